This design comes from an exercise in tuning for small area, a short achievable clock period and few clock cycles per item on the open sky130 flow, not from production work. At most, simulation tests tie the RTL to the original design; equivalence was not proved. Order is by start time. A run may have started before the one above it ended, and the first run may already hold edits. The series may have gaps, and a smaller design here may also do less where the tests do not look. The RTL of runs 5 and 11 to 13 was laid out without a check of its function. Power figures rest on the tool's default switching activity, not on a simulated workload.

==> flow/design.v <==
`timescale 1ns / 1ps
module vssm_front #(
  parameter int SlotW   = 3,
  parameter int PosW    = 24,
  parameter int GainW   = 16,
  parameter int SampleW = 16
) (
  input  logic                      clk_i,
  input  logic                      rst_ni,
  input  logic                      push_i,
  output logic                      full_o,
  input  logic [1:0]                kind_i,
  input  logic [SlotW-1:0]          slot_i,
  input  logic [PosW-1:0]           wave_length_i,
  input  logic [GainW-1:0]          gain_i,
  input  logic                      repeat_req_i,
  input  logic signed [SampleW-1:0] sample_value_i,
  output logic                      cmd_valid_o,
  output logic [1:0]                cmd_kind_o,
  output logic [SlotW-1:0]          cmd_slot_o,
  output logic [PosW-1:0]           cmd_wave_length_o,
  output logic [GainW-1:0]          cmd_gain_o,
  output logic                      cmd_repeat_o,
  output logic signed [SampleW-1:0] cmd_sample_o,
  input  logic                      cmd_pop_i
);
  localparam logic [1:0] KIND_PLAY   = 2'd0;
  localparam logic [1:0] KIND_STOP   = 2'd1;
  localparam logic [1:0] KIND_SAMPLE = 2'd2;
  localparam int CmdW = 2 + SlotW + PosW + GainW + 1 + SampleW;
  logic [CmdW-1:0] queue_q [2];
  logic            wr_ptr_q, rd_ptr_q;
  logic [1:0]      count_q, count_d;
  logic            do_push, do_pop;
  logic [CmdW-1:0] cmd_in;
  logic [SlotW-1:0]   in_slot;
  logic [PosW-1:0]    in_len;
  logic [GainW-1:0]   in_gain;
  logic               in_rep;
  logic [SampleW-1:0] in_smp;
  assign full_o      = (count_q == 2'd2);
  assign cmd_valid_o = (count_q != 2'd0);
  assign {cmd_kind_o, cmd_slot_o, cmd_wave_length_o, cmd_gain_o, cmd_repeat_o,
          cmd_sample_o} = queue_q[rd_ptr_q];
  assign do_push     = push_i && !full_o;
  assign do_pop      = cmd_pop_i && cmd_valid_o;
  always_comb begin
    in_slot = '0;
    in_len  = '0;
    in_gain = '0;
    in_rep  = 1'b0;
    in_smp  = '0;
    case (kind_i)
      KIND_PLAY: begin
        in_len  = wave_length_i;
        in_gain = gain_i;
        in_rep  = repeat_req_i;
      end
      KIND_STOP: begin
        in_slot = slot_i;
      end
      KIND_SAMPLE: begin
        in_slot = slot_i;
        in_smp  = sample_value_i;
      end
      default: begin
      end
    endcase
    cmd_in = {kind_i, in_slot, in_len, in_gain, in_rep, in_smp};
  end
  always_comb begin
    count_d = count_q;
    if (do_push && !do_pop) begin
      count_d = count_q + 1'b1;
    end else if (do_pop && !do_push) begin
      count_d = count_q - 1'b1;
    end
  end
  always_ff @(posedge clk_i or negedge rst_ni) begin
    if (!rst_ni) begin
      wr_ptr_q <= 1'b0;
      rd_ptr_q <= 1'b0;
      count_q  <= '0;
    end else begin
      count_q <= count_d;
      if (do_push) begin
        wr_ptr_q <= ~wr_ptr_q;
      end
      if (do_pop) begin
        rd_ptr_q <= ~rd_ptr_q;
      end
    end
  end
  always_ff @(posedge clk_i) begin
    if (do_push) begin
      queue_q[wr_ptr_q] <= cmd_in;
    end
  end
endmodule
`timescale 1ns / 1ps
module vssm_back #(
  parameter int Voices  = 8,
  parameter int SlotW   = 3,
  parameter int PosW    = 24,
  parameter int GainW   = 16,
  parameter int SampleW = 16,
  parameter int MixW    = 24,
  parameter int CountW  = 4
) (
  input  logic                      clk_i,
  input  logic                      rst_ni,
  input  logic                      cmd_valid_i,
  input  logic [1:0]                cmd_kind_i,
  input  logic [SlotW-1:0]          cmd_slot_i,
  input  logic [PosW-1:0]           cmd_wave_length_i,
  input  logic [GainW-1:0]          cmd_gain_i,
  input  logic                      cmd_repeat_i,
  input  logic signed [SampleW-1:0] cmd_sample_i,
  output logic                      cmd_pop_o,
  output logic                      empty_o,
  output logic [SlotW-1:0]          slot_out_o,
  output logic                      ok_o,
  output logic [PosW-1:0]           next_position_o,
  output logic                      voice_active_o,
  output logic signed [MixW-1:0]    mix_o,
  output logic [CountW-1:0]         active_voices_o,
  input  logic                      pop_i
);
  localparam int VoiceIdxW = (Voices > 1) ? $clog2(Voices) : 1;
  localparam int ProdW     = SampleW + GainW + 1;
  localparam int ScaledW   = ProdW - 14;
  localparam int SumW      = MixW + 2;
  localparam logic [1:0] KIND_PLAY   = 2'd0;
  localparam logic [1:0] KIND_STOP   = 2'd1;
  localparam logic [1:0] KIND_SAMPLE = 2'd2;
  localparam logic [1:0] KIND_FRAME  = 2'd3;
  localparam logic [SumW-1:0] MixMax = {{(SumW-MixW+1){1'b0}}, {(MixW-1){1'b1}}};
  localparam logic [SumW-1:0] MixMin = {{(SumW-MixW+1){1'b1}}, {(MixW-1){1'b0}}};
  localparam int ResW = SlotW + 1 + PosW + 1 + MixW + CountW;
  logic [PosW-1:0]      voice_len_q    [Voices];
  logic [PosW-1:0]      voice_pos_q    [Voices];
  logic [GainW-1:0]     voice_gain_q   [Voices];
  logic                 voice_repeat_q [Voices];
  logic                 voice_on_q     [Voices];
  logic [VoiceIdxW-1:0] free_stack_q   [Voices];
  logic [CountW-1:0]    free_count_q, free_count_d;
  logic [CountW-1:0]    active_total_q, active_total_d;
  logic signed [MixW-1:0] mix_acc_q, mix_acc_d;
  logic [ResW-1:0]    out_q [2];
  logic               out_wr_q, out_rd_q;
  logic [1:0]         out_cnt_q, out_cnt_d;
  logic               out_pop;
  logic                  go, in_range, hit, in_wave, at_end;
  logic [VoiceIdxW-1:0]  idx, top_idx, alloc_idx;
  logic [CountW-1:0]     count_m1;
  logic [PosW-1:0]       pos_cur, len_cur, pos_new;
  logic                  play_ok, stop_ok, smp_ok, free_it, wrap, add_it, frame, addr_kind;
  logic                  rep_cur;
  logic [GainW-1:0]      gain_cur;
  logic signed [ProdW-1:0]   prod, prod_rnd;
  logic signed [ScaledW-1:0] scaled;
  logic signed [SumW-1:0]    sum, sum_sat;
  logic [SumW-MixW:0]        sum_hi;
  logic [SlotW-1:0]      r_slot;
  logic                  r_ok;
  logic [PosW-1:0]       r_pos;
  logic                  r_active;
  logic [MixW-1:0]       r_mix;
  logic [CountW-1:0]     r_count;
  assign go        = cmd_valid_i && (out_cnt_q != 2'd2);
  assign cmd_pop_o = go;
  assign out_pop   = pop_i && !empty_o;
  assign empty_o   = (out_cnt_q == 2'd0);
  assign {slot_out_o, ok_o, next_position_o, voice_active_o, mix_o, active_voices_o} =
      out_q[out_rd_q];
  assign idx       = cmd_slot_i[VoiceIdxW-1:0];
  assign in_range  = (32'(cmd_slot_i) < 32'(Voices));
  assign hit       = in_range && voice_on_q[idx];
  assign count_m1  = free_count_q - 1'b1;
  assign top_idx   = count_m1[VoiceIdxW-1:0];
  assign alloc_idx = free_stack_q[top_idx];
  assign pos_cur  = voice_pos_q[idx];
  assign len_cur  = voice_len_q[idx];
  assign gain_cur = voice_gain_q[idx];
  assign rep_cur  = voice_repeat_q[idx];
  assign in_wave  = pos_cur < len_cur;
  assign pos_new  = in_wave ? pos_cur + 1'b1 : pos_cur;
  assign at_end   = pos_new >= len_cur;
  assign prod     = $signed({{(ProdW-SampleW){cmd_sample_i[SampleW-1]}}, cmd_sample_i}) *
                    $signed({{(ProdW-GainW){1'b0}}, gain_cur});
  assign prod_rnd = prod + $signed(ProdW'(8192));
  assign scaled   = prod_rnd[ScaledW+13:14];
  assign sum      = $signed({{(SumW-MixW){mix_acc_q[MixW-1]}}, mix_acc_q}) +
                    $signed({{(SumW-ScaledW){scaled[ScaledW-1]}}, scaled});
  assign sum_hi   = sum[SumW-1:MixW-1];
  assign sum_sat  = (!sum[SumW-1] && (sum_hi != '0)) ? MixMax :
                    ((sum[SumW-1] && (sum_hi != '1)) ? MixMin : sum);
  assign addr_kind = (cmd_kind_i == KIND_STOP) || (cmd_kind_i == KIND_SAMPLE);
  assign play_ok   = (cmd_kind_i == KIND_PLAY) && (free_count_q != '0);
  assign stop_ok   = (cmd_kind_i == KIND_STOP) && hit;
  assign smp_ok    = (cmd_kind_i == KIND_SAMPLE) && hit;
  assign free_it   = stop_ok || (smp_ok && at_end && !rep_cur);
  assign wrap      = smp_ok && at_end && rep_cur;
  assign add_it    = smp_ok && in_wave;
  assign frame     = (cmd_kind_i == KIND_FRAME);
  always_comb begin
    active_total_d = active_total_q;
    free_count_d   = free_count_q;
    if (play_ok) begin
      active_total_d = active_total_q + 1'b1;
      free_count_d   = count_m1;
    end else if (free_it) begin
      if (active_total_q != '0) begin
        active_total_d = active_total_q - 1'b1;
      end
      if (32'(free_count_q) < 32'(Voices)) begin
        free_count_d = free_count_q + 1'b1;
      end
    end
    mix_acc_d = mix_acc_q;
    if (frame) begin
      mix_acc_d = '0;
    end else if (add_it) begin
      mix_acc_d = sum_sat[MixW-1:0];
    end
  end
  always_comb begin
    r_slot   = '0;
    r_ok     = play_ok || stop_ok || smp_ok || frame;
    r_pos    = '0;
    r_active = 1'b0;
    r_mix    = '0;
    r_count  = active_total_d;
    if (play_ok) begin
      r_slot   = SlotW'(alloc_idx);
      r_active = 1'b1;
    end else if (addr_kind) begin
      r_slot = cmd_slot_i;
      if (in_range) begin
        if (free_it || wrap) begin
          r_pos = '0;
        end else if (smp_ok) begin
          r_pos = pos_new;
        end else begin
          r_pos = pos_cur;
        end
        r_active = hit && !free_it;
      end
    end else if (frame) begin
      r_mix = mix_acc_q;
    end
  end
  always_ff @(posedge clk_i or negedge rst_ni) begin
    if (!rst_ni) begin
      for (int i = 0; i < Voices; i++) begin
        voice_len_q[i]    <= '0;
        voice_pos_q[i]    <= '0;
        voice_gain_q[i]   <= '0;
        voice_repeat_q[i] <= 1'b0;
        voice_on_q[i]     <= 1'b0;
        free_stack_q[i]   <= VoiceIdxW'(Voices - 1 - i);
      end
      free_count_q   <= CountW'(Voices);
      active_total_q <= '0;
      mix_acc_q      <= '0;
    end else if (go) begin
      free_count_q   <= free_count_d;
      active_total_q <= active_total_d;
      mix_acc_q      <= mix_acc_d;
      if (play_ok) begin
        voice_len_q[alloc_idx]    <= cmd_wave_length_i;
        voice_pos_q[alloc_idx]    <= '0;
        voice_gain_q[alloc_idx]   <= cmd_gain_i;
        voice_repeat_q[alloc_idx] <= cmd_repeat_i;
        voice_on_q[alloc_idx]     <= 1'b1;
      end else if (free_it) begin
        if (32'(free_count_q) < 32'(Voices)) begin
          free_stack_q[free_count_q[VoiceIdxW-1:0]] <= idx;
        end
        voice_len_q[idx]    <= '0;
        voice_pos_q[idx]    <= '0;
        voice_gain_q[idx]   <= '0;
        voice_repeat_q[idx] <= 1'b0;
        voice_on_q[idx]     <= 1'b0;
      end else if (smp_ok) begin
        voice_pos_q[idx] <= wrap ? '0 : pos_new;
      end
    end
  end
  always_comb begin
    out_cnt_d = out_cnt_q;
    if (go && !out_pop) begin
      out_cnt_d = out_cnt_q + 1'b1;
    end else if (out_pop && !go) begin
      out_cnt_d = out_cnt_q - 1'b1;
    end
  end
  always_ff @(posedge clk_i or negedge rst_ni) begin
    if (!rst_ni) begin
      out_wr_q  <= 1'b0;
      out_rd_q  <= 1'b0;
      out_cnt_q <= '0;
    end else begin
      out_cnt_q <= out_cnt_d;
      if (go) begin
        out_wr_q <= ~out_wr_q;
      end
      if (out_pop) begin
        out_rd_q <= ~out_rd_q;
      end
    end
  end
  always_ff @(posedge clk_i) begin
    if (go) begin
      out_q[out_wr_q] <= {r_slot, r_ok, r_pos, r_active, r_mix, r_count};
    end
  end
endmodule
`timescale 1ns / 1ps
module voice_slot_sample_mixer (
  input  logic                clk_i,
  input  logic                rst_ni,
  input  logic                push,
  output logic                full,
  input  logic [1:0]          kind_i,
  input  logic [2:0]          slot_i,
  input  logic [23:0]         wave_length_i,
  input  logic [15:0]         gain_i,
  input  logic                repeat_req_i,
  input  logic signed [15:0]  sample_value_i,
  output logic                empty,
  input  logic                pop,
  output logic [2:0]          slot_out_o,
  output logic                ok_o,
  output logic [23:0]         next_position_o,
  output logic                voice_active_o,
  output logic signed [23:0]  mix_o,
  output logic [3:0]          active_voices_o
);
  logic               cmd_valid, cmd_pop;
  logic [1:0]         cmd_kind;
  logic [2:0]         cmd_slot;
  logic [23:0]        cmd_wave_length;
  logic [15:0]        cmd_gain;
  logic               cmd_repeat;
  logic signed [15:0] cmd_sample;
  vssm_front u_front (
    .clk_i             (clk_i),
    .rst_ni            (rst_ni),
    .push_i            (push),
    .full_o            (full),
    .kind_i            (kind_i),
    .slot_i            (slot_i),
    .wave_length_i     (wave_length_i),
    .gain_i            (gain_i),
    .repeat_req_i      (repeat_req_i),
    .sample_value_i    (sample_value_i),
    .cmd_valid_o       (cmd_valid),
    .cmd_kind_o        (cmd_kind),
    .cmd_slot_o        (cmd_slot),
    .cmd_wave_length_o (cmd_wave_length),
    .cmd_gain_o        (cmd_gain),
    .cmd_repeat_o      (cmd_repeat),
    .cmd_sample_o      (cmd_sample),
    .cmd_pop_i         (cmd_pop)
  );
  vssm_back u_back (
    .clk_i             (clk_i),
    .rst_ni            (rst_ni),
    .cmd_valid_i       (cmd_valid),
    .cmd_kind_i        (cmd_kind),
    .cmd_slot_i        (cmd_slot),
    .cmd_wave_length_i (cmd_wave_length),
    .cmd_gain_i        (cmd_gain),
    .cmd_repeat_i      (cmd_repeat),
    .cmd_sample_i      (cmd_sample),
    .cmd_pop_o         (cmd_pop),
    .empty_o           (empty),
    .slot_out_o        (slot_out_o),
    .ok_o              (ok_o),
    .next_position_o   (next_position_o),
    .voice_active_o    (voice_active_o),
    .mix_o             (mix_o),
    .active_voices_o   (active_voices_o),
    .pop_i             (pop)
  );
endmodule
==> flow/run.sh <==
#!/bin/bash
# synth_recipe.tcl (not shown) runs the flow's synth.tcl, then flattens the netlist and writes it again
# the make line also repeats each setting of config.mk as NAME=value (left out here)
make -C /OpenROAD-flow-scripts/flow DESIGN_CONFIG=/design/flow/config.mk WORK_HOME=/design/flow/orfs CLKGATE_MAP_FILE= SYNTH_SCRIPT=/design/flow/synth_recipe.tcl finish
==> flow/config.mk <==
export PLATFORM = sky130hd
export DESIGN_NAME = voice_slot_sample_mixer
export DESIGN_NICKNAME = voice_slot_sample_mixer
export VERILOG_FILES = /design/flow/design.v
export SDC_FILE = /design/flow/constraint.sdc
export NUM_CORES = 4
export LEC_CHECK = 0
export ABC_CLOCK_PERIOD_IN_PS = 8000
export CAP_MARGIN = 20
export CORE_MARGIN = 2
export CORE_UTILIZATION = 40
export SETUP_SLACK_MARGIN = 0.3
export SLEW_MARGIN = 20
==> flow/constraint.sdc <==
create_clock -name core_clock -period 11.0 [get_ports {clk_i}]
set_input_delay 2.2000 -clock core_clock [delete_from_list [all_inputs] [get_ports {clk_i}]]
set_output_delay 2.2000 -clock core_clock [all_outputs]
set_load 0.01 [all_outputs]
==> run notes, run 1 <==
outcome=finished clean; WL/cell=between 20 and 25 um; Die Span Y=about 350 um; worst-path fanout max=12; Setup WS pre-CTS=roughly 0.033 ns; layout cell share with drive strength beyond 1=12.7%; post-synthesis adder-cell area fraction=between 10 and 15%; clock latency (worst-skew pair)=approximately 0.67 ns; clock-pin slew on the worst setup and hold paths=approximately 0.060 ns; P&R area growth vs syn=14.6%; Synth Area per Inst=10.9 um^2; most frequent cells in the layout=577 x dfrtp_1, 492 x nand2_1, 344 x a22o_1; worst slew pin tran=approximately 1.2 ns; First DRT Iteration DRCs=approximately 3500; clock skew=0.0298 ns; Post-Route WL=around 140000 um; cell mode on critical path=fa_1; setup repair after global routing missed its margin=no; CP max-delay cell=fa_1; crit path DAT=roughly 11 ns; Final Hold Vio Count=0; fin. max-slew vios=0; hold crit path type=flop to flop; Clock Path Buffers=3; sequential element share of the synthesized area=a little under half; filler instances=10900; nature of the critical path startpoint=flop; CTS tree=built; post-layout min period=just over 10 ns; Die Footprint=roughly 120000 um^2; Mapped Nets=4843; DR vias=~35000; aggregate global routing overflow=0; Netlist cell types=95; port buffer count=~120; DIE WIDTH=about 350 um; nets@finish=4969; Simple-Gate Fraction of Synth Area=10.9%; final setup vio count=0; row count=126; Sum Neg Setup Slack=0 ns; Post-Syn Area=about 48000 um^2; Root Driver=clkbuf_16; first-pass GRT wire length=214000 um; initial antenna violation count=1; post-synthesis compound-gate area fraction=15.8%; vias in the first global route=roughly 35000; GRT Total Usage=between 20% and 30%; drt pass-1 iters=5; yosys warns=8; Top FF cell, synth=dfrtp_1; async set-reset flop share out of synthesis=a little under three quarters; DP Area=roughly 50000 um^2; clk sinks=830; CP Class=flop to flop; htree depth=3; crit path capture type=flop; proportion of synthesized area in mux cells=~6.3%; worst setup margin=0.611 ns; routed vias/inst=5.73; Fmax=about 0.096 GHz; post-route cell area=around 54000 um^2; xor/xnor cell area share of the yosys netlist=approximately 1.7%; Post-Syn Instances=around 4400; Data required, critical path=11.54 ns; largest net degree at the start of global routing=roughly 170; slowest stage delay, CP=roughly 0.57 ns; most common cell after layout, fill and taps aside=dfrtp_1; GP Congestion=slightly above 0.9; clock buffer count from CTS=90; Max Cap Violations=0; drt drc=0; EDFF count, synth=238; fin crit share=a little over nine tenths; core area=118000 um^2; dpl hpwl=92100 um; main combinational cell family by area after synthesis=compound AO/OA/AOI/OAI gates; I/O pin count=between 100 and 150; relative slew slack=21.3%; Yosys reg bits=830; Initial Util=40.3%; antenna viol nets, final=0
-- repair_timing --
action / 4_1_cts / 5_1_grt
pin swaps: 0 / 5
resized for setup: 8 / 28
hold buffers: 0 / 0
setup endpoints to repair: 23 / 24
cloned: 0 / 4
setup buffers: 3 / 18
-- registers in the layout (all words and copies together), names as in the netlist --
register	cells
u_back.voice_len_q	192
u_back.voice_pos_q	192
u_back.voice_gain_q	128
u_front.queue_q	124
u_back.out_q	114
u_back.free_stack_q	24
u_back.mix_acc_q	24
u_back.voice_on_q	8
u_back.voice_repeat_q	8
u_back.active_total_q	4
u_back.free_count_q	4
u_back.out_cnt_q	2
u_front.count_q	2
u_back.out_rd_q	1
u_back.out_wr_q	1
u_front.rd_ptr_q	1
u_front.wr_ptr_q	1
-- final cells by class --
cell class,count,area (um^2),area share [%]
multi-input combinational,2962,23800,43.6
sequential,830,22000,40.4
clock buffer,129,2660,4.88
timing repair buffer,287,2580,4.73
tap,1536,1920,3.53
inverter,325,1220,2.24
clock inverter,35,348,0.639
antenna,1,2.50,0.00459
-- worst max-delay path, delay by kind of cell (launching register included) --
| family | cells | cell delay [ns] |
|---|---|---|
| fa+ha+maj | 9 | 3.84 |
| compound gates | 12 | 2.82 |
| simple gates | 4 | 1.01 |
| buf+inv | 8 | 0.90 |
| mux | 2 | 0.84 |
| flops | 1 | 0.53 |
| xor+xnor | 2 | 0.30 |
-- Yosys cell counts (13+ instances only) --
master     count  area [um^2]
dfrtp_1      579        14500
nand2_1      494         1850
a22o_1       344         3010
inv_1        324         1220
nor2_1       320         1200
edfxtp_1     238         7150
o21ai_0      214         1070
ha_1         212         2650
fa_1         195         3900
clkbuf_1     164          616
mux2_2       134         1510
a21oi_1      123          616
and2_1       107          669
mux2i_1       82          821
nand3_1       62          310
xnor2_1       58          508
o21ai_1       46          230
buf_2         45          225
nor3_1        39          195
a21o_1        33          248
xor2_1        31          272
buf_1         28          105
mux4_2        28          631
a22oi_1       25          188
maj3_1        23          230
o221ai_1      23          201
o21a_1        21          158
o2bb2ai_1     21          184
a221oi_1      20          175
nand2b_1      19          119
o211ai_1      19          143
and3_1        18          113
a211oi_1      16          120
a31oi_1       16          100
o22ai_1       16          100
nand4_1       15         93.8
nor2b_1       15         93.8
a21boi_0      14          105
buf_4         14          105
dfstp_2       13          342
or2_2         13         81.3
-- per-layer routing --
metal | up-vias | global-route usage, % | wire length (um)
met2 | 1433 | 33.6 | 60400
met5 | - | 0 | 0
met4 | 0 | 6.54 | 3880
li1 | 15700 | - | -
met1 | 17600 | 33.8 | 64300
met3 | 235 | 4.59 | 11700
-- through the flow --
stage               hold WS, ns  util (%)  cells
floorplan                 0.442         -   4370
global placement          0.456      43.3   5915
detailed placement        0.466      43.3   5915
CTS                       0.479      45.9   6082
global route              0.500      46.2   6104
finish                    0.475      46.2   6105
-- path summary, 6_finish.rpt --
path / slack (ns) / startpoint / endpoint / cells after the start
worst min-delay path: 0.47 / u_back.voice_pos_q[4][22]$_DFFE_PN0P_ / u_back.voice_pos_q[4][22]$_DFFE_PN0P_ / 2
worst max-delay path: 0.61 / u_front.rd_ptr_q$_DFFE_PN0P_ / u_back.mix_acc_q[5]$_DFFE_PN0P_ / 37
worst max register to register: 0.61 / u_front.rd_ptr_q$_DFFE_PN0P_ / u_back.mix_acc_q[5]$_DFFE_PN0P_ / 37
worst min register to register: 0.47 / u_back.voice_pos_q[4][22]$_DFFE_PN0P_ / u_back.voice_pos_q[4][22]$_DFFE_PN0P_ / 2
max in group asynchronous: 7.25 / rst_ni / u_back.out_rd_q$_DFFE_PN0P_ / 3
min in group asynchronous: 1.60 / rst_ni / u_back.voice_len_q[6][5]$_DFFE_PN0P_ / 1
-- cells by family after synthesis --
| group | after synthesis |
|---|---|
| XOR/XNOR | 90 |
| AND/OR/NAND/NOR | 1150 |
| AO/OA/AOI/OAI | 1042 |
| buffers and inverters | 580 |
| flip-flops | 830 |
| multiplexers | 248 |
| adder cells (fa/ha/maj) | 430 |
Testbench counts, summed over its fixed seeds: cycles 12,016, items 12,000.
Power of run 1 is not shown: default switching activity piles up to over one toggle a cycle in this logic, so the estimate is an artifact.
==> run 2: changes to the inputs <==
==> flow/design.v (replaced) <==
`timescale 1ns / 1ps
module vssm_front #(
  parameter int SlotW   = 3,
  parameter int PosW    = 24,
  parameter int GainW   = 16,
  parameter int SampleW = 16
) (
  input  logic                      clk_i,
  input  logic                      rst_ni,
  input  logic                      push_i,
  input  logic                      full_i,
  input  logic [1:0]                kind_i,
  input  logic [SlotW-1:0]          slot_i,
  input  logic [PosW-1:0]           wave_length_i,
  input  logic [GainW-1:0]          gain_i,
  input  logic                      repeat_req_i,
  input  logic signed [SampleW-1:0] sample_value_i,
  output logic                      cmd_valid_o,
  output logic [1:0]                cmd_kind_o,
  output logic [SlotW-1:0]          cmd_slot_o,
  output logic [PosW-1:0]           cmd_wave_length_o,
  output logic [GainW-1:0]          cmd_gain_o,
  output logic                      cmd_repeat_o,
  output logic signed [SampleW-1:0] cmd_sample_o
);
  always_ff @(posedge clk_i or negedge rst_ni) begin
    if (!rst_ni) begin
      cmd_valid_o <= 1'b0;
    end else if (!full_i) begin
      cmd_valid_o <= push_i;
    end
  end
  always_ff @(posedge clk_i) begin
    if (!full_i) begin
      cmd_kind_o        <= kind_i;
      cmd_slot_o        <= slot_i;
      cmd_wave_length_o <= wave_length_i;
      cmd_gain_o        <= gain_i;
      cmd_repeat_o      <= repeat_req_i;
      cmd_sample_o      <= sample_value_i;
    end
  end
endmodule
`timescale 1ns / 1ps
module vssm_back (
  input  logic               clk_i,
  input  logic               rst_ni,
  input  logic               push_i,
  output logic               full_o,
  input  logic               cmd_valid_i,
  input  logic [1:0]         cmd_kind_i,
  input  logic [2:0]         cmd_slot_i,
  input  logic [23:0]        cmd_wave_length_i,
  input  logic [15:0]        cmd_gain_i,
  input  logic               cmd_repeat_i,
  input  logic signed [15:0] cmd_sample_i,
  output logic               empty_o,
  output logic [2:0]         slot_out_o,
  output logic               ok_o,
  output logic [23:0]        next_position_o,
  output logic               voice_active_o,
  output logic signed [23:0] mix_o,
  output logic [3:0]         active_voices_o,
  input  logic               pop_i
);
  localparam logic [1:0] KIND_PLAY   = 2'd0;
  localparam logic [1:0] KIND_STOP   = 2'd1;
  localparam logic [1:0] KIND_SAMPLE = 2'd2;
  localparam logic [1:0] KIND_FRAME  = 2'd3;
  localparam int ResW = 3 + 1 + 24 + 1 + 24 + 4;
  logic [23:0] len_q  [8];
  logic [23:0] pos_q  [8];
  logic [15:0] gain_q [8];
  logic [7:0]  rep_q;
  logic [7:0]  on_q;
  logic [2:0]  stk_q  [8];    
  logic [3:0]  act_q;         
  logic signed [23:0] acc_q;
  logic [ResW-1:0] hd_q, sp_q;
  logic            hd_v_q, sp_v_q;
  logic            full_q;
  logic            adv;       
  assign adv     = !sp_v_q;
  assign full_o  = full_q;
  assign empty_o = !hd_v_q;
  assign {slot_out_o, ok_o, next_position_o, voice_active_o, mix_o, active_voices_o} = hd_q;
  logic        c_go, is_play, is_stop, is_smp, is_frame, addr_kind;
  logic [2:0]  slot, alloc;
  logic [23:0] len_cur, pos_cur, pos_inc;
  logic [15:0] gain_cur;
  logic        rep_cur, hit, len_nz, last, at_end;
  logic        play_ok, stop_ok, smp_ok, free_it;
  logic [2:0]  r_slot;
  logic        r_ok, r_active;
  logic [23:0] r_pos;
  logic [3:0]  act_d;
  assign c_go      = cmd_valid_i && adv;
  assign is_play   = (cmd_kind_i == KIND_PLAY);
  assign is_stop   = (cmd_kind_i == KIND_STOP);
  assign is_smp    = (cmd_kind_i == KIND_SAMPLE);
  assign is_frame  = (cmd_kind_i == KIND_FRAME);
  assign addr_kind = is_stop || is_smp;
  assign slot      = cmd_slot_i;
  assign alloc     = stk_q[0];
  assign len_cur  = len_q[slot];
  assign pos_cur  = pos_q[slot];
  assign gain_cur = gain_q[slot];
  assign rep_cur  = rep_q[slot];
  assign hit      = on_q[slot];
  assign len_nz   = |len_cur;
  assign pos_inc  = pos_cur + 24'd1;
  always_comb begin
    last = pos_cur[0] ^ len_cur[0];
    for (int i = 0; i < 23; i++) begin
      last = last & ((pos_cur[i+1] ^ len_cur[i+1]) == (pos_cur[i] & ~len_cur[i]));
    end
  end
  assign at_end  = !len_nz || last;
  assign play_ok = is_play && !act_q[3];
  assign stop_ok = is_stop && hit;
  assign smp_ok  = is_smp && hit;
  assign free_it = stop_ok || (smp_ok && at_end && !rep_cur);
  assign r_ok     = play_ok || stop_ok || smp_ok || is_frame;
  assign r_slot   = play_ok ? alloc : (addr_kind ? slot : 3'd0);
  assign r_pos    = (smp_ok && !at_end) ? pos_inc : 24'd0;
  assign r_active = play_ok || (addr_kind && hit && !free_it);
  always_comb begin
    act_d = act_q;
    if (play_ok) begin
      act_d = act_q + 4'd1;
    end else if (free_it) begin
      act_d = act_q - 4'd1;
    end
  end
  always_ff @(posedge clk_i or negedge rst_ni) begin
    if (!rst_ni) begin
      on_q  <= '0;
      act_q <= '0;
      for (int i = 0; i < 8; i++) begin
        stk_q[i] <= 3'(i);
      end
    end else if (c_go) begin
      act_q <= act_d;
      if (play_ok) begin
        on_q[alloc] <= 1'b1;
        for (int i = 0; i < 7; i++) begin
          stk_q[i] <= stk_q[i+1];
        end
      end else if (free_it) begin
        on_q[slot] <= 1'b0;
        stk_q[0] <= slot;
        for (int i = 1; i < 8; i++) begin
          stk_q[i] <= stk_q[i-1];
        end
      end
    end
  end
  always_ff @(posedge clk_i) begin
    for (int i = 0; i < 8; i++) begin
      if (c_go && play_ok && (alloc == 3'(i))) begin
        len_q[i]  <= cmd_wave_length_i;
        gain_q[i] <= cmd_gain_i;
        rep_q[i]  <= cmd_repeat_i;
      end
      if (c_go && ((play_ok && (alloc == 3'(i))) || (is_smp && (slot == 3'(i))))) begin
        pos_q[i] <= r_pos;
      end
    end
  end
  logic              v1_q, ok1_q, act1_q, frame1_q, add1_q;
  logic [2:0]        slot1_q;
  logic [23:0]       pos1_q;
  logic [3:0]        cnt1_q;
  logic signed [15:0] smp1_q;
  logic [15:0]       gain1_q;
  logic signed [31:0] prod;
  always_ff @(posedge clk_i or negedge rst_ni) begin
    if (!rst_ni) begin
      v1_q <= 1'b0;
    end else if (adv) begin
      v1_q <= cmd_valid_i;
    end
  end
  always_ff @(posedge clk_i) begin
    if (adv) begin
      slot1_q  <= r_slot;
      ok1_q    <= r_ok;
      pos1_q   <= r_pos;
      act1_q   <= r_active;
      cnt1_q   <= act_d;
      frame1_q <= is_frame;
      add1_q   <= smp_ok && len_nz;
      smp1_q   <= cmd_sample_i;
      gain1_q  <= gain_cur;
    end
  end
  assign prod = $signed(smp1_q) * $signed({1'b0, gain1_q});
  logic              v2_q, ok2_q, act2_q, frame2_q, add2_q;
  logic [2:0]        slot2_q;
  logic [23:0]       pos2_q;
  logic [3:0]        cnt2_q;
  logic [18:0]       prod2_q;    
  logic signed [24:0] sum;
  logic signed [23:0] sum_sat;
  always_ff @(posedge clk_i or negedge rst_ni) begin
    if (!rst_ni) begin
      v2_q <= 1'b0;
    end else if (adv) begin
      v2_q <= v1_q;
    end
  end
  always_ff @(posedge clk_i) begin
    if (adv) begin
      slot2_q  <= slot1_q;
      ok2_q    <= ok1_q;
      pos2_q   <= pos1_q;
      act2_q   <= act1_q;
      cnt2_q   <= cnt1_q;
      frame2_q <= frame1_q;
      add2_q   <= add1_q;
      prod2_q  <= prod[31:13];
    end
  end
  assign sum     = $signed({acc_q[23], acc_q}) +
                   $signed({{7{prod2_q[18]}}, prod2_q[18:1]}) +
                   $signed({24'd0, prod2_q[0]});
  assign sum_sat = (sum[24] != sum[23]) ? (sum[24] ? 24'sh800000 : 24'sh7FFFFF) : sum[23:0];
  always_ff @(posedge clk_i or negedge rst_ni) begin
    if (!rst_ni) begin
      acc_q <= '0;
    end else if (adv && v2_q) begin
      if (frame2_q) begin
        acc_q <= '0;
      end else if (add2_q) begin
        acc_q <= sum_sat;
      end
    end
  end
  logic [ResW-1:0] in_word, hd_src;
  logic            wr;
  assign in_word = {slot2_q, ok2_q, pos2_q, act2_q, (frame2_q ? acc_q : 24'sd0), cnt2_q};
  assign wr      = v2_q && adv;
  assign hd_src  = sp_v_q ? sp_q : in_word;
  logic hd_v_d, sp_v_d;
  always_comb begin
    if (!hd_v_q) begin
      hd_v_d = wr;
    end else if (pop_i) begin
      hd_v_d = sp_v_q || wr;
    end else begin
      hd_v_d = 1'b1;
    end
    if (sp_v_q) begin
      sp_v_d = !pop_i;
    end else begin
      sp_v_d = hd_v_q && !pop_i && wr;
    end
  end
  always_ff @(posedge clk_i or negedge rst_ni) begin
    if (!rst_ni) begin
      hd_v_q <= 1'b0;
      sp_v_q <= 1'b0;
      full_q <= 1'b0;
    end else begin
      hd_v_q <= hd_v_d;
      sp_v_q <= sp_v_d;
      full_q <= (full_q || push_i) && sp_v_d;
    end
  end
  always_ff @(posedge clk_i) begin
    if (!hd_v_q || pop_i) begin
      hd_q <= hd_src;
    end
    if (!sp_v_q) begin
      sp_q <= in_word;
    end
  end
endmodule
`timescale 1ns / 1ps
module voice_slot_sample_mixer (
  input  logic                clk_i,
  input  logic                rst_ni,
  input  logic                push,
  output logic                full,
  input  logic [1:0]          kind_i,
  input  logic [2:0]          slot_i,
  input  logic [23:0]         wave_length_i,
  input  logic [15:0]         gain_i,
  input  logic                repeat_req_i,
  input  logic signed [15:0]  sample_value_i,
  output logic                empty,
  input  logic                pop,
  output logic [2:0]          slot_out_o,
  output logic                ok_o,
  output logic [23:0]         next_position_o,
  output logic                voice_active_o,
  output logic signed [23:0]  mix_o,
  output logic [3:0]          active_voices_o
);
  logic               cmd_valid;
  logic [1:0]         cmd_kind;
  logic [2:0]         cmd_slot;
  logic [23:0]        cmd_wave_length;
  logic [15:0]        cmd_gain;
  logic               cmd_repeat;
  logic signed [15:0] cmd_sample;
  vssm_front u_front (
    .clk_i             (clk_i),
    .rst_ni            (rst_ni),
    .push_i            (push),
    .full_i            (full),
    .kind_i            (kind_i),
    .slot_i            (slot_i),
    .wave_length_i     (wave_length_i),
    .gain_i            (gain_i),
    .repeat_req_i      (repeat_req_i),
    .sample_value_i    (sample_value_i),
    .cmd_valid_o       (cmd_valid),
    .cmd_kind_o        (cmd_kind),
    .cmd_slot_o        (cmd_slot),
    .cmd_wave_length_o (cmd_wave_length),
    .cmd_gain_o        (cmd_gain),
    .cmd_repeat_o      (cmd_repeat),
    .cmd_sample_o      (cmd_sample)
  );
  vssm_back u_back (
    .clk_i             (clk_i),
    .rst_ni            (rst_ni),
    .push_i            (push),
    .full_o            (full),
    .cmd_valid_i       (cmd_valid),
    .cmd_kind_i        (cmd_kind),
    .cmd_slot_i        (cmd_slot),
    .cmd_wave_length_i (cmd_wave_length),
    .cmd_gain_i        (cmd_gain),
    .cmd_repeat_i      (cmd_repeat),
    .cmd_sample_i      (cmd_sample),
    .empty_o           (empty),
    .slot_out_o        (slot_out_o),
    .ok_o              (ok_o),
    .next_position_o   (next_position_o),
    .voice_active_o    (voice_active_o),
    .mix_o             (mix_o),
    .active_voices_o   (active_voices_o),
    .pop_i             (pop)
  );
endmodule
==> run notes, run 2 <==
outcome=finished clean (unchanged); slowest stage delay, CP=0.79 ns (was 0.57 ns); yosys warns=6 (was 8); min-delay src=u_back.pos1_q[9]$_DFFE_PN_ (was u_back.voice_pos_q[4][22]$_DFFE_PN0P_); nets@finish=3609 (was 4969); core area=105000 um^2 (was 118000 um^2); worst slew pin tran=1.08 ns (was 1.18 ns); cell mode on critical path=fa_1 (unchanged); P&R area growth vs syn=13.6% (was 14.6%); Fmax=0.143 GHz (was 0.0963 GHz); aggregate global routing overflow=0 (unchanged); first-pass GRT wire length=150000 um (was 214000 um); filler instances=9389 (was 10900); Clock Path Buffers=3 (unchanged); htree depth=3 (unchanged); DR vias=24400 (was 35000); most common cell after layout, fill and taps aside=edfxtp_1 (was dfrtp_1); Post-Syn Area=42400 um^2 (was 47500 um^2); register area=25600 um^2 (was 22000 um^2); gr busiest metal=met2 (was met1); met2 Usage GRT=31.5% (was 33.6%); sequential element share of the synthesized area=60.4% (was 46.2%); hold crit path type=flop to flop (unchanged); routed vias/inst=5.27 (was 5.73); Synth Area per Inst=13.9 um^2 (was 10.9 um^2); M1 GR Usage=23.1% (was 33.8%); I/O pin count=125 (unchanged); crit path DAT=7.40 ns (was 10.93 ns); most frequent cells in the layout=760 x edfxtp_1, 287 x nand2_1, 263 x inv_1 (was 577 x dfrtp_1, 492 x nand2_1, 344 x a22o_1); Mapped Nets=3492 (was 4843); DP Area=45100 um^2 (was 51000 um^2); GRT Total Usage=18.2% (was 22.8%); Die Span Y=330 um (was 349 um); worst-path fanout max=16 (was 12); Buf/Inv on CP=5 (was 8); First DRT Iteration DRCs=1813 (was 3506); fin util=45.8% (was 46.2%); clock-pin slew on the worst setup and hold paths=0.06 ns (about the same); Initial Util=40.3% (about the same); Final Hold Vio Count=0 (unchanged); GP Congestion=0.853 (was 0.911); GRT met3 Usage=3.16% (was 4.59%); Sum Neg Setup Slack=0 ns (unchanged); clock buffer count from CTS=93 (was 90); worst hold stages=0 (was 2); row count=119 (was 126); cell taking the most area after synthesis=edfxtp_1 (was dfrtp_1); relative slew slack=28.1% (was 21.3%); clock latency (worst-skew pair)=0.70 ns (was 0.67 ns); post-cts resize count=0 (was 8); RR Endpoint=u_back.prod2_q[18]$_DFFE_PN_ (was u_back.mix_acc_q[5]$_DFFE_PN0P_); clk sinks=883 (was 830); port buffer count=124 (unchanged); Root Driver=clkbuf_16 (unchanged); dpl hpwl=62500 um (was 92100 um); setup repair after global routing missed its margin=no (unchanged); Die Footprint=109000 um^2 (was 122000 um^2); EDFF count, synth=760 (was 238); final setup vio count=0 (unchanged); reg-to-reg slack, setup=4.03 ns (was 0.61 ns); antenna viol nets, final=0 (unchanged); Netlist cell types=75 (was 95); vias in the first global route=25000 (was 34500); Post-Syn Instances=3052 (was 4370); Data required, critical path=11.44 ns (was 11.54 ns); crit path capture type=flop (unchanged); post-layout min period=6.97 ns (was 10.39 ns); DIE WIDTH=330 um (was 349 um); async set-reset flop share out of synthesis=7.47% (was 71.3%); clock skew=0.0520 ns (was 0.0298 ns); WHS Endpoint=u_back.pos2_q[9]$_DFFE_PN_ (was u_back.voice_pos_q[4][22]$_DFFE_PN0P_); crit path cell chain=nand2_1 -> fa_1 -> inv_1 -> fa_1 -> inv_1 -> fa_1 -> inv_1 -> fa_1 -> inv_1 -> fa_1 -> inv_1 -> fa_1 -> ha_1 -> a21o_1 -> or3_1 -> a211oi_1 -> nor4_1 -> nor3_1 -> a21oi_1 -> a21o_1 -> a21oi_1 -> xnor2_1; most common cell in the synthesized netlist=edfxtp_1 (was dfrtp_1); synth top area cells=edfxtp_1 54%, fa_1 9.2%, ha_1 5.3%, dfrtp_1 3.2%, dfxtp_1 2.7% (was dfrtp_1 30%, edfxtp_1 15%, fa_1 8.2%, a22o_1 6.3%, ha_1 5.6%); cts-stage hold buffer count=0 (unchanged); initial antenna violation count=4 (was 1); CP Class=flop to flop (unchanged); reg2reg start=u_back.gain1_q[7]$_DFFE_PN_ (was u_front.rd_ptr_q$_DFFE_PN0P_); area of the multi-input gates=15200 um^2 (was 23800 um^2); CTS tree=built (unchanged); post-route cell area=48200 um^2 (was 54500 um^2); Yosys reg bits=883 (was 830); synth cell count leaders=760 x edfxtp_1, 287 x nand2_1, 265 x inv_1 (was 579 x dfrtp_1, 494 x nand2_1, 344 x a22o_1); post-synth top area share=53.8% (was 30.5%); Max Cap Violations=0 (unchanged); fin. max-slew vios=0 (unchanged); CP max-delay cell=a211oi_1 (was fa_1); Post-Route WL=98200 um (was 140000 um); Fin Hold WS=0.403 ns (was 0.475 ns); WL/cell=21.2 um (was 23.0 um); fin crit share=63.4% (was 94.4%); layout cell share with drive strength beyond 1=9.55% (was 12.7%); largest net degree at the start of global routing=76 (was 165); # Post-CTS Setup Buffers=0 (was 3); worst reg-to-reg path cell count=22 (was 37); CP top delay family=adder cells (unchanged); nature of the critical path startpoint=flop (unchanged); drt drc=0 (unchanged); drt pass-1 iters=7 (was 5); Top FF cell, synth=edfxtp_1 (was dfrtp_1); top flop regs=u_back.len_q (192), u_back.pos_q (192), u_back.gain_q (128) (was u_back.voice_len_q (192), u_back.voice_pos_q (192), u_back.voice_gain_q (128))
## run 2: changes by cell type after synthesis, moves of 57 or more
cell / previous run / this run
dfrtp_1: 579 / 54
nand2_1: 494 / 287
inv_1: 324 / 265
nor2_1: 320 / 121
mux2_2: 134 / 70
o21ai_0: 214 / 78
edfxtp_1: 238 / 760
a22o_1: 344 / 32
clkbuf_1: 164 / 91
dfxtp_1: 0 / 57
## run 2: final cells by class
type,instances,share of cell area [%]
sequential,883,53.2
multi-input combinational,1764,31.6
clock buffer,125,5.29
tap,1391,3.61
timing repair buffer,161,3.14
inverter,266,2.08
clock inverter,48,1.03
antenna,2,0.0104
## run 2: worst max-delay path by stage
stage | to | slack, ns | from | cells after the start
6_report | u_back.prod2_q[18]$_DFFE_PN_ | 4.03 | u_back.gain1_q[7]$_DFFE_PN_ | 22
5_1_grt | u_back.prod2_q[18]$_DFFE_PN_ | 3.58 | u_back.gain1_q[12]$_DFFE_PN_ | 20
4_1_cts | u_back.prod2_q[18]$_DFFE_PN_ | 3.87 | u_back.gain1_q[7]$_DFFE_PN_ | 22
3_5_place_dp | u_back.prod2_q[18]$_DFFE_PN_ | 3.84 | u_back.smp1_q[1]$_DFFE_PN_ | 20
3_3_place_gp | u_back.prod2_q[18]$_DFFE_PN_ | 3.91 | u_back.smp1_q[4]$_DFFE_PN_ | 20
2_1_floorplan | u_back.prod2_q[18]$_DFFE_PN_ | 4.85 | u_back.smp1_q[1]$_DFFE_PN_ | 21
## run 2: cells by family after synthesis
| family | share of synthesized area [%] |
|---|---|
| DFF | 60.4 |
| muxes | 4.32 |
| AOI/OAI and AO/OA | 8.10 |
| adders and majority gates | 14.5 |
| buffers and inverters | 3.75 |
| and+or+nand+nor | 7.16 |
| xor gates and xnor gates | 1.76 |
## run 2: metrics by stage
stage / worst slack (ns) / instances
floorplan: 4.85 / 3052
global placement: 3.91 / 4465
detailed placement: 3.84 / 4465
CTS: 3.87 / 4638
global route: 3.58 / 4639
finish: 4.03 / 4640
## run 2: layer usage
metal  part of all wire (%)  vias up  routed length [um]
li1                       -    11300                   -
met1                     42    12400               41200
met2                     50      616               49000
met3                    5.2      160                5110
met4                    3.0        0                2910
met5                      0        -                   0
## run 2: worst reg2reg max path, delay by kind of cell, from the launching register on
family                     cells  cell delay [ns]
DFF                            1             0.71
adders and majority gates      7             3.14
and+or+nand+nor                4             1.02
buffers and inverters          5             0.26
AOI/OAI and AO/OA              5             1.52
xor gates and xnor gates       1             0.08
Testbench counts for the RTL of run 2, summed over its fixed seeds: cycles 12,032, items 12,000.
Power of run 2 is left out for the same reason.
==> run 3: changes to the inputs <==
==> flow/flow/run.sh (new file) <==
#!/bin/bash
set -euo pipefail
bash standard.sh SETUP_SLACK_MARGIN=7.0 finish > standard.log 2>&1
==> flow/standard.sh (new file) <==
#!/bin/bash
# synth_recipe.tcl (not shown) runs the flow's synth.tcl, then flattens the netlist and writes it again
# the make line also repeats each setting of config.mk as NAME=value (left out here)
make -C /OpenROAD-flow-scripts/flow DESIGN_CONFIG=/design/flow/config.mk WORK_HOME=/design/flow/orfs CLKGATE_MAP_FILE= SYNTH_SCRIPT=/design/flow/synth_recipe.tcl "${@:-finish}"
--- a/flow/config.mk
+++ b/flow/config.mk
@@ -6,5 +6,5 @@
 export NUM_CORES = 4
 export LEC_CHECK = 0
-export ABC_CLOCK_PERIOD_IN_PS = 8000
+export ABC_CLOCK_PERIOD_IN_PS = 3500
 export CAP_MARGIN = 20
 export CORE_MARGIN = 2
removed: flow/run.sh
==> run notes, run 3 <==
cell taking the most area after synthesis=edfxtp_1 (unchanged); Post-Route WL=112000 um (was 98200 um); crit path DAT=6.58 ns (was 7.40 ns); filler instances=8850 (was 9389); DP Area=45400 um^2 (was 45100 um^2); layout cell share with drive strength beyond 1=21.5% (was 9.55%); top flop regs=u_back.len_q (192), u_back.pos_q (192), u_back.gain_q (128) (unchanged); synth cell count leaders=760 x edfxtp_1, 287 x nand2_1, 265 x inv_1 (unchanged); post-synthesis compound-gate area fraction=8.10% (unchanged); Max Cap Violations=0 (unchanged); worst slew pin tran=1.08 ns (about the same); hold crit path type=flop to flop (unchanged); clock-pin slew on the worst setup and hold paths=0.06 ns (about the same); CTS tree=built (unchanged); Die Span Y=330 um (unchanged); yosys warns=6 (unchanged); Post-Syn Area=42400 um^2 (unchanged); row count=119 (unchanged); CP Class=flop to flop (unchanged); P&R area growth vs syn=24.0% (was 13.6%); largest net degree at the start of global routing=67 (was 76); EDFF count, synth=760 (unchanged); clock skew=0.0659 ns (was 0.0520 ns); clk sinks=883 (unchanged); dpl hpwl=60100 um (was 62500 um); antenna viol nets, final=0 (unchanged); cts-stage hold buffer count=0 (unchanged); Mapped Nets=3492 (unchanged); clock buffer count from CTS=95 (was 93); most frequent cells in the layout=760 x edfxtp_1, 280 x nand2_1, 241 x inv_1 (was 760 x edfxtp_1, 287 x nand2_1, 263 x inv_1); Top FF cell, synth=edfxtp_1 (unchanged); initial antenna violation count=3 (was 4); aggregate global routing overflow=0 (unchanged); core area=105000 um^2 (unchanged); I/O pin count=125 (unchanged); routed vias/inst=5.39 (was 5.27); Simple-Gate Fraction of Synth Area=7.16% (unchanged); crit path capture type=flop (unchanged); DIE WIDTH=330 um (unchanged); slowest stage delay, CP=0.58 ns (was 0.79 ns); clock latency (worst-skew pair)=0.70 ns (about the same); Buf/Inv on CP=6 (was 5); WL/cell=22.9 um (was 21.2 um); GP Congestion=0.843 (was 0.853); final setup vio count=0 (unchanged); DR vias=26400 (was 24400); reg2reg start=u_back.gain1_q[3]$_DFFE_PN_ (was u_back.gain1_q[7]$_DFFE_PN_); worst-path fanout max=4 (was 16); Final Hold Vio Count=0 (unchanged); Data required, critical path=11.43 ns (was 11.44 ns); setup repair after global routing missed its margin=yes (was no); GRT Total Usage=20.3% (was 18.2%); non-filler cells, final=4896 (was 4640); fin crit share=55.9% (was 63.4%); Post-Syn Instances=3052 (unchanged); nature of the critical path startpoint=flop (unchanged); Cell Count Post-Placement=4455 (was 4465); htree depth=3 (unchanged); Sum Neg Setup Slack=0 ns (unchanged); relative slew slack=27.5% (was 28.1%); post-route cell area=52600 um^2 (was 48200 um^2); Die Footprint=109000 um^2 (unchanged); vias in the first global route=26700 (was 25000); WHS Endpoint=u_back.smp1_q[2]$_DFFE_PN_ (was u_back.pos2_q[9]$_DFFE_PN_); first-pass GRT wire length=166000 um (was 150000 um); post-synthesis adder-cell area fraction=14.5% (unchanged); sequential element share of the synthesized area=60.4% (unchanged); Fin Hold WS=0.398 ns (was 0.403 ns); most common cell in the synthesized netlist=edfxtp_1 (unchanged); async set-reset flop share out of synthesis=7.47% (unchanged); Root Driver=clkbuf_16 (unchanged); drt pass-1 iters=5 (was 7); proportion of synthesized area in mux cells=4.32% (unchanged); Netlist cell types=75 (unchanged); post-layout min period=6.15 ns (was 6.97 ns); fin. max-slew vios=0 (unchanged); Yosys reg bits=883 (unchanged); Clock Path Buffers=3 (unchanged); Fmax=0.163 GHz (was 0.143 GHz); worst reg-to-reg path cell count=22 (unchanged); First DRT Iteration DRCs=2171 (was 1813); xor/xnor cell area share of the yosys netlist=1.76% (unchanged); CP top delay family=adder cells (unchanged); crit path cell chain=buf_6 -> nand2_2 -> fa_1 -> fa_1 -> inv_2 -> fa_1 -> inv_2 -> fa_2 -> fa_1 -> inv_2 -> fa_2 -> ha_4 -> a21o_1 -> or3_4 -> a211oi_4 -> buf_6 -> nor4_4 -> nor3_2 -> a21oi_2 -> a21o_1 -> buf_4 -> xor2_1 (was nand2_1 -> fa_1 -> inv_1 -> fa_1 -> inv_1 -> fa_1 -> inv_1 -> fa_1 -> inv_1 -> fa_1 -> inv_1 -> fa_1 -> ha_1 -> a21o_1 -> or3_1 -> a211oi_1 -> nor4_1 -> nor3_1 -> a21oi_1 -> a21o_1 -> a21oi_1 -> xnor2_1); Synth Area per Inst=13.9 um^2 (unchanged); synth top area cells=edfxtp_1 54%, fa_1 9.2%, ha_1 5.3%, dfrtp_1 3.2%, dfxtp_1 2.7% (unchanged); CP max-delay cell=fa_2 (was a211oi_1); drt drc=0 (unchanged); reg-to-reg slack, setup=4.85 ns (was 4.03 ns); cell mode on critical path=fa_1 (unchanged); Initial Util=40.3% (unchanged); post-synth top area share=53.8% (unchanged); outcome=finished clean (unchanged); main combinational cell family by area after synthesis=adder cells (unchanged); min-delay src=u_front.cmd_sample_o[2]$_DFFE_PN_ (was u_back.pos1_q[9]$_DFFE_PN_); nets@finish=3865 (was 3609); most common cell after layout, fill and taps aside=edfxtp_1 (unchanged); worst hold stages=0 (unchanged); port buffer count=124 (unchanged); RR Endpoint=u_back.prod2_q[17]$_DFFE_PN_ (was u_back.prod2_q[18]$_DFFE_PN_)
run 3: cell counts after synthesis:
Identical to the previous run, type by type.
run 3: worst register-to-register path: cells and delay by family, from the launching register on:
kind                       cells  cell delay, ns
and+or+nand+nor                4            0.67
adders and majority gates      7            3.21
AOI/OAI and AO/OA              4            0.77
buffers and inverters          6            0.66
DFF                            1            0.51
xor gates and xnor gates       1            0.13
run 3: kinds of logic (layout without fill, tap and decap cells):
family / count (synthesis) / in the layout
flip-flops: 883 / 883
AND/OR/NAND/NOR: 649 / 676
AO/OA/AOI/OAI: 495 / 498
buffers and inverters: 405 / 827
adder cells (fa/ha/maj): 374 / 374
multiplexers: 161 / 161
XOR/XNOR: 85 / 85
other: 0 / 1
run 3: timing repair:
action,4_1_cts,5_1_grt
endpoints found under the setup margin,446,445
setup buffers,194,17
resized for setup,225,94
hold endpoints to repair,0,0
pin swaps,71,49
gates cloned,32,21
run 3: per-stage QoR:
| stage | utilization [%] | setup WS, ns |
|---|---|---|
| after floorplan | - | 5.24 |
| after global placement | 43.2 | 4.35 |
| after detailed placement | 43.2 | 4.33 |
| after CTS | 49.3 | 4.94 |
| after global routing | 49.9 | 4.72 |
| final | 49.9 | 4.85 |
run 3: worst max-delay path by stage:
stage / startpoint / cells after the start / slack (ns) / to
floorplan: u_back.gain1_q[6]$_DFFE_PN_ / 20 / 5.24 / u_back.prod2_q[9]$_DFFE_PN_
global placement: u_back.gain1_q[12]$_DFFE_PN_ / 22 / 4.35 / u_back.prod2_q[18]$_DFFE_PN_
detailed placement: u_front.cmd_slot_o[1]$_DFFE_PN_ / 15 / 4.33 / u_back.stk_q[2][0]$_DFFE_PN0P_
CTS: u_back.gain1_q[3]$_DFFE_PN_ / 22 / 4.94 / u_back.prod2_q[18]$_DFFE_PN_
global route: u_back.smp1_q[1]$_DFFE_PN_ / 24 / 4.72 / u_back.prod2_q[17]$_DFFE_PN_
finish: u_back.gain1_q[3]$_DFFE_PN_ / 22 / 4.85 / u_back.prod2_q[17]$_DFFE_PN_
run 3: area by class of cell:
cell class	count	area [um^2]	area share (%)
diodes	1	2.50	0.00476
clock inverters	48	444	0.845
flip-flops and latches	883	25600	48.8
multi-input cells	1794	16800	32.0
clock buffers	128	2570	4.90
inverters	266	1020	1.94
repair buffers	384	4310	8.19
well taps	1391	1740	3.31
repair inverters	1	5.00	0.00952
run 3: metal layers:
layer / GRT usage, % / wire length, um / share of wire (%) / up-vias
li1: - / - / - / 11800
met1: 26.2 / 45700 / 41 / 13400
met2: 35.0 / 55300 / 49 / 897
met3: 3.25 / 7250 / 6.5 / 229
met4: 6.75 / 3680 / 3.3 / 2
met5: 0 / 8 / 0.0071 / -
Power of run 3 is left out for the same reason.
==> run 4: changes to the inputs <==
==> flow/run.sh (new file) <==
#!/bin/bash
# synth_recipe.tcl (not shown) runs the flow's synth.tcl, then flattens the netlist and writes it again
# the make line also repeats each setting of config.mk as NAME=value (left out here)
make -C /OpenROAD-flow-scripts/flow DESIGN_CONFIG=/design/flow/config.mk WORK_HOME=/design/flow/orfs CLKGATE_MAP_FILE= SYNTH_SCRIPT=/design/flow/synth_recipe.tcl finish
--- a/flow/config.mk
+++ b/flow/config.mk
@@ -10,4 +10,4 @@
 export CORE_MARGIN = 2
 export CORE_UTILIZATION = 40
-export SETUP_SLACK_MARGIN = 0.3
+export SETUP_SLACK_MARGIN = 5
 export SLEW_MARGIN = 20
removed: flow/flow/run.sh
removed: flow/standard.sh
==> run notes, run 4 <==
DP Area=45100 um^2 (was 45400 um^2); aggregate global routing overflow=0 (unchanged); nets@finish=3706 (was 3865); Data required, critical path=11.39 ns (was 11.43 ns); Initial Util=40.3% (unchanged); htree depth=3 (unchanged); DR vias=25100 (was 26400); synth top area cells=edfxtp_1 54%, fa_1 9.2%, ha_1 5.3%, dfrtp_1 3.2%, dfxtp_1 2.7% (unchanged); Post-Route WL=99800 um (was 112000 um); Mapped Nets=3492 (unchanged); DIE WIDTH=330 um (unchanged); Synth Area per Inst=13.9 um^2 (unchanged); Post-Syn Area=42400 um^2 (unchanged); async set-reset flop share out of synthesis=7.47% (unchanged); core area=105000 um^2 (unchanged); filler instances=9222 (was 8850); Top FF cell, synth=edfxtp_1 (unchanged); most frequent cells in the layout=760 x edfxtp_1, 283 x nand2_1, 262 x inv_1 (was 760 x edfxtp_1, 280 x nand2_1, 241 x inv_1); Sum Neg Setup Slack=0 ns (unchanged); hold crit path type=flop to flop (unchanged); drt pass-1 iters=5 (unchanged); Die Footprint=109000 um^2 (unchanged); clock skew=0.0612 ns (was 0.0659 ns); post-layout min period=6.21 ns (was 6.15 ns); P&R area growth vs syn=16.3% (was 24.0%); outcome=finished clean (unchanged); WL/cell=21.1 um (was 22.9 um); Netlist cell types=75 (unchanged); port buffer count=124 (unchanged); crit path capture type=flop (unchanged); setup repair after global routing missed its margin=yes (unchanged); Root Driver=clkbuf_16 (unchanged); fin crit share=56.5% (was 55.9%); nature of the critical path startpoint=flop (unchanged); GRT Total Usage=18.4% (was 20.3%); most common cell after layout, fill and taps aside=edfxtp_1 (unchanged); Post-Syn Instances=3052 (unchanged); worst slew pin tran=1.03 ns (was 1.08 ns); initial antenna violation count=3 (unchanged); first-pass GRT wire length=152000 um (was 166000 um); Clock Path Buffers=3 (unchanged); Final Hold Vio Count=0 (unchanged); cts-stage hold buffer count=0 (unchanged); clock-pin slew on the worst setup and hold paths=0.06 ns (about the same); sequential element share of the synthesized area=60.4% (unchanged); vias in the first global route=25700 (was 26700); worst-path fanout max=6 (was 4); Die Span Y=330 um (unchanged); yosys warns=6 (unchanged); CTS tree=built (unchanged); relative slew slack=29.3% (was 27.5%); fin. max-slew vios=0 (unchanged); First DRT Iteration DRCs=1869 (was 2171); Max Cap Violations=0 (unchanged); Fmax=0.161 GHz (was 0.163 GHz); clock buffer count from CTS=93 (was 95); I/O pin count=125 (unchanged); final setup vio count=0 (unchanged); top flop regs=u_back.len_q (192), u_back.pos_q (192), u_back.gain_q (128) (unchanged); row count=119 (unchanged); routed vias/inst=5.29 (was 5.39); synth cell count leaders=760 x edfxtp_1, 287 x nand2_1, 265 x inv_1 (unchanged); crit path DAT=6.60 ns (was 6.58 ns); Setup WS pre-CTS=3.97 ns (was 4.33 ns); EDFF count, synth=760 (unchanged); drt drc=0 (unchanged); CP Class=flop to flop (unchanged); clk sinks=883 (unchanged); worst setup margin=4.79 ns (was 4.85 ns); post-synth top area share=53.8% (unchanged); layout cell share with drive strength beyond 1=13.5% (was 21.5%); antenna viol nets, final=0 (unchanged); dpl hpwl=60700 um (was 60100 um); clock latency (worst-skew pair)=0.69 ns (was 0.70 ns); post-route cell area=49300 um^2 (was 52600 um^2); Yosys reg bits=883 (unchanged); GP Congestion=0.852 (was 0.843); cell taking the most area after synthesis=edfxtp_1 (unchanged); most common cell in the synthesized netlist=edfxtp_1 (unchanged); largest net degree at the start of global routing=117 (was 67)
-- run 4: changes by cell type in the layout (fill, tap and decap cells not counted), sizes merged, moves of 3 or more --
cell	delta
buf	-112
and3	-6
nor2	-16
clkinv	-3
bufbuf	-12
o21ai	-3
-- run 4: routing by layer --
| metal | up-vias | global-route usage [%] | routed length (um) |
|---|---|---|---|
| li1 | 11500 | - | - |
| met1 | 12800 | 23.3 | 41300 |
| met2 | 632 | 32.6 | 51000 |
| met3 | 146 | 2.43 | 4710 |
| met4 | 0 | 5.93 | 2870 |
| met5 | - | 0 | 0 |
-- run 4: kinds of logic after synthesis --
family	synth area share [%]
adder cells (fa/ha/maj)	14.5
buffers and inverters	3.75
flip-flops	60.4
XOR/XNOR	1.76
AO/OA/AOI/OAI	8.10
multiplexers	4.32
AND/OR/NAND/NOR	7.16
-- run 4: final timing paths --
| path | start | to | slack, ns | depth (start not counted) |
|---|---|---|---|---|
| worst min register to register | u_back.pos1_q[15]$_DFFE_PN_ | u_back.pos2_q[15]$_DFFE_PN_ | 0.40 | 0 |
| worst max register to register | u_back.smp1_q[12]$_DFFE_PN_ | u_back.prod2_q[17]$_DFFE_PN_ | 4.79 | 21 |
| worst max-delay path | u_back.smp1_q[12]$_DFFE_PN_ | u_back.prod2_q[17]$_DFFE_PN_ | 4.79 | 21 |
| min in group asynchronous | rst_ni | u_back.stk_q[6][0]$_DFFE_PN0P_ | 1.74 | 2 |
| worst min-delay path | u_back.pos1_q[15]$_DFFE_PN_ | u_back.pos2_q[15]$_DFFE_PN_ | 0.40 | 0 |
| max in group asynchronous | rst_ni | u_back.sp_v_q$_DFF_PN0_ | 8.55 | 2 |
-- run 4: layout make-up --
class                           count  area, um^2  area share (%)
Antenna cell                        1        2.50         0.00507
Clock buffer                      130        2670            5.42
Clock inverter                     44         437           0.885
Inverter                          266        1000            2.04
Multi-Input combinational cell   1765       15500            31.4
Sequential cell                   883       25600            52.0
Tap cell                         1391        1740            3.53
Timing Repair Buffer              257        2360            4.78
-- run 4: what timing repair did --
action	in CTS	in global routing
endpoints found under the setup margin	244	99
setup buffers	85	15
gates cloned	1	0
gates resized for setup	41	19
pin swaps	23	13
-- run 4: through the flow --
| stage | cells | utilization, % | hold WS [ns] |
|---|---|---|---|
| after global routing | 4737 | 46.9 | 0.412 |
| after detailed placement | 4461 | 42.9 | 0.405 |
| after floorplan | 3052 | - | 0.400 |
| after CTS | 4721 | 46.7 | 0.401 |
| final | 4737 | 46.9 | 0.403 |
| after global placement | 4461 | 42.9 | 0.400 |
-- run 4: worst max-delay path: stages (launching register included) --
cell	delay (ns)
edfxtp_1	0.52
buf_6	0.19
buf_4	0.13
and2_1	0.14
fa_1	0.53
inv_1	0.07
fa_1	0.55
fa_1	0.44
fa_1	0.49
inv_1	0.05
fa_1	0.45
fa_1	0.54
ha_4	0.22
and2_1	0.15
o31a_1	0.29
o211ai_1	0.28
a21oi_2	0.13
nor3_2	0.21
a21oi_2	0.09
a21o_1	0.22
buf_6	0.12
xor2_1	0.14
Power of run 4 is left out for the same reason.
==> run 5: changes to the inputs <==
==> flow/design.v (replaced) <==
`timescale 1ns / 1ps
module vssm_front (
  input  logic               clk_i,
  input  logic               rst_ni,
  input  logic               push_i,
  input  logic               full_i,
  input  logic [1:0]         kind_i,
  input  logic [2:0]         slot_i,
  input  logic [23:0]        wave_length_i,
  input  logic [15:0]        gain_i,
  input  logic               repeat_req_i,
  input  logic signed [15:0] sample_value_i,
  output logic               cmd_valid_o,
  output logic [1:0]         cmd_kind_o,
  output logic [40:0]        cmd_data_o
);
  localparam logic [1:0] KIND_PLAY = 2'd0;
  logic [7:0]  b_neg, b_one, b_two;
  logic [40:0] data_d;
  always_comb begin
    for (int j = 0; j < 8; j++) begin
      logic b2, b1, b0;
      b2 = sample_value_i[2*j+1];
      b1 = sample_value_i[2*j];
      b0 = (j == 0) ? 1'b0 : sample_value_i[2*j-1];
      b_neg[j] = b2 & ~(b1 & b0);
      b_one[j] = b1 ^ b0;
      b_two[j] = (b2 & ~b1 & ~b0) | (~b2 & b1 & b0);
    end
  end
  assign data_d = (kind_i == KIND_PLAY) ? {wave_length_i, gain_i, repeat_req_i}
                                        : {14'd0, slot_i, b_neg, b_one, b_two};
  always_ff @(posedge clk_i or negedge rst_ni) begin
    if (!rst_ni) begin
      cmd_valid_o <= 1'b0;
    end else if (!full_i) begin
      cmd_valid_o <= push_i;
    end
  end
  always_ff @(posedge clk_i) begin
    if (!full_i) begin
      cmd_kind_o <= kind_i;
      cmd_data_o <= data_d;
    end
  end
endmodule
`timescale 1ns / 1ps
module vssm_back (
  input  logic               clk_i,
  input  logic               rst_ni,
  input  logic               push_i,
  output logic               full_o,
  input  logic               cmd_valid_i,
  input  logic [1:0]         cmd_kind_i,
  input  logic [40:0]        cmd_data_i,
  output logic               empty_o,
  output logic [2:0]         slot_out_o,
  output logic               ok_o,
  output logic [23:0]        next_position_o,
  output logic               voice_active_o,
  output logic signed [23:0] mix_o,
  output logic [3:0]         active_voices_o,
  input  logic               pop_i
);
  localparam logic [1:0] KIND_PLAY   = 2'd0;
  localparam logic [1:0] KIND_STOP   = 2'd1;
  localparam logic [1:0] KIND_SAMPLE = 2'd2;
  localparam logic [1:0] KIND_FRAME  = 2'd3;
  localparam int ResW = 3 + 1 + 24 + 1 + 24 + 4;
  localparam int SpW  = 3 + 1 + 24 + 1 + 4 + 1;
  localparam int MW   = 33;
  logic [23:0] len_q  [8];
  logic [23:0] pos_q  [8];
  logic [15:0] gain_q [8];
  logic [7:0]  rep_q;
  logic [7:0]  on_q;
  logic [7:0]  lnz_q;         
  logic [7:0]  last_q;        
  logic [2:0]  stk_q  [8];    
  logic [3:0]  act_q;         
  logic signed [23:0] acc_q;
  logic [ResW-1:0] hd_q;
  logic [SpW-1:0]  sp_q;
  logic            empty_q, sp_v_q, full_q;
  logic            adv;       
  assign adv     = !sp_v_q;
  assign full_o  = full_q;
  assign empty_o = empty_q;
  assign {slot_out_o, ok_o, next_position_o, voice_active_o, mix_o, active_voices_o} = hd_q;
  logic        m_v, v_v;
  logic [1:0]  m_kind, v_kind;
  logic [2:0]  m_slot, v_slot;
  logic [40:0] m_data;        
  logic [MW-1:0] v_s, v_c;    
  logic        vs_play_ok, vs_free_it;
  logic [3:0]  act_d;
  logic [2:0]  x_slot, alloc_m;
  logic [15:0] g_eff;
  logic        m_play, fwd_m, fwd_v;
  assign x_slot  = cmd_data_i[26:24];
  assign m_play  = m_v && (m_kind == KIND_PLAY);
  assign alloc_m = vs_play_ok ? stk_q[1] : (vs_free_it ? v_slot : stk_q[0]);
  assign fwd_m   = m_play && !act_d[3] && (alloc_m == x_slot);
  assign fwd_v   = vs_play_ok && (stk_q[0] == x_slot);
  assign g_eff   = fwd_m ? m_data[16:1] : (fwd_v ? v_c[32:17] : gain_q[x_slot]);
  always_ff @(posedge clk_i or negedge rst_ni) begin
    if (!rst_ni) begin
      m_v <= 1'b0;
    end else if (adv) begin
      m_v <= cmd_valid_i;
    end
  end
  always_ff @(posedge clk_i) begin
    if (adv) begin
      m_kind <= cmd_kind_i;
      m_slot <= x_slot;
      m_data <= (cmd_kind_i == KIND_PLAY) ? cmd_data_i : {1'b0, g_eff, cmd_data_i[23:0]};
    end
  end
  logic [15:0]   m_gain;
  logic [7:0]    m_neg, m_one, m_two;
  logic [MW-1:0] row [9];
  assign m_gain = m_data[39:24];
  assign m_neg  = m_data[23:16];
  assign m_one  = m_data[15:8];
  assign m_two  = m_data[7:0];
  always_comb begin
    for (int j = 0; j < 9; j++) row[j] = '0;
    row[8] = MW'(33'h0_5556_2000);
    for (int j = 0; j < 8; j++) begin
      for (int k = 0; k < 17; k++) begin
        row[j][2*j+k] = ((m_one[j] & ((k < 16) ? m_gain[k] : 1'b0)) |
                         (m_two[j] & ((k > 0) ? m_gain[k-1] : 1'b0))) ^ m_neg[j];
      end
      row[j][2*j+17] = ~m_neg[j];
      if (j < 7) row[j+1][2*j] = m_neg[j];
      else       row[8][2*j]   = m_neg[j];
    end
  end
  logic [MW-1:0] s1, c1, s2, c2, s3, c3, s4, c4, s5, c5, s6, c6, ps, pc;
  assign s1 = row[0] ^ row[1] ^ row[2];
  assign c1 = ((row[0] & row[1]) | (row[0] & row[2]) | (row[1] & row[2])) << 1;
  assign s2 = row[3] ^ row[4] ^ row[5];
  assign c2 = ((row[3] & row[4]) | (row[3] & row[5]) | (row[4] & row[5])) << 1;
  assign s3 = row[6] ^ row[7] ^ row[8];
  assign c3 = ((row[6] & row[7]) | (row[6] & row[8]) | (row[7] & row[8])) << 1;
  assign s4 = s1 ^ c1 ^ s2;
  assign c4 = ((s1 & c1) | (s1 & s2) | (c1 & s2)) << 1;
  assign s5 = c2 ^ s3 ^ c3;
  assign c5 = ((c2 & s3) | (c2 & c3) | (s3 & c3)) << 1;
  assign s6 = s4 ^ c4 ^ s5;
  assign c6 = ((s4 & c4) | (s4 & s5) | (c4 & s5)) << 1;
  assign ps = s6 ^ c6 ^ c5;
  assign pc = ((s6 & c6) | (s6 & c5) | (c6 & c5)) << 1;
  always_ff @(posedge clk_i or negedge rst_ni) begin
    if (!rst_ni) begin
      v_v <= 1'b0;
    end else if (adv) begin
      v_v <= m_v;
    end
  end
  always_ff @(posedge clk_i) begin
    if (adv) begin
      v_kind <= m_kind;
      v_slot <= m_slot;
      if (m_kind == KIND_PLAY) begin
        v_s <= {m_data[40:17], 9'd0};
        v_c <= {m_data[16:0], 16'd0};
      end else begin
        v_s <= ps;
        v_c <= pc;
      end
    end
  end
  logic        c_go, is_play, is_stop, is_smp, is_frame, addr_kind;
  logic [2:0]  slot, alloc;
  logic [23:0] len_cur, pos_cur, pos_inc, new_len;
  logic [15:0] new_gain;
  logic        new_rep;
  logic        rep_cur, hit, len_nz, last, at_end, last2, len_one, last_d;
  logic        play_ok, stop_ok, smp_ok, free_it;
  logic [2:0]  r_slot;
  logic        r_ok, r_active;
  logic [23:0] r_pos;
  assign c_go      = v_v && adv;
  assign is_play   = v_v && (v_kind == KIND_PLAY);
  assign is_stop   = v_v && (v_kind == KIND_STOP);
  assign is_smp    = v_v && (v_kind == KIND_SAMPLE);
  assign is_frame  = v_v && (v_kind == KIND_FRAME);
  assign addr_kind = is_stop || is_smp;
  assign slot      = v_slot;
  assign alloc     = stk_q[0];
  assign new_len   = v_s[32:9];
  assign new_gain  = v_c[32:17];
  assign new_rep   = v_c[16];
  assign len_cur  = len_q[slot];
  assign pos_cur  = pos_q[slot];
  assign rep_cur  = rep_q[slot];
  assign hit      = on_q[slot];
  assign len_nz   = lnz_q[slot];
  assign last     = last_q[slot];
  assign pos_inc  = pos_cur + 24'd1;
  assign len_one  = (len_cur == 24'd1);
  always_comb begin
    last2 = (pos_cur[0] == len_cur[0]) && (pos_cur[1] ^ len_cur[1]);
    for (int i = 1; i < 23; i++) begin
      last2 = last2 & ((pos_cur[i+1] ^ len_cur[i+1]) == (pos_cur[i] & ~len_cur[i]));
    end
  end
  assign last_d = at_end ? len_one : last2;
  assign at_end  = !len_nz || last;
  assign play_ok = is_play && !act_q[3];
  assign stop_ok = is_stop && hit;
  assign smp_ok  = is_smp && hit;
  assign free_it = stop_ok || (smp_ok && at_end && !rep_cur);
  assign vs_play_ok = play_ok;
  assign vs_free_it = free_it;
  assign r_ok     = play_ok || stop_ok || smp_ok || is_frame;
  assign r_slot   = play_ok ? alloc : (addr_kind ? slot : 3'd0);
  assign r_pos    = (smp_ok && !at_end) ? pos_inc : 24'd0;
  assign r_active = play_ok || (addr_kind && hit && !free_it);
  always_comb begin
    act_d = act_q;
    if (play_ok) begin
      act_d = act_q + 4'd1;
    end else if (free_it) begin
      act_d = act_q - 4'd1;
    end
  end
  always_ff @(posedge clk_i or negedge rst_ni) begin
    if (!rst_ni) begin
      on_q  <= '0;
      act_q <= '0;
      for (int i = 0; i < 8; i++) begin
        stk_q[i] <= 3'(i);
      end
    end else if (c_go) begin
      act_q <= act_d;
      if (play_ok) begin
        on_q[alloc] <= 1'b1;
        for (int i = 0; i < 7; i++) begin
          stk_q[i] <= stk_q[i+1];
        end
      end else if (free_it) begin
        on_q[slot] <= 1'b0;
        stk_q[0] <= slot;
        for (int i = 1; i < 8; i++) begin
          stk_q[i] <= stk_q[i-1];
        end
      end
    end
  end
  always_ff @(posedge clk_i) begin
    for (int i = 0; i < 8; i++) begin
      if (c_go && play_ok && (alloc == 3'(i))) begin
        len_q[i]  <= new_len;
        gain_q[i] <= new_gain;
        rep_q[i]  <= new_rep;
        lnz_q[i]  <= (new_len != 24'd0);
        last_q[i] <= (new_len == 24'd1);
      end
      if (c_go && ((play_ok && (alloc == 3'(i))) || (is_smp && (slot == 3'(i))))) begin
        pos_q[i] <= r_pos;
      end
      if (c_go && is_smp && (slot == 3'(i))) begin
        last_q[i] <= last_d;
      end
    end
  end
  logic              c_lo;
  logic [14:0]       lo_sum;
  logic signed [24:0] sum;
  logic signed [23:0] sum_sat;
  assign lo_sum  = {1'b0, v_s[13:0]} + {1'b0, v_c[13:0]};
  assign c_lo    = lo_sum[14];
  assign sum     = $signed({acc_q[23], acc_q}) +
                   $signed({{6{~v_s[32]}}, ~v_s[32], v_s[31:14]}) +
                   $signed({6'd0, v_c[32:14]}) +
                   $signed({24'd0, c_lo});
  assign sum_sat = (sum[24] != sum[23]) ? (sum[24] ? 24'sh800000 : 24'sh7FFFFF) : sum[23:0];
  always_ff @(posedge clk_i or negedge rst_ni) begin
    if (!rst_ni) begin
      acc_q <= '0;
    end else if (c_go) begin
      if (is_frame) begin
        acc_q <= '0;
      end else if (smp_ok && len_nz) begin
        acc_q <= sum_sat;
      end
    end
  end
  logic [ResW-1:0] in_word, sp_word, hd_src;
  logic [SpW-1:0]  in_sp;
  logic            wr, hd_v, hd_v_d, sp_v_d;
  assign in_word = {r_slot, r_ok, r_pos, r_active, (is_frame ? acc_q : 24'sd0), act_d};
  assign in_sp   = {r_slot, r_ok, (is_frame ? acc_q : r_pos), r_active, act_d, is_frame};
  assign sp_word = {sp_q[33:30], (sp_q[0] ? 24'd0 : sp_q[29:6]), sp_q[5],
                    (sp_q[0] ? sp_q[29:6] : 24'd0), sp_q[4:1]};
  assign wr      = v_v && adv;
  assign hd_v    = !empty_q;
  assign hd_src  = sp_v_q ? sp_word : in_word;
  always_comb begin
    if (!hd_v) begin
      hd_v_d = wr;
    end else if (pop_i) begin
      hd_v_d = sp_v_q || wr;
    end else begin
      hd_v_d = 1'b1;
    end
    if (sp_v_q) begin
      sp_v_d = !pop_i;
    end else begin
      sp_v_d = hd_v && !pop_i && wr;
    end
  end
  always_ff @(posedge clk_i or negedge rst_ni) begin
    if (!rst_ni) begin
      empty_q <= 1'b1;
      sp_v_q  <= 1'b0;
      full_q  <= 1'b0;
    end else begin
      empty_q <= !hd_v_d;
      sp_v_q  <= sp_v_d;
      full_q  <= (full_q || push_i) && sp_v_d;
    end
  end
  always_ff @(posedge clk_i) begin
    if (!hd_v || pop_i) begin
      hd_q <= hd_src;
    end
    if (!sp_v_q) begin
      sp_q <= in_sp;
    end
  end
endmodule
`timescale 1ns / 1ps
module voice_slot_sample_mixer (
  input  logic                clk_i,
  input  logic                rst_ni,
  input  logic                push,
  output logic                full,
  input  logic [1:0]          kind_i,
  input  logic [2:0]          slot_i,
  input  logic [23:0]         wave_length_i,
  input  logic [15:0]         gain_i,
  input  logic                repeat_req_i,
  input  logic signed [15:0]  sample_value_i,
  output logic                empty,
  input  logic                pop,
  output logic [2:0]          slot_out_o,
  output logic                ok_o,
  output logic [23:0]         next_position_o,
  output logic                voice_active_o,
  output logic signed [23:0]  mix_o,
  output logic [3:0]          active_voices_o
);
  logic        cmd_valid;
  logic [1:0]  cmd_kind;
  logic [40:0] cmd_data;
  vssm_front u_front (
    .clk_i          (clk_i),
    .rst_ni         (rst_ni),
    .push_i         (push),
    .full_i         (full),
    .kind_i         (kind_i),
    .slot_i         (slot_i),
    .wave_length_i  (wave_length_i),
    .gain_i         (gain_i),
    .repeat_req_i   (repeat_req_i),
    .sample_value_i (sample_value_i),
    .cmd_valid_o    (cmd_valid),
    .cmd_kind_o     (cmd_kind),
    .cmd_data_o     (cmd_data)
  );
  vssm_back u_back (
    .clk_i           (clk_i),
    .rst_ni          (rst_ni),
    .push_i          (push),
    .full_o          (full),
    .cmd_valid_i     (cmd_valid),
    .cmd_kind_i      (cmd_kind),
    .cmd_data_i      (cmd_data),
    .empty_o         (empty),
    .slot_out_o      (slot_out_o),
    .ok_o            (ok_o),
    .next_position_o (next_position_o),
    .voice_active_o  (voice_active_o),
    .mix_o           (mix_o),
    .active_voices_o (active_voices_o),
    .pop_i           (pop)
  );
endmodule
==> flow/flow/run.sh (new file) <==
#!/bin/bash
set -euo pipefail
bash standard.sh SETUP_SLACK_MARGIN=7.5 finish > standard.log 2>&1
==> flow/standard.sh (new file) <==
#!/bin/bash
# synth_recipe.tcl (not shown) runs the flow's synth.tcl, then flattens the netlist and writes it again
# the make line also repeats each setting of config.mk as NAME=value (left out here)
make -C /OpenROAD-flow-scripts/flow DESIGN_CONFIG=/design/flow/config.mk WORK_HOME=/design/flow/orfs CLKGATE_MAP_FILE= SYNTH_SCRIPT=/design/flow/synth_recipe.tcl "${@:-finish}"
--- a/flow/config.mk
+++ b/flow/config.mk
@@ -6,8 +6,8 @@
 export NUM_CORES = 4
 export LEC_CHECK = 0
-export ABC_CLOCK_PERIOD_IN_PS = 3500
+export ABC_CLOCK_PERIOD_IN_PS = 3000
 export CAP_MARGIN = 20
 export CORE_MARGIN = 2
 export CORE_UTILIZATION = 40
-export SETUP_SLACK_MARGIN = 5
+export SETUP_SLACK_MARGIN = 0.3
 export SLEW_MARGIN = 20
removed: flow/run.sh
==> run notes, run 5 <==
filler instances=8612 (was 9222); final setup vio count=0 (unchanged); DIE WIDTH=328 um (was 330 um); most common cell after layout, fill and taps aside=edfxtp_1 (unchanged); Top FF cell, synth=edfxtp_1 (unchanged); Post-Syn Instances=3063 (was 3052); dpl hpwl=70700 um (was 60700 um); crit path capture type=flop (unchanged); most frequent cells in the layout=778 x edfxtp_1, 251 x buf_4, 193 x nand2_1 (was 760 x edfxtp_1, 283 x nand2_1, 262 x inv_1); WL/cell=26.1 um (was 21.1 um); layout cell share with drive strength beyond 1=31.2% (was 13.5%); cell taking the most area after synthesis=edfxtp_1 (unchanged); nature of the critical path startpoint=flop (unchanged); clock skew=0.0536 ns (was 0.0612 ns); CP top delay family=compound AO/OA/AOI/OAI gates (was adder cells); first-pass GRT wire length=182000 um (was 152000 um); CP Class=flop to flop (unchanged); initial antenna violation count=1 (was 3); drt drc=0 (unchanged); most common cell in the synthesized netlist=edfxtp_1 (unchanged); cell mode on critical path=a21o_1 (was fa_1); post-route cell area=53700 um^2 (was 49300 um^2); clk sinks=844 (was 883); async set-reset flop share out of synthesis=7.82% (was 7.47%); drt pass-1 iters=7 (was 5); outcome=finished clean (unchanged); top flop regs=u_back.len_q (192), u_back.pos_q (192), u_back.gain_q (128) (unchanged); GP Congestion=0.888 (was 0.852); Mapped Nets=3371 (was 3492); largest net degree at the start of global routing=67 (was 117); Data required, critical path=11.54 ns (was 11.39 ns); fin crit share=45.4% (was 56.5%); post-synth top area share=55.6% (was 53.8%); Sum Neg Setup Slack=0 ns (unchanged); relative slew slack=30.0% (was 29.3%); vias in the first global route=28300 (was 25700); worst-path fanout max=6 (unchanged); GRT Total Usage=22.5% (was 18.4%); P&R area growth vs syn=27.7% (was 16.3%); Post-Syn Area=42100 um^2 (was 42400 um^2); fin. max-slew vios=0 (unchanged); Clock Path Buffers=3 (unchanged); Fmax=0.200 GHz (was 0.161 GHz); post-layout min period=4.99 ns (was 6.21 ns); Die Span Y=328 um (was 330 um); clock-pin slew on the worst setup and hold paths=0.06 ns (about the same); Netlist cell types=89 (was 75); htree depth=3 (unchanged); DR vias=29000 (was 25100); port buffer count=124 (unchanged); synth cell count leaders=778 x edfxtp_1, 201 x nand2_1, 165 x xnor2_1 (was 760 x edfxtp_1, 287 x nand2_1, 265 x inv_1); Die Footprint=108000 um^2 (was 109000 um^2); synth top area cells=edfxtp_1 56%, fa_1 5.2%, ha_1 3.9%, xnor2_1 3.4%, dfrtp_1 3.2% (was edfxtp_1 54%, fa_1 9.2%, ha_1 5.3%, dfrtp_1 3.2%, dfxtp_1 2.7%); routed vias/inst=5.90 (was 5.29); EDFF count, synth=778 (was 760); Max Cap Violations=0 (unchanged); core area=104000 um^2 (was 105000 um^2); crit path DAT=5.53 ns (was 6.60 ns); First DRT Iteration DRCs=3804 (was 1869); setup repair after global routing missed its margin=yes (unchanged); clock latency (worst-skew pair)=0.67 ns (was 0.69 ns); sequential element share of the synthesized area=59.5% (was 60.4%); DP Area=44800 um^2 (was 45100 um^2); hold crit path type=flop to flop (unchanged); Yosys reg bits=844 (was 883); Root Driver=clkbuf_16 (unchanged); nets@finish=3780 (was 3706); crit path cell chain=ha_1 -> a41o_1 -> a21o_1 -> a21o_1 -> a21o_1 -> a21oi_2 -> nor2b_1 -> o21ai_1 -> nand2b_1 -> a21oi_4 -> fa_2 -> inv_2 -> ha_4 -> a21oi_4 -> o221ai_4 -> a221oi_2 -> o21ai_1 -> a32o_2 -> a221o_2 -> buf_4 -> mux2i_2 -> buf_4 -> o311a_4 -> a221o_1 (was buf_6 -> buf_4 -> and2_1 -> fa_1 -> inv_1 -> fa_1 -> fa_1 -> fa_1 -> inv_1 -> fa_1 -> fa_1 -> ha_4 -> and2_1 -> o31a_1 -> o211ai_1 -> a21oi_2 -> nor3_2 -> a21oi_2 -> a21o_1 -> buf_6 -> xor2_1); Initial Util=40.5% (was 40.3%); CTS tree=built (unchanged); aggregate global routing overflow=0 (unchanged); Final Hold Vio Count=0 (unchanged); CP max-delay cell=a221o_2 (was fa_1); Post-Route WL=128000 um (was 99800 um); row count=118 (was 119); I/O pin count=125 (unchanged); Buf/Inv on CP=3 (was 5); Synth Area per Inst=13.7 um^2 (was 13.9 um^2); worst slew pin tran=1.05 ns (was 1.03 ns); yosys warns=7 (was 6); antenna viol nets, final=0 (unchanged); antenna cell count=0 (was 1); clock buffer count from CTS=87 (was 93); slowest stage delay, CP=0.41 ns (was 0.55 ns)
==> run 5: cell families (layout without fill, tap and decap cells) <==
| logic type | Yosys count | in the layout | share of synthesized area, % |
|---|---|---|---|
| compound gates | 701 | 706 | 12.6 |
| xor+xnor | 205 | 205 | 4.29 |
| fa+ha+maj | 242 | 242 | 9.16 |
| buf+inv | 368 | 823 | 3.62 |
| flops | 844 | 844 | 59.5 |
| mux | 150 | 150 | 4.52 |
| simple gates | 553 | 568 | 6.28 |
==> run 5: through the flow <==
step	cells	util, %	hold WS (ns)	setup slack, ns
3_3_place_gp	4396	43.1	0.400	5.50
5_1_grt	4918	51.7	0.424	5.79
3_5_place_dp	4396	43.1	0.405	5.47
4_1_cts	4812	49.5	0.414	6.06
6_report	4918	51.7	0.414	6.01
2_1_floorplan	3063	-	0.400	6.27
==> run 5: metal layers <==
metal / routed length (um) / vias to the layer above / global-route usage [%]
li1: - / 12500 / -
met1: 51900 / 14600 / 30.5
met2: 60000 / 1551 / 36.5
met3: 10500 / 314 / 3.76
met4: 5750 / 0 / 7.81
met5: 0 / - / 0
==> run 5: cell type report <==
class / instances / area [um^2] / share of cell area [%]
clock inverter: 57 / 608 / 1.13
sequential: 844 / 25000 / 46.6
timing repair buffer: 521 / 5250 / 9.77
multi-input combinational: 1871 / 18200 / 34.0
inverter: 147 / 593 / 1.10
clock buffer: 98 / 2240 / 4.17
tap: 1380 / 1730 / 3.22
==> run 5: worst paths after layout <==
path / from / to / slack (ns) / cells past startpoint
max in group asynchronous: rst_ni / u_back.full_q$_DFF_PN0_ / 8.63 / 2
hold / removal: u_front.cmd_data_o[14]$_DFFE_PN_ / u_back.m_data[14]$_DFFE_PN_ / 0.41 / 0
setup / recovery: u_back.v_s[6]$_SDFFCE_PP0N_ / u_back.acc_q[21]$_DFFE_PN0P_ / 6.01 / 24
setup reg to reg: u_back.v_s[6]$_SDFFCE_PP0N_ / u_back.acc_q[21]$_DFFE_PN0P_ / 6.01 / 24
min in group asynchronous: rst_ni / u_back.acc_q[21]$_DFFE_PN0P_ / 1.75 / 2
hold reg to reg: u_front.cmd_data_o[14]$_DFFE_PN_ / u_back.m_data[14]$_DFFE_PN_ / 0.41 / 0
==> run 5: repair_timing <==
item                       4_1_cts  5_1_grt
setup endpoints to repair      462      333
cloned                          19       12
hold buffers                     0        0
pin swaps                      121      166
resized for setup              494      296
setup buffers                  242       93
==> run 5: worst reg2reg max path, cell delays in order (launching register included) <==
cell,delay (ns)
edfxtp_1,0.36
ha_1,0.29
a41o_1,0.19
a21o_1,0.16
a21o_1,0.15
a21o_1,0.16
a21oi_2,0.12
nor2b_1,0.06
o21ai_1,0.11
nand2b_1,0.11
a21oi_4,0.27
fa_2,0.26
inv_2,0.05
ha_4,0.22
a21oi_4,0.20
o221ai_4,0.15
a221oi_2,0.31
o21ai_1,0.12
a32o_2,0.29
a221o_2,0.41
buf_4,0.16
mux2i_2,0.14
buf_4,0.15
o311a_4,0.14
a221o_1,0.35
Power of run 5 is left out for the same reason.
==> run 6: changes to the inputs <==
--- a/flow/design.v
+++ b/flow/design.v
@@ -71,5 +71,5 @@
   localparam int MW   = 33;
   logic [23:0] len_q  [8];
-  logic [23:0] pos_q  [8];
+  logic [23:0] np_q   [8];    
   logic [15:0] gain_q [8];
   logic [7:0]  rep_q;
@@ -77,4 +77,5 @@
   logic [7:0]  lnz_q;         
   logic [7:0]  last_q;        
+  logic [7:0]  v_sel;         
   logic [2:0]  stk_q  [8];    
   logic [3:0]  act_q;         
@@ -164,4 +165,5 @@
       v_kind <= m_kind;
       v_slot <= m_slot;
+      v_sel  <= 8'b1 << m_slot;
       if (m_kind == KIND_PLAY) begin
         v_s <= {m_data[40:17], 9'd0};
@@ -175,8 +177,9 @@
   logic        c_go, is_play, is_stop, is_smp, is_frame, addr_kind;
   logic [2:0]  slot, alloc;
-  logic [23:0] len_cur, pos_cur, pos_inc, new_len;
+  logic [23:0] len_cur, np_cur, np_inc, new_len;
   logic [15:0] new_gain;
   logic        new_rep;
   logic        rep_cur, hit, len_nz, last, at_end, last2, len_one, last_d;
+  logic [7:0]  alloc_sel;
   logic        play_ok, stop_ok, smp_ok, free_it;
   logic [2:0]  r_slot;
@@ -194,16 +197,23 @@
   assign new_gain  = v_c[32:17];
   assign new_rep   = v_c[16];
-  assign len_cur  = len_q[slot];
-  assign pos_cur  = pos_q[slot];
-  assign rep_cur  = rep_q[slot];
-  assign hit      = on_q[slot];
-  assign len_nz   = lnz_q[slot];
-  assign last     = last_q[slot];
-  assign pos_inc  = pos_cur + 24'd1;
+  always_comb begin
+    len_cur = '0;
+    np_cur  = '0;
+    for (int i = 0; i < 8; i++) begin
+      len_cur = len_cur | (len_q[i] & {24{v_sel[i]}});
+      np_cur  = np_cur | (np_q[i] & {24{v_sel[i]}});
+    end
+  end
+  assign rep_cur  = |(rep_q & v_sel);
+  assign hit      = |(on_q & v_sel);
+  assign len_nz   = |(lnz_q & v_sel);
+  assign last     = |(last_q & v_sel);
+  assign alloc_sel = 8'b1 << alloc;
+  assign np_inc   = np_cur + 24'd1;
   assign len_one  = (len_cur == 24'd1);
   always_comb begin
-    last2 = (pos_cur[0] == len_cur[0]) && (pos_cur[1] ^ len_cur[1]);
-    for (int i = 1; i < 23; i++) begin
-      last2 = last2 & ((pos_cur[i+1] ^ len_cur[i+1]) == (pos_cur[i] & ~len_cur[i]));
+    last2 = np_cur[0] ^ len_cur[0];
+    for (int i = 0; i < 23; i++) begin
+      last2 = last2 & ((np_cur[i+1] ^ len_cur[i+1]) == (np_cur[i] & ~len_cur[i]));
     end
   end
@@ -218,5 +228,5 @@
   assign r_ok     = play_ok || stop_ok || smp_ok || is_frame;
   assign r_slot   = play_ok ? alloc : (addr_kind ? slot : 3'd0);
-  assign r_pos    = (smp_ok && !at_end) ? pos_inc : 24'd0;
+  assign r_pos    = (smp_ok && !at_end) ? np_cur : 24'd0;
   assign r_active = play_ok || (addr_kind && hit && !free_it);
   always_comb begin
@@ -238,10 +248,10 @@
       act_q <= act_d;
       if (play_ok) begin
-        on_q[alloc] <= 1'b1;
+        on_q <= on_q | alloc_sel;
         for (int i = 0; i < 7; i++) begin
           stk_q[i] <= stk_q[i+1];
         end
       end else if (free_it) begin
-        on_q[slot] <= 1'b0;
+        on_q <= on_q & ~v_sel;
         stk_q[0] <= slot;
         for (int i = 1; i < 8; i++) begin
@@ -253,5 +263,5 @@
   always_ff @(posedge clk_i) begin
     for (int i = 0; i < 8; i++) begin
-      if (c_go && play_ok && (alloc == 3'(i))) begin
+      if (c_go && play_ok && alloc_sel[i]) begin
         len_q[i]  <= new_len;
         gain_q[i] <= new_gain;
@@ -259,23 +269,19 @@
         lnz_q[i]  <= (new_len != 24'd0);
         last_q[i] <= (new_len == 24'd1);
+        np_q[i]   <= 24'd1;
       end
-      if (c_go && ((play_ok && (alloc == 3'(i))) || (is_smp && (slot == 3'(i))))) begin
-        pos_q[i] <= r_pos;
-      end
-      if (c_go && is_smp && (slot == 3'(i))) begin
+      if (c_go && is_smp && v_sel[i]) begin
+        np_q[i]   <= at_end ? 24'd1 : np_inc;
         last_q[i] <= last_d;
       end
     end
   end
-  logic              c_lo;
-  logic [14:0]       lo_sum;
+  logic signed [38:0] wide;
   logic signed [24:0] sum;
   logic signed [23:0] sum_sat;
-  assign lo_sum  = {1'b0, v_s[13:0]} + {1'b0, v_c[13:0]};
-  assign c_lo    = lo_sum[14];
-  assign sum     = $signed({acc_q[23], acc_q}) +
-                   $signed({{6{~v_s[32]}}, ~v_s[32], v_s[31:14]}) +
-                   $signed({6'd0, v_c[32:14]}) +
-                   $signed({24'd0, c_lo});
+  assign wide    = $signed({acc_q[23], acc_q, 14'd0}) +
+                   $signed({{6{~v_s[32]}}, ~v_s[32], v_s[31:0]}) +
+                   $signed({6'd0, v_c});
+  assign sum     = wide[38:14];
   assign sum_sat = (sum[24] != sum[23]) ? (sum[24] ? 24'sh800000 : 24'sh7FFFFF) : sum[23:0];
   always_ff @(posedge clk_i or negedge rst_ni) begin
==> flow/flow/run.sh (replaced) <==
#!/bin/bash
set -euo pipefail
bash standard.sh SETUP_SLACK_MARGIN=7.5 MATCH_CELL_FOOTPRINT=0 \
  "BUFFER_PORTS_ARGS=-buffer_cell sky130_fd_sc_hd__buf_4" finish > standard.log 2>&1
--- a/flow/config.mk
+++ b/flow/config.mk
@@ -6,8 +6,8 @@
 export NUM_CORES = 4
 export LEC_CHECK = 0
-export ABC_CLOCK_PERIOD_IN_PS = 3000
+export ABC_CLOCK_PERIOD_IN_PS = 2000
 export CAP_MARGIN = 20
 export CORE_MARGIN = 2
-export CORE_UTILIZATION = 40
+export CORE_UTILIZATION = 60
 export SETUP_SLACK_MARGIN = 0.3
 export SLEW_MARGIN = 20
==> run notes, run 6 <==
filler instances=4597 (was 8612); layout cell share with drive strength beyond 1=26.0% (was 31.2%); clk sinks=852 (was 844); CTS tree=built (unchanged); nets@finish=3859 (was 3780); clock buffer count from CTS=87 (unchanged); crit path cell chain=buf_12 -> a22oi_2 -> xnor2_1 -> fa_1 -> fa_1 -> fa_1 -> inv_1 -> fa_1 -> mux2_2 (was ha_1 -> a41o_1 -> a21o_1 -> a21o_1 -> a21o_1 -> a21oi_2 -> nor2b_1 -> o21ai_1 -> nand2b_1 -> a21oi_4 -> fa_2 -> inv_2 -> ha_4 -> a21oi_4 -> o221ai_4 -> a221oi_2 -> o21ai_1 -> a32o_2 -> a221o_2 -> buf_4 -> mux2i_2 -> buf_4 -> o311a_4 -> a221o_1); Data required, critical path=11.36 ns (was 11.54 ns); Netlist cell types=82 (was 89); Post-Syn Area=42100 um^2 (about the same); Mapped Nets=3486 (was 3371); most frequent cells in the layout=786 x edfxtp_1, 432 x buf_4, 270 x a22oi_1 (was 778 x edfxtp_1, 251 x buf_4, 193 x nand2_1); P&R area growth vs syn=21.1% (was 27.7%); DR vias=29600 (was 29000); worst reg-to-reg path cell count=9 (was 24); row count=97 (was 118); Sum Neg Setup Slack=0 ns (unchanged); post-synth top area share=56.1% (was 55.6%); worst-path fanout max=14 (was 6); Fmax=0.277 GHz (was 0.200 GHz); Initial Util=60.3% (was 40.5%); async set-reset flop share out of synthesis=7.75% (was 7.82%); port buffer count=124 (unchanged); Die Span Y=269 um (was 328 um); cell taking the most area after synthesis=edfxtp_1 (unchanged); routed vias/inst=6.47 (was 5.90); proportion of synthesized area in mux cells=3.36% (was 4.52%); GRT Total Usage=34.1% (was 22.5%); most common cell in the synthesized netlist=edfxtp_1 (unchanged); Root Driver=clkbuf_16 (unchanged); WHS Endpoint=u_back.m_data[8]$_DFFE_PN_ (was u_back.m_data[14]$_DFFE_PN_); clock-pin slew on the worst setup and hold paths=0.06 ns (about the same); antenna cell count=0 (unchanged); GP Congestion=0.921 (was 0.888); outcome=finished clean (unchanged); synth top area cells=edfxtp_1 56%, a22oi_1 5.9%, fa_1 5.2%, ha_1 3.8%, xnor2_1 3.4% (was edfxtp_1 56%, fa_1 5.2%, ha_1 3.9%, xnor2_1 3.4%, dfrtp_1 3.2%); worst hold stages=0 (unchanged); synth cell count leaders=786 x edfxtp_1, 330 x a22oi_1, 271 x nor2_1 (was 778 x edfxtp_1, 201 x nand2_1, 165 x xnor2_1); slowest stage delay, CP=0.58 ns (was 0.41 ns); Top FF cell, synth=edfxtp_1 (unchanged); Final Hold Vio Count=0 (unchanged); post-synthesis compound-gate area fraction=11.6% (was 12.6%); I/O pin count=125 (unchanged); clock latency (worst-skew pair)=0.65 ns (was 0.67 ns); drt drc=0 (unchanged); drt pass-1 iters=6 (was 7); yosys warns=7 (unchanged); hold crit path type=flop to flop (unchanged); vias in the first global route=28700 (was 28300); post-layout min period=3.61 ns (was 4.99 ns); reg-to-reg slack, setup=7.39 ns (was 6.01 ns); most common cell after layout, fill and taps aside=edfxtp_1 (unchanged); Synth Area per Inst=13.2 um^2 (was 13.7 um^2); worst slew pin tran=1.10 ns (was 1.05 ns); fin. max-slew vios=0 (unchanged); Buf/Inv on CP=2 (was 3); nature of the critical path startpoint=flop (unchanged); CP top delay family=adder cells (was compound AO/OA/AOI/OAI gates); First DRT Iteration DRCs=3459 (was 3804); final setup vio count=0 (unchanged); crit path DAT=3.97 ns (was 5.53 ns); Post-Route WL=128000 um (about the same); Post-Syn Instances=3184 (was 3063); largest net degree at the start of global routing=106 (was 67); main combinational cell family by area after synthesis=compound AO/OA/AOI/OAI gates (unchanged); xor/xnor cell area share of the yosys netlist=4.31% (was 4.29%); CP Class=flop to flop (unchanged); DIE WIDTH=269 um (was 328 um); Die Footprint=72300 um^2 (was 108000 um^2); initial antenna violation count=0 (was 1); fin crit share=32.8% (was 45.4%); sequential element share of the synthesized area=60.0% (was 59.5%); crit path capture type=flop (unchanged); area of the multi-input gates=16400 um^2 (was 18200 um^2); Simple-Gate Fraction of Synth Area=8.32% (was 6.28%); Clock Path Buffers=3 (unchanged); relative slew slack=26.5% (was 30.0%); antenna viol nets, final=0 (unchanged); reg2reg start=u_back.m_data[34]$_DFFE_PN_ (was u_back.v_s[6]$_SDFFCE_PP0N_); clock skew=0.0346 ns (was 0.0536 ns); Yosys reg bits=852 (was 844); setup repair after global routing missed its margin=yes (unchanged); Max Cap Violations=0 (unchanged); WL/cell=28.1 um (was 26.1 um); EDFF count, synth=786 (was 778); top flop regs=u_back.len_q (192), u_back.np_q (192), u_back.gain_q (128) (was u_back.len_q (192), u_back.pos_q (192), u_back.gain_q (128)); dpl hpwl=74300 um (was 70700 um); first-pass GRT wire length=180000 um (was 182000 um); register area=25300 um^2 (was 25000 um^2); post-synthesis adder-cell area fraction=8.96% (was 9.16%); min-delay src=u_front.cmd_data_o[8]$_DFFE_PN_ (was u_front.cmd_data_o[14]$_DFFE_PN_); aggregate global routing overflow=0 (unchanged); htree depth=3 (unchanged); cell mode on critical path=fa_1 (was a21o_1); cts-stage hold buffer count=0 (unchanged); core area=69800 um^2 (was 104000 um^2); CP max-delay cell=fa_1 (was a221o_2); RR Endpoint=u_back.v_s[20]$_DFFE_PN_ (was u_back.acc_q[21]$_DFFE_PN0P_)
run 6: changes by cell type in the layout (fill, tap and decap cells not counted), sizes merged, moves of 28 or more:
| cell | before | now |
|---|---|---|
| mux2 | 106 | 76 |
| a22oi | 153 | 334 |
| a222oi | 58 | 0 |
| a21oi | 87 | 59 |
| clkdlybuf4s50 | 64 | 0 |
| nor2 | 152 | 271 |
| buf | 423 | 485 |
| a31oi | 59 | 21 |
run 6: how the worst max path moves through the flow:
stage,start,to,cells after the start
after global placement,u_back.v_sel[6]$_SDFFCE_PN0N_,u_back.m_data[39]$_DFFE_PN_,12
after floorplan,u_back.v_kind[1]$_DFFE_PN_,u_back.last_q[4]$_DFFE_PP_,6
final,u_back.m_data[34]$_DFFE_PN_,u_back.v_s[20]$_DFFE_PN_,9
after global routing,u_back.m_data[34]$_DFFE_PN_,u_back.v_s[14]$_DFFE_PN_,10
after CTS,u_back.m_data[31]$_DFFE_PN_,u_back.v_s[13]$_DFFE_PN_,9
after detailed placement,u_back.v_sel[6]$_SDFFCE_PN0N_,u_back.m_data[28]$_DFFE_PN_,12
run 6: kinds of logic after synthesis:
| family | count (synthesis) |
|---|---|
| adders and majority gates | 236 |
| AOI/OAI and AO/OA | 679 |
| xor gates and xnor gates | 207 |
| buffers and inverters | 354 |
| and+or+nand+nor | 738 |
| DFF | 852 |
| muxes | 118 |
run 6: metrics by stage:
step / cell area (um^2) / setup slack [ns] / util, % / instances / hold slack (ns)
detailed placement: 43800 / 6.71 / 62.8 / 4078 / 0.405
floorplan: 42200 / 6.69 / - / 3184 / 0.400
CTS: 49100 / 7.43 / 70.3 / 4446 / 0.419
finish: 51000 / 7.39 / 73.1 / 4566 / 0.419
global route: 51000 / 7.31 / 73.1 / 4566 / 0.425
global placement: 43800 / 6.80 / 62.8 / 4078 / 0.401
run 6: layout make-up:
type | count | area share, %
Sequential cell | 852 | 49.6
Multi-Input combinational cell | 1981 | 32.2
Timing Repair Buffer | 507 | 9.39
Clock buffer | 112 | 4.61
Tap cell | 940 | 2.31
Inverter | 127 | 1.01
Clock inverter | 46 | 0.871
Timing Repair inverter | 1 | 0.0172
run 6: routing by layer:
metal / GRT usage (%) / routed length [um] / part of all wire [%]
met4: 14.9 / 6870 / 5.4
met3: 5.95 / 11600 / 9.0
met2: 57.4 / 62400 / 49
met1: 43.6 / 47300 / 37
met5: 0 / 0 / 0
run 6: what timing repair did:
action,4_1_cts,5_1_grt
cloned,10,15
setup endpoints to repair,424,161
setup buffers,200,104
resized for setup,134,155
pin swaps,45,95
Testbench counts for the RTL of run 6, summed over its fixed seeds: cycles 12,032, items 12,000.
Power of run 6 is left out for the same reason.
==> run 7: changes to the inputs <==
--- a/flow/config.mk
+++ b/flow/config.mk
@@ -9,5 +9,5 @@
 export CAP_MARGIN = 20
 export CORE_MARGIN = 2
-export CORE_UTILIZATION = 60
+export CORE_UTILIZATION = 40
 export SETUP_SLACK_MARGIN = 0.3
 export SLEW_MARGIN = 20
==> run notes, run 7 <==
outcome=finished clean (unchanged); Sum Neg Setup Slack=0 ns (unchanged); initial antenna violation count=0 (unchanged); Post-Syn Area=42100 um^2 (unchanged); core area=105000 um^2 (was 69800 um^2); Buf/Inv on CP=3 (was 2); most common cell after layout, fill and taps aside=edfxtp_1 (unchanged); Data required, critical path=11.40 ns (was 11.36 ns); Initial Util=40.2% (was 60.3%); sequential element share of the synthesized area=60.0% (unchanged); worst setup margin=7.44 ns (was 7.39 ns); dpl hpwl=71200 um (was 74300 um); DR vias=28300 (was 29600); worst-path fanout max=7 (was 14); nets@finish=3749 (was 3859); async set-reset flop share out of synthesis=7.75% (unchanged); clk sinks=852 (unchanged); worst slew pin tran=1.15 ns (was 1.10 ns); Fmax=0.281 GHz (was 0.277 GHz); cell taking the most area after synthesis=edfxtp_1 (unchanged); relative slew slack=23.3% (was 26.5%); crit path capture type=flop (unchanged); clock-pin slew on the worst setup and hold paths=0.06 ns (about the same); hold crit path type=flop to flop (unchanged); WL/cell=24.8 um (was 28.1 um); clock latency (worst-skew pair)=0.68 ns (was 0.65 ns); cell mode on critical path=fa_1 (unchanged); largest net degree at the start of global routing=68 (was 106); fin crit share=32.4% (was 32.8%); vias in the first global route=27400 (was 28700); GRT Total Usage=21.9% (was 34.1%); met2 Usage GRT=35.9% (was 57.4%); First DRT Iteration DRCs=3121 (was 3459); register area=25300 um^2 (about the same); final setup vio count=0 (unchanged); clock buffer count from CTS=88 (was 87); Root Driver=clkbuf_16 (unchanged); top flop regs=u_back.len_q (192), u_back.np_q (192), u_back.gain_q (128) (unchanged); yosys warns=7 (unchanged); CP Class=flop to flop (unchanged); row count=119 (was 97); Die Span Y=328 um (was 269 um); synth top area cells=edfxtp_1 56%, a22oi_1 5.9%, fa_1 5.2%, ha_1 3.8%, xnor2_1 3.4% (unchanged); Die Footprint=108000 um^2 (was 72300 um^2); setup repair after global routing missed its margin=yes (unchanged); fin. max-slew vios=0 (unchanged); DP Area=44400 um^2 (was 43800 um^2); M1 GR Usage=30.3% (was 43.6%); filler instances=9175 (was 4597); CP max-delay cell=edfxtp_1 (was fa_1); DIE WIDTH=328 um (was 269 um); Top FF cell, synth=edfxtp_1 (unchanged); layout cell share with drive strength beyond 1=22.6% (was 26.0%); P&R area growth vs syn=19.1% (was 21.1%); drt pass-1 iters=6 (unchanged); Mapped Nets=3486 (unchanged); Max Cap Violations=0 (unchanged); area of the multi-input gates=16300 um^2 (was 16400 um^2); Yosys reg bits=852 (unchanged); slowest stage delay, CP=0.55 ns (was 0.58 ns); most common cell in the synthesized netlist=edfxtp_1 (unchanged); fin util=47.8% (was 73.1%); Clock Path Buffers=3 (unchanged); synth cell count leaders=786 x edfxtp_1, 330 x a22oi_1, 271 x nor2_1 (unchanged); most frequent cells in the layout=786 x edfxtp_1, 326 x buf_4, 294 x a22oi_1 (was 786 x edfxtp_1, 432 x buf_4, 270 x a22oi_1); aggregate global routing overflow=0 (unchanged); drt drc=0 (unchanged); post-route cell area=50200 um^2 (was 51000 um^2); CTS tree=built (unchanged); EDFF count, synth=786 (unchanged); Netlist cell types=82 (unchanged); Post-Syn Instances=3184 (unchanged); clock skew=0.0388 ns (was 0.0346 ns); routed vias/inst=5.76 (was 6.47); antenna viol nets, final=0 (unchanged); GRT met3 Usage=2.95% (was 5.95%); htree depth=3 (unchanged); post-layout min period=3.56 ns (was 3.61 ns); crit path cell chain=clkinv_4 -> buf_12 -> xnor2_2 -> fa_1 -> fa_1 -> fa_1 -> inv_1 -> fa_1 -> mux2_2 (was buf_12 -> a22oi_2 -> xnor2_1 -> fa_1 -> fa_1 -> fa_1 -> inv_1 -> fa_1 -> mux2_2); Setup WS pre-CTS=6.81 ns (was 6.71 ns); first-pass GRT wire length=178000 um (was 180000 um); post-synth top area share=56.1% (unchanged); nature of the critical path startpoint=flop (unchanged); gr busiest metal=met2 (unchanged); I/O pin count=125 (unchanged); Post-Route WL=122000 um (was 128000 um); Final Hold Vio Count=0 (unchanged); Synth Area per Inst=13.2 um^2 (unchanged); CP top delay family=adder cells (unchanged); GP Congestion=0.875 (was 0.921); crit path DAT=3.97 ns (about the same); port buffer count=124 (unchanged); cts-stage hold buffer count=0 (unchanged)
[run 7: routing by layer]
metal | part of all wire, % | wire length, um
met1 | 42 | 51300
met2 | 47 | 57400
met3 | 7.2 | 8800
met4 | 3.4 | 4190
met5 | 0 | 0
[run 7: kinds of logic after synthesis]
family                   Yosys count  share of synthesized area (%)
flip-flops                       852                           60.0
adder cells (fa/ha/maj)          236                           8.96
XOR/XNOR                         207                           4.31
buffers and inverters            354                           3.40
AND/OR/NAND/NOR                  738                           8.32
multiplexers                     118                           3.36
AO/OA/AOI/OAI                    679                           11.6
[run 7: final timing paths]
check	start	end	slack, ns	cells past startpoint
min	u_front.cmd_data_o[15]$_DFFE_PN_	u_back.m_data[15]$_DFFE_PN_	0.42	0
min reg2reg	u_front.cmd_data_o[15]$_DFFE_PN_	u_back.m_data[15]$_DFFE_PN_	0.42	0
max reg2reg	u_back.m_data[21]$_DFFE_PN_	u_back.v_s[15]$_DFFE_PN_	7.44	9
max in group asynchronous	rst_ni	u_back.acc_q[13]$_DFFE_PN0P_	8.62	1
max	u_back.m_data[21]$_DFFE_PN_	u_back.v_s[15]$_DFFE_PN_	7.44	9
min in group asynchronous	rst_ni	u_back.act_q[1]$_DFFE_PN0P_	1.68	1
[run 7: what timing repair did]
item	in CTS	in global routing
pin swaps	27	61
resized for setup	125	100
endpoints found under the hold margin	0	0
endpoints found under the setup margin	226	109
cloned	7	4
setup buffers	156	47
[run 7: metrics by stage]
step,instances,hold WS [ns]
after floorplan,3184,0.400
after global placement,4533,0.402
after detailed placement,4534,0.405
after CTS,4860,0.418
after global routing,4911,0.424
final,4912,0.417
[run 7: layout make-up]
| class | count | area share (%) |
|---|---|---|
| multi-input cells | 1981 | 32.5 |
| clock inverters | 55 | 1.08 |
| repair buffers | 397 | 7.03 |
| flip-flops and latches | 852 | 50.4 |
| inverters | 127 | 0.980 |
| diodes | 1 | 0.00499 |
| well taps | 1391 | 3.47 |
| clock buffers | 108 | 4.56 |
Power of run 7 is left out for the same reason.
==> run 8: changes to the inputs <==
--- a/flow/config.mk
+++ b/flow/config.mk
@@ -10,4 +10,5 @@
 export CORE_MARGIN = 2
 export CORE_UTILIZATION = 40
+export CTS_BUF_LIST = sky130_fd_sc_hd__clkbuf_8
 export SETUP_SLACK_MARGIN = 0.3
 export SLEW_MARGIN = 20
==> run notes, run 8 <==
Post-Syn Instances=3184 (unchanged); P&R area growth vs syn=19.5% (was 19.1%); GP Congestion=0.875 (unchanged); aggregate global routing overflow=0 (unchanged); drt drc=0 (unchanged); clock buffer count from CTS=139 (was 88); EDFF count, synth=786 (unchanged); worst-path fanout max=1 (was 7); I/O pin count=125 (unchanged); Die Span Y=328 um (unchanged); Post-Syn Area=42100 um^2 (unchanged); cell taking the most area after synthesis=edfxtp_1 (unchanged); Clock Path Buffers=3 (unchanged); Buf/Inv on CP=1 (was 3); crit path cell chain=buf_6 (was clkinv_4 -> buf_12 -> xnor2_2 -> fa_1 -> fa_1 -> fa_1 -> inv_1 -> fa_1 -> mux2_2); core area=105000 um^2 (unchanged); Mapped Nets=3486 (unchanged); WHS Endpoint=u_back.m_data[15]$_DFFE_PN_ (unchanged); DR vias=28600 (was 28300); Synth Area per Inst=13.2 um^2 (unchanged); DIE WIDTH=328 um (unchanged); WL/cell=24.8 um (about the same); vias in the first global route=27800 (was 27400); Data required, critical path=8.80 ns (was 11.40 ns); Root Driver=clkbuf_8 (was clkbuf_16); worst reg-to-reg path cell count=10 (was 9); filler instances=9228 (was 9175); worst hold stages=0 (unchanged); sequential element share of the synthesized area=60.0% (unchanged); layout cell share with drive strength beyond 1=24.3% (was 22.6%); Post-Route WL=124000 um (was 122000 um); outcome=finished clean (unchanged); fin crit share=33.8% (was 32.4%); row count=119 (unchanged); hold crit path type=flop to flop (unchanged); Fmax=0.269 GHz (was 0.281 GHz); First DRT Iteration DRCs=3163 (was 3121); nets@finish=3805 (was 3749); antenna viol nets, final=0 (unchanged); relative slew slack=23.1% (was 23.3%); CP top delay family=flip-flops (was adder cells); port buffer count=124 (unchanged); fin. max-slew vios=0 (unchanged); CTS tree=built (unchanged); cts-stage hold buffer count=0 (unchanged); nature of the critical path startpoint=flop (unchanged); first-pass GRT wire length=179000 um (was 178000 um); htree depth=4 (was 3); setup repair after global routing missed its margin=yes (unchanged); final setup vio count=0 (unchanged); RR Endpoint=u_back.v_s[13]$_DFFE_PN_ (was u_back.v_s[15]$_DFFE_PN_); Max Cap Violations=0 (unchanged); worst slew pin tran=1.15 ns (about the same); most frequent cells in the layout=786 x edfxtp_1, 290 x buf_4, 289 x a22oi_1 (was 786 x edfxtp_1, 326 x buf_4, 294 x a22oi_1); yosys warns=7 (unchanged); clk sinks=852 (unchanged); clock skew=0.0516 ns (was 0.0388 ns); Netlist cell types=82 (unchanged); clock latency (worst-skew pair)=0.82 ns (was 0.68 ns); synth top area cells=edfxtp_1 56%, a22oi_1 5.9%, fa_1 5.2%, ha_1 3.8%, xnor2_1 3.4% (unchanged); crit path capture type=output pin (was flop); routed vias/inst=5.71 (was 5.76); synth cell count leaders=786 x edfxtp_1, 330 x a22oi_1, 271 x nor2_1 (unchanged); crit path DAT=1.52 ns (was 3.97 ns); Top FF cell, synth=edfxtp_1 (unchanged); Initial Util=40.2% (unchanged); clock-pin slew on the worst setup and hold paths=0.07 ns (was 0.06 ns); reg-to-reg slack, setup=7.39 ns (was 7.44 ns); GRT Total Usage=22.1% (was 21.9%); reg2reg start=u_back.m_data[13]$_DFFE_PN_ (was u_back.m_data[21]$_DFFE_PN_); Yosys reg bits=852 (unchanged); post-layout min period=3.72 ns (was 3.56 ns); min-delay src=u_front.cmd_data_o[15]$_DFFE_PN_ (unchanged); post-synth top area share=56.1% (unchanged); Final Hold Vio Count=0 (unchanged); Sum Neg Setup Slack=0 ns (unchanged); most common cell in the synthesized netlist=edfxtp_1 (unchanged); most common cell after layout, fill and taps aside=edfxtp_1 (unchanged); drt pass-1 iters=6 (unchanged); dpl hpwl=71200 um (unchanged); async set-reset flop share out of synthesis=7.75% (unchanged); CP Class=flop to output pin (was flop to flop); CP max-delay cell=edfxtp_1 (unchanged); top flop regs=u_back.len_q (192), u_back.np_q (192), u_back.gain_q (128) (unchanged); initial antenna violation count=1 (was 0); Die Footprint=108000 um^2 (unchanged); largest net degree at the start of global routing=68 (unchanged); slowest stage delay, CP=0.52 ns (was 0.55 ns)
run 8: cell counts after synthesis:
No cell type changed its count.
run 8: timing repair:
action | in CTS | in global routing
setup endpoints to repair | 265 | 157
setup buffers | 154 | 49
gates resized for setup | 147 | 135
gates cloned | 7 | 9
pin swaps | 35 | 72
run 8: cells by family after synthesis:
group	after synthesis	synth area share (%)
AOI/OAI and AO/OA	679	11.6
xor gates and xnor gates	207	4.31
adders and majority gates	236	8.96
buffers and inverters	354	3.40
DFF	852	60.0
muxes	118	3.36
and+or+nand+nor	738	8.32
run 8: metal layers:
layer	part of all wire, %	global-route usage, %	vias to the layer above
met1	41	30.0	14400
met3	7.9	3.70	261
li1	-	-	12500
met4	3.7	8.44	0
met2	47	35.8	1336
met5	0	0	-
run 8: stage by stage:
step                      hold slack (ns)  util (%)  setup WS (ns)  cells  instance area, um^2
after floorplan                     0.400         -           6.69   3184                42200
after global placement              0.402      42.4           6.41   4533                44400
after detailed placement            0.405      42.4           6.81   4534                44400
after CTS                           0.418      47.0           7.24   4943                49200
after global routing                0.422      48.0           7.25   5002                50300
final                               0.416      48.0           7.28   5003                50300
run 8: how the worst max path moves through the flow:
stage / startpoint / end / slack (ns) / cells after the start
2_1_floorplan: u_back.v_kind[1]$_DFFE_PN_ / u_back.last_q[4]$_DFFE_PP_ / 6.69 / 6
3_3_place_gp: u_back.v_sel[5]$_SDFFCE_PN0N_ / u_back.acc_q[1]$_DFFE_PN0P_ / 6.41 / 9
3_5_place_dp: u_back.v_c[25]$_DFFE_PN_ / u_back.acc_q[14]$_DFFE_PN0P_ / 6.81 / 11
4_1_cts: u_back.hd_q[37]$_DFFE_PP_ / next_position_o[8] / 7.24 / 1
5_1_grt: u_back.empty_q$_DFF_PN1_ / empty / 7.25 / 1
6_report: u_back.hd_q[37]$_DFFE_PP_ / next_position_o[8] / 7.28 / 1
run 8: final cells by class:
type	count	area [um^2]	share of cell area, %
flip-flops and latches	852	25300	50.2
multi-input cells	1981	16400	32.5
repair buffers	402	3720	7.40
clock buffers	144	1980	3.94
well taps	1391	1740	3.46
clock inverters	104	728	1.45
inverters	127	492	0.977
diodes	2	5.00	0.00995
Power of run 8 is left out for the same reason.
==> run 9: changes to the inputs <==
==> flow/flow/run.sh (replaced) <==
#!/bin/bash
set -euo pipefail
bash standard.sh SETUP_SLACK_MARGIN=7.2 MATCH_CELL_FOOTPRINT=0 \
  "BUFFER_PORTS_ARGS=-buffer_cell sky130_fd_sc_hd__buf_4" finish > standard.log 2>&1
--- a/flow/config.mk
+++ b/flow/config.mk
@@ -10,5 +10,4 @@
 export CORE_MARGIN = 2
 export CORE_UTILIZATION = 40
-export CTS_BUF_LIST = sky130_fd_sc_hd__clkbuf_8
 export SETUP_SLACK_MARGIN = 0.3
 export SLEW_MARGIN = 20
==> run notes, run 9 <==
register area=25300 um^2 (about the same); RR Endpoint=u_back.acc_q[8]$_DFFE_PN0P_ (was u_back.v_s[13]$_DFFE_PN_); nets@finish=3675 (was 3805); most common cell after layout, fill and taps aside=edfxtp_1 (unchanged); sequential element share of the synthesized area=60.0% (unchanged); Final Hold Vio Count=0 (unchanged); clock latency (worst-skew pair)=0.67 ns (was 0.82 ns); row count=119 (unchanged); post-layout min period=3.72 ns (about the same); fin. max-slew vios=0 (unchanged); core area=105000 um^2 (unchanged); reg2reg start=u_back.v_s[9]$_DFFE_PN_ (was u_back.m_data[13]$_DFFE_PN_); antenna viol nets, final=0 (unchanged); largest net degree at the start of global routing=76 (was 68); yosys warns=7 (unchanged); first-pass GRT wire length=178000 um (was 179000 um); worst slew pin tran=1.09 ns (was 1.15 ns); Synth Area per Inst=13.2 um^2 (unchanged); dpl hpwl=72800 um (was 71200 um); worst-path fanout max=21 (was 1); hold crit path type=flop to flop (unchanged); most common cell in the synthesized netlist=edfxtp_1 (unchanged); cell taking the most area after synthesis=edfxtp_1 (unchanged); filler instances=9468 (was 9228); Initial Util=40.2% (unchanged); Max Cap Violations=0 (unchanged); cts-stage hold buffer count=0 (unchanged); Top FF cell, synth=edfxtp_1 (unchanged); synth top area cells=edfxtp_1 56%, a22oi_1 5.9%, fa_1 5.2%, ha_1 3.8%, xnor2_1 3.4% (unchanged); EDFF count, synth=786 (unchanged); P&R area growth vs syn=15.4% (was 19.5%); relative slew slack=27.2% (was 23.1%); reg-to-reg slack, setup=7.28 ns (was 7.39 ns); Mapped Nets=3486 (unchanged); First DRT Iteration DRCs=3233 (was 3163); GP Congestion=0.851 (was 0.875); aggregate global routing overflow=0 (unchanged); Die Footprint=108000 um^2 (unchanged); Die Span Y=328 um (unchanged); post-route cell area=48600 um^2 (was 50300 um^2); vias in the first global route=27200 (was 27800); antenna cell count=0 (was 2); htree depth=3 (was 4); post-synth top area share=56.1% (unchanged); nature of the critical path startpoint=flop (unchanged); clock buffer count from CTS=89 (was 139); setup repair after global routing missed its margin=yes (unchanged); top flop regs=u_back.len_q (192), u_back.np_q (192), u_back.gain_q (128) (unchanged); crit path capture type=flop (was output pin); WHS Endpoint=u_back.m_data[13]$_DFFE_PN_ (was u_back.m_data[15]$_DFFE_PN_); DR vias=27800 (was 28600); port buffer count=124 (unchanged); GRT Total Usage=21.9% (was 22.1%); Netlist cell types=82 (unchanged); area of the multi-input gates=15600 um^2 (was 16400 um^2); drt pass-1 iters=6 (unchanged); synth cell count leaders=786 x edfxtp_1, 330 x a22oi_1, 271 x nor2_1 (unchanged); Fin Hold WS=0.417 ns (was 0.416 ns); CP Class=flop to flop (was flop to output pin); final setup vio count=0 (unchanged); CTS tree=built (unchanged); Clock Path Buffers=3 (unchanged); outcome=finished clean (unchanged); Sum Neg Setup Slack=0 ns (unchanged); WL/cell=24.7 um (was 24.8 um); DIE WIDTH=328 um (unchanged); Post-Syn Instances=3184 (unchanged); fin crit share=33.8% (about the same); crit path DAT=4.26 ns (was 1.52 ns); async set-reset flop share out of synthesis=7.75% (unchanged); clk sinks=852 (unchanged); drt drc=0 (unchanged); initial antenna violation count=1 (unchanged); Yosys reg bits=852 (unchanged); DP Area=44400 um^2 (about the same); clock skew=0.0226 ns (was 0.0516 ns); most frequent cells in the layout=786 x edfxtp_1, 329 x a22oi_1, 294 x buf_4 (was 786 x edfxtp_1, 290 x buf_4, 289 x a22oi_1); Root Driver=clkbuf_16 (was clkbuf_8); routed vias/inst=5.76 (was 5.71); layout cell share with drive strength beyond 1=17.7% (was 24.3%); clock-pin slew on the worst setup and hold paths=0.06 ns (was 0.07 ns); Post-Route WL=120000 um (was 124000 um); min-delay src=u_front.cmd_data_o[13]$_DFFE_PN_ (was u_front.cmd_data_o[15]$_DFFE_PN_); Fmax=0.269 GHz (about the same); worst reg-to-reg path cell count=11 (was 10); Data required, critical path=11.54 ns (was 8.80 ns); Crit. Startpoint=u_back.v_s[9]$_DFFE_PN_ (was u_back.hd_q[37]$_DFFE_PP_); I/O pin count=125 (unchanged); worst hold stages=0 (unchanged); Post-Syn Area=42100 um^2 (unchanged)
[run 9: cell counts after synthesis]
Identical to the previous run, type by type.
[run 9: critical path, cell delays in order, from the launching register on]
cell	delay, ns
edfxtp_1	0.59
ha_1	0.38
ha_1	0.30
nand4_1	0.13
o22ai_1	0.11
o311a_1	0.41
a211oi_4	0.37
o211a_1	0.29
o21bai_4	0.09
mux2_4	0.40
and2_4	0.24
a221o_1	0.28
[run 9: worst max-delay path by stage]
stage                                        to  slack, ns  depth (start not counted)
global route        u_back.m_data[35]$_DFFE_PN_       7.14                         12
floorplan            u_back.last_q[4]$_DFFE_PP_       6.67                          6
detailed placement  u_back.m_data[38]$_DFFE_PN_       6.44                         11
finish              u_back.acc_q[8]$_DFFE_PN0P_       7.28                         11
global placement    u_back.acc_q[3]$_DFFE_PN0P_       6.19                          9
CTS                 u_back.m_data[38]$_DFFE_PN_       7.20                         11
[run 9: timing repair]
| item | in CTS | in global routing |
|---|---|---|
| pin swaps | 1 | 4 |
| gates cloned | 0 | 1 |
| setup endpoints to repair | 187 | 79 |
| setup buffers | 98 | 44 |
| resized for setup | 30 | 26 |
[run 9: area by class of cell]
cell class                 count  area share (%)
sequential                   852            52.0
multi-input combinational   1979            32.2
clock buffer                 124            5.00
timing repair buffer         324            5.66
inverter                     127            1.01
clock inverter                38           0.569
tap                         1391            3.58
[run 9: layer usage]
layer	wire length [um]	track usage [%]	vias to the layer above	part of all wire, %
met5	0	0	-	0
met4	4750	8.32	0	4.0
met3	7990	2.79	248	6.7
met2	55400	35.1	1217	46
met1	51400	30.6	14100	43
li1	-	-	12200	-
[run 9: kinds of logic after synthesis]
family	count (synthesis)	share of synthesized area [%]
flip-flops	852	60.0
AND/OR/NAND/NOR	738	8.32
AO/OA/AOI/OAI	679	11.6
buffers and inverters	354	3.40
adder cells (fa/ha/maj)	236	8.96
XOR/XNOR	207	4.31
multiplexers	118	3.36
[run 9: metrics by stage]
step           util [%]  cells  setup slack, ns
3_3_place_gp       42.3   4530             6.19
3_5_place_dp       42.3   4530             6.44
5_1_grt            46.4   4835             7.14
4_1_cts            45.9   4790             7.20
2_1_floorplan         -   3184             6.67
6_report           46.4   4835             7.28
Power of run 9 is left out for the same reason.
==> run 10: changes to the inputs <==
==> flow/flow/run.sh (replaced) <==
#!/bin/bash
set -euo pipefail
bash standard.sh SETUP_SLACK_MARGIN=7.5 MATCH_CELL_FOOTPRINT=0 \
  "BUFFER_PORTS_ARGS=-buffer_cell sky130_fd_sc_hd__buf_4" finish > standard.log 2>&1
--- a/flow/config.mk
+++ b/flow/config.mk
@@ -6,4 +6,5 @@
 export NUM_CORES = 4
 export LEC_CHECK = 0
+export ABC_AREA = 1
 export ABC_CLOCK_PERIOD_IN_PS = 2000
 export CAP_MARGIN = 20
==> run notes, run 10 <==
antenna viol nets, final=0 (unchanged); first-pass GRT wire length=193000 um (was 178000 um); CTS tree=built (unchanged); synth top area cells=edfxtp_1 54%, nand2_1 7.7%, fa_1 5.0%, ha_1 3.7%, nor2_1 3.3% (was edfxtp_1 56%, a22oi_1 5.9%, fa_1 5.2%, ha_1 3.8%, xnor2_1 3.4%); GP Congestion=0.934 (was 0.851); clock buffer count from CTS=90 (was 89); relative slew slack=31.2% (was 27.2%); drt pass-1 iters=5 (was 6); Buf/Inv on CP=3 (was 0); CP Class=flop to flop (unchanged); routed vias/inst=5.50 (was 5.76); Die Footprint=111000 um^2 (was 108000 um^2); outcome=finished clean (unchanged); synth cell count leaders=885 x nand2_1, 786 x edfxtp_1, 381 x nor2_1 (was 786 x edfxtp_1, 330 x a22oi_1, 271 x nor2_1); M1 GR Usage=30.1% (was 30.6%); post-layout min period=3.75 ns (was 3.72 ns); post-synth top area share=54.4% (was 56.1%); GRT Total Usage=22.9% (was 21.9%); Mapped Nets=4315 (was 3486); worst slew pin tran=1.03 ns (was 1.09 ns); Post-Syn Instances=4013 (was 3184); DR vias=31800 (was 27800); worst-path fanout max=7 (was 21); Fin Hold WS=0.412 ns (was 0.417 ns); crit path cell chain=clkinvlp_4 -> o22ai_2 -> xor2_1 -> fa_1 -> fa_1 -> inv_1 -> fa_1 -> inv_1 -> fa_1 -> nand2_1 -> o21ai_1 (was ha_1 -> ha_1 -> nand4_1 -> o22ai_1 -> o311a_1 -> a211oi_4 -> o211a_1 -> o21bai_4 -> mux2_4 -> and2_4 -> a221o_1); initial antenna violation count=0 (was 1); top flop regs=u_back.len_q (192), u_back.np_q (192), u_back.gain_q (128) (unchanged); crit path DAT=4.13 ns (was 4.26 ns); DIE WIDTH=333 um (was 328 um); Sum Neg Setup Slack=0 ns (unchanged); async set-reset flop share out of synthesis=7.75% (unchanged); clk sinks=852 (unchanged); Final Hold Vio Count=0 (unchanged); clock skew=0.0287 ns (was 0.0226 ns); Fmax=0.267 GHz (was 0.269 GHz); nets@finish=4608 (was 3675); gr busiest metal=met2 (unchanged); dpl hpwl=83200 um (was 72800 um); fin crit share=34.1% (was 33.8%); clock-pin slew on the worst setup and hold paths=0.06 ns (about the same); Data required, critical path=11.38 ns (was 11.54 ns); sequential element share of the synthesized area=58.2% (was 60.0%); final setup vio count=0 (unchanged); met2 Usage GRT=38.9% (was 35.1%); nature of the critical path startpoint=flop (unchanged); antenna cell count=0 (unchanged); Yosys reg bits=852 (unchanged); cell mode on critical path=fa_1 (was ha_1); GRT met3 Usage=2.98% (was 2.79%); Initial Util=40.4% (was 40.2%); htree depth=3 (unchanged); hold crit path type=flop to flop (unchanged); Max Cap Violations=0 (unchanged); slowest stage delay, CP=0.55 ns (was 0.59 ns); CP max-delay cell=fa_1 (was edfxtp_1); P&R area growth vs syn=18.1% (was 15.4%); Die Span Y=333 um (was 328 um); port buffer count=124 (unchanged); yosys warns=7 (unchanged); setup repair after global routing missed its margin=yes (unchanged); Root Driver=clkbuf_16 (unchanged); filler instances=9641 (was 9468); First DRT Iteration DRCs=3727 (was 3233); vias in the first global route=30900 (was 27200); fin. max-slew vios=0 (unchanged); largest net degree at the start of global routing=84 (was 76); CP top delay family=adder cells (was compound AO/OA/AOI/OAI gates); layout cell share with drive strength beyond 1=17.2% (was 17.7%); Post-Route WL=132000 um (was 120000 um); most common cell in the synthesized netlist=nand2_1 (was edfxtp_1); most common cell after layout, fill and taps aside=nand2_1 (was edfxtp_1); row count=120 (was 119); Netlist cell types=64 (was 82); cell taking the most area after synthesis=edfxtp_1 (unchanged); drt drc=0 (unchanged); most frequent cells in the layout=869 x nand2_1, 786 x edfxtp_1, 371 x nor2_1 (was 786 x edfxtp_1, 329 x a22oi_1, 294 x buf_4); EDFF count, synth=786 (unchanged); Synth Area per Inst=10.8 um^2 (was 13.2 um^2); Clock Path Buffers=3 (unchanged); Post-Syn Area=43400 um^2 (was 42100 um^2); Top FF cell, synth=edfxtp_1 (unchanged); core area=107000 um^2 (was 105000 um^2); WL/cell=22.8 um (was 24.7 um); clock latency (worst-skew pair)=0.66 ns (was 0.67 ns); aggregate global routing overflow=0 (unchanged); crit path capture type=flop (unchanged); I/O pin count=125 (unchanged)
-- run 10: worst reg2reg max path: stages (launching register included) --
cell	delay, ns
edfxtp_1	0.52
clkinvlp_4	0.28
o22ai_2	0.18
xor2_1	0.29
fa_1	0.52
fa_1	0.55
inv_1	0.05
fa_1	0.47
inv_1	0.05
fa_1	0.43
nand2_1	0.07
o21ai_1	0.07
-- run 10: final timing paths --
path	endpoint	start	slack [ns]	depth (start not counted)
max in group asynchronous	u_back.sp_v_q$_DFF_PN0_	rst_ni	8.50	2
setup / recovery	u_back.v_s[11]$_DFFE_PN_	u_back.m_data[0]$_DFFE_PN_	7.25	11
min in group asynchronous	u_back.on_q[1]$_DFFE_PN0P_	rst_ni	1.35	1
setup reg to reg	u_back.v_s[11]$_DFFE_PN_	u_back.m_data[0]$_DFFE_PN_	7.25	11
hold reg to reg	u_back.m_data[18]$_DFFE_PN_	u_front.cmd_data_o[18]$_DFFE_PN_	0.41	0
hold / removal	u_back.m_data[18]$_DFFE_PN_	u_front.cmd_data_o[18]$_DFFE_PN_	0.41	0
-- run 10: cell type report --
class	count	area, um^2	share of cell area, %
flip-flops and latches	852	25300	49.3
repair buffers	371	3170	6.19
multi-input cells	2560	16300	31.8
clock buffers	122	2470	4.81
repair inverters	11	62.6	0.122
inverters	420	1750	3.42
well taps	1403	1760	3.43
clock inverters	44	459	0.896
-- run 10: timing repair --
item | in CTS | in global routing
cloned | 4 | 8
setup endpoints to repair | 355 | 314
hold buffers | 0 | 0
setup buffers | 151 | 59
gates resized for setup | 133 | 73
pin swaps | 47 | 37
-- run 10: routing by layer --
layer  routed length [um]  part of all wire [%]
met5                    0                     0
met4                 5460                   4.1
met3                 9730                   7.4
met2                63600                    48
met1                53200                    40
-- run 10: logic make-up (layout without fill, tap and decap cells) --
| family | Yosys count | after routing | share of synthesized area (%) |
|---|---|---|---|
| flops | 852 | 852 | 58.2 |
| fa+ha+maj | 236 | 236 | 8.69 |
| mux | 15 | 15 | 0.346 |
| buf+inv | 602 | 968 | 5.67 |
| xor+xnor | 167 | 167 | 3.37 |
| compound gates | 563 | 563 | 8.47 |
| simple gates | 1578 | 1579 | 15.2 |
-- run 10: metrics by stage --
step	utilization, %	setup WS [ns]	cell area (um^2)	std cells
final	47.7	7.25	51200	5783
after global routing	47.7	7.13	51200	5783
after CTS	46.9	7.41	50400	5716
after detailed placement	42.4	6.76	45500	5395
after global placement	42.4	6.68	45500	5394
after floorplan	-	7.49	43400	4013
Power of run 10 is left out for the same reason.
==> run 11: changes to the inputs <==
--- a/flow/design.v
+++ b/flow/design.v
@@ -1,21 +1,9 @@
 `timescale 1ns / 1ps
 module vssm_front (
-  input  logic               clk_i,
-  input  logic               rst_ni,
-  input  logic               push_i,
-  input  logic               full_i,
-  input  logic [1:0]         kind_i,
-  input  logic [2:0]         slot_i,
-  input  logic [23:0]        wave_length_i,
-  input  logic [15:0]        gain_i,
-  input  logic               repeat_req_i,
   input  logic signed [15:0] sample_value_i,
-  output logic               cmd_valid_o,
-  output logic [1:0]         cmd_kind_o,
-  output logic [40:0]        cmd_data_o
+  output logic [7:0]         neg_o,
+  output logic [7:0]         one_o,
+  output logic [7:0]         two_o
 );
-  localparam logic [1:0] KIND_PLAY = 2'd0;
-  logic [7:0]  b_neg, b_one, b_two;
-  logic [40:0] data_d;
   always_comb begin
     for (int j = 0; j < 8; j++) begin
@@ -24,22 +12,7 @@
       b1 = sample_value_i[2*j];
       b0 = (j == 0) ? 1'b0 : sample_value_i[2*j-1];
-      b_neg[j] = b2 & ~(b1 & b0);
-      b_one[j] = b1 ^ b0;
-      b_two[j] = (b2 & ~b1 & ~b0) | (~b2 & b1 & b0);
-    end
-  end
-  assign data_d = (kind_i == KIND_PLAY) ? {wave_length_i, gain_i, repeat_req_i}
-                                        : {14'd0, slot_i, b_neg, b_one, b_two};
-  always_ff @(posedge clk_i or negedge rst_ni) begin
-    if (!rst_ni) begin
-      cmd_valid_o <= 1'b0;
-    end else if (!full_i) begin
-      cmd_valid_o <= push_i;
-    end
-  end
-  always_ff @(posedge clk_i) begin
-    if (!full_i) begin
-      cmd_kind_o <= kind_i;
-      cmd_data_o <= data_d;
+      neg_o[j] = b2 & ~(b1 & b0);
+      one_o[j] = b1 ^ b0;
+      two_o[j] = (b2 & ~b1 & ~b0) | (~b2 & b1 & b0);
     end
   end
@@ -51,7 +24,12 @@
   input  logic               push_i,
   output logic               full_o,
-  input  logic               cmd_valid_i,
-  input  logic [1:0]         cmd_kind_i,
-  input  logic [40:0]        cmd_data_i,
+  input  logic [1:0]         kind_i,
+  input  logic [2:0]         slot_i,
+  input  logic [23:0]        wave_length_i,
+  input  logic [15:0]        gain_i,
+  input  logic               repeat_req_i,
+  input  logic [7:0]         smp_neg_i,
+  input  logic [7:0]         smp_one_i,
+  input  logic [7:0]         smp_two_i,
   output logic               empty_o,
   output logic [2:0]         slot_out_o,
@@ -99,5 +77,5 @@
   logic [15:0] g_eff;
   logic        m_play, fwd_m, fwd_v;
-  assign x_slot  = cmd_data_i[26:24];
+  assign x_slot  = slot_i;
   assign m_play  = m_v && (m_kind == KIND_PLAY);
   assign alloc_m = vs_play_ok ? stk_q[1] : (vs_free_it ? v_slot : stk_q[0]);
@@ -108,13 +86,14 @@
     if (!rst_ni) begin
       m_v <= 1'b0;
-    end else if (adv) begin
-      m_v <= cmd_valid_i;
+    end else if (!full_q) begin
+      m_v <= push_i;
     end
   end
   always_ff @(posedge clk_i) begin
-    if (adv) begin
-      m_kind <= cmd_kind_i;
+    if (!full_q) begin
+      m_kind <= kind_i;
       m_slot <= x_slot;
-      m_data <= (cmd_kind_i == KIND_PLAY) ? cmd_data_i : {1'b0, g_eff, cmd_data_i[23:0]};
+      m_data <= (kind_i == KIND_PLAY) ? {wave_length_i, gain_i, repeat_req_i}
+                                      : {1'b0, g_eff, smp_neg_i, smp_one_i, smp_two_i};
     end
   end
@@ -361,21 +340,10 @@
   output logic [3:0]          active_voices_o
 );
-  logic        cmd_valid;
-  logic [1:0]  cmd_kind;
-  logic [40:0] cmd_data;
+  logic [7:0] smp_neg, smp_one, smp_two;
   vssm_front u_front (
-    .clk_i          (clk_i),
-    .rst_ni         (rst_ni),
-    .push_i         (push),
-    .full_i         (full),
-    .kind_i         (kind_i),
-    .slot_i         (slot_i),
-    .wave_length_i  (wave_length_i),
-    .gain_i         (gain_i),
-    .repeat_req_i   (repeat_req_i),
     .sample_value_i (sample_value_i),
-    .cmd_valid_o    (cmd_valid),
-    .cmd_kind_o     (cmd_kind),
-    .cmd_data_o     (cmd_data)
+    .neg_o          (smp_neg),
+    .one_o          (smp_one),
+    .two_o          (smp_two)
   );
   vssm_back u_back (
@@ -384,7 +352,12 @@
     .push_i          (push),
     .full_o          (full),
-    .cmd_valid_i     (cmd_valid),
-    .cmd_kind_i      (cmd_kind),
-    .cmd_data_i      (cmd_data),
+    .kind_i          (kind_i),
+    .slot_i          (slot_i),
+    .wave_length_i   (wave_length_i),
+    .gain_i          (gain_i),
+    .repeat_req_i    (repeat_req_i),
+    .smp_neg_i       (smp_neg),
+    .smp_one_i       (smp_one),
+    .smp_two_i       (smp_two),
     .empty_o         (empty),
     .slot_out_o      (slot_out_o),
--- a/flow/config.mk
+++ b/flow/config.mk
@@ -6,5 +6,4 @@
 export NUM_CORES = 4
 export LEC_CHECK = 0
-export ABC_AREA = 1
 export ABC_CLOCK_PERIOD_IN_PS = 2000
 export CAP_MARGIN = 20
==> run notes, run 11 <==
outcome=finished clean (unchanged); most frequent cells in the layout=743 x edfxtp_1, 338 x buf_4, 289 x a22oi_1 (was 869 x nand2_1, 786 x edfxtp_1, 371 x nor2_1); synth cell count leaders=743 x edfxtp_1, 323 x a22oi_1, 262 x nor2_1 (was 885 x nand2_1, 786 x edfxtp_1, 381 x nor2_1); P&R area growth vs syn=21.5% (was 18.1%); worst-path fanout max=6 (was 7); relative slew slack=32.7% (was 31.2%); WL/cell=26.4 um (was 22.8 um); routed vias/inst=5.88 (was 5.50); EDFF count, synth=743 (was 786); setup repair after global routing missed its margin=yes (unchanged); Post-Route WL=129000 um (was 132000 um); aggregate global routing overflow=0 (unchanged); largest net degree at the start of global routing=73 (was 84); initial antenna violation count=2 (was 0); CP top delay family=adder cells (unchanged); clock latency (worst-skew pair)=0.65 ns (was 0.66 ns); CTS tree=built (unchanged); Initial Util=40.5% (was 40.4%); reg-to-reg slack, setup=7.27 ns (was 7.25 ns); Top FF cell, synth=edfxtp_1 (unchanged); reg2reg start=u_back.m_data[21]$_DFFE_PN_ (was u_back.m_data[0]$_DFFE_PN_); drt drc=0 (unchanged); clock skew=0.0282 ns (was 0.0287 ns); most common cell in the synthesized netlist=edfxtp_1 (was nand2_1); drt pass-1 iters=5 (unchanged); async set-reset flop share out of synthesis=8.04% (was 7.75%); Clock Path Buffers=3 (unchanged); Netlist cell types=75 (was 64); dpl hpwl=74700 um (was 83200 um); I/O pin count=125 (unchanged); Final Hold Vio Count=0 (unchanged); worst slew pin tran=1.01 ns (was 1.03 ns); yosys warns=7 (unchanged); nets@finish=3754 (was 4608); post-layout min period=3.73 ns (was 3.75 ns); RR Endpoint=u_back.v_s[19]$_DFFE_PN_ (was u_back.v_s[11]$_DFFE_PN_); Buf/Inv on CP=4 (was 3); crit path DAT=4.12 ns (was 4.13 ns); Max Cap Violations=0 (unchanged); Data required, critical path=11.39 ns (was 11.38 ns); worst hold stages=2 (was 0); first-pass GRT wire length=183000 um (was 193000 um); GP Congestion=0.862 (was 0.934); top flop regs=u_back.len_q (192), u_back.np_q (192), u_back.gain_q (128) (unchanged); GRT Total Usage=23.7% (was 22.9%); post-synth top area share=54.8% (was 54.4%); CP Class=flop to flop (unchanged); row count=116 (was 120); vias in the first global route=27700 (was 30900); Synth Area per Inst=12.8 um^2 (was 10.8 um^2); clk sinks=808 (was 852); nature of the critical path startpoint=flop (unchanged); CP max-delay cell=fa_2 (was fa_1); worst reg-to-reg path cell count=10 (was 11); Sum Neg Setup Slack=0 ns (unchanged); synth top area cells=edfxtp_1 55%, a22oi_1 6.0%, fa_1 5.4%, ha_1 3.9%, dfrtp_1 3.2% (was edfxtp_1 54%, nand2_1 7.7%, fa_1 5.0%, ha_1 3.7%, nor2_1 3.3%); Yosys reg bits=808 (was 852); DR vias=28700 (was 31800); final setup vio count=0 (unchanged); First DRT Iteration DRCs=3424 (was 3727); Mapped Nets=3472 (was 4315); fin crit share=33.9% (was 34.1%); most common cell after layout, fill and taps aside=edfxtp_1 (was nand2_1); fin. max-slew vios=0 (unchanged); Die Span Y=323 um (was 333 um); core area=100000 um^2 (was 107000 um^2); min-delay src=u_back.stk_q[7][1]$_DFFE_PN1P_ (was u_front.cmd_data_o[18]$_DFFE_PN_); Root Driver=clkbuf_16 (unchanged); clock-pin slew on the worst setup and hold paths=0.06 ns (about the same); sequential element share of the synthesized area=58.9% (was 58.2%); DIE WIDTH=323 um (was 333 um); port buffer count=124 (unchanged); antenna cell count=0 (unchanged); crit path cell chain=clkinv_4 -> buf_12 -> buf_4 -> xnor2_2 -> fa_2 -> fa_2 -> fa_1 -> inv_1 -> fa_1 -> mux2_4 (was clkinvlp_4 -> o22ai_2 -> xor2_1 -> fa_1 -> fa_1 -> inv_1 -> fa_1 -> inv_1 -> fa_1 -> nand2_1 -> o21ai_1); layout cell share with drive strength beyond 1=24.0% (was 17.2%); slowest stage delay, CP=0.58 ns (was 0.55 ns); antenna viol nets, final=0 (unchanged); Post-Syn Instances=3170 (was 4013); crit path capture type=flop (unchanged); cell taking the most area after synthesis=edfxtp_1 (unchanged); WHS Endpoint=u_back.stk_q[6][1]$_DFFE_PN1P_ (was u_back.m_data[18]$_DFFE_PN_); Fmax=0.268 GHz (was 0.267 GHz); Setup WS pre-CTS=6.39 ns (was 6.76 ns); htree depth=3 (unchanged); cts-stage hold buffer count=0 (unchanged); worst setup margin=7.27 ns (was 7.25 ns); Die Footprint=104000 um^2 (was 111000 um^2); hold crit path type=flop to flop (unchanged); clock buffer count from CTS=85 (was 90); Post-Syn Area=40700 um^2 (was 43400 um^2)
==> run 11: worst max path at each step <==
stage / startpoint / endpoint / slack [ns] / cells after the start
after global routing: u_back.v_c[20]$_DFFE_PN_ / u_back.acc_q[17]$_DFFE_PN0P_ / 7.24 / 11
after floorplan: u_back.v_kind[1]$_DFFE_PN_ / u_back.last_q[7]$_DFFE_PP_ / 7.15 / 5
after CTS: u_back.v_c[19]$_DFFE_PN_ / u_back.acc_q[17]$_DFFE_PN0P_ / 7.31 / 11
final: u_back.m_data[21]$_DFFE_PN_ / u_back.v_s[19]$_DFFE_PN_ / 7.27 / 10
after detailed placement: slot_i[0] / u_back.m_data[37]$_DFFE_PN_ / 6.39 / 6
after global placement: slot_i[0] / u_back.m_data[28]$_DFFE_PN_ / 6.42 / 6
==> run 11: kinds of logic (layout without fill, tap and decap cells) <==
logic type               Yosys count  in the layout  synth area share, %
AO/OA/AOI/OAI                    687            688                 12.0
XOR/XNOR                         200            200                 4.32
adder cells (fa/ha/maj)          236            236                 9.27
buffers and inverters            358            708                 3.41
flip-flops                       808            808                 58.9
multiplexers                     110            110                 3.28
AND/OR/NAND/NOR                  771            773                 8.85
==> run 11: tightest hold or removal path: stages (launching register included) <==
cell and delay, ns:
dfstp_2 0.36, nand2_1 0.05, a31oi_1 0.07
==> run 11: timing repair <==
item	in CTS	in global routing
gates resized for setup	138	122
cloned	10	6
endpoints found under the setup margin	293	231
setup buffers	162	61
pin swaps	48	45
==> run 11: layout make-up <==
cell class              count  area [um^2]
flip-flops and latches    808        24000
repair buffers            415         3940
clock inverters            46          463
well taps                1357         1700
inverters                 135          531
multi-input cells        2007        16500
fillers                  8772        51000
clock buffers             112         2370
==> run 11: per-layer routing <==
| metal | up-vias | routed length [um] | part of all wire, % | global-route usage (%) |
|---|---|---|---|---|
| met3 | 262 | 11300 | 8.8 | 3.71 |
| li1 | 12400 | - | - | - |
| met1 | 14400 | 53000 | 41 | 32.9 |
| met2 | 1593 | 59800 | 46 | 38.1 |
| met4 | 4 | 4570 | 3.5 | 7.65 |
| met5 | - | 23 | 0.018 | 0 |
==> run 11: through the flow <==
step	hold slack, ns	instance area (um^2)	util (%)	cells
floorplan	0.427	41000	-	3170
detailed placement	0.473	43100	42.9	4483
CTS	0.487	48300	48.1	4813
global placement	0.472	43100	42.9	4483
finish	0.485	49400	49.2	4880
global route	0.512	49400	49.2	4880
Power of run 11 is not shown: the default activity estimate is doubtful for this run.
==> run 12: changes to the inputs <==
--- a/flow/design.v
+++ b/flow/design.v
@@ -82,5 +82,5 @@
   assign fwd_m   = m_play && !act_d[3] && (alloc_m == x_slot);
   assign fwd_v   = vs_play_ok && (stk_q[0] == x_slot);
-  assign g_eff   = fwd_m ? m_data[16:1] : (fwd_v ? v_c[32:17] : gain_q[x_slot]);
+  assign g_eff   = fwd_m ? m_data[16:1] : (fwd_v ? v_s[16:1] : gain_q[x_slot]);
   always_ff @(posedge clk_i or negedge rst_ni) begin
     if (!rst_ni) begin
@@ -98,14 +98,16 @@
     end
   end
+  logic          m_pl;
   logic [15:0]   m_gain;
   logic [7:0]    m_neg, m_one, m_two;
   logic [MW-1:0] row [9];
+  assign m_pl   = (m_kind == KIND_PLAY);
   assign m_gain = m_data[39:24];
-  assign m_neg  = m_data[23:16];
-  assign m_one  = m_data[15:8];
-  assign m_two  = m_data[7:0];
+  assign m_neg  = m_data[23:16] & {8{~m_pl}};
+  assign m_one  = m_data[15:8] & {8{~m_pl}};
+  assign m_two  = m_data[7:0] & {8{~m_pl}};
   always_comb begin
     for (int j = 0; j < 9; j++) row[j] = '0;
-    row[8] = MW'(33'h0_5556_2000);
+    row[8] = MW'(33'h0_5556_2000) & {MW{~m_pl}};
     for (int j = 0; j < 8; j++) begin
       for (int k = 0; k < 17; k++) begin
@@ -113,5 +115,5 @@
                          (m_two[j] & ((k > 0) ? m_gain[k-1] : 1'b0))) ^ m_neg[j];
       end
-      row[j][2*j+17] = ~m_neg[j];
+      row[j][2*j+17] = ~(m_neg[j] | m_pl);
       if (j < 7) row[j+1][2*j] = m_neg[j];
       else       row[8][2*j]   = m_neg[j];
@@ -128,5 +130,5 @@
   assign c4 = ((s1 & c1) | (s1 & s2) | (c1 & s2)) << 1;
   assign s5 = c2 ^ s3 ^ c3;
-  assign c5 = ((c2 & s3) | (c2 & c3) | (s3 & c3)) << 1;
+  assign c5 = (((c2 & s3) | (c2 & c3) | (s3 & c3)) << 1) | (m_data[32:0] & {MW{m_pl}});
   assign s6 = s4 ^ c4 ^ s5;
   assign c6 = ((s4 & c4) | (s4 & s5) | (c4 & s5)) << 1;
@@ -144,12 +146,7 @@
       v_kind <= m_kind;
       v_slot <= m_slot;
-      v_sel  <= 8'b1 << m_slot;
-      if (m_kind == KIND_PLAY) begin
-        v_s <= {m_data[40:17], 9'd0};
-        v_c <= {m_data[16:0], 16'd0};
-      end else begin
-        v_s <= ps;
-        v_c <= pc;
-      end
+      v_sel  <= m_pl ? m_data[40:33] : (8'b1 << m_slot);
+      v_s    <= ps;
+      v_c    <= pc;
     end
   end
@@ -173,7 +170,7 @@
   assign slot      = v_slot;
   assign alloc     = stk_q[0];
-  assign new_len   = v_s[32:9];
-  assign new_gain  = v_c[32:17];
-  assign new_rep   = v_c[16];
+  assign new_len   = {v_sel, v_s[32:17]};
+  assign new_gain  = v_s[16:1];
+  assign new_rep   = v_s[0];
   always_comb begin
     len_cur = '0;
==> run notes, run 12 <==
outcome=finished clean (unchanged); relative slew slack=29.0% (was 32.7%); WHS Endpoint=u_back.v_kind[0]$_DFFE_PN_ (was u_back.stk_q[6][1]$_DFFE_PN1P_); reg2reg start=u_back.acc_q[9]$_DFFE_PN0P_ (was u_back.m_data[21]$_DFFE_PN_); clock latency (worst-skew pair)=0.65 ns (about the same); Max Cap Violations=0 (unchanged); Top FF cell, synth=edfxtp_1 (unchanged); post-layout min period=3.77 ns (was 3.73 ns); fin crit share=34.3% (was 33.9%); post-synth top area share=54.6% (was 54.8%); row count=117 (was 116); Die Span Y=325 um (was 323 um); Post-Syn Area=41300 um^2 (was 40700 um^2); fin. max-slew vios=0 (unchanged); cell area power density=327 nW/um^2; Static Leakage=~18 nW; Netlist cell types=75 (unchanged); antenna viol nets, final=0 (unchanged); non-filler cells, final=4936 (was 4880); synth cell count leaders=751 x edfxtp_1, 348 x nor2_1, 326 x a22oi_1 (was 743 x edfxtp_1, 323 x a22oi_1, 262 x nor2_1); CP max-delay cell=fa_1 (was fa_2); Sum Neg Setup Slack=0 ns (unchanged); DP Area=43700 um^2 (was 43100 um^2); dpl hpwl=71000 um (was 74700 um); crit path cell chain=fa_1 -> ha_4 -> nand4_1 -> or3_4 -> a211o_4 -> and3_4 -> o211ai_1 -> a21oi_2 -> xor2_4 -> a21oi_4 -> buf_12 -> a221o_1 (was clkinv_4 -> buf_12 -> buf_4 -> xnor2_2 -> fa_2 -> fa_2 -> fa_1 -> inv_1 -> fa_1 -> mux2_4); GRT Total Usage=21.9% (was 23.7%); drt drc=0 (unchanged); worst setup margin=7.23 ns (was 7.27 ns); port buffer count=124 (unchanged); aggregate global routing overflow=0 (unchanged); final setup vio count=0 (unchanged); EDFF count, synth=751 (was 743); yosys warns=7 (unchanged); most frequent cells in the layout=751 x edfxtp_1, 340 x nor2_1, 333 x buf_4 (was 743 x edfxtp_1, 338 x buf_4, 289 x a22oi_1); DR vias=28200 (was 28700); setup repair after global routing missed its margin=yes (unchanged); CTS tree=built (unchanged); top flop regs=u_back.len_q (192), u_back.np_q (192), u_back.gain_q (128) (unchanged); fin util=48.8% (was 49.2%); htree depth=3 (unchanged); antenna cell count=0 (unchanged); vias in the first global route=27600 (was 27700); Cell Count Post-Placement=4548 (was 4483); RR Endpoint=u_back.acc_q[3]$_DFFE_PN0P_ (was u_back.v_s[19]$_DFFE_PN_); worst reg-to-reg path cell count=12 (was 10); Initial Util=40.5% (about the same); layout cell share with drive strength beyond 1=20.8% (was 24.0%); nature of the critical path startpoint=flop (unchanged); Post-Syn Instances=3220 (was 3170); initial antenna violation count=0 (was 2); I/O pin count=125 (unchanged); Fmax=0.265 GHz (was 0.268 GHz); async set-reset flop share out of synthesis=7.97% (was 8.04%); VDD IR max=between 150 and 200 uV; WL/cell=24.6 um (was 26.4 um); crit path capture type=flop (unchanged); slowest stage delay, CP=0.53 ns (was 0.58 ns); cell taking the most area after synthesis=edfxtp_1 (unchanged); drt pass-1 iters=5 (unchanged); First DRT Iteration DRCs=3007 (was 3424); Buf/Inv on CP=1 (was 4); synth top area cells=edfxtp_1 55%, fa_1 6.0%, a22oi_1 5.9%, ha_1 3.9%, nor2_1 3.2% (was edfxtp_1 55%, a22oi_1 6.0%, fa_1 5.4%, ha_1 3.9%, dfrtp_1 3.2%); Data required, critical path=11.51 ns (was 11.39 ns); CP top delay family=compound AO/OA/AOI/OAI gates (was adder cells); worst hold stages=0 (was 2); filler instances=8874 (was 8772); largest net degree at the start of global routing=74 (was 73); hold crit path type=flop to flop (unchanged); Clock Path Buffers=3 (unchanged); most common cell in the synthesized netlist=edfxtp_1 (unchanged); clock buffer count from CTS=87 (was 85); Yosys reg bits=816 (was 808); Die Footprint=106000 um^2 (was 104000 um^2); P&R area growth vs syn=20.5% (was 21.5%); sequential element share of the synthesized area=58.6% (was 58.9%); core area=102000 um^2 (was 100000 um^2); cts-stage hold buffer count=0 (unchanged); CP Class=flop to flop (unchanged); clk sinks=816 (was 808); clock skew=0.0380 ns (was 0.0282 ns); clock-pin slew on the worst setup and hold paths=0.06 ns (about the same); GP Congestion=0.846 (was 0.862); crit path DAT=4.28 ns (was 4.12 ns); Synth Area per Inst=12.8 um^2 (about the same); nets@finish=3818 (was 3754); Fin Hold WS=0.454 ns (was 0.485 ns); reg-to-reg slack, setup=7.23 ns (was 7.27 ns); first-pass GRT wire length=177000 um (was 183000 um); Mapped Nets=3540 (was 3472); Setup WS pre-CTS=6.14 ns (was 6.39 ns); Power Total=between 15 and 20 mW; Final Hold Vio Count=0 (unchanged); Root Driver=clkbuf_16 (unchanged); post-route cell area=49700 um^2 (was 49400 um^2); most common cell after layout, fill and taps aside=edfxtp_1 (unchanged); DIE WIDTH=325 um (was 323 um); worst-path fanout max=11 (was 6); Post-Route WL=122000 um (was 129000 um); min-delay src=u_back.m_kind[0]$_DFFE_PN_ (was u_back.stk_q[7][1]$_DFFE_PN1P_); worst slew pin tran=1.07 ns (was 1.01 ns); routed vias/inst=5.72 (was 5.88)
==> run 12: cell count changes after synthesis, sizes merged, moves of 11 or more <==
cell   before  now
fa        109  124
xnor2     148  114
mux2       75   25
o22ai      17    5
a221o       0   23
nor2      263  348
mux2i      24   35
o21ai     124   73
xor2       52   98
nor2b      24    4
nor3       32   15
a21oi      47   70
==> run 12: worst max path at each step <==
stage / endpoint / slack [ns] / start / cells past startpoint
2_1_floorplan: u_back.m_data[28]$_DFFE_PN_ / 7.25 / slot_i[1] / 7
3_3_place_gp: u_back.v_s[17]$_DFFE_PN_ / 6.21 / u_back.m_kind[1]$_DFFE_PN_ / 11
3_5_place_dp: u_back.v_s[17]$_DFFE_PN_ / 6.14 / u_back.m_kind[0]$_DFFE_PN_ / 11
4_1_cts: u_back.acc_q[3]$_DFFE_PN0P_ / 7.22 / u_back.acc_q[10]$_DFFE_PN0P_ / 12
5_1_grt: u_back.acc_q[3]$_DFFE_PN0P_ / 7.18 / u_back.acc_q[9]$_DFFE_PN0P_ / 14
6_report: u_back.acc_q[3]$_DFFE_PN0P_ / 7.23 / u_back.acc_q[9]$_DFFE_PN0P_ / 12
==> run 12: routing by layer <==
layer  GRT usage [%]  share of wire (%)  vias up
met1            29.9                 42    14300
met5               0                  0        -
met2            36.3                 48     1185
met3            2.97                6.7      257
met4            6.72                3.3        0
li1                -                  -    12500
==> run 12: cells by family (layout without fill, tap and decap cells) <==
kind of cell	Yosys count	after routing	synth area share, %
buf+inv	357	703	3.46
mux	81	81	2.68
flops	816	816	58.6
xor+xnor	212	212	4.50
fa+ha+maj	255	255	9.98
compound gates	677	679	11.9
simple gates	822	822	8.86
==> run 12: repair_timing <==
item,4_1_cts,5_1_grt
gates cloned,7,14
setup buffers,163,45
setup endpoints to repair,711,204
pin swaps,21,46
gates resized for setup,111,103
==> run 12: worst register-to-register path: stages (launching register included) <==
cell	delay (ns)
dfrtp_2	0.43
fa_1	0.54
ha_4	0.29
nand4_1	0.16
or3_4	0.44
a211o_4	0.32
and3_4	0.19
o211ai_1	0.23
a21oi_2	0.14
xor2_4	0.33
a21oi_4	0.10
buf_12	0.16
a221o_1	0.29
==> run 12: layout make-up <==
type | count | area [um^2] | share of cell area [%]
Sequential cell | 816 | 24200 | 48.7
Multi-Input combinational cell | 2049 | 16400 | 32.9
Timing Repair Buffer | 415 | 4110 | 8.25
Clock buffer | 111 | 2400 | 4.83
Tap cell | 1368 | 1710 | 3.44
Inverter | 127 | 513 | 1.03
Clock inverter | 48 | 422 | 0.848
Timing Repair inverter | 2 | 22.5 | 0.0453
==> run 12: power breakdown <==
part           leakage [nW]  total, mW  internal [mW]  switching, mW
clock network          1.38       2.91           1.67           1.24
logic                  9.20       8.32           3.51           4.81
registers              7.86       5.04           4.56          0.478
==> run 13: changes to the inputs <==
--- a/flow/config.mk
+++ b/flow/config.mk
@@ -10,4 +10,6 @@
 export CORE_MARGIN = 2
 export CORE_UTILIZATION = 40
+export CTS_CLUSTER_DIAMETER = 100
+export CTS_CLUSTER_SIZE = 30
 export SETUP_SLACK_MARGIN = 0.3
 export SLEW_MARGIN = 20
==> run notes, run 13 <==
Post-Route WL=122000 um (about the same); Pint=8.75 mW (was 9.74 mW); antenna cell count=0 (unchanged); vias in the first global route=27100 (was 27600); CTS tree=built (unchanged); cell mode on critical path=buf_12; Max Cap Violations=0 (unchanged); VDD IR max=176 uV (was 189 uV); Final Hold Vio Count=0 (unchanged); filler instances=9011 (was 8874); nets@finish=3787 (was 3818); crit path cell chain=fa_1 -> ha_4 -> nand4_1 -> or3_4 -> a211o_4 -> and3_4 -> o211ai_1 -> a21oi_2 -> xor2_4 -> buf_12 -> a21oi_4 -> buf_12 -> a221o_1 (was fa_1 -> ha_4 -> nand4_1 -> or3_4 -> a211o_4 -> and3_4 -> o211ai_1 -> a21oi_2 -> xor2_4 -> a21oi_4 -> buf_12 -> a221o_1); worst reg-to-reg path cell count=13 (was 12); nature of the critical path startpoint=flop (unchanged); DIE WIDTH=325 um (unchanged); layout cell share with drive strength beyond 1=19.9% (was 20.8%); routed vias/inst=5.77 (was 5.72); P&R area growth vs syn=17.2% (was 20.5%); worst hold stages=0 (unchanged); top flop regs=u_back.len_q (192), u_back.np_q (192), u_back.gain_q (128) (unchanged); largest net degree at the start of global routing=74 (unchanged); WL/cell=25.1 um (was 24.6 um); clock buffer count from CTS=37 (was 87); First DRT Iteration DRCs=3019 (was 3007); I/O pin count=125 (unchanged); min-delay src=u_back.m_kind[1]$_DFFE_PN_ (was u_back.m_kind[0]$_DFFE_PN_); Simple-Gate Fraction of Synth Area=8.86% (unchanged); reg2reg start=u_back.acc_q[8]$_DFFE_PN0P_ (was u_back.acc_q[9]$_DFFE_PN0P_); Static Leakage=17.8 nW (was 18.4 nW); clock latency (worst-skew pair)=0.64 ns (was 0.65 ns); part of the power in registers=33.2% (was 31.0%); hold crit path type=flop to flop (unchanged); Synth Area per Inst=12.8 um^2 (unchanged); most common cell in the synthesized netlist=edfxtp_1 (unchanged); initial antenna violation count=1 (was 0); worst slew pin tran=1.04 ns (was 1.07 ns); proportion of synthesized area in mux cells=2.68% (unchanged); fin util=47.4% (was 48.8%); crit path capture type=flop (unchanged); post-layout min period=3.81 ns (was 3.77 ns); Fmax=0.263 GHz (was 0.265 GHz); CP max-delay cell=fa_1 (unchanged); Logic pwr share=55.6% (was 51.2%); DR vias=28000 (was 28200); post-synthesis adder-cell area fraction=9.98% (unchanged); Fin Hold WS=0.477 ns (was 0.454 ns); cell area power density=312 nW/um^2 (was 327 nW/um^2); row count=117 (unchanged); WHS Endpoint=u_back.v_kind[1]$_DFFE_PN_ (was u_back.v_kind[0]$_DFFE_PN_); synth top area cells=edfxtp_1 55%, fa_1 6.0%, a22oi_1 5.9%, ha_1 3.9%, nor2_1 3.2% (unchanged); htree depth=2 (was 3); cell taking the most area after synthesis=edfxtp_1 (unchanged); GP Congestion=0.846 (unchanged); GRT Total Usage=21.7% (was 21.9%); Die Span Y=325 um (unchanged); most frequent cells in the layout=751 x edfxtp_1, 342 x buf_4, 339 x nor2_1 (was 751 x edfxtp_1, 340 x nor2_1, 333 x buf_4); clock skew=0.0514 ns (was 0.0380 ns); Yosys reg bits=816 (unchanged); Sum Neg Setup Slack=0 ns (unchanged); cts-stage hold buffer count=0 (unchanged); Post-Syn Instances=3220 (unchanged); area of the multi-input gates=16400 um^2 (about the same); post-synth top area share=54.6% (unchanged); fin. max-slew vios=0 (unchanged); main combinational cell family by area after synthesis=compound AO/OA/AOI/OAI gates (unchanged); slowest stage delay, CP=0.53 ns (about the same); drt drc=0 (unchanged); Data required, critical path=11.53 ns (was 11.51 ns); CP Class=flop to flop (unchanged); first-pass GRT wire length=175000 um (was 177000 um); switching pwr=6.34 mW (was 6.53 mW); drt pass-1 iters=6 (was 5); post-synthesis compound-gate area fraction=11.9% (unchanged); setup repair after global routing missed its margin=yes (unchanged); Netlist cell types=75 (unchanged); clk sinks=816 (unchanged); relative slew slack=30.7% (was 29.0%); Buf/Inv on CP=2 (was 1); most common cell after layout, fill and taps aside=edfxtp_1 (unchanged); Top FF cell, synth=edfxtp_1 (unchanged); Initial Util=40.5% (unchanged); core area=102000 um^2 (unchanged); aggregate global routing overflow=0 (unchanged); outcome=finished clean (unchanged); antenna viol nets, final=0 (unchanged); synth cell count leaders=751 x edfxtp_1, 348 x nor2_1, 326 x a22oi_1 (unchanged); Root Driver=clkbuf_16 (unchanged); Clock Power Share=11.2% (was 17.9%); EDFF count, synth=751 (unchanged); dpl hpwl=71000 um (unchanged); Switching Fraction=42.0% (was 40.1%); clock-pin slew on the worst setup and hold paths=0.11 ns (was 0.06 ns); async set-reset flop share out of synthesis=7.97% (unchanged); fin crit share=34.6% (was 34.3%); port buffer count=124 (unchanged); Die Footprint=106000 um^2 (unchanged); worst-path fanout max=11 (unchanged); yosys warns=7 (unchanged); Mapped Nets=3540 (unchanged); sequential element share of the synthesized area=58.6% (unchanged); RR Endpoint=u_back.acc_q[8]$_DFFE_PN0P_ (was u_back.acc_q[3]$_DFFE_PN0P_); Clock Path Buffers=3 (unchanged); reg-to-reg slack, setup=7.19 ns (was 7.23 ns); register area=24200 um^2 (about the same); CP top delay family=compound AO/OA/AOI/OAI gates (unchanged); Post-Syn Area=41300 um^2 (unchanged); final setup vio count=0 (unchanged); xor/xnor cell area share of the yosys netlist=4.50% (unchanged); crit path DAT=4.34 ns (was 4.28 ns)
## run 13: cell count changes in the layout (fill, tap and decap cells not counted), sizes merged
| cell | change |
|---|---|
| clkbuf | -59 |
| clkinv | -30 |
| buf | +13 |
| bufinv | -5 |
| clkinvlp | -3 |
| inv | +2 |
| a21oi | -1 |
## run 13: cell families (layout without fill, tap and decap cells)
kind of cell               count (synthesis)  count (layout)
AOI/OAI and AO/OA                        677             678
xor gates and xnor gates                 212             212
adders and majority gates                255             255
buffers and inverters                    357             621
DFF                                      816             816
muxes                                     81              81
and+or+nand+nor                          822             822
## run 13: cell type report
type,instances,area share [%]
Sequential cell,816,50.0
Multi-Input combinational cell,2048,33.8
Timing Repair Buffer,434,9.14
Tap cell,1368,3.54
Clock buffer,46,1.98
Inverter,127,1.06
Clock inverter,11,0.393
Timing Repair inverter,3,0.0698
## run 13: worst max path at each step
stage / depth (start not counted) / endpoint / start
2_1_floorplan: 7 / u_back.m_data[28]$_DFFE_PN_ / slot_i[1]
3_3_place_gp: 11 / u_back.v_s[17]$_DFFE_PN_ / u_back.m_kind[1]$_DFFE_PN_
3_5_place_dp: 11 / u_back.v_s[17]$_DFFE_PN_ / u_back.m_kind[0]$_DFFE_PN_
4_1_cts: 12 / u_back.acc_q[3]$_DFFE_PN0P_ / u_back.acc_q[9]$_DFFE_PN0P_
5_1_grt: 11 / u_back.acc_q[11]$_DFFE_PN0P_ / u_back.v_s[4]$_DFFE_PN_
6_report: 13 / u_back.acc_q[8]$_DFFE_PN0P_ / u_back.acc_q[8]$_DFFE_PN0P_
## run 13: per-layer routing
metal  GRT usage [%]  wire length, um  vias up
met2            36.1            58400     1248
met3            2.62             8990      203
met4            6.09             3870        2
met5               0               18        -
met1            29.9            50400    14200
li1                -                -    12400
## run 13: per-stage QoR
step           instance area (um^2)  cells  total power [mW]  setup slack [ns]
3_5_place_dp                  43700   4548              12.3              6.14
6_report                      48400   4853              15.1              7.19
5_1_grt                       48400   4853              16.1              7.08
3_3_place_gp                  43700   4548              12.1              6.21
2_1_floorplan                 41600   3220              10.0              7.25
4_1_cts                       47000   4775              14.5              7.19
## run 13: what timing repair did
action | CTS | global route
resized for setup | 111 | 121
setup endpoints to repair | 713 | 204
setup buffers | 162 | 59
pin swaps | 23 | 73
gates cloned | 8 | 19
## run 13: power by group through the flow
stage	combinational (mW)	sequential, mW	clock, mW
after CTS	7.78	5.03	1.72
after global routing	9.26	5.07	1.81
after detailed placement	6.91	5.38	0
final	8.38	5.01	1.69
after global placement	6.70	5.37	0
after floorplan	5.05	4.95	0
==> run 14: changes to the inputs <==
==> flow/design.v: back to that of run 6 <==
--- a/flow/config.mk
+++ b/flow/config.mk
@@ -10,6 +10,6 @@
 export CORE_MARGIN = 2
 export CORE_UTILIZATION = 40
-export CTS_CLUSTER_DIAMETER = 100
-export CTS_CLUSTER_SIZE = 30
+export CTS_CLUSTER_DIAMETER = 70
+export CTS_CLUSTER_SIZE = 25
 export SETUP_SLACK_MARGIN = 0.3
 export SLEW_MARGIN = 20
==> run notes, run 14 <==
sequential element share of the synthesized area=60.0% (was 58.6%); Post-Syn Instances=3184 (was 3220); initial antenna violation count=1 (unchanged); most common cell in the synthesized netlist=edfxtp_1 (unchanged); most frequent cells in the layout=786 x edfxtp_1, 331 x buf_4, 294 x a22oi_1 (was 751 x edfxtp_1, 342 x buf_4, 339 x nor2_1); clock skew=0.0461 ns (was 0.0514 ns); Top FF cell, synth=edfxtp_1 (unchanged); relative slew slack=23.3% (was 30.7%); layout cell share with drive strength beyond 1=21.9% (was 19.9%); reg2reg start=u_back.m_data[13]$_DFFE_PN_ (was u_back.acc_q[8]$_DFFE_PN0P_); Root Driver=clkbuf_16 (unchanged); DIE WIDTH=328 um (was 325 um); Max Cap Violations=0 (unchanged); crit path capture type=flop (unchanged); Die Span Y=328 um (was 325 um); clock-pin slew on the worst setup and hold paths=0.09 ns (was 0.11 ns); aggregate global routing overflow=0 (unchanged); Fmax=0.276 GHz (was 0.263 GHz); GRT Total Usage=21.7% (about the same); antenna cell count=0 (unchanged); top flop regs=u_back.len_q (192), u_back.np_q (192), u_back.gain_q (128) (unchanged); yosys warns=7 (unchanged); clk sinks=852 (was 816); WL/cell=24.9 um (was 25.1 um); Clock Path Buffers=3 (unchanged); DR vias=27900 (was 28000); final setup vio count=0 (unchanged); most common cell after layout, fill and taps aside=edfxtp_1 (unchanged); drt pass-1 iters=6 (unchanged); synth top area cells=edfxtp_1 56%, a22oi_1 5.9%, fa_1 5.2%, ha_1 3.8%, xnor2_1 3.4% (was edfxtp_1 55%, fa_1 6.0%, a22oi_1 5.9%, ha_1 3.9%, nor2_1 3.2%); htree depth=2 (unchanged); Final Hold Vio Count=0 (unchanged); nets@finish=3711 (was 3787); async set-reset flop share out of synthesis=7.75% (was 7.97%); Initial Util=40.2% (was 40.5%); nature of the critical path startpoint=flop (unchanged); Post-Route WL=120000 um (was 122000 um); clock latency (worst-skew pair)=0.66 ns (was 0.64 ns); DP Area=44400 um^2 (was 43700 um^2); routed vias/inst=5.78 (was 5.77); GP Congestion=0.875 (was 0.846); outcome=finished clean (unchanged); post-synth top area share=56.1% (was 54.6%); dpl hpwl=71200 um (was 71000 um); post-layout min period=3.62 ns (was 3.81 ns); I/O pin count=125 (unchanged); first-pass GRT wire length=176000 um (was 175000 um); row count=119 (was 117); antenna viol nets, final=0 (unchanged); CP Class=flop to flop (unchanged); fin. max-slew vios=0 (unchanged); First DRT Iteration DRCs=3186 (was 3019); Netlist cell types=82 (was 75); worst-path fanout max=5 (was 11); fin util=46.7% (was 47.4%); port buffer count=124 (unchanged); post-route cell area=48900 um^2 (was 48400 um^2); clock buffer count from CTS=45 (was 37); Synth Area per Inst=13.2 um^2 (was 12.8 um^2); crit path DAT=4.02 ns (was 4.34 ns); largest net degree at the start of global routing=68 (was 74); EDFF count, synth=786 (was 751); Yosys reg bits=852 (was 816); CTS tree=built (unchanged); synth cell count leaders=786 x edfxtp_1, 330 x a22oi_1, 271 x nor2_1 (was 751 x edfxtp_1, 348 x nor2_1, 326 x a22oi_1); Data required, critical path=11.40 ns (was 11.53 ns); Die Footprint=108000 um^2 (was 106000 um^2); core area=105000 um^2 (was 102000 um^2); vias in the first global route=26900 (was 27100); cell taking the most area after synthesis=edfxtp_1 (unchanged); Sum Neg Setup Slack=0 ns (unchanged); Mapped Nets=3486 (was 3540); hold crit path type=flop to flop (unchanged); crit path cell chain=buf_6 -> a22oi_2 -> xnor2_4 -> fa_1 -> inv_2 -> fa_1 -> inv_1 -> fa_1 -> inv_1 -> fa_1 -> mux2_4 (was fa_1 -> ha_4 -> nand4_1 -> or3_4 -> a211o_4 -> and3_4 -> o211ai_1 -> a21oi_2 -> xor2_4 -> buf_12 -> a21oi_4 -> buf_12 -> a221o_1); P&R area growth vs syn=16.2% (was 17.2%); worst slew pin tran=1.15 ns (was 1.04 ns); slowest stage delay, CP=0.57 ns (was 0.53 ns); reg-to-reg slack, setup=7.38 ns (was 7.19 ns); fin crit share=32.9% (was 34.6%); Crit. Startpoint=u_back.m_data[13]$_DFFE_PN_ (was u_back.acc_q[8]$_DFFE_PN0P_); critical path endpoint=u_back.v_s[11]$_DFFE_PN_ (was u_back.acc_q[8]$_DFFE_PN0P_); RR Endpoint=u_back.v_s[11]$_DFFE_PN_ (was u_back.acc_q[8]$_DFFE_PN0P_); setup repair after global routing missed its margin=yes (unchanged); worst reg-to-reg path cell count=11 (was 13); Post-Syn Area=42100 um^2 (was 41300 um^2); cell mode on critical path=fa_1 (was buf_12); CP max-delay cell=fa_1 (unchanged); drt drc=0 (unchanged)
-- run 14: cell types whose count changed in the layout (fill, tap and decap cells not counted), moves of 35 or more --
cell	delta
edfxtp_1	+35
nor2_1	-77
mux2_2	+43
xor2_1	-59
xnor2_1	+36
nand2_1	-44
-- run 14: final cells by class --
cell class	instances	area, um^2
tap	1391	1740
sequential	852	25300
clock inverter	19	234
timing repair buffer	403	3580
multi-input combinational	1980	16300
fill	9276	55900
clock buffer	63	1260
inverter	127	492
-- run 14: per-stage QoR --
| step | worst slack (ns) | hold slack, ns | cells |
|---|---|---|---|
| after global placement | 6.41 | 0.402 | 4533 |
| after floorplan | 6.69 | 0.400 | 3184 |
| after CTS | 7.41 | 0.424 | 4778 |
| final | 7.38 | 0.423 | 4835 |
| after detailed placement | 6.81 | 0.405 | 4534 |
| after global routing | 7.33 | 0.432 | 4835 |
-- run 14: metal layers --
layer	share of wire [%]	vias to the layer above	track usage, %
met5	0	-	0
met4	3.3	0	6.58
met3	6.9	195	2.48
met2	48	1225	35.8
met1	42	14200	30.1
li1	-	12300	-
-- run 14: kinds of logic after synthesis --
family                     share of synthesized area, %
and+or+nand+nor                                    8.32
DFF                                                60.0
xor gates and xnor gates                           4.31
buffers and inverters                              3.40
adders and majority gates                          8.96
muxes                                              3.36
AOI/OAI and AO/OA                                  11.6
-- run 14: timing repair --
action / in CTS / in global routing
setup buffers: 155 / 56
hold endpoints to repair: 0 / 0
hold buffers: 0 / 0
pin swaps: 20 / 66
endpoints found under the setup margin: 219 / 108
cloned: 7 / 1
resized for setup: 125 / 111
-- run 14: how the worst min path moves through the flow --
| stage | start | end | slack [ns] | cells past startpoint |
|---|---|---|---|---|
| floorplan | u_front.cmd_data_o[0]$_DFFE_PN_ | u_back.m_data[0]$_DFFE_PN_ | 0.40 | 0 |
| global placement | u_front.cmd_data_o[19]$_DFFE_PN_ | u_back.m_data[19]$_DFFE_PN_ | 0.40 | 0 |
| detailed placement | u_front.cmd_data_o[11]$_DFFE_PN_ | u_back.m_data[11]$_DFFE_PN_ | 0.40 | 0 |
| CTS | u_front.cmd_data_o[17]$_DFFE_PN_ | u_back.m_data[17]$_DFFE_PN_ | 0.42 | 0 |
| global route | u_front.cmd_data_o[15]$_DFFE_PN_ | u_back.m_data[15]$_DFFE_PN_ | 0.43 | 0 |
| finish | u_front.cmd_data_o[17]$_DFFE_PN_ | u_back.m_data[17]$_DFFE_PN_ | 0.42 | 0 |
-- run 14: critical path: cells and delay by family (launching register included) --
family | cells | cell delay (ns)
adders and majority gates | 4 | 1.93
DFF | 1 | 0.43
AOI/OAI and AO/OA | 1 | 0.29
buffers and inverters | 4 | 0.30
xor gates and xnor gates | 1 | 0.12
muxes | 1 | 0.28
Testbench counts for the RTL of run 14, summed over its fixed seeds: cycles 12,032, items 12,000.
Power of run 14 is not shown: default switching activity piles up to over one toggle a cycle in this logic, so the estimate is an artifact.
==> run 15: changes to the inputs <==
--- a/flow/config.mk
+++ b/flow/config.mk
@@ -10,6 +10,6 @@
 export CORE_MARGIN = 2
 export CORE_UTILIZATION = 40
-export CTS_CLUSTER_DIAMETER = 70
-export CTS_CLUSTER_SIZE = 25
+export CTS_CLUSTER_DIAMETER = 100
+export CTS_CLUSTER_SIZE = 30
 export SETUP_SLACK_MARGIN = 0.3
 export SLEW_MARGIN = 20
==> run notes, run 15 <==
final setup vio count=0 (unchanged); Die Footprint=108000 um^2 (unchanged); largest net degree at the start of global routing=68 (unchanged); port buffer count=124 (unchanged); worst reg-to-reg path cell count=11 (unchanged); async set-reset flop share out of synthesis=7.75% (unchanged); Mapped Nets=3486 (unchanged); Post-Syn Instances=3184 (unchanged); top flop regs=u_back.len_q (192), u_back.np_q (192), u_back.gain_q (128) (unchanged); layout cell share with drive strength beyond 1=20.8% (was 21.9%); setup repair after global routing missed its margin=yes (unchanged); clock skew=0.0586 ns (was 0.0461 ns); nets@finish=3682 (was 3711); Netlist cell types=82 (unchanged); Top FF cell, synth=edfxtp_1 (unchanged); first-pass GRT wire length=174000 um (was 176000 um); post-synth top area share=56.1% (unchanged); reg-to-reg slack, setup=7.34 ns (was 7.38 ns); nature of the critical path startpoint=flop (unchanged); drt drc=0 (unchanged); Max Cap Violations=0 (unchanged); crit path cell chain=clkinv_4 -> buf_12 -> xnor2_2 -> fa_1 -> inv_1 -> fa_1 -> inv_1 -> fa_1 -> inv_1 -> fa_1 -> mux2_4 (was buf_6 -> a22oi_2 -> xnor2_4 -> fa_1 -> inv_2 -> fa_1 -> inv_1 -> fa_1 -> inv_1 -> fa_1 -> mux2_4); Sum Neg Setup Slack=0 ns (unchanged); yosys warns=7 (unchanged); reg2reg start=u_back.m_data[21]$_DFFE_PN_ (was u_back.m_data[13]$_DFFE_PN_); clock latency (worst-skew pair)=0.66 ns (about the same); CP top delay family=adder cells (unchanged); Clock Path Buffers=3 (unchanged); routed vias/inst=5.80 (was 5.78); Root Driver=clkbuf_16 (unchanged); xor/xnor cell area share of the yosys netlist=4.31% (unchanged); cell mode on critical path=fa_1 (unchanged); main combinational cell family by area after synthesis=compound AO/OA/AOI/OAI gates (unchanged); P&R area growth vs syn=14.6% (was 16.2%); row count=119 (unchanged); aggregate global routing overflow=0 (unchanged); Die Span Y=328 um (unchanged); Yosys reg bits=852 (unchanged); dpl hpwl=71200 um (unchanged); worst hold stages=0 (unchanged); hold crit path type=flop to flop (unchanged); proportion of synthesized area in mux cells=3.36% (unchanged); core area=105000 um^2 (unchanged); EDFF count, synth=786 (unchanged); relative slew slack=24.9% (was 23.3%); GP Congestion=0.875 (unchanged); Synth Area per Inst=13.2 um^2 (unchanged); Post-Route WL=119000 um (was 120000 um); clock-pin slew on the worst setup and hold paths=0.11 ns (was 0.09 ns); outcome=finished clean (unchanged); fin crit share=33.3% (was 32.9%); synth cell count leaders=786 x edfxtp_1, 330 x a22oi_1, 271 x nor2_1 (unchanged); post-synthesis compound-gate area fraction=11.6% (unchanged); drt pass-1 iters=5 (was 6); clk sinks=852 (unchanged); DIE WIDTH=328 um (unchanged); I/O pin count=125 (unchanged); initial antenna violation count=0 (was 1); Final Hold Vio Count=0 (unchanged); cell taking the most area after synthesis=edfxtp_1 (unchanged); crit path capture type=flop (unchanged); slowest stage delay, CP=0.57 ns (about the same); antenna cell count=0 (unchanged); cts-stage hold buffer count=0 (unchanged); DR vias=27800 (was 27900); worst-path fanout max=7 (was 5); antenna viol nets, final=0 (unchanged); sequential element share of the synthesized area=60.0% (unchanged); most frequent cells in the layout=786 x edfxtp_1, 326 x buf_4, 290 x a22oi_1 (was 786 x edfxtp_1, 331 x buf_4, 294 x a22oi_1); min-delay src=u_front.cmd_data_o[20]$_DFFE_PN_ (was u_front.cmd_data_o[17]$_DFFE_PN_); fin. max-slew vios=0 (unchanged); post-synthesis adder-cell area fraction=8.96% (unchanged); CTS tree=built (unchanged); Post-Syn Area=42100 um^2 (unchanged); clock buffer count from CTS=36 (was 45); worst slew pin tran=1.13 ns (was 1.15 ns); WHS Endpoint=u_back.m_data[20]$_DFFE_PN_ (was u_back.m_data[17]$_DFFE_PN_); most common cell after layout, fill and taps aside=edfxtp_1 (unchanged); Buf/Inv on CP=5 (was 4); CP Class=flop to flop (unchanged); synth top area cells=edfxtp_1 56%, a22oi_1 5.9%, fa_1 5.2%, ha_1 3.8%, xnor2_1 3.4% (unchanged); Fmax=0.273 GHz (was 0.276 GHz); First DRT Iteration DRCs=3023 (was 3186); Data required, critical path=11.37 ns (was 11.40 ns); RR Endpoint=u_back.v_s[11]$_DFFE_PN_ (unchanged); vias in the first global route=26700 (was 26900); CP max-delay cell=edfxtp_1 (was fa_1); most common cell in the synthesized netlist=edfxtp_1 (unchanged); Simple-Gate Fraction of Synth Area=8.32% (unchanged); post-layout min period=3.66 ns (was 3.62 ns); WL/cell=24.8 um (was 24.9 um); htree depth=2 (unchanged); GRT Total Usage=21.4% (was 21.7%); crit path DAT=4.03 ns (was 4.02 ns); Initial Util=40.2% (unchanged)
run 15: cell counts after synthesis:
No cell type changed its count.
run 15: what timing repair did:
| action | 4_1_cts | 5_1_grt |
|---|---|---|
| setup buffers | 161 | 29 |
| hold endpoints to repair | 0 | 0 |
| setup endpoints to repair | 225 | 102 |
| resized for setup | 129 | 85 |
| pin swaps | 43 | 47 |
| cloned | 3 | 6 |
run 15: per-layer routing:
layer / track usage [%] / wire, um / vias up
met5: 0 / 0 / -
met2: 35.3 / 57000 / 1238
met3: 2.35 / 8270 / 191
met4: 6.32 / 3700 / 0
met1: 29.7 / 50000 / 14200
li1: - / - / 12200
run 15: metrics by stage:
step / util [%] / area [um^2] / cells / setup slack (ns) / hold WS [ns]
6_report: 46.0 / 48300 / 4798 / 7.34 / 0.418
5_1_grt: 46.0 / 48300 / 4798 / 7.26 / 0.421
4_1_cts: 45.3 / 47500 / 4763 / 7.40 / 0.417
3_5_place_dp: 42.4 / 44400 / 4534 / 6.81 / 0.405
3_3_place_gp: 42.4 / 44400 / 4533 / 6.41 / 0.402
2_1_floorplan: - / 42200 / 3184 / 6.69 / 0.400
run 15: cell families after synthesis:
group,count (synthesis)
compound gates,679
xor+xnor,207
fa+ha+maj,236
buf+inv,354
flops,852
mux,118
simple gates,738
run 15: layout make-up:
class | count | area (um^2)
inverters | 127 | 492
flip-flops and latches | 852 | 25300
well taps | 1391 | 1740
multi-input cells | 1983 | 16300
repair buffers | 380 | 3310
clock inverters | 11 | 169
fillers | 9359 | 56600
clock buffers | 54 | 968
run 15: worst max-delay path by stage:
stage                                              from                           end  slack, ns  cells past startpoint
after floorplan              u_back.v_kind[1]$_DFFE_PN_    u_back.last_q[4]$_DFFE_PP_       6.69                      6
after global placement    u_back.v_sel[5]$_SDFFCE_PN0N_   u_back.acc_q[1]$_DFFE_PN0P_       6.41                      9
after detailed placement       u_back.v_c[25]$_DFFE_PN_  u_back.acc_q[14]$_DFFE_PN0P_       6.81                     11
after CTS                   u_back.m_data[35]$_DFFE_PN_      u_back.v_s[11]$_DFFE_PN_       7.40                     11
after global routing        u_back.m_data[35]$_DFFE_PN_      u_back.v_s[18]$_DFFE_PN_       7.26                     10
final                       u_back.m_data[21]$_DFFE_PN_      u_back.v_s[11]$_DFFE_PN_       7.34                     11
Power of run 15 is left out for the same reason.
==> run 16: changes to the inputs <==
--- a/flow/design.v
+++ b/flow/design.v
@@ -1,21 +1,9 @@
 `timescale 1ns / 1ps
 module vssm_front (
-  input  logic               clk_i,
-  input  logic               rst_ni,
-  input  logic               push_i,
-  input  logic               full_i,
-  input  logic [1:0]         kind_i,
-  input  logic [2:0]         slot_i,
-  input  logic [23:0]        wave_length_i,
-  input  logic [15:0]        gain_i,
-  input  logic               repeat_req_i,
   input  logic signed [15:0] sample_value_i,
-  output logic               cmd_valid_o,
-  output logic [1:0]         cmd_kind_o,
-  output logic [40:0]        cmd_data_o
+  output logic [7:0]         neg_o,
+  output logic [7:0]         one_o,
+  output logic [7:0]         two_o
 );
-  localparam logic [1:0] KIND_PLAY = 2'd0;
-  logic [7:0]  b_neg, b_one, b_two;
-  logic [40:0] data_d;
   always_comb begin
     for (int j = 0; j < 8; j++) begin
@@ -24,22 +12,7 @@
       b1 = sample_value_i[2*j];
       b0 = (j == 0) ? 1'b0 : sample_value_i[2*j-1];
-      b_neg[j] = b2 & ~(b1 & b0);
-      b_one[j] = b1 ^ b0;
-      b_two[j] = (b2 & ~b1 & ~b0) | (~b2 & b1 & b0);
-    end
-  end
-  assign data_d = (kind_i == KIND_PLAY) ? {wave_length_i, gain_i, repeat_req_i}
-                                        : {14'd0, slot_i, b_neg, b_one, b_two};
-  always_ff @(posedge clk_i or negedge rst_ni) begin
-    if (!rst_ni) begin
-      cmd_valid_o <= 1'b0;
-    end else if (!full_i) begin
-      cmd_valid_o <= push_i;
-    end
-  end
-  always_ff @(posedge clk_i) begin
-    if (!full_i) begin
-      cmd_kind_o <= kind_i;
-      cmd_data_o <= data_d;
+      neg_o[j] = b2 & ~(b1 & b0);
+      one_o[j] = b1 ^ b0;
+      two_o[j] = (b2 & ~b1 & ~b0) | (~b2 & b1 & b0);
     end
   end
@@ -51,7 +24,12 @@
   input  logic               push_i,
   output logic               full_o,
-  input  logic               cmd_valid_i,
-  input  logic [1:0]         cmd_kind_i,
-  input  logic [40:0]        cmd_data_i,
+  input  logic [1:0]         kind_i,
+  input  logic [2:0]         slot_i,
+  input  logic [23:0]        wave_length_i,
+  input  logic [15:0]        gain_i,
+  input  logic               repeat_req_i,
+  input  logic [7:0]         smp_neg_i,
+  input  logic [7:0]         smp_one_i,
+  input  logic [7:0]         smp_two_i,
   output logic               empty_o,
   output logic [2:0]         slot_out_o,
@@ -99,34 +77,37 @@
   logic [15:0] g_eff;
   logic        m_play, fwd_m, fwd_v;
-  assign x_slot  = cmd_data_i[26:24];
+  assign x_slot  = slot_i;
   assign m_play  = m_v && (m_kind == KIND_PLAY);
   assign alloc_m = vs_play_ok ? stk_q[1] : (vs_free_it ? v_slot : stk_q[0]);
   assign fwd_m   = m_play && !act_d[3] && (alloc_m == x_slot);
   assign fwd_v   = vs_play_ok && (stk_q[0] == x_slot);
-  assign g_eff   = fwd_m ? m_data[16:1] : (fwd_v ? v_c[32:17] : gain_q[x_slot]);
+  assign g_eff   = fwd_m ? m_data[16:1] : (fwd_v ? v_s[16:1] : gain_q[x_slot]);
   always_ff @(posedge clk_i or negedge rst_ni) begin
     if (!rst_ni) begin
       m_v <= 1'b0;
-    end else if (adv) begin
-      m_v <= cmd_valid_i;
+    end else if (!full_q) begin
+      m_v <= push_i;
     end
   end
   always_ff @(posedge clk_i) begin
-    if (adv) begin
-      m_kind <= cmd_kind_i;
+    if (!full_q) begin
+      m_kind <= kind_i;
       m_slot <= x_slot;
-      m_data <= (cmd_kind_i == KIND_PLAY) ? cmd_data_i : {1'b0, g_eff, cmd_data_i[23:0]};
+      m_data <= (kind_i == KIND_PLAY) ? {wave_length_i, gain_i, repeat_req_i}
+                                      : {1'b0, g_eff, smp_neg_i, smp_one_i, smp_two_i};
     end
   end
+  logic          m_pl;
   logic [15:0]   m_gain;
   logic [7:0]    m_neg, m_one, m_two;
   logic [MW-1:0] row [9];
+  assign m_pl   = (m_kind == KIND_PLAY);
   assign m_gain = m_data[39:24];
-  assign m_neg  = m_data[23:16];
-  assign m_one  = m_data[15:8];
-  assign m_two  = m_data[7:0];
+  assign m_neg  = m_data[23:16] & {8{~m_pl}};
+  assign m_one  = m_data[15:8] & {8{~m_pl}};
+  assign m_two  = m_data[7:0] & {8{~m_pl}};
   always_comb begin
     for (int j = 0; j < 9; j++) row[j] = '0;
-    row[8] = MW'(33'h0_5556_2000);
+    row[8] = MW'(33'h0_5556_2000) & {MW{~m_pl}};
     for (int j = 0; j < 8; j++) begin
       for (int k = 0; k < 17; k++) begin
@@ -134,5 +115,5 @@
                          (m_two[j] & ((k > 0) ? m_gain[k-1] : 1'b0))) ^ m_neg[j];
       end
-      row[j][2*j+17] = ~m_neg[j];
+      row[j][2*j+17] = ~(m_neg[j] | m_pl);
       if (j < 7) row[j+1][2*j] = m_neg[j];
       else       row[8][2*j]   = m_neg[j];
@@ -149,5 +130,5 @@
   assign c4 = ((s1 & c1) | (s1 & s2) | (c1 & s2)) << 1;
   assign s5 = c2 ^ s3 ^ c3;
-  assign c5 = ((c2 & s3) | (c2 & c3) | (s3 & c3)) << 1;
+  assign c5 = (((c2 & s3) | (c2 & c3) | (s3 & c3)) << 1) | (m_data[32:0] & {MW{m_pl}});
   assign s6 = s4 ^ c4 ^ s5;
   assign c6 = ((s4 & c4) | (s4 & s5) | (c4 & s5)) << 1;
@@ -165,12 +146,7 @@
       v_kind <= m_kind;
       v_slot <= m_slot;
-      v_sel  <= 8'b1 << m_slot;
-      if (m_kind == KIND_PLAY) begin
-        v_s <= {m_data[40:17], 9'd0};
-        v_c <= {m_data[16:0], 16'd0};
-      end else begin
-        v_s <= ps;
-        v_c <= pc;
-      end
+      v_sel  <= m_pl ? m_data[40:33] : (8'b1 << m_slot);
+      v_s    <= ps;
+      v_c    <= pc;
     end
   end
@@ -194,7 +170,7 @@
   assign slot      = v_slot;
   assign alloc     = stk_q[0];
-  assign new_len   = v_s[32:9];
-  assign new_gain  = v_c[32:17];
-  assign new_rep   = v_c[16];
+  assign new_len   = {v_sel, v_s[32:17]};
+  assign new_gain  = v_s[16:1];
+  assign new_rep   = v_s[0];
   always_comb begin
     len_cur = '0;
@@ -277,12 +253,11 @@
     end
   end
-  logic signed [38:0] wide;
-  logic signed [24:0] sum;
   logic signed [23:0] sum_sat;
-  assign wide    = $signed({acc_q[23], acc_q, 14'd0}) +
-                   $signed({{6{~v_s[32]}}, ~v_s[32], v_s[31:0]}) +
-                   $signed({6'd0, v_c});
-  assign sum     = wide[38:14];
-  assign sum_sat = (sum[24] != sum[23]) ? (sum[24] ? 24'sh800000 : 24'sh7FFFFF) : sum[23:0];
+  vssm_mix u_mix (
+    .acc_i (acc_q),
+    .s_i   (v_s),
+    .c_i   (v_c),
+    .sat_o (sum_sat)
+  );
   always_ff @(posedge clk_i or negedge rst_ni) begin
     if (!rst_ni) begin
@@ -340,4 +315,21 @@
   end
 endmodule
+module vssm_mix (
+  input  logic signed [23:0] acc_i,
+  input  logic [32:0]        s_i,
+  input  logic [32:0]        c_i,
+  output logic signed [23:0] sat_o
+);
+  logic [38:0] op_a, op_b, op_c, cs_s, cs_c, wide;
+  logic signed [24:0] sum;
+  assign op_a  = {acc_i[23], acc_i, 14'd0};
+  assign op_b  = {{6{~s_i[32]}}, ~s_i[32], s_i[31:0]};
+  assign op_c  = {6'd0, c_i};
+  assign cs_s  = op_a ^ op_b ^ op_c;
+  assign cs_c  = ((op_a & op_b) | (op_a & op_c) | (op_b & op_c)) << 1;
+  assign wide  = cs_s + cs_c;
+  assign sum   = wide[38:14];
+  assign sat_o = (sum[24] != sum[23]) ? (sum[24] ? 24'sh800000 : 24'sh7FFFFF) : sum[23:0];
+endmodule
 `timescale 1ns / 1ps
 module voice_slot_sample_mixer (
@@ -361,21 +353,10 @@
   output logic [3:0]          active_voices_o
 );
-  logic        cmd_valid;
-  logic [1:0]  cmd_kind;
-  logic [40:0] cmd_data;
+  logic [7:0] smp_neg, smp_one, smp_two;
   vssm_front u_front (
-    .clk_i          (clk_i),
-    .rst_ni         (rst_ni),
-    .push_i         (push),
-    .full_i         (full),
-    .kind_i         (kind_i),
-    .slot_i         (slot_i),
-    .wave_length_i  (wave_length_i),
-    .gain_i         (gain_i),
-    .repeat_req_i   (repeat_req_i),
     .sample_value_i (sample_value_i),
-    .cmd_valid_o    (cmd_valid),
-    .cmd_kind_o     (cmd_kind),
-    .cmd_data_o     (cmd_data)
+    .neg_o          (smp_neg),
+    .one_o          (smp_one),
+    .two_o          (smp_two)
   );
   vssm_back u_back (
@@ -384,7 +365,12 @@
     .push_i          (push),
     .full_o          (full),
-    .cmd_valid_i     (cmd_valid),
-    .cmd_kind_i      (cmd_kind),
-    .cmd_data_i      (cmd_data),
+    .kind_i          (kind_i),
+    .slot_i          (slot_i),
+    .wave_length_i   (wave_length_i),
+    .gain_i          (gain_i),
+    .repeat_req_i    (repeat_req_i),
+    .smp_neg_i       (smp_neg),
+    .smp_one_i       (smp_one),
+    .smp_two_i       (smp_two),
     .empty_o         (empty),
     .slot_out_o      (slot_out_o),
--- a/flow/config.mk
+++ b/flow/config.mk
@@ -10,6 +10,5 @@
 export CORE_MARGIN = 2
 export CORE_UTILIZATION = 40
-export CTS_CLUSTER_DIAMETER = 100
-export CTS_CLUSTER_SIZE = 30
 export SETUP_SLACK_MARGIN = 0.3
 export SLEW_MARGIN = 20
+export SYNTH_HIERARCHICAL = 1
==> run notes, run 16 <==
outcome=finished clean (unchanged); Post-Syn Instances=3435 (was 3184); Max Cap Violations=0 (unchanged); min-delay src=u_back.m_kind[1]$_DFFE_PN_ (was u_front.cmd_data_o[20]$_DFFE_PN_); Data required, critical path=11.39 ns (was 11.37 ns); cell taking the most area after synthesis=edfxtp_1 (unchanged); CTS tree=built (unchanged); Yosys reg bits=816 (was 852); fin crit share=32.2% (was 33.3%); CP Class=flop to flop (unchanged); clock skew=0.0349 ns (was 0.0586 ns); largest net degree at the start of global routing=80 (was 68); Sum Neg Setup Slack=0 ns (unchanged); dpl hpwl=75800 um (was 71200 um); post-layout min period=3.55 ns (was 3.66 ns); first-pass GRT wire length=185000 um (was 174000 um); GRT Total Usage=22.5% (was 21.4%); drt pass-1 iters=6 (was 5); Simple-Gate Fraction of Synth Area=10.2% (was 8.32%); post-synthesis compound-gate area fraction=13.2% (was 11.6%); Post-Syn Area=42400 um^2 (was 42100 um^2); async set-reset flop share out of synthesis=7.97% (was 7.75%); reg-to-reg slack, setup=7.45 ns (was 7.34 ns); GP Congestion=0.883 (was 0.875); non-filler cells, final=5120 (was 4798); sequential element share of the synthesized area=57.0% (was 60.0%); most common cell in the synthesized netlist=edfxtp_1 (unchanged); filler instances=9267 (was 9359); Post-Route WL=126000 um (was 119000 um); core area=105000 um^2 (about the same); Final Hold Vio Count=0 (unchanged); yosys warns=13 (was 7); Synth Area per Inst=12.3 um^2 (was 13.2 um^2); Mapped Nets=3757 (was 3486); post-synthesis adder-cell area fraction=9.75% (was 8.96%); most frequent cells in the layout=751 x edfxtp_1, 360 x nand2_1, 314 x buf_4 (was 786 x edfxtp_1, 326 x buf_4, 290 x a22oi_1); DR vias=29600 (was 27800); Top FF cell, synth=edfxtp_1 (unchanged); First DRT Iteration DRCs=3052 (was 3023); Die Span Y=330 um (was 328 um); nature of the critical path startpoint=flop (unchanged); clock latency (worst-skew pair)=0.67 ns (was 0.66 ns); post-synth top area share=53.2% (was 56.1%); nets@finish=3982 (was 3682); Initial Util=40.3% (was 40.2%); synth cell count leaders=751 x edfxtp_1, 363 x nand2_1, 337 x a22oi_1 (was 786 x edfxtp_1, 330 x a22oi_1, 271 x nor2_1); clock buffer count from CTS=85 (was 36); worst-path fanout max=5 (was 7); port buffer count=124 (unchanged); clock-pin slew on the worst setup and hold paths=0.06 ns (was 0.11 ns); Crit. Startpoint=u_back.m_data[29]$_DFFE_PN_ (was u_back.m_data[21]$_DFFE_PN_); vias in the first global route=28700 (was 26700); P&R area growth vs syn=18.3% (was 14.6%); final setup vio count=0 (unchanged); setup repair after global routing missed its margin=yes (unchanged); aggregate global routing overflow=0 (unchanged); Die Footprint=109000 um^2 (was 108000 um^2); EDFF count, synth=751 (was 786); clk sinks=816 (was 852); crit path DAT=3.94 ns (was 4.03 ns); antenna cell count=0 (unchanged); antenna viol nets, final=0 (unchanged); top flop regs=u_back.len_q (192), u_back.np_q (192), u_back.gain_q (128) (unchanged); cts-stage hold buffer count=0 (unchanged); DIE WIDTH=330 um (was 328 um); I/O pin count=125 (unchanged); fin util=47.6% (was 46.0%); Fin Hold WS=0.432 ns (was 0.418 ns); synth top area cells=edfxtp_1 53%, a22oi_1 6.0%, fa_1 5.9%, ha_1 3.9%, nand2_1 3.2% (was edfxtp_1 56%, a22oi_1 5.9%, fa_1 5.2%, ha_1 3.8%, xnor2_1 3.4%); row count=119 (unchanged); most common cell after layout, fill and taps aside=edfxtp_1 (unchanged); Fmax=0.282 GHz (was 0.273 GHz); Clock Path Buffers=3 (unchanged); hold crit path type=flop to flop (unchanged); worst slew pin tran=1.05 ns (was 1.13 ns); crit path capture type=flop (unchanged); initial antenna violation count=1 (was 0); drt drc=0 (unchanged); WL/cell=24.6 um (was 24.8 um); routed vias/inst=5.79 (was 5.80); htree depth=3 (was 2); Root Driver=clkbuf_16 (unchanged); proportion of synthesized area in mux cells=1.63% (was 3.36%); reg2reg start=u_back.m_data[29]$_DFFE_PN_ (was u_back.m_data[21]$_DFFE_PN_); Netlist cell types=91 (was 82); xor/xnor cell area share of the yosys netlist=4.27% (was 4.31%); layout cell share with drive strength beyond 1=19.4% (was 20.8%); fin. max-slew vios=0 (unchanged); relative slew slack=29.9% (was 24.9%); main combinational cell family by area after synthesis=compound AO/OA/AOI/OAI gates (unchanged); Cell Count Post-Placement=4753 (was 4534)
## run 16: cell types whose count changed in the layout (fill, tap and decap cells not counted), sizes merged, moves of 36 or more
cell / previous run / this run
clkbuf: 58 / 117
mux2: 77 / 13
nand2: 220 / 363
nor2: 271 / 307
xnor2: 162 / 114
xor2: 45 / 93
## run 16: cells by family (layout without fill, tap and decap cells)
family          count (synthesis)  after routing
simple gates                  945            946
xor+xnor                      207            207
flops                         816            816
mux                            55             55
other cells                     1              1
fa+ha+maj                     256            256
compound gates                770            772
buf+inv                       385            676
## run 16: modules after synthesis (local to each module, per instance), excerpt
module      flip-flops and latches  cell area (um^2)
vssm_front                       0               292
vssm_back                      816             39500
vssm_mix                         0              2660
## run 16: worst max-delay path: stages (launching register included)
cell       delay (ns)
edfxtp_1         0.43
buf_4            0.18
clkbuf_16        0.16
a22oi_1          0.21
xnor2_1          0.17
nand2_1          0.10
fa_2             0.48
fa_1             0.54
inv_1            0.05
fa_2             0.53
fa_1             0.43
## run 16: repair_timing
item                                    in CTS  in global routing
endpoints found under the hold margin        0                  0
cloned                                       8                  6
gates resized for setup                     81                103
pin swaps                                   18                 79
setup buffers                              152                 45
endpoints found under the setup margin     431                258
## run 16: area by class of cell
| class | count | area, um^2 | share of cell area [%] |
|---|---|---|---|
| clock buffer | 108 | 2280 | 4.55 |
| clock inverter | 48 | 440 | 0.878 |
| inverter | 127 | 515 | 1.03 |
| multi-input combinational | 2237 | 17200 | 34.4 |
| sequential | 816 | 24200 | 48.3 |
| tap | 1391 | 1740 | 3.47 |
| timing repair buffer | 391 | 3710 | 7.41 |
| timing repair inverter | 2 | 22.5 | 0.0449 |
## run 16: stage by stage
step | instance area [um^2] | setup slack [ns]
6_report | 50200 | 7.45
5_1_grt | 50200 | 7.37
4_1_cts | 49300 | 7.46
3_5_place_dp | 44600 | 5.88
3_3_place_gp | 44600 | 5.96
2_1_floorplan | 42700 | 7.36
## run 16: final timing paths
| check | endpoint | cells past startpoint |
|---|---|---|
| worst min-delay path | u_back.v_kind[1]$_DFFE_PN_ | 0 |
| min in group asynchronous | u_back.acc_q[21]$_DFFE_PN0P_ | 1 |
| worst max register to register | u_back.v_s[12]$_DFFE_PN_ | 10 |
| max in group asynchronous | u_back.acc_q[3]$_DFFE_PN0P_ | 1 |
| worst min register to register | u_back.v_kind[1]$_DFFE_PN_ | 0 |
| worst max-delay path | u_back.v_s[12]$_DFFE_PN_ | 10 |
## run 16: per-layer routing
| metal | routed length, um | vias up | track usage [%] |
|---|---|---|---|
| met5 | 13 | - | 0 |
| met4 | 3610 | 2 | 6.74 |
| met3 | 9490 | 218 | 3.58 |
| met2 | 59600 | 1347 | 36.7 |
| met1 | 53000 | 15000 | 31.2 |
| li1 | - | 13100 | - |
Testbench counts for the RTL of run 16, summed over its fixed seeds: cycles 12,024, items 12,000.
Power of run 16 is not shown: the default activity estimate is doubtful for this run.
==> run 17: changes to the inputs <==
==> flow/flow/run.sh (replaced) <==
#!/bin/bash
set -euo pipefail
bash standard.sh SETUP_SLACK_MARGIN=7.65 MATCH_CELL_FOOTPRINT=0 \
  "BUFFER_PORTS_ARGS=-buffer_cell sky130_fd_sc_hd__buf_4" finish > standard.log 2>&1
--- a/flow/config.mk
+++ b/flow/config.mk
@@ -10,4 +10,6 @@
 export CORE_MARGIN = 2
 export CORE_UTILIZATION = 40
+export CTS_CLUSTER_DIAMETER = 70
+export CTS_CLUSTER_SIZE = 25
 export SETUP_SLACK_MARGIN = 0.3
 export SLEW_MARGIN = 20
==> run notes, run 17 <==
post-synthesis adder-cell area fraction=9.75% (unchanged); GRT Total Usage=22.6% (was 22.5%); synth top area cells=edfxtp_1 53%, a22oi_1 6.0%, fa_1 5.9%, ha_1 3.9%, nand2_1 3.2% (unchanged); Post-Syn Area=42400 um^2 (unchanged); clock latency (worst-skew pair)=0.66 ns (was 0.67 ns); Yosys reg bits=816 (unchanged); xor/xnor cell area share of the yosys netlist=4.27% (unchanged); clock buffer count from CTS=46 (was 85); antenna cell count=0 (unchanged); largest net degree at the start of global routing=68 (was 80); post-layout min period=3.52 ns (was 3.55 ns); Fin Hold WS=0.489 ns (was 0.432 ns); CP top delay family=adder cells (unchanged); hold crit path type=flop to flop (unchanged); top flop regs=u_back.len_q (192), u_back.np_q (192), u_back.gain_q (128) (unchanged); antenna viol nets, final=0 (unchanged); Setup WS pre-CTS=6.05 ns (was 5.88 ns); nets@finish=3992 (was 3982); GP Congestion=0.856 (was 0.883); Max Cap Violations=0 (unchanged); crit path DAT=3.90 ns (was 3.94 ns); yosys warns=13 (unchanged); most common cell after layout, fill and taps aside=edfxtp_1 (unchanged); main combinational cell family by area after synthesis=compound AO/OA/AOI/OAI gates (unchanged); First DRT Iteration DRCs=3208 (was 3052); htree depth=2 (was 3); most common cell in the synthesized netlist=edfxtp_1 (unchanged); DP Area=44600 um^2 (about the same); CTS tree=built (unchanged); setup repair after global routing missed its margin=yes (unchanged); met2 Usage GRT=37.0% (was 36.7%); aggregate global routing overflow=0 (unchanged); Post-Syn Instances=3435 (unchanged); final setup vio count=0 (unchanged); EDFF count, synth=751 (unchanged); Top FF cell, synth=edfxtp_1 (unchanged); vias in the first global route=28800 (was 28700); synth cell count leaders=751 x edfxtp_1, 363 x nand2_1, 337 x a22oi_1 (unchanged); drt drc=0 (unchanged); cell taking the most area after synthesis=edfxtp_1 (unchanged); dpl hpwl=75500 um (was 75800 um); Final Hold Vio Count=0 (unchanged); M1 GR Usage=31.4% (was 31.2%); clock skew=0.0428 ns (was 0.0349 ns); Clock Path Buffers=3 (unchanged); crit path capture type=flop (unchanged); gr busiest metal=met2 (unchanged); Root Driver=clkbuf_16 (unchanged); initial antenna violation count=0 (was 1); port buffer count=124 (unchanged); GRT met3 Usage=2.74% (was 3.58%); P&R area growth vs syn=18.0% (was 18.3%); relative slew slack=26.8% (was 29.9%); Synth Area per Inst=12.3 um^2 (unchanged); post-route cell area=50000 um^2 (was 50200 um^2); worst slew pin tran=1.10 ns (was 1.05 ns); first-pass GRT wire length=186000 um (was 185000 um); Netlist cell types=91 (unchanged); Die Span Y=330 um (unchanged); CP max-delay cell=edfxtp_1 (was fa_1); layout cell share with drive strength beyond 1=22.0% (was 19.4%); Sum Neg Setup Slack=0 ns (unchanged); Post-Route WL=127000 um (was 126000 um); async set-reset flop share out of synthesis=7.97% (unchanged); I/O pin count=125 (unchanged); core area=105000 um^2 (unchanged); most frequent cells in the layout=751 x edfxtp_1, 360 x nand2_1, 299 x nor2_1 (was 751 x edfxtp_1, 360 x nand2_1, 314 x buf_4); Buf/Inv on CP=2 (was 3); nature of the critical path startpoint=flop (unchanged); routed vias/inst=5.82 (was 5.79); fin. max-slew vios=0 (unchanged); drt pass-1 iters=6 (unchanged); Die Footprint=109000 um^2 (unchanged); row count=119 (unchanged); post-synthesis compound-gate area fraction=13.2% (unchanged); cell mode on critical path=fa_1; Initial Util=40.3% (unchanged); fin crit share=32.0% (was 32.2%); sequential element share of the synthesized area=57.0% (unchanged); Fmax=0.284 GHz (was 0.282 GHz); Data required, critical path=11.38 ns (was 11.39 ns); DIE WIDTH=330 um (unchanged); DR vias=29600 (about the same); outcome=finished clean (unchanged); post-synth top area share=53.2% (unchanged); Simple-Gate Fraction of Synth Area=10.2% (unchanged); Mapped Nets=3757 (unchanged); WL/cell=24.9 um (was 24.6 um); worst setup margin=7.48 ns (was 7.45 ns); proportion of synthesized area in mux cells=1.63% (unchanged); clock-pin slew on the worst setup and hold paths=0.09 ns (was 0.06 ns); CP Class=flop to flop (unchanged); crit path cell chain=buf_4 -> a22oi_1 -> xnor2_1 -> nand2_1 -> fa_1 -> fa_1 -> inv_1 -> fa_1 -> fa_2 (was buf_4 -> clkbuf_16 -> a22oi_1 -> xnor2_1 -> nand2_1 -> fa_2 -> fa_1 -> inv_1 -> fa_2 -> fa_1); worst-path fanout max=7 (was 5); clk sinks=816 (unchanged); slowest stage delay, CP=0.58 ns (was 0.54 ns)
run 17: cell counts after synthesis:
No cell type changed its count.
run 17: worst min-delay path, delay by kind of cell (launching register included):
kind,cells,cell delay (ns)
flip-flops,1,0.38
AND/OR/NAND/NOR,1,0.04
AO/OA/AOI/OAI,1,0.06
run 17: routing by layer:
layer | up-vias | routed length [um] | part of all wire, %
li1 | 13100 | - | -
met1 | 14900 | 52700 | 42
met2 | 1389 | 60500 | 48
met3 | 250 | 9350 | 7.4
met4 | 0 | 4070 | 3.2
met5 | - | 0 | 0
run 17: final timing paths:
check | from | to | slack, ns | cells after the start
max in group asynchronous | rst_ni | u_back.acc_q[7]$_DFFE_PN0P_ | 8.68 | 1
max | u_back.m_data[25]$_DFFE_PN_ | u_back.v_s[10]$_DFFE_PN_ | 7.48 | 9
min in group asynchronous | rst_ni | u_back.acc_q[21]$_DFFE_PN0P_ | 1.67 | 1
min | u_back.stk_q[6][1]$_DFFE_PN1P_ | u_back.stk_q[6][1]$_DFFE_PN1P_ | 0.49 | 2
max reg2reg | u_back.m_data[25]$_DFFE_PN_ | u_back.v_s[10]$_DFFE_PN_ | 7.48 | 9
min reg2reg | u_back.stk_q[6][1]$_DFFE_PN1P_ | u_back.stk_q[6][1]$_DFFE_PN1P_ | 0.49 | 2
run 17: Yosys stat by module (local to each module, per instance), a selection:
module / flops+latches / copies in the design / cell area (um^2) / cells inside
vssm_mix: 0 / 1 / 2660 / 318
vssm_back: 816 / 1 / 39500 / 3079
vssm_front: 0 / 1 / 292 / 38
run 17: cell families (layout without fill, tap and decap cells):
family / count (synthesis) / count (layout)
AOI/OAI and AO/OA: 770 / 772
muxes: 55 / 55
DFF: 816 / 816
xor gates and xnor gates: 207 / 207
and+or+nand+nor: 945 / 953
buffers and inverters: 385 / 642
other: 1 / 1
adders and majority gates: 256 / 256
run 17: through the flow:
step / cells / util, %
2_1_floorplan: 3435 / -
3_3_place_gp: 4752 / 42.4
3_5_place_dp: 4752 / 42.4
4_1_cts: 5061 / 46.7
5_1_grt: 5093 / 47.5
6_report: 5093 / 47.5
run 17: area by class of cell:
type / instances / area (um^2)
Fill cell: 9216 / 55200
Tap cell: 1391 / 1740
Timing Repair inverter: 1 / 11.3
Inverter: 127 / 510
Timing Repair Buffer: 434 / 4370
Clock buffer: 53 / 1200
Sequential cell: 816 / 24200
Clock inverter: 27 / 323
Multi-Input combinational cell: 2244 / 17700
run 17: repair_timing:
| action | in CTS | in global routing |
|---|---|---|
| resized for setup | 200 | 153 |
| setup buffers | 213 | 28 |
| pin swaps | 114 | 74 |
| hold buffers | 0 | 0 |
| endpoints found under the setup margin | 493 | 297 |
| endpoints found under the hold margin | 0 | 0 |
| cloned | 16 | 4 |
Power of run 17 is not shown: the default activity estimate is doubtful for this run.
==> run 18: changes to the inputs <==
==> flow/flow/run.sh (replaced) <==
#!/bin/bash
set -euo pipefail
bash standard.sh SETUP_SLACK_MARGIN=7.5 MATCH_CELL_FOOTPRINT=0 \
  "BUFFER_PORTS_ARGS=-buffer_cell sky130_fd_sc_hd__buf_4" finish > standard.log 2>&1
==> run notes, run 18 <==
Post-Syn Area=42400 um^2 (unchanged); synth cell count leaders=751 x edfxtp_1, 363 x nand2_1, 337 x a22oi_1 (unchanged); Max Cap Violations=0 (unchanged); Mapped Nets=3757 (unchanged); filler instances=9346 (was 9216); most frequent cells in the layout=751 x edfxtp_1, 360 x nand2_1, 328 x buf_4 (was 751 x edfxtp_1, 360 x nand2_1, 299 x nor2_1); synth top area cells=edfxtp_1 53%, a22oi_1 6.0%, fa_1 5.9%, ha_1 3.9%, nand2_1 3.2% (unchanged); post-layout min period=3.50 ns (was 3.52 ns); Initial Util=40.3% (unchanged); Crit. Startpoint=u_back.m_data[34]$_DFFE_PN_ (was u_back.m_data[25]$_DFFE_PN_); register area=24200 um^2 (about the same); outcome=finished clean (unchanged); clk sinks=816 (unchanged); aggregate global routing overflow=0 (unchanged); Root Driver=clkbuf_16 (unchanged); clock-pin slew on the worst setup and hold paths=0.09 ns (about the same); Synth Area per Inst=12.3 um^2 (unchanged); cell mode on critical path=fa_1 (unchanged); antenna cell count=0 (unchanged); final setup vio count=0 (unchanged); crit path DAT=3.89 ns (was 3.90 ns); Fmax=0.286 GHz (was 0.284 GHz); first-pass GRT wire length=184000 um (was 186000 um); top flop regs=u_back.len_q (192), u_back.np_q (192), u_back.gain_q (128) (unchanged); clock latency (worst-skew pair)=0.68 ns (was 0.66 ns); initial antenna violation count=1 (was 0); Sum Neg Setup Slack=0 ns (unchanged); fin crit share=31.8% (was 32.0%); Clock Path Buffers=3 (unchanged); First DRT Iteration DRCs=3031 (was 3208); CTS tree=built (unchanged); GP Congestion=0.883 (was 0.856); core area=105000 um^2 (unchanged); cell taking the most area after synthesis=edfxtp_1 (unchanged); sequential element share of the synthesized area=57.0% (unchanged); worst slew pin tran=1.07 ns (was 1.10 ns); Post-Syn Instances=3435 (unchanged); async set-reset flop share out of synthesis=7.97% (unchanged); GRT Total Usage=22.4% (was 22.6%); CP max-delay cell=fa_1 (was edfxtp_1); cts-stage hold buffer count=0 (unchanged); post-synth top area share=53.2% (unchanged); min-delay src=u_back.m_kind[1]$_DFFE_PN_ (was u_back.stk_q[6][1]$_DFFE_PN1P_); clock buffer count from CTS=48 (was 46); slowest stage delay, CP=0.50 ns (was 0.58 ns); dpl hpwl=75800 um (was 75500 um); DIE WIDTH=330 um (unchanged); routed vias/inst=5.78 (was 5.82); Buf/Inv on CP=4 (was 2); drt pass-1 iters=5 (was 6); nets@finish=3958 (was 3992); area of the multi-input gates=17300 um^2 (was 17700 um^2); fin. max-slew vios=0 (unchanged); CP Class=flop to flop (unchanged); row count=119 (unchanged); WL/cell=24.6 um (was 24.9 um); crit path capture type=flop (unchanged); vias in the first global route=28400 (was 28800); worst-path fanout max=7 (unchanged); Yosys reg bits=816 (unchanged); setup repair after global routing missed its margin=yes (unchanged); DR vias=29300 (was 29600); most common cell after layout, fill and taps aside=edfxtp_1 (unchanged); Die Footprint=109000 um^2 (unchanged); Data required, critical path=11.39 ns (was 11.38 ns); clock skew=0.0646 ns (was 0.0428 ns); Netlist cell types=91 (unchanged); antenna viol nets, final=0 (unchanged); crit path cell chain=buf_12 -> buf_12 -> a22oi_1 -> xor2_1 -> nor2_1 -> fa_1 -> inv_1 -> fa_1 -> fa_1 -> inv_1 -> fa_1 (was buf_4 -> a22oi_1 -> xnor2_1 -> nand2_1 -> fa_1 -> fa_1 -> inv_1 -> fa_1 -> fa_2); Final Hold Vio Count=0 (unchanged); reg2reg start=u_back.m_data[34]$_DFFE_PN_ (was u_back.m_data[25]$_DFFE_PN_); Post-Route WL=124000 um (was 127000 um); port buffer count=124 (unchanged); largest net degree at the start of global routing=80 (was 68); most common cell in the synthesized netlist=edfxtp_1 (unchanged); yosys warns=13 (unchanged); I/O pin count=125 (unchanged); hold crit path type=flop to flop (unchanged); EDFF count, synth=751 (unchanged); P&R area growth vs syn=16.1% (was 18.0%); relative slew slack=28.3% (was 26.8%); CP top delay family=adder cells (unchanged); layout cell share with drive strength beyond 1=19.4% (was 22.0%); htree depth=2 (unchanged); nature of the critical path startpoint=flop (unchanged); drt drc=0 (unchanged); Top FF cell, synth=edfxtp_1 (unchanged); Die Span Y=330 um (unchanged)
==> run 18: changes by cell type in the layout (fill, tap and decap cells not counted), moves of 8 or more <==
cell     delta
a22oi_2    -22
fa_2       -24
buf_4      +36
fa_1       +24
buf_12      -8
buf_6      -52
a22oi_1    +22
==> run 18: metal layers <==
metal	share of wire (%)	wire length (um)	vias to the layer above	global-route usage, %
li1	-	-	13000	-
met1	42	52600	14800	31.2
met2	47	58800	1291	36.7
met3	7.7	9550	203	3.19
met4	2.8	3530	2	5.92
met5	0.014	18	-	0
==> run 18: cell type report <==
type                       instances  area share, %
clock buffer                      62           2.70
clock inverter                    28          0.651
inverter                         127           1.05
multi-input combinational       2235           35.1
sequential                       816           49.2
tap                             1391           3.53
timing repair buffer             406           7.78
timing repair inverter             2         0.0457
==> run 18: per-stage QoR <==
step	cell area, um^2	util [%]	hold slack, ns	instances	setup slack, ns
finish	49200	46.8	0.455	5067	7.50
global route	49200	46.8	0.465	5067	7.42
CTS	48200	45.8	0.455	5004	7.43
detailed placement	44600	42.4	0.429	4753	5.88
global placement	44600	42.4	0.422	4753	5.96
floorplan	42700	-	0.417	3435	7.36
==> run 18: per-module statistics from Yosys (local to each module, per instance), a selection <==
module      cells  area, um^2  times used
vssm_back    3079       39500           1
vssm_front     38         292           1
vssm_mix      318        2660           1
==> run 18: logic make-up after synthesis <==
family	count (synthesis)	share of synthesized area (%)
multiplexers	55	1.63
AO/OA/AOI/OAI	770	13.2
flip-flops	816	57.0
other	1	0.00884
AND/OR/NAND/NOR	945	10.2
buffers and inverters	385	3.88
adder cells (fa/ha/maj)	256	9.75
XOR/XNOR	207	4.27
==> run 18: repair_timing <==
| item | 4_1_cts | 5_1_grt |
|---|---|---|
| resized for setup | 83 | 119 |
| setup buffers | 154 | 59 |
| gates cloned | 7 | 4 |
| pin swaps | 18 | 70 |
| endpoints found under the setup margin | 423 | 290 |
==> run 18: final timing paths <==
path                       depth (start not counted)  slack, ns                           end
min reg2reg                                        0       0.45    u_back.v_kind[1]$_DFFE_PN_
max in group asynchronous                          1       8.68   u_back.acc_q[1]$_DFFE_PN0P_
max reg2reg                                       11       7.50      u_back.v_s[13]$_DFFE_PN_
min in group asynchronous                          1       1.65  u_back.acc_q[12]$_DFFE_PN0P_
min                                                0       0.45    u_back.v_kind[1]$_DFFE_PN_
max                                               11       7.50      u_back.v_s[13]$_DFFE_PN_
Power of run 18 is not shown: the default activity estimate is doubtful for this run.
==> run 19: changes to the inputs <==
--- a/flow/config.mk
+++ b/flow/config.mk
@@ -9,5 +9,5 @@
 export CAP_MARGIN = 20
 export CORE_MARGIN = 2
-export CORE_UTILIZATION = 40
+export CORE_UTILIZATION = 46
 export CTS_CLUSTER_DIAMETER = 70
 export CTS_CLUSTER_SIZE = 25
==> run notes, run 19 <==
row count=111 (was 119); P&R area growth vs syn=15.2% (was 16.1%); most common cell after layout, fill and taps aside=edfxtp_1 (unchanged); antenna viol nets, final=0 (unchanged); worst reg-to-reg path cell count=11 (unchanged); worst setup margin=7.47 ns (was 7.50 ns); Setup WS pre-CTS=6.13 ns (was 5.88 ns); most common cell in the synthesized netlist=edfxtp_1 (unchanged); yosys warns=13 (unchanged); First DRT Iteration DRCs=2732 (was 3031); sequential element share of the synthesized area=57.0% (unchanged); drt pass-1 iters=6 (was 5); Yosys reg bits=816 (unchanged); hold crit path type=flop to flop (unchanged); nature of the critical path startpoint=flop (unchanged); async set-reset flop share out of synthesis=7.97% (unchanged); WHS Endpoint=u_back.v_kind[1]$_DFFE_PN_ (unchanged); cell taking the most area after synthesis=edfxtp_1 (unchanged); layout cell share with drive strength beyond 1=18.8% (was 19.4%); aggregate global routing overflow=0 (unchanged); Root Driver=clkbuf_16 (unchanged); DIE WIDTH=308 um (was 330 um); core area=91500 um^2 (was 105000 um^2); fin crit share=32.1% (was 31.8%); crit path DAT=3.91 ns (was 3.89 ns); DRT met1 WL=50900 um (was 52600 um); routed vias/inst=6.09 (was 5.78); initial antenna violation count=0 (was 1); clock-pin slew on the worst setup and hold paths=0.09 ns (about the same); CP Class=flop to flop (unchanged); reg-to-reg slack, setup=7.47 ns (was 7.50 ns); GP Congestion=0.923 (was 0.883); min-delay src=u_back.m_kind[1]$_DFFE_PN_ (unchanged); uppermost layer routed=met4 (was met5); Sum Neg Setup Slack=0 ns (unchanged); RR Endpoint=u_back.v_s[12]$_DFFE_PN_ (was u_back.v_s[13]$_DFFE_PN_); Data required, critical path=11.38 ns (was 11.39 ns); Top FF cell, synth=edfxtp_1 (unchanged); final setup vio count=0 (unchanged); Netlist cell types=91 (unchanged); Die Span Y=308 um (was 330 um); largest net degree at the start of global routing=66 (was 80); nets@finish=3950 (was 3958); Final Hold Vio Count=0 (unchanged); setup repair after global routing missed its margin=yes (unchanged); Max Cap Violations=0 (unchanged); Post-Syn Area=42400 um^2 (unchanged); Post-Route WL=127000 um (was 124000 um); most frequent cells in the layout=751 x edfxtp_1, 358 x nand2_1, 320 x buf_4 (was 751 x edfxtp_1, 360 x nand2_1, 328 x buf_4); clock skew=0.0433 ns (was 0.0646 ns); first-pass GRT wire length=188000 um (was 184000 um); Fmax=0.283 GHz (was 0.286 GHz); clock latency (worst-skew pair)=0.66 ns (was 0.68 ns); Clock Path Buffers=3 (unchanged); drt drc=0 (unchanged); fin. max-slew vios=0 (unchanged); clk sinks=816 (unchanged); reg2reg start=u_back.m_data[31]$_DFFE_PN_ (was u_back.m_data[34]$_DFFE_PN_); I/O pin count=125 (unchanged); clock buffer count from CTS=47 (was 48); Post-Syn Instances=3435 (unchanged); EDFF count, synth=751 (unchanged); worst-path fanout max=7 (unchanged); filler instances=7584 (was 9346); Initial Util=46.3% (was 40.3%); Fin Hold WS=0.461 ns (was 0.455 ns); wire length on met2=61500 um (was 58800 um); vias in the first global route=29300 (was 28400); worst hold stages=0 (unchanged); worst slew pin tran=1.02 ns (was 1.07 ns); post-synth top area share=53.2% (unchanged); Synth Area per Inst=12.3 um^2 (unchanged); crit path capture type=flop (unchanged); WL/cell=26.2 um (was 24.6 um); synth top area cells=edfxtp_1 53%, a22oi_1 6.0%, fa_1 5.9%, ha_1 3.9%, nand2_1 3.2% (unchanged); CTS tree=built (unchanged); outcome=finished clean (unchanged); synth cell count leaders=751 x edfxtp_1, 363 x nand2_1, 337 x a22oi_1 (unchanged); Die Footprint=94600 um^2 (was 109000 um^2); GRT Total Usage=26.2% (was 22.4%); port buffer count=124 (unchanged); met3 wire length=9400 um (was 9550 um); post-layout min period=3.53 ns (was 3.50 ns); top flop regs=u_back.len_q (192), u_back.np_q (192), u_back.gain_q (128) (unchanged); DR vias=29500 (was 29300); dpl hpwl=77100 um (was 75800 um); fin util=53.4% (was 46.8%); Mapped Nets=3757 (unchanged); htree depth=2 (unchanged); cts-stage hold buffer count=0 (unchanged); relative slew slack=31.8% (was 28.3%)
==> run 19: cell counts after synthesis <==
Identical to the previous run, type by type.
==> run 19: area by class of cell <==
cell class	instances	area [um^2]	share of cell area [%]
sequential	816	24200	49.5
timing repair buffer	396	3760	7.69
inverter	127	534	1.09
clock buffer	50	1210	2.47
timing repair inverter	2	22.5	0.0461
antenna	1	2.50	0.00512
clock inverter	28	414	0.847
tap	1186	1480	3.04
multi-input combinational	2238	17200	35.3
==> run 19: critical path, stage by stage (launching register included) <==
cell	delay [ns]
edfxtp_1	0.43
buf_12	0.18
buf_8	0.14
a22oi_2	0.22
xor2_1	0.20
nor2_1	0.09
fa_1	0.50
inv_1	0.05
fa_1	0.47
inv_1	0.05
fa_1	0.52
fa_1	0.41
==> run 19: Yosys stat by module, one instance, submodules excluded, a selection <==
| module | flip-flops and latches | cells inside |
|---|---|---|
| vssm_mix | 0 | 318 |
| vssm_front | 0 | 38 |
| vssm_back | 816 | 3079 |
==> run 19: timing repair <==
action,CTS,global route
setup endpoints to repair,558,200
pin swaps,15,78
cloned,9,5
gates resized for setup,111,84
setup buffers,170,38
==> run 19: worst max path at each step <==
| stage | start | end | depth (start not counted) |
|---|---|---|---|
| after floorplan | u_back.v_kind[0]$_DFFE_PN_ | u_back.last_q[2]$_DFFE_PP_ | 7 |
| after global placement | u_back.m_kind[1]$_DFFE_PN_ | u_back.v_s[17]$_DFFE_PN_ | 11 |
| after detailed placement | u_back.m_kind[0]$_DFFE_PN_ | u_back.v_s[17]$_DFFE_PN_ | 11 |
| after CTS | u_back.empty_q$_DFF_PN1_ | empty | 1 |
| after global routing | u_back.m_data[31]$_DFFE_PN_ | u_back.v_s[12]$_DFFE_PN_ | 11 |
| final | u_back.m_data[31]$_DFFE_PN_ | u_back.v_s[12]$_DFFE_PN_ | 11 |
==> run 19: routing by layer <==
layer | global-route usage (%) | up-vias
met4 | 9.19 | 0
met5 | 0 | -
met2 | 44.3 | 1427
met3 | 3.41 | 282
met1 | 34.9 | 14800
li1 | - | 13000
==> run 19: per-stage QoR <==
step	instance area (um^2)	std cells
5_1_grt	48900	4843
4_1_cts	48100	4798
6_report	48900	4844
3_3_place_gp	44300	4541
3_5_place_dp	44300	4541
2_1_floorplan	42700	3435
==> run 19: logic make-up after synthesis <==
family          count (synthesis)  share of synthesized area (%)
simple gates                  945                           10.2
compound gates                770                           13.2
buf+inv                       385                           3.88
mux                            55                           1.63
other cells                     1                        0.00884
fa+ha+maj                     256                           9.75
flops                         816                           57.0
xor+xnor                      207                           4.27
Power of run 19 is not shown: the default activity estimate is doubtful for this run.
==> run 20: changes to the inputs <==
==> flow/flow/run.sh (replaced) <==
#!/bin/bash
set -euo pipefail
bash standard.sh SETUP_SLACK_MARGIN=7.4 MATCH_CELL_FOOTPRINT=0 \
  "BUFFER_PORTS_ARGS=-buffer_cell sky130_fd_sc_hd__buf_4" finish > standard.log 2>&1
--- a/flow/config.mk
+++ b/flow/config.mk
@@ -9,5 +9,5 @@
 export CAP_MARGIN = 20
 export CORE_MARGIN = 2
-export CORE_UTILIZATION = 46
+export CORE_UTILIZATION = 40
 export CTS_CLUSTER_DIAMETER = 70
 export CTS_CLUSTER_SIZE = 25
==> run notes, run 20 <==
filler instances=9429 (was 7584); outcome=finished clean (unchanged); Die Footprint=109000 um^2 (was 94600 um^2); dpl hpwl=75800 um (was 77100 um); synth top area cells=edfxtp_1 53%, a22oi_1 6.0%, fa_1 5.9%, ha_1 3.9%, nand2_1 3.2% (unchanged); post-synthesis compound-gate area fraction=13.2% (unchanged); EDFF count, synth=751 (unchanged); routed vias/inst=5.75 (was 6.09); Buf/Inv on CP=4 (unchanged); cell taking the most area after synthesis=edfxtp_1 (unchanged); Root Driver=clkbuf_16 (unchanged); Post-Syn Instances=3435 (unchanged); most frequent cells in the layout=751 x edfxtp_1, 361 x nand2_1, 333 x a22oi_1 (was 751 x edfxtp_1, 358 x nand2_1, 320 x buf_4); drt pass-1 iters=8 (was 6); fin util=45.9% (was 53.4%); crit path capture type=flop (unchanged); slowest stage delay, CP=0.54 ns (was 0.52 ns); aggregate global routing overflow=0 (unchanged); proportion of synthesized area in mux cells=1.63% (unchanged); Die Span Y=330 um (was 308 um); initial antenna violation count=1 (was 0); CTS tree=built (unchanged); Netlist cell types=91 (unchanged); CP max-delay cell=fa_1 (unchanged); P&R area growth vs syn=13.9% (was 15.2%); DIE WIDTH=330 um (was 308 um); M1 GR Usage=30.9% (was 34.9%); clock latency (worst-skew pair)=0.66 ns (about the same); Fin Hold WS=0.465 ns (was 0.461 ns); Initial Util=40.3% (was 46.3%); Yosys reg bits=816 (unchanged); met2 Usage GRT=36.6% (was 44.3%); hold crit path type=flop to flop (unchanged); vias in the first global route=28300 (was 29300); most common cell in the synthesized netlist=edfxtp_1 (unchanged); reg-to-reg slack, setup=7.48 ns (was 7.47 ns); clock buffer count from CTS=47 (unchanged); gr busiest metal=met2 (unchanged); synth cell count leaders=751 x edfxtp_1, 363 x nand2_1, 337 x a22oi_1 (unchanged); post-synth top area share=53.2% (unchanged); Synth Area per Inst=12.3 um^2 (unchanged); Post-Route WL=123000 um (was 127000 um); sequential element share of the synthesized area=57.0% (unchanged); area of the multi-input gates=16900 um^2 (was 17200 um^2); post-synthesis adder-cell area fraction=9.75% (unchanged); cts-stage hold buffer count=0 (unchanged); DR vias=28900 (was 29500); nature of the critical path startpoint=flop (unchanged); Max Cap Violations=0 (unchanged); GRT Total Usage=22.1% (was 26.2%); Final Hold Vio Count=0 (unchanged); I/O pin count=125 (unchanged); port buffer count=124 (unchanged); Data required, critical path=11.38 ns (about the same); post-layout min period=3.52 ns (was 3.53 ns); xor/xnor cell area share of the yosys netlist=4.27% (unchanged); Mapped Nets=3757 (unchanged); nets@finish=3928 (was 3950); final setup vio count=0 (unchanged); Top FF cell, synth=edfxtp_1 (unchanged); worst slew pin tran=1.04 ns (was 1.02 ns); core area=105000 um^2 (was 91500 um^2); yosys warns=13 (unchanged); Simple-Gate Fraction of Synth Area=10.2% (unchanged); htree depth=2 (unchanged); First DRT Iteration DRCs=3110 (was 2732); async set-reset flop share out of synthesis=7.97% (unchanged); antenna viol nets, final=0 (unchanged); largest net degree at the start of global routing=83 (was 66); row count=119 (was 111); drt drc=0 (unchanged); first-pass GRT wire length=182000 um (was 188000 um); cell mode on critical path=fa_1 (unchanged); GP Congestion=0.898 (was 0.923); Clock Path Buffers=3 (unchanged); register area=24200 um^2 (about the same); clock-pin slew on the worst setup and hold paths=0.10 ns (was 0.09 ns); clock skew=0.0486 ns (was 0.0433 ns); clk sinks=816 (unchanged); fin crit share=32.0% (was 32.1%); Sum Neg Setup Slack=0 ns (unchanged); CP Class=flop to flop (unchanged); setup repair after global routing missed its margin=yes (unchanged); top flop regs=u_back.len_q (192), u_back.np_q (192), u_back.gain_q (128) (unchanged); Fmax=0.284 GHz (was 0.283 GHz); crit path DAT=3.90 ns (was 3.91 ns); Post-Syn Area=42400 um^2 (unchanged); GRT met3 Usage=3.03% (was 3.41%); CP top delay family=adder cells (unchanged); layout cell share with drive strength beyond 1=16.5% (was 18.8%); relative slew slack=30.9% (was 31.8%); crit path cell chain=buf_12 -> a22oi_2 -> xnor2_1 -> nand2_1 -> fa_1 -> inv_1 -> fa_1 -> inv_1 -> fa_1 -> inv_1 -> fa_1 (was buf_12 -> buf_8 -> a22oi_2 -> xor2_1 -> nor2_1 -> fa_1 -> inv_1 -> fa_1 -> inv_1 -> fa_1 -> fa_1); worst-path fanout max=16 (was 7); WL/cell=24.4 um (was 26.2 um); most common cell after layout, fill and taps aside=edfxtp_1 (unchanged); main combinational cell family by area after synthesis=compound AO/OA/AOI/OAI gates (unchanged); fin. max-slew vios=0 (unchanged)
run 20: area by class of cell:
class | count | area share (%)
clock buffers | 56 | 2.61
flip-flops and latches | 816 | 50.1
diodes | 1 | 0.00518
repair buffers | 378 | 6.96
clock inverters | 26 | 0.697
repair inverters | 1 | 0.0181
multi-input cells | 2235 | 35.0
inverters | 127 | 1.02
well taps | 1391 | 3.60
run 20: worst register-to-register path: stages, from the launching register on:
cell	delay (ns)
edfxtp_1	0.43
buf_12	0.18
a22oi_2	0.23
xnor2_1	0.17
nand2_1	0.11
fa_1	0.54
inv_1	0.05
fa_1	0.49
inv_1	0.05
fa_1	0.52
inv_1	0.05
fa_1	0.43
run 20: path summary, 6_finish.rpt:
kind	depth (start not counted)	startpoint	end
min	0	u_back.m_kind[0]$_DFFE_PN_	u_back.v_kind[0]$_DFFE_PN_
min reg2reg	0	u_back.m_kind[0]$_DFFE_PN_	u_back.v_kind[0]$_DFFE_PN_
max in group asynchronous	1	rst_ni	u_back.acc_q[8]$_DFFE_PN0P_
max	11	u_back.m_data[30]$_DFFE_PN_	u_back.v_s[20]$_DFFE_PN_
max reg2reg	11	u_back.m_data[30]$_DFFE_PN_	u_back.v_s[20]$_DFFE_PN_
min in group asynchronous	1	rst_ni	u_back.acc_q[19]$_DFFE_PN0P_
run 20: per-module statistics from Yosys (local to each module, per instance), excerpt:
module      flip-flops and latches  cells
vssm_back                      816   3079
vssm_front                       0     38
vssm_mix                         0    318
run 20: cells by family after synthesis:
kind of cell	after synthesis
simple gates	945
flops	816
compound gates	770
buf+inv	385
fa+ha+maj	256
xor+xnor	207
mux	55
other cells	1
run 20: metal layers:
layer	vias up	share of wire, %
met2	1265	48
met3	179	7.4
met1	14600	43
met4	2	2.2
li1	12900	-
met5	-	0.0065
run 20: repair_timing:
item                       CTS  global route
setup endpoints to repair  267           118
pin swaps                   16            17
cloned                       1             4
gates resized for setup     50            33
setup buffers              145            42
run 20: metrics by stage:
stage | cells | area (um^2) | setup WS, ns
2_1_floorplan | 3435 | 42600 | 7.36
3_3_place_gp | 4756 | 44500 | 6.71
3_5_place_dp | 4756 | 44500 | 6.64
4_1_cts | 4984 | 47800 | 7.33
5_1_grt | 5030 | 48300 | 7.33
6_report | 5031 | 48300 | 7.48
Power of run 20 is not shown: the default activity estimate is doubtful for this run.
==> run 21: changes to the inputs <==
==> flow/flow/run.sh (replaced) <==
#!/bin/bash
set -euo pipefail
bash standard.sh SETUP_SLACK_MARGIN=7.3 MATCH_CELL_FOOTPRINT=0 \
  "BUFFER_PORTS_ARGS=-buffer_cell sky130_fd_sc_hd__buf_4" finish > standard.log 2>&1
==> run notes, run 21 <==
Cell Count Post-Placement=4754 (was 4756); Post-Route WL=122000 um (was 123000 um); CP max-delay cell=fa_1 (unchanged); dpl hpwl=75300 um (was 75800 um); cell mode on critical path=a21o_1 (was fa_1); Post-Syn Area=42400 um^2 (unchanged); row count=119 (unchanged); CTS tree=built (unchanged); largest net degree at the start of global routing=86 (was 83); Post-Syn Instances=3435 (unchanged); nature of the critical path startpoint=flop (unchanged); Root Driver=clkbuf_16 (unchanged); Top FF cell, synth=edfxtp_1 (unchanged); relative slew slack=31.6% (was 30.9%); crit path DAT=4.06 ns (was 3.90 ns); Yosys reg bits=816 (unchanged); final setup vio count=0 (unchanged); DR vias=28900 (about the same); CP top delay family=compound AO/OA/AOI/OAI gates (was adder cells); P&R area growth vs syn=13.3% (was 13.9%); htree depth=2 (unchanged); fin. max-slew vios=0 (unchanged); Netlist cell types=91 (unchanged); Max Cap Violations=0 (unchanged); cts-stage hold buffer count=0 (unchanged); worst slew pin tran=1.03 ns (was 1.04 ns); drt pass-1 iters=6 (was 8); antenna cell count=0 (was 1); core area=105000 um^2 (unchanged); post-layout min period=3.55 ns (was 3.52 ns); Buf/Inv on CP=2 (was 4); Initial Util=40.3% (unchanged); crit path capture type=flop (unchanged); worst-path fanout max=12 (was 16); Synth Area per Inst=12.3 um^2 (unchanged); Fmax=0.281 GHz (was 0.284 GHz); Die Span Y=330 um (unchanged); sequential element share of the synthesized area=57.0% (unchanged); antenna viol nets, final=0 (unchanged); async set-reset flop share out of synthesis=7.97% (unchanged); clock-pin slew on the worst setup and hold paths=0.09 ns (was 0.10 ns); Clock Path Buffers=3 (unchanged); filler instances=9488 (was 9429); clock skew=0.0483 ns (was 0.0486 ns); hold crit path type=flop to flop (unchanged); WL/cell=24.3 um (was 24.4 um); EDFF count, synth=751 (unchanged); GRT Total Usage=22.0% (was 22.1%); DIE WIDTH=330 um (unchanged); CP Class=flop to flop (unchanged); clk sinks=816 (unchanged); GP Congestion=0.887 (was 0.898); post-synth top area share=53.2% (unchanged); top flop regs=u_back.len_q (192), u_back.np_q (192), u_back.gain_q (128) (unchanged); first-pass GRT wire length=180000 um (was 182000 um); Mapped Nets=3757 (unchanged); clock latency (worst-skew pair)=0.66 ns (about the same); layout cell share with drive strength beyond 1=15.8% (was 16.5%); First DRT Iteration DRCs=3150 (was 3110); yosys warns=13 (unchanged); clock buffer count from CTS=48 (was 47); most common cell in the synthesized netlist=edfxtp_1 (unchanged); non-filler cells, final=5009 (was 5031); routed vias/inst=5.77 (was 5.75); setup repair after global routing missed its margin=no (was yes); port buffer count=124 (unchanged); outcome=finished clean (unchanged); Final Hold Vio Count=0 (unchanged); cell taking the most area after synthesis=edfxtp_1 (unchanged); Die Footprint=109000 um^2 (unchanged); Data required, critical path=11.51 ns (was 11.38 ns); fin crit share=32.3% (was 32.0%); most frequent cells in the layout=751 x edfxtp_1, 360 x nand2_1, 337 x a22oi_1 (was 751 x edfxtp_1, 361 x nand2_1, 333 x a22oi_1); most common cell after layout, fill and taps aside=edfxtp_1 (unchanged); nets@finish=3903 (was 3928); drt drc=0 (unchanged); crit path cell chain=fa_1 -> ha_4 -> a21o_1 -> a21o_1 -> a211oi_2 -> o211a_1 -> nor3_2 -> o21ai_2 -> nor3b_4 -> buf_4 -> nor3_4 -> buf_12 -> o21a_1 -> nand3_1 -> nand2_1 (was buf_12 -> a22oi_2 -> xnor2_1 -> nand2_1 -> fa_1 -> inv_1 -> fa_1 -> inv_1 -> fa_1 -> inv_1 -> fa_1); aggregate global routing overflow=0 (unchanged); I/O pin count=125 (unchanged); reg-to-reg slack, setup=7.45 ns (was 7.48 ns); slowest stage delay, CP=0.61 ns (was 0.54 ns); Sum Neg Setup Slack=0 ns (unchanged); vias in the first global route=27900 (was 28300); synth top area cells=edfxtp_1 53%, a22oi_1 6.0%, fa_1 5.9%, ha_1 3.9%, nand2_1 3.2% (unchanged); synth cell count leaders=751 x edfxtp_1, 363 x nand2_1, 337 x a22oi_1 (unchanged); initial antenna violation count=0 (was 1)
-- run 21: area by class of cell --
| type | instances | area [um^2] | area share, % |
|---|---|---|---|
| Inverter | 127 | 505 | 1.05 |
| Timing Repair Buffer | 352 | 3160 | 6.58 |
| Multi-Input combinational cell | 2235 | 16800 | 35.0 |
| Tap cell | 1391 | 1740 | 3.62 |
| Sequential cell | 816 | 24200 | 50.3 |
| Clock buffer | 58 | 1280 | 2.66 |
| Timing Repair inverter | 1 | 11.3 | 0.0234 |
| Clock inverter | 29 | 339 | 0.705 |
-- run 21: cells by family (layout without fill, tap and decap cells) --
group | after synthesis | in the layout | synth area share [%]
AO/OA/AOI/OAI | 770 | 770 | 13.2
AND/OR/NAND/NOR | 945 | 946 | 10.2
flip-flops | 816 | 816 | 57.0
multiplexers | 55 | 55 | 1.63
other | 1 | 1 | 0.00884
buffers and inverters | 385 | 567 | 3.88
XOR/XNOR | 207 | 207 | 4.27
adder cells (fa/ha/maj) | 256 | 256 | 9.75
-- run 21: worst register-to-register path: stages, from the launching register on --
cell and delay, ns:
dfrtp_2 0.46, fa_1 0.62, ha_4 0.25, a21o_1 0.17, a21o_1 0.19, a211oi_2 0.24, o211a_1 0.29, nor3_2 0.09
o21ai_2 0.20, nor3b_4 0.23, buf_4 0.15, nor3_4 0.04, buf_12 0.18, o21a_1 0.18, nand3_1 0.06, nand2_1 0.06
-- run 21: repair_timing --
action	CTS	global route
pin swaps	6	10
setup buffers	89	72
gates resized for setup	48	28
endpoints found under the hold margin	0	0
setup endpoints to repair	277	187
gates cloned	2	3
-- run 21: Yosys stat by module, one instance, submodules excluded, excerpt --
module | copies in the design | flip-flops and latches
vssm_front | 1 | 0
vssm_mix | 1 | 0
vssm_back | 1 | 816
-- run 21: metrics by stage --
step | cell area (um^2) | setup WS, ns | util, % | hold WS (ns)
floorplan | 42500 | 7.28 | - | 0.417
global placement | 44500 | 6.00 | 42.3 | 0.422
detailed placement | 44500 | 5.97 | 42.3 | 0.428
CTS | 47300 | 7.30 | 44.9 | 0.446
global route | 48100 | 7.30 | 45.7 | 0.485
finish | 48100 | 7.45 | 45.7 | 0.458
-- run 21: worst paths after layout --
path,depth (start not counted),end,start
setup / recovery,15,u_back.acc_q[10]$_DFFE_PN0P_,u_back.acc_q[0]$_DFFE_PN0P_
hold / removal,0,u_back.v_kind[0]$_DFFE_PN_,u_back.m_kind[0]$_DFFE_PN_
setup reg to reg,15,u_back.acc_q[10]$_DFFE_PN0P_,u_back.acc_q[0]$_DFFE_PN0P_
hold reg to reg,0,u_back.v_kind[0]$_DFFE_PN_,u_back.m_kind[0]$_DFFE_PN_
max in group asynchronous,1,u_back.stk_q[4][1]$_DFFE_PN0P_,rst_ni
min in group asynchronous,1,u_back.acc_q[6]$_DFFE_PN0P_,rst_ni
-- run 21: layer usage --
metal	track usage (%)	wire length [um]
met4	6.68	3670
met3	3.54	9280
met2	35.4	57400
met1	30.6	51500
met5	0	0
Power of run 21 is not shown: the default activity estimate is doubtful for this run.
==> run 22: changes to the inputs <==
==> flow/flow/run.sh (replaced) <==
#!/bin/bash
set -euo pipefail
bash standard.sh SETUP_SLACK_MARGIN=7.35 MATCH_CELL_FOOTPRINT=0 \
  "BUFFER_PORTS_ARGS=-buffer_cell sky130_fd_sc_hd__buf_4" finish > standard.log 2>&1
==> run notes, run 22 <==
outcome=finished clean (unchanged); register area=24200 um^2 (about the same); Netlist cell types=91 (unchanged); first-pass GRT wire length=182000 um (was 180000 um); EDFF count, synth=751 (unchanged); Post-Syn Area=42400 um^2 (unchanged); core area=105000 um^2 (unchanged); Root Driver=clkbuf_16 (unchanged); area of the multi-input gates=16900 um^2 (was 16800 um^2); GP Congestion=0.892 (was 0.887); most common cell after layout, fill and taps aside=edfxtp_1 (unchanged); antenna cell count=0 (unchanged); port buffer count=124 (unchanged); cell taking the most area after synthesis=edfxtp_1 (unchanged); worst-path fanout max=42 (was 12); post-synth top area share=53.2% (unchanged); yosys warns=13 (unchanged); filler instances=9441 (was 9488); most frequent cells in the layout=751 x edfxtp_1, 361 x nand2_1, 334 x a22oi_1 (was 751 x edfxtp_1, 360 x nand2_1, 337 x a22oi_1); post-layout min period=3.60 ns (was 3.55 ns); Data required, critical path=11.39 ns (was 11.51 ns); aggregate global routing overflow=0 (unchanged); synth cell count leaders=751 x edfxtp_1, 363 x nand2_1, 337 x a22oi_1 (unchanged); CTS tree=built (unchanged); nature of the critical path startpoint=flop (unchanged); Fmax=0.278 GHz (was 0.281 GHz); Post-Syn Instances=3435 (unchanged); sequential element share of the synthesized area=57.0% (unchanged); clock latency (worst-skew pair)=0.66 ns (about the same); nets@finish=3905 (was 3903); routed vias/inst=5.79 (was 5.77); Top FF cell, synth=edfxtp_1 (unchanged); final setup vio count=0 (unchanged); DR vias=29000 (was 28900); Final Hold Vio Count=0 (unchanged); WL/cell=24.6 um (was 24.3 um); clock skew=0.0505 ns (was 0.0483 ns); clock-pin slew on the worst setup and hold paths=0.08 ns (was 0.09 ns); antenna viol nets, final=0 (unchanged); Die Span Y=330 um (unchanged); Setup WS pre-CTS=6.05 ns (was 5.97 ns); worst slew pin tran=1.05 ns (was 1.03 ns); drt drc=0 (unchanged); Max Cap Violations=0 (unchanged); dpl hpwl=76300 um (was 75300 um); clock buffer count from CTS=47 (was 48); clk sinks=816 (unchanged); I/O pin count=125 (unchanged); Initial Util=40.3% (unchanged); async set-reset flop share out of synthesis=7.97% (unchanged); drt pass-1 iters=6 (unchanged); hold crit path type=flop to flop (unchanged); Sum Neg Setup Slack=0 ns (unchanged); Clock Path Buffers=3 (unchanged); relative slew slack=29.9% (was 31.6%); Die Footprint=109000 um^2 (unchanged); First DRT Iteration DRCs=3143 (was 3150); largest net degree at the start of global routing=87 (was 86); most common cell in the synthesized netlist=edfxtp_1 (unchanged); Post-Route WL=123000 um (was 122000 um); DIE WIDTH=330 um (unchanged); Synth Area per Inst=12.3 um^2 (unchanged); setup repair after global routing missed its margin=yes (was no); crit path DAT=3.99 ns (was 4.06 ns); layout cell share with drive strength beyond 1=16.1% (was 15.8%); cts-stage hold buffer count=0 (unchanged); Mapped Nets=3757 (unchanged); synth top area cells=edfxtp_1 53%, a22oi_1 6.0%, fa_1 5.9%, ha_1 3.9%, nand2_1 3.2% (unchanged); crit path capture type=flop (unchanged); P&R area growth vs syn=13.7% (was 13.3%); htree depth=2 (unchanged); row count=119 (unchanged); top flop regs=u_back.len_q (192), u_back.np_q (192), u_back.gain_q (128) (unchanged); GRT Total Usage=22.1% (was 22.0%); vias in the first global route=27900 (about the same); worst setup margin=7.40 ns (was 7.45 ns); Yosys reg bits=816 (unchanged); fin crit share=32.7% (was 32.3%); initial antenna violation count=1 (was 0); CP Class=flop to flop (unchanged); fin. max-slew vios=0 (unchanged)
run 22: cell types whose count changed in the layout (fill, tap and decap cells not counted), moves of 3 or more:
| cell | previous run | this run |
|---|---|---|
| buf_12 | 28 | 37 |
| buf_8 | 7 | 2 |
| buf_4 | 305 | 301 |
| a22oi_1 | 337 | 334 |
| a22oi_2 | 1 | 4 |
| buf_6 | 5 | 8 |
| clkbuf_1 | 7 | 4 |
| clkinv_4 | 1 | 4 |
| nor2_2 | 5 | 2 |
run 22: repair_timing:
| item | 4_1_cts | 5_1_grt |
|---|---|---|
| resized for setup | 70 | 36 |
| pin swaps | 13 | 15 |
| setup buffers | 116 | 47 |
| hold endpoints to repair | 0 | 0 |
| gates cloned | 4 | 3 |
| endpoints found under the setup margin | 441 | 149 |
run 22: final cells by class:
type | instances | area share (%)
sequential | 816 | 50.2
timing repair inverter | 1 | 0.0234
tap | 1391 | 3.61
clock buffer | 53 | 2.51
timing repair buffer | 353 | 6.74
clock inverter | 29 | 0.784
multi-input combinational | 2237 | 35.1
inverter | 127 | 1.06
run 22: critical path: stages (launching register included):
cell	delay (ns)
edfxtp_1	0.36
buf_4	0.28
buf_12	0.27
a22oi_1	0.26
nand4_2	0.35
and4b_4	0.39
a31o_4	0.27
o21a_4	0.23
o2111a_2	0.28
buf_12	0.16
a21oi_1	0.37
o21ai_1	0.12
run 22: worst paths after layout:
check | start | end | slack [ns] | cells past startpoint
worst max-delay path | u_back.v_sel[0]$_DFFE_PN_ | u_back.m_data[37]$_DFFE_PN_ | 7.40 | 11
worst min-delay path | u_back.m_kind[1]$_DFFE_PN_ | u_back.v_kind[1]$_DFFE_PN_ | 0.46 | 0
worst max register to register | u_back.v_sel[0]$_DFFE_PN_ | u_back.m_data[37]$_DFFE_PN_ | 7.40 | 11
worst min register to register | u_back.m_kind[1]$_DFFE_PN_ | u_back.v_kind[1]$_DFFE_PN_ | 0.46 | 0
max in group asynchronous | rst_ni | u_back.acc_q[8]$_DFFE_PN0P_ | 8.72 | 1
min in group asynchronous | rst_ni | u_back.acc_q[22]$_DFFE_PN0P_ | 1.65 | 1
run 22: cell families (layout without fill, tap and decap cells):
kind of cell | count (synthesis) | count (layout) | share of synthesized area, %
compound gates | 770 | 772 | 13.2
xor+xnor | 207 | 207 | 4.27
fa+ha+maj | 256 | 256 | 9.75
buf+inv | 385 | 563 | 3.88
flops | 816 | 816 | 57.0
mux | 55 | 55 | 1.63
other cells | 1 | 1 | 0.00884
simple gates | 945 | 946 | 10.2
run 22: Yosys stat by module, one instance, submodules excluded, excerpt:
module	cells	area, um^2	copies in the design
vssm_front	38	292	1
vssm_mix	318	2660	1
vssm_back	3079	39500	1
run 22: per-stage QoR:
| stage | instances | cell area (um^2) | hold WS [ns] | utilization (%) |
|---|---|---|---|---|
| after floorplan | 3435 | 42500 | 0.417 | - |
| after global placement | 4755 | 44500 | 0.424 | 42.3 |
| after detailed placement | 4755 | 44500 | 0.432 | 42.3 |
| after CTS | 4957 | 47600 | 0.451 | 45.2 |
| after global routing | 5007 | 48200 | 0.475 | 45.8 |
| final | 5007 | 48200 | 0.457 | 45.8 |
run 22: layer usage:
layer | GRT usage (%) | vias up | wire, um
met1 | 30.8 | 14600 | 51600
li1 | - | 12900 | -
met2 | 36.7 | 1294 | 58800
met5 | 0 | - | 0
met4 | 5.07 | 0 | 3150
met3 | 3.07 | 172 | 9380
Power of run 22 is not shown: the default activity estimate is doubtful for this run.

port drivers added, routing unchanged:
No port has a modelled driver above. Below, the same layouts with a new extraction and two added sets of constraints.
Step 1 assumes that a clkbuf_16 drives the clock port and a buf_2 every other input.
Step 2 also shifts input and output timing later by t, the mid clock arrival at the registers, as if the neighbouring blocks saw the same clock.
Slacks: no drivers / after step 1 / after step 2; pairs: no drivers / after step 1.
run | t (ns) | slack for setup (ns) | worst setup path after step 2 | worst slew at a driven data input, ns | pins driven straight from the clock port
run 1 | 0.726 | 0.611 / 0.611 / 0.611 | register to register | 0.06 | 1
run 2 | 0.742 | 4.031 / 4.031 / 4.031 | register to register | 0.09 | 1
run 3 | 0.746 | 4.852 / 4.852 / 4.852 | register to register | 0.09 | 1
run 4 | 0.722 | 4.787 / 4.787 / 4.787 | register to register | 0.09 | 1
run 5 | 0.714 | 6.009 / 6.009 / 6.009 | register to register | 0.05 | 1
run 6 | 0.704 | 7.391 / 7.391 / 7.378 | input to register | 0.04 | 1
run 7 | 0.728 | 7.436 / 7.377 / 7.392 | input to register | 0.04 | 1
run 8 | 0.857 | 7.283 / 7.219 / 7.386 | input to register | 0.04 | 1
run 9 | 0.727 | 7.279 / 7.279 / 7.279 | register to register | 0.05 | 1
run 10 | 0.720 | 7.251 / 7.251 / 7.077 | input to register | 0.04 | 1
run 11 | 0.711 | 7.274 / 7.274 / 6.951 | input to register | 0.10 | 1
run 12 | 0.706 | 7.232 / 7.232 / 6.731 | input to register | 0.31 | 1
run 13 | 0.682 | 7.191 / 7.191 / 6.763 | input to register | 0.30 | 1
run 14 | 0.711 | 7.383 / 7.349 / 7.383 | register to register | 0.04 | 1
run 15 | 0.699 | 7.340 / 7.340 / 7.340 | register to register | 0.04 | 1
run 16 | 0.724 | 7.453 / 7.435 / 6.920 | input to register | 0.07 | 1
run 17 | 0.712 | 7.483 / 7.441 / 6.921 | input to register | 0.23 | 1
run 18 | 0.711 | 7.502 / 7.458 / 6.961 | input to register | 0.07 | 1
run 19 | 0.710 | 7.468 / 7.428 / 6.937 | input to register | 0.06 | 1
run 20 | 0.709 | 7.479 / 7.427 / 6.878 | input to register | 0.06 | 1
run 21 | 0.707 | 7.447 / 7.440 / 6.782 | input to register | 0.06 | 1
run 22 | 0.706 | 7.399 / 7.399 / 6.795 | input to register | 0.07 | 1
After both steps every run listed still meets setup and hold. For run 21, which loses most, drivers alone change the setup slack by -0.007 ns; drivers and shift together by -0.665 ns.
